Context: an optimization exercise on an open-source flow, tuned for small area. The choices shown serve that exercise and are no tape-out recipe.
Where RTL was checked, it was by simulation tests only, not by an equivalence proof against the original.
The runs stand in the order in which they began. Some may have run side by side, so a run need not build on the results above it, and the first need not be the original design.
The series may have gaps, and a smaller design here may also do less where the tests do not look.
Only the layout flow was run in runs 3 to 9, 13 to 15 and 20; the RTL was not checked for function there.
Power figures rest on the tool's default switching activity, not on a simulated workload.

### flow/design.v
package isq_pkg;
	localparam int CAPACITY   = 16;
	localparam int DATA_WIDTH = 32;
	localparam int IDX_W      = $clog2(CAPACITY);
	localparam int CNT_W      = $clog2(CAPACITY + 1);
	localparam int REQ_W    = 3;
	localparam int POS_W    = 5;
	localparam int WORD_W   = 32;
	localparam int STATUS_W = 2;
	localparam int COUNT_W  = 5;
	localparam logic [REQ_W-1:0] REQ_PUSH_BACK  = 3'd0;
	localparam logic [REQ_W-1:0] REQ_PUSH_FRONT = 3'd1;
	localparam logic [REQ_W-1:0] REQ_POP_FRONT  = 3'd2;
	localparam logic [REQ_W-1:0] REQ_POP_BACK   = 3'd3;
	localparam logic [REQ_W-1:0] REQ_INSERT     = 3'd4;
	localparam logic [REQ_W-1:0] REQ_REMOVE     = 3'd5;
	localparam logic [REQ_W-1:0] REQ_GET        = 3'd6;
	localparam logic [REQ_W-1:0] REQ_CLEAR      = 3'd7;
	localparam logic [STATUS_W-1:0] STS_OK    = 2'd0;
	localparam logic [STATUS_W-1:0] STS_EMPTY = 2'd1;
	localparam logic [STATUS_W-1:0] STS_RANGE = 2'd2;
	localparam logic [STATUS_W-1:0] STS_FULL  = 2'd3;
	localparam logic [1:0] OP_NONE  = 2'd0;
	localparam logic [1:0] OP_OPEN  = 2'd1;
	localparam logic [1:0] OP_CLOSE = 2'd2;
	localparam logic [1:0] OP_CLEAR = 2'd3;
	typedef struct packed {
		logic                  load;
		logic [1:0]            op;
		logic [IDX_W-1:0]      at;
		logic                  rd_en;
		logic [DATA_WIDTH-1:0] word;
	} isq_cmd_t;
	typedef struct packed {
		logic [CNT_W-1:0] count;
	} isq_sts_t;
endpackage
module isq_ctrl (
	input  logic                            clk,
	input  logic                            arst_n,
	input  logic                            in_valid,
	output logic                            in_ready,
	input  logic [isq_pkg::REQ_W-1:0]       req_type,
	input  logic [isq_pkg::POS_W-1:0]       position,
	input  logic [isq_pkg::WORD_W-1:0]      data_in,
	output logic                            out_valid,
	input  logic                            out_ready,
	output logic [isq_pkg::STATUS_W-1:0]    status,
	output isq_pkg::isq_cmd_t               cmd,
	input  isq_pkg::isq_sts_t               sts
);
	localparam logic S_IDLE = 1'b0;
	localparam logic S_RESP = 1'b1;
	logic                           state_q;
	logic [isq_pkg::STATUS_W-1:0]   status_q;
	logic                           accept;
	logic [isq_pkg::STATUS_W-1:0]   status_d;
	logic [1:0]                     op_d;
	logic [isq_pkg::IDX_W-1:0]      at_d;
	logic                           rd_d;
	logic [isq_pkg::POS_W-1:0]      cnt_ext;
	logic                           full;
	assign in_ready  = (state_q == S_IDLE) || out_ready;
	assign accept    = in_valid && in_ready;
	assign out_valid = (state_q == S_RESP);
	assign status    = status_q;
	assign cnt_ext = isq_pkg::POS_W'(sts.count);
	assign full    = (sts.count >= isq_pkg::CNT_W'(isq_pkg::CAPACITY));
	always_comb begin
		status_d = isq_pkg::STS_OK;
		op_d     = isq_pkg::OP_NONE;
		at_d     = '0;
		rd_d     = 1'b0;
		unique case (req_type)
			isq_pkg::REQ_PUSH_BACK: begin
				if (full) begin
					status_d = isq_pkg::STS_FULL;
				end else begin
					op_d = isq_pkg::OP_OPEN;
					at_d = sts.count[isq_pkg::IDX_W-1:0];
				end
			end
			isq_pkg::REQ_PUSH_FRONT: begin
				if (full) begin
					status_d = isq_pkg::STS_FULL;
				end else begin
					op_d = isq_pkg::OP_OPEN;
				end
			end
			isq_pkg::REQ_POP_FRONT: begin
				if (sts.count == '0) begin
					status_d = isq_pkg::STS_EMPTY;
				end else begin
					op_d = isq_pkg::OP_CLOSE;
				end
			end
			isq_pkg::REQ_POP_BACK: begin
				if (sts.count == '0) begin
					status_d = isq_pkg::STS_EMPTY;
				end else begin
					op_d = isq_pkg::OP_CLOSE;
					at_d = isq_pkg::IDX_W'(sts.count - isq_pkg::CNT_W'(1));
				end
			end
			isq_pkg::REQ_INSERT: begin
				if (position > cnt_ext) begin
					status_d = isq_pkg::STS_RANGE;
				end else if (full) begin
					status_d = isq_pkg::STS_FULL;
				end else begin
					op_d = isq_pkg::OP_OPEN;
					at_d = position[isq_pkg::IDX_W-1:0];
				end
			end
			isq_pkg::REQ_REMOVE: begin
				if (position >= cnt_ext) begin
					status_d = isq_pkg::STS_RANGE;
				end else begin
					op_d = isq_pkg::OP_CLOSE;
					at_d = position[isq_pkg::IDX_W-1:0];
				end
			end
			isq_pkg::REQ_GET: begin
				if (position >= cnt_ext) begin
					status_d = isq_pkg::STS_RANGE;
				end else begin
					rd_d = 1'b1;
					at_d = position[isq_pkg::IDX_W-1:0];
				end
			end
			isq_pkg::REQ_CLEAR: begin
				op_d = isq_pkg::OP_CLEAR;
			end
			default: begin
				op_d = isq_pkg::OP_NONE;
			end
		endcase
	end
	always_comb begin
		cmd.load  = accept;
		cmd.op    = op_d;
		cmd.at    = at_d;
		cmd.rd_en = rd_d;
		cmd.word  = data_in[isq_pkg::DATA_WIDTH-1:0];
	end
	always_ff @(posedge clk or negedge arst_n) begin
		if (!arst_n) begin
			state_q <= S_IDLE;
		end else if (accept) begin
			state_q <= S_RESP;
		end else if (out_ready) begin
			state_q <= S_IDLE;
		end
	end
	always_ff @(posedge clk) begin
		if (accept) begin
			status_q <= status_d;
		end
	end
endmodule
module isq_datapath (
	input  logic                          clk,
	input  logic                          arst_n,
	input  isq_pkg::isq_cmd_t             cmd,
	output isq_pkg::isq_sts_t             sts,
	output logic [isq_pkg::WORD_W-1:0]    read_data
);
	logic [isq_pkg::DATA_WIDTH-1:0] store_q [isq_pkg::CAPACITY];
	logic [isq_pkg::CNT_W-1:0]      count_q;
	logic [isq_pkg::DATA_WIDTH-1:0] rd_q;
	assign sts.count = count_q;
	assign read_data = isq_pkg::WORD_W'(rd_q);
	always_ff @(posedge clk) begin
		if (cmd.load) begin
			for (int i = 0; i < isq_pkg::CAPACITY; i++) begin
				if (cmd.op == isq_pkg::OP_OPEN) begin
					if (i == int'(cmd.at)) begin
						store_q[i] <= cmd.word;
					end else if (i > int'(cmd.at)) begin
						store_q[i] <= store_q[i-1];
					end
				end else if (cmd.op == isq_pkg::OP_CLOSE) begin
					if (i >= int'(cmd.at) && i < isq_pkg::CAPACITY - 1) begin
						store_q[i] <= store_q[i+1];
					end
				end
			end
		end
	end
	always_ff @(posedge clk or negedge arst_n) begin
		if (!arst_n) begin
			count_q <= '0;
		end else if (cmd.load) begin
			unique case (cmd.op)
				isq_pkg::OP_OPEN:  count_q <= count_q + isq_pkg::CNT_W'(1);
				isq_pkg::OP_CLOSE: count_q <= count_q - isq_pkg::CNT_W'(1);
				isq_pkg::OP_CLEAR: count_q <= '0;
				default:           count_q <= count_q;
			endcase
		end
	end
	always_ff @(posedge clk) begin
		if (cmd.load) begin
			rd_q <= cmd.rd_en ? store_q[cmd.at] : '0;
		end
	end
endmodule
module indexed_sequence_store_core (
	input  logic                            clk,
	input  logic                            arst_n,
	input  logic                            req_valid,
	output logic                            req_ready,
	input  logic [isq_pkg::REQ_W-1:0]       req_type,
	input  logic [isq_pkg::POS_W-1:0]       req_position,
	input  logic [isq_pkg::WORD_W-1:0]      req_data_in,
	output logic                            rsp_valid,
	input  logic                            rsp_ready,
	output logic [isq_pkg::WORD_W-1:0]      rsp_read_data,
	output logic [isq_pkg::STATUS_W-1:0]    rsp_status,
	output logic [isq_pkg::COUNT_W-1:0]     rsp_element_count
);
	isq_pkg::isq_cmd_t cmd;
	isq_pkg::isq_sts_t sts;
	isq_ctrl u_ctrl (
		.clk       (clk),
		.arst_n    (arst_n),
		.in_valid  (req_valid),
		.in_ready  (req_ready),
		.req_type  (req_type),
		.position  (req_position),
		.data_in   (req_data_in),
		.out_valid (rsp_valid),
		.out_ready (rsp_ready),
		.status    (rsp_status),
		.cmd       (cmd),
		.sts       (sts)
	);
	isq_datapath u_datapath (
		.clk       (clk),
		.arst_n    (arst_n),
		.cmd       (cmd),
		.sts       (sts),
		.read_data (rsp_read_data)
	);
	assign rsp_element_count = isq_pkg::COUNT_W'(sts.count);
endmodule
### flow/run.sh
#!/bin/bash
# synth_recipe.tcl (not shown) runs the flow's synth.tcl, then flattens the netlist and writes it again
# the make line also repeats each setting of config.mk as NAME=value (left out here)
make -C /OpenROAD-flow-scripts/flow DESIGN_CONFIG=/design/flow/config.mk WORK_HOME=/design/flow/orfs CLKGATE_MAP_FILE= SYNTH_SCRIPT=/design/flow/synth_recipe.tcl finish
### flow/constraint.sdc
create_clock -name core_clock -period 5.0 [get_ports {clk}]
set_input_delay 1.0000 -clock core_clock [delete_from_list [all_inputs] [get_ports {clk}]]
set_output_delay 1.0000 -clock core_clock [all_outputs]
set_load 0.01 [all_outputs]
### flow/config.mk
export PLATFORM = sky130hd
export DESIGN_NAME = indexed_sequence_store_core
export DESIGN_NICKNAME = indexed_sequence_store_core
export VERILOG_FILES = /design/flow/design.v
export SDC_FILE = /design/flow/constraint.sdc
export NUM_CORES = 4
export LEC_CHECK = 0
export CAP_MARGIN = 20
export CORE_MARGIN = 2
export CORE_UTILIZATION = 40
export SLEW_MARGIN = 20
==> qor.yml, run 1 <==
run_status:
  outcome: "no timing/DRC/antenna violations"
setup_path:
  crit_path_start_kind: "input port"
  critPathRequiredTime_ns: 5.34
  timing.critical_path.buf_inv: 3
  critical_path_class: "input port to flop"
  path_max_fanout: 14
  crit_path_frequent_cell: "buf_4"
  crit_slowest_cell: "o211ai_1"
  path_cells: "clkdlybuf4s50_1 > nand2b_1 > or3_1 > nand2_1 > a31oi_4 > o211ai_1 > buf_4 > buf_4 > o21ai_0 > a211oi_1 > a31oi_1"
  critical-path-top-delay-family: "compound AO/OA/AOI/OAI gates"
  max_stage_delay_ns: 0.65
  worst_setup_path_end_kind: "flop"
  arrival_ns: 4.53
synth:
  ys_ff_latch: 552
  synth_edf_count: 546
  syn_area_per_cell_um2: 10.2
  yosysSeqAreaShare: 0.522
  synth_area_um2: 31700
  synth_warnings: 3
  postSynth.asyncResetShare: 0.0109
  ys.flop_type: "edfxtp_1"
  ys_types: 63
  synth_cells: 3096
drt:
  topRoutingLayerUsed: "met4"
  drt-total-wl_mm: 125
  firstDrtPassIters: 8
  wl_met1_mm: 49.4
  wl_met3_mm: 13.2
  wire_per_inst_um: 29.4
  viasPerCell: 6.43
  ant_nets: 0
  dr_wl_met2_mm: 56.0
  first_iter_violations: 3639
  drc_errors: 0
  dr_total_vias: 27311
sta:
  max_freq_mhz: 239
  clock_skew_ns: 0.0269
  final.setup.tns_ns: 0
  relSlewSlack: 0.257
  period_share: 0.836
  finalSetupViolations: 0
  min_period_ns: 4.18
  hold_slack_ns: 0.576
  tightestPinTransition_ns: 1.11
  hold_viol: 0
  worst_slack_ns: 0.819
  slew_violations: 0
  rsz0062_at_grt: "no"
run:
  drv_cap: 0
placed_design:
  post-place-ws_ns: 0.210
  gp_congestion: 0.925
  portBuffers: 84
  dp_hpwl_mm: 77.3
clocking:
  cts_buffer_depth: 3
  hold_buffers: 0
  clkSinkCount: 552
  clkLatencyLatePin_ns: 0.63
  ctsResizeCount: 0
  clockRootBuffer: "clkbuf_16"
  cts_tree: "done"
  cts_inserted_buffers: 67
  postCtsSetupRepairBufs: 0
  htreeDepth: 3
  clk_pin_slew_worst_paths_ns: 0.06
floorplan:
  io_pins: 85
  die_w_um: 286
  initial_core_util: 0.403
  die_height_um: 286
  rows: 103
  design.die.area_um2: 81500
  design.core.area_um2: 78700
final_layout:
  drive_gt1_frac: 0.122
  fill_cells: 7171
  syn_to_final_growth_pct: 16.4
  fin_util: 0.469
  multi_input_area_um2: 14000
  num-nets-final: 3203
  regArea_um2: 16500
min_path:
  hold_path_class: "flop to flop"
pwr:
  leakage_nw: 12.9
  power_density_nw_per_um2: 473
  peakVddDrop_uv: 242
grt:
  grt_pass1_wl_mm: 180
  track_usage: 0.300
  grt_pass1_vias: 25925
  antenna_found_initial: 2
  overflow: 0
  grt_start_max_net_pins: 94
[through the flow]
step	total power [mW]	instances	instance area, um^2
after floorplan	10.2	3096	31700
after global placement	12.7	4128	34900
after detailed placement	12.8	4128	34900
after CTS	17.3	4242	36900
after global routing	18.1	4242	36900
final	17.5	4245	36900
[flip-flops by register name, indices dropped and copies added, names as in the netlist]
signal,flops
u_datapath.count_q,5
u_datapath.rd_q,32
u_datapath.store_q,512
u_ctrl.state_q,1
u_ctrl.status_q,2
[metal layers]
layer  track usage  vias to the layer above
met2         0.466                     1850
li1              -                    11673
met5             0                        -
met4         0.138                        0
met1         0.405                    13411
met3        0.0571                      377
[cells in the final DEF, fill, tap and decap left out, types with 5 or more instances in the layout]
cell type | Yosys | final
a2111oi_4 | 5 | 6
a211oi_1 | 33 | 33
a21oi_1 | 401 | 394
a21oi_4 | 2 | 9
a221oi_1 | 14 | 14
a22o_1 | 23 | 23
a31oi_1 | 153 | 151
a32o_1 | 55 | 55
and2_1 | 14 | 14
and3_1 | 6 | 5
buf_12 | 0 | 57
buf_4 | 26 | 127
clkbuf_1 | 189 | 21
clkbuf_16 | 0 | 68
clkdlybuf4s50_1 | 0 | 84
clkinv_1 | 0 | 14
dfrtp_1 | 6 | 6
edfxtp_1 | 546 | 546
ha_1 | 12 | 11
inv_1 | 26 | 23
mux2_2 | 66 | 66
mux2i_1 | 369 | 369
nand2_1 | 315 | 310
nand2_2 | 0 | 5
nand2b_1 | 5 | 5
nand3_1 | 43 | 41
nor2_1 | 487 | 478
nor2_4 | 1 | 12
nor3_1 | 8 | 6
nor4_1 | 16 | 16
nor4b_1 | 9 | 8
o211ai_1 | 7 | 7
o21ai_0 | 86 | 86
o22ai_1 | 13 | 13
o2bb2ai_1 | 29 | 29
o32ai_1 | 7 | 7
[report_power, final]
part / total (mW) / switching (mW) / leakage, nW / internal [mW]
sequential: 6.71 / 0.556 / 5.09 / 6.15
clock: 4.58 / 2.01 / 0.951 / 2.57
combinational: 6.18 / 4.07 / 6.88 / 2.12
[worst min-delay path, cell delays in order (launching register included)]
cell and delay [ns]:
dfrtp_1 0.34, nand2b_1 0.11, nand2b_1 0.09
[cells by family after synthesis]
group / after synthesis / share of synthesized area
AND/OR/NAND/NOR: 926 / 0.119
AO/OA/AOI/OAI: 857 / 0.169
adder cells (fa/ha/maj): 12 / 0.00473
XOR/XNOR: 2 / 0.000552
flip-flops: 552 / 0.522
buffers and inverters: 312 / 0.0443
multiplexers: 435 / 0.140
[cells in the mapped netlist (all sizes together), types with 3 or more instances]
cell / number / area [um^2]
a2111oi: 7 / 161
a211oi: 33 / 248
a21o: 5 / 37.5
a21oi: 403 / 2040
a221oi: 14 / 123
a222oi: 3 / 30.0
a22o: 23 / 201
a31oi: 153 / 957
a32o: 55 / 551
and2: 14 / 87.6
and3: 6 / 37.5
buf: 97 / 597
clkbuf: 189 / 709
dfrtp: 6 / 150
edfxtp: 546 / 16400
ha: 12 / 150
inv: 26 / 97.6
mux2: 66 / 743
mux2i: 369 / 3690
nand2: 315 / 1180
nand2b: 5 / 31.3
nand3: 44 / 225
nand4: 6 / 50.0
nor2: 491 / 1860
nor2b: 3 / 18.8
nor3: 9 / 50.1
nor4: 17 / 113
nor4b: 9 / 78.8
o211ai: 7 / 52.6
o21ai: 90 / 450
o22ai: 13 / 81.3
o2bb2ai: 29 / 254
o32ai: 7 / 61.3
or2: 3 / 18.8
[path summary, 6_finish.rpt]
| check | slack, ns | cells past startpoint | startpoint | to |
|---|---|---|---|---|
| max | 0.82 | 11 | req_type[0] | u_datapath.rd_q[16] |
| max reg2reg | 0.84 | 13 | u_datapath.count_q[4] | u_datapath.rd_q[1] |
| max in group asynchronous | 4.15 | 1 | arst_n | u_datapath.count_q[3] |
| min reg2reg | 0.58 | 2 | u_ctrl.state_q | u_ctrl.state_q |
| min in group asynchronous | 0.63 | 1 | arst_n | u_ctrl.state_q |
| min | 0.58 | 2 | u_ctrl.state_q | u_ctrl.state_q |
[area by class of cell]
class                      count  share of cell area
clock buffer                  90              0.0486
timing repair buffer         268              0.0795
antenna                        3            0.000203
sequential                   552               0.448
tap                         1050              0.0356
clock inverter                24             0.00458
multi-input combinational   2232               0.380
inverter                      26             0.00285
==> run 2, diff against run 1 <==
==> flow/design.v (replaced) <==
package isq_pkg;
	localparam int CAPACITY   = 16;
	localparam int DATA_WIDTH = 32;
	localparam int IDX_W      = $clog2(CAPACITY);
	localparam int CNT_W      = $clog2(CAPACITY + 1);
	localparam int REQ_W    = 3;
	localparam int POS_W    = 5;
	localparam int WORD_W   = 32;
	localparam int STATUS_W = 2;
	localparam int COUNT_W  = 5;
	localparam logic [REQ_W-1:0] REQ_PUSH_BACK  = 3'd0;
	localparam logic [REQ_W-1:0] REQ_PUSH_FRONT = 3'd1;
	localparam logic [REQ_W-1:0] REQ_POP_FRONT  = 3'd2;
	localparam logic [REQ_W-1:0] REQ_POP_BACK   = 3'd3;
	localparam logic [REQ_W-1:0] REQ_INSERT     = 3'd4;
	localparam logic [REQ_W-1:0] REQ_REMOVE     = 3'd5;
	localparam logic [REQ_W-1:0] REQ_GET        = 3'd6;
	localparam logic [REQ_W-1:0] REQ_CLEAR      = 3'd7;
	localparam logic [STATUS_W-1:0] STS_OK    = 2'd0;
	localparam logic [STATUS_W-1:0] STS_EMPTY = 2'd1;
	localparam logic [STATUS_W-1:0] STS_RANGE = 2'd2;
	localparam logic [STATUS_W-1:0] STS_FULL  = 2'd3;
	localparam logic [1:0] OP_NONE  = 2'd0;
	localparam logic [1:0] OP_OPEN  = 2'd1;
	localparam logic [1:0] OP_CLOSE = 2'd2;
	localparam logic [1:0] OP_CLEAR = 2'd3;
	typedef struct packed {
		logic                  load;
		logic [1:0]            op;
		logic [IDX_W-1:0]      at;
		logic                  rd_en;
		logic [DATA_WIDTH-1:0] word;
	} isq_cmd_t;
	typedef struct packed {
		logic [CNT_W-1:0] count;
	} isq_sts_t;
endpackage
module indexed_sequence_store_core (
	input  logic        clk,
	input  logic        arst_n,
	input  logic        req_valid,
	output logic        req_ready,
	input  logic [2:0]  req_type,
	input  logic [4:0]  req_position,
	input  logic [31:0] req_data_in,
	output logic        rsp_valid,
	input  logic        rsp_ready,
	output logic [31:0] rsp_read_data,
	output logic [1:0]  rsp_status,
	output logic [4:0]  rsp_element_count
);
	logic [31:0] mem_q [16];
	logic [3:0]  perm_q [16];
	logic [4:0]  count_q;
	logic        valid_q;
	logic [1:0]  status_q;
	logic        rd_q;
	logic [3:0]  slot_q;
	logic        accept;
	logic        full, empty;
	logic        ins, rem, get, clr;
	logic [1:0]  status_d;
	logic [3:0]  p;
	logic [3:0]  pslot;
	assign req_ready = !valid_q || rsp_ready;
	assign accept    = req_valid && req_ready;
	assign rsp_valid = valid_q;
	assign rsp_status = status_q;
	assign rsp_element_count = count_q;
	assign full  = count_q[4];
	assign empty = (count_q == 5'd0);
	always_comb begin
		ins      = 1'b0;
		rem      = 1'b0;
		get      = 1'b0;
		clr      = 1'b0;
		status_d = 2'd0;
		p        = req_position[3:0];
		case (req_type)
			3'd0: begin
				p = count_q[3:0];
				if (full) status_d = 2'd3; else ins = 1'b1;
			end
			3'd1: begin
				p = 4'd0;
				if (full) status_d = 2'd3; else ins = 1'b1;
			end
			3'd2: begin
				p = 4'd0;
				if (empty) status_d = 2'd1; else rem = 1'b1;
			end
			3'd3: begin
				p = count_q[3:0] - 4'd1;
				if (empty) status_d = 2'd1; else rem = 1'b1;
			end
			3'd4: begin
				if (req_position > count_q) status_d = 2'd2;
				else if (full) status_d = 2'd3;
				else ins = 1'b1;
			end
			3'd5: begin
				if (req_position >= count_q) status_d = 2'd2; else rem = 1'b1;
			end
			3'd6: begin
				if (req_position >= count_q) status_d = 2'd2; else get = 1'b1;
			end
			default: clr = 1'b1;
		endcase
	end
	assign pslot = perm_q[p];
	always_ff @(posedge clk or negedge arst_n) begin
		if (!arst_n) begin
			valid_q <= 1'b0;
		end else if (accept) begin
			valid_q <= 1'b1;
		end else if (rsp_ready) begin
			valid_q <= 1'b0;
		end
	end
	always_ff @(posedge clk) begin
		if (accept) begin
			status_q <= status_d;
			rd_q     <= get;
			slot_q   <= pslot;
		end
	end
	always_ff @(posedge clk or negedge arst_n) begin
		if (!arst_n) begin
			count_q <= 5'd0;
		end else if (accept) begin
			if (clr) count_q <= 5'd0;
			else if (ins) count_q <= count_q + 5'd1;
			else if (rem) count_q <= count_q - 5'd1;
		end
	end
	always_ff @(posedge clk or negedge arst_n) begin
		if (!arst_n) begin
			for (int i = 0; i < 16; i++) perm_q[i] <= 4'(i);
		end else if (accept) begin
			for (int i = 0; i < 16; i++) begin
				if (ins) begin
					if (i == int'(p)) perm_q[i] <= perm_q[15];
					else if (i > int'(p)) perm_q[i] <= perm_q[i-1];
				end else if (rem) begin
					if (i == 15) perm_q[i] <= pslot;
					else if (i >= int'(p)) perm_q[i] <= perm_q[i+1];
				end
			end
		end
	end
	always_ff @(posedge clk) begin
		for (int s = 0; s < 16; s++) begin
			if (accept && ins && perm_q[15] == 4'(s)) mem_q[s] <= req_data_in;
		end
	end
	assign rsp_read_data = rd_q ? mem_q[slot_q] : 32'd0;
endmodule
==> run 2 against run 1 <==
  * Worst setup slack worse by 0.59 ns
  * First-iteration DRC count shrank 60%
  * Sequential cell count is 37 higher
  * Via count decreased by 44%
  * Register-to-register slack better by 0.54 ns
  * Highest routed layer is now met5
  * Maximum frequency decreased by 12%
  * Clock power up 0.9%
  * Critical path type is now flop to output port
  * Critical endpoint is now rsp_read_data[6]
==> qor.yml, run 2 <==
final_layout:
  syn_to_final_growth_pct: 18.1
  fill_cells: 5060  # -29%
  regMostFlops: "mem_q"
  drive_gt1_frac: 0.176  # +0.0544
  mostFrequentLayoutCells: "edfxtp_1 (519), a22oi_1 (160), o21ai_0 (89), clkdlybuf4s50_1 (83), nand2_1 (81)"
  mostFrequentLayoutCell: "edfxtp_1"
  num-nets-final: 1738  # -46%
  largest_reg_flops: 512  # unchanged
  top_regs: "mem_q: 512 flops, perm_q: 64 flops, count_q: 5 flops"
  diodes: 0  # -3
placed_design:
  post-place-ws_ns: 0.690  # +0.480 ns
  dp_hpwl_mm: 38.8  # -50%
  portBuffers: 84  # unchanged
  gp_congestion: 0.894  # -3.3%
grt:
  antenna_found_initial: 1  # -1
  grt_pass1_vias: 15248  # -41%
  grt_start_max_net_pins: 59  # -37%
  overflow: 0  # unchanged
  grt_pass1_wl_mm: 102  # -43%
  track_usage: 0.219  # -0.0809
drt:
  wire_per_inst_um: 27.3  # -7.2%
  drt-total-wl_mm: 68.4  # -45%
  firstDrtPassIters: 5  # -3
  dr_total_vias: 15243  # -44%
  viasPerCell: 6.08  # -5.5%
  drc_errors: 0  # unchanged
  ant_nets: 0  # unchanged
  first_iter_violations: 1454  # -60%
sta:
  finalSetupViolations: 0  # unchanged
  hold_viol: 0  # unchanged
  worst_slack_ns: 0.225  # -0.593 ns
  slew_violations: 0  # unchanged
  max_freq_mhz: 209  # -12%
  tightestPinTransition_ns: 0.969  # -0.137 ns
  relSlewSlack: 0.354  # +0.0973
  rsz0062_at_grt: "no"
  hold_slack_ns: 0.374  # -0.202 ns
  final.setup.tns_ns: 0  # unchanged
  period_share: 0.955  # +0.119
  clock_skew_ns: 0.0361  # +0.00917 ns
  min_period_ns: 4.77  # +0.593 ns
run:
  drv_cap: 0  # unchanged
floorplan:
  initial_core_util: 0.407  # +0.00389
  die_height_um: 249  # -13%
  rows: 89  # -14%
  die_w_um: 249  # -13%
  io_pins: 85  # unchanged
  design.core.area_um2: 59200  # -25%
  design.die.area_um2: 62200  # -24%
synth:
  ys_types: 69  # +9.5%
  synth_area_um2: 24100  # -24%
  synth_most_common_cell: "edfxtp_1"
  ys.flop_type: "edfxtp_1"
  yosysSeqAreaShare: 0.721  # +0.200
  synth_largest_area_cell: "edfxtp_1"
  postSynth.asyncResetShare: 0.119  # +0.108
  synth_edf_count: 519  # -4.9%
  synth_warnings: 3  # unchanged
  syn_area_per_cell_um2: 15.2  # +49%
  netlist.area_leader.share: 0.647  # +0.130
  synth_cells: 1581  # -49%
  ys_ff_latch: 589  # +6.7%
  yosys-top-cells-count: "edfxtp_1 (519), a22oi_1 (160), o21ai_0 (89)"
  synth.area.top_cells: "edfxtp_1 (65%), a22oi_1 (5.0%), dfrtp_1 (3.9%), dfstp_2 (3.5%), mux2_2 (2.6%)"
clocking:
  htreeDepth: 2  # -1
  cts_buffer_depth: 3  # unchanged
  hold_buffers: 0  # unchanged
  cts_inserted_buffers: 58  # -13%
  ctsResizeCount: 0  # unchanged
  cts_tree: "done"
  clk_pin_slew_worst_paths_ns: 0.06  # about the same
  clockRootBuffer: "clkbuf_16"
  postCtsSetupRepairBufs: 0  # unchanged
  clkLatencyLatePin_ns: 0.63  # about the same
  clkSinkCount: 589  # +6.7%
pwr:
  power_density_nw_per_um2: 451  # -4.8%
  peakVddDrop_uv: 307  # +27%
  leakage_nw: 9.45  # -27%
setup_path:
  path_max_fanout: 24  # +10
  max_stage_delay_ns: 0.79  # +0.14 ns
  worst_setup_path_end_kind: "output port"
  critPathRequiredTime_ns: 4.00  # -1.34 ns
  rrSetupSlack_ns: 1.38  # +0.54 ns
  arrival_ns: 3.77  # -0.76 ns
  critical-path-top-delay-family: "simple AND/OR/NAND/NOR gates"
  crit_slowest_cell: "nor2_4"
  path_cells: "nand2b_1 > nor2_4 > buf_4 > a22oi_1 > and4_1 > a31oi_1 > clkdlybuf4s50_1"
  critical_path_class: "flop to output port"
  crit_path_start_kind: "flop"
  timing.critical_path.buf_inv: 2  # -1
min_path:
  hold_path_class: "input port to async pin"
run_status:
  outcome: "no timing/DRC/antenna violations"
==> run 2: where the power goes <==
| group | internal [mW] | leakage [nW] | switching [mW] |
|---|---|---|---|
| Clock | 2.74 | 0.996 | 1.88 |
| Sequential | 5.66 | 5.52 | 0.403 |
| Combinational | 0.876 | 2.94 | 1.25 |
| Total | 9.27 | 9.45 | 3.54 |
==> run 2: stage by stage <==
stage | area (um^2) | instances | util | total power [mW]
after global routing | 28400 | 2506 | 0.480 | 13.3
after detailed placement | 26400 | 2396 | 0.446 | 8.28
after floorplan | 24100 | 1581 | - | 7.28
after global placement | 26400 | 2396 | 0.446 | 8.24
after CTS | 28400 | 2506 | 0.480 | 12.9
final | 28400 | 2506 | 0.480 | 12.8
==> run 2: logic make-up (layout without fill, tap and decap cells) <==
group,Yosys count,count (layout),synth area share
XOR/XNOR,2,2,0.000727
buffers and inverters,115,267,0.0195
flip-flops,589,589,0.721
adder cells (fa/ha/maj),11,11,0.00603
AND/OR/NAND/NOR,282,282,0.0612
multiplexers,116,116,0.0511
AO/OA/AOI/OAI,466,466,0.140
==> run 2: path summary, 6_finish.rpt <==
path / start / to / cells past startpoint
worst min register to register: perm_q[14][3] / perm_q[14][3] / 2
min in group core_clock: perm_q[14][3] / perm_q[14][3] / 2
worst max-delay path: slot_q[0] / rsp_read_data[6] / 7
max in group asynchronous: arst_n / perm_q[13][3] / 2
worst min-delay path: arst_n / perm_q[3][2] / 1
worst max register to register: count_q[1] / perm_q[5][3] / 9
==> run 2: final cells by class <==
| type | count | area [um^2] | share of cell area |
|---|---|---|---|
| Timing Repair Buffer | 145 | 1510 | 0.0531 |
| Multi-Input combinational cell | 877 | 6500 | 0.229 |
| Tap cell | 773 | 967 | 0.0340 |
| Clock buffer | 67 | 1510 | 0.0530 |
| Inverter | 12 | 45.0 | 0.00158 |
| Clock inverter | 43 | 529 | 0.0186 |
| Sequential cell | 589 | 17400 | 0.611 |
==> run 2: metal layers <==
layer,GRT usage,share of wire,wire length (um),vias to the layer above
li1,-,-,-,6639
met3,0.0325,0.073,4960,121
met5,0,0.00016,11,-
met4,0.0652,0.028,1890,2
met1,0.303,0.42,28600,7839
met2,0.359,0.48,33000,642
==> run 3, diff against run 2 <==
--- a/flow/design.v
+++ b/flow/design.v
@@ -60,3 +60,3 @@
 	logic        full, empty;
-	logic        ins, rem, get, clr;
+	logic        ins, rem, get, clr, dec;
 	logic [1:0]  status_d;
@@ -76,2 +76,3 @@
 		clr      = 1'b0;
+		dec      = 1'b0;
 		status_d = 2'd0;
@@ -92,4 +93,3 @@
 			3'd3: begin
-				p = count_q[3:0] - 4'd1;
-				if (empty) status_d = 2'd1; else rem = 1'b1;
+				if (empty) status_d = 2'd1; else dec = 1'b1;
 			end
@@ -132,3 +132,3 @@
 			else if (ins) count_q <= count_q + 5'd1;
-			else if (rem) count_q <= count_q - 5'd1;
+			else if (rem || dec) count_q <= count_q - 5'd1;
 		end
@@ -155,3 +155,7 @@
 	end
-	assign rsp_read_data = rd_q ? mem_q[slot_q] : 32'd0;
+	always_comb begin
+		rsp_read_data = 32'd0;
+		for (int s = 0; s < 16; s++)
+			if (rd_q && slot_q == 4'(s)) rsp_read_data = rsp_read_data | mem_q[s];
+	end
 endmodule
--- a/flow/config.mk
+++ b/flow/config.mk
@@ -9,3 +9,4 @@
 export CORE_MARGIN = 2
-export CORE_UTILIZATION = 40
+export CORE_UTILIZATION = 60
+export PLACE_DENSITY = 0.75
 export SLEW_MARGIN = 20
==> run 3 against run 2 <==
  * Sequential power is essentially flat
  * Die area shrank 33%
  * Clock-buffer cell count shrank 1
  * Hold slack gained 0.16 ns
  * First-iteration DRC count grew 4.1%
==> qor.yml, run 3 <==
run_status:
  outcome: "no timing/DRC/antenna violations"
drt:
  dr_total_vias: 14578  # -4.4%
  ant_nets: 0  # unchanged
  drc_errors: 0  # unchanged
  first_iter_violations: 1514  # +4.1%
  wire_per_inst_um: 26.8  # -1.9%
  drt-total-wl_mm: 58.0  # -15%
  firstDrtPassIters: 5  # unchanged
  viasPerCell: 6.73  # +11%
clocking:
  htreeDepth: 2  # unchanged
  clk_pin_slew_worst_paths_ns: 0.06  # about the same
  clkSinkCount: 589  # unchanged
  cts_tree: "done"
  clkLatencyLatePin_ns: 0.61  # -0.02 ns
  cts_buffer_depth: 3  # unchanged
  hold_buffers: 0  # unchanged
  cts_inserted_buffers: 55  # -5.2%
  postCtsSetupRepairBufs: 0  # unchanged
  ctsResizeCount: 0  # unchanged
  clockRootBuffer: "clkbuf_16"
grt:
  grt_pass1_wl_mm: 87.7  # -14%
  grt_start_max_net_pins: 106  # +80%
  grt_use_met1: 0.397  # +0.0949
  overflow: 0  # unchanged
  use_met3: 0.0465  # +0.0140
  track_usage: 0.284  # +0.0653
  busiest_layer: "met2"
  grt_pass1_vias: 14522  # -4.8%
  antenna_found_initial: 0  # -1
  grtUsageMet2: 0.452  # +0.0932
sta:
  min_period_ns: 4.79  # +0.0111 ns
  clock_skew_ns: 0.0252  # -0.0109 ns
  rsz0062_at_grt: "no"
  relSlewSlack: 0.295  # -0.0590
  hold_slack_ns: 0.531  # +0.156 ns
  final.setup.tns_ns: 0  # unchanged
  finalSetupViolations: 0  # unchanged
  slew_violations: 0  # unchanged
  hold_viol: 0  # unchanged
  max_freq_mhz: 209  # -0.23%
  period_share: 0.957  # +0.00223
  tightestPinTransition_ns: 1.05  # +0.0859 ns
synth:
  synth_area_um2: 23900  # -0.72%
  ys_ff_latch: 589  # unchanged
  synth_cells: 1497  # -5.3%
  ys.flop_type: "edfxtp_1"
  synth_warnings: 3  # unchanged
  yosys-top-cells-count: "edfxtp_1 (519), a22o_1 (129), a221oi_1 (126)"
  synth_most_common_cell: "edfxtp_1"
  netlist.area_leader.share: 0.652  # +0.00467
  ys_types: 69  # unchanged
  synth_largest_area_cell: "edfxtp_1"
  syn_area_per_cell_um2: 16.0  # +4.9%
  postSynth.asyncResetShare: 0.119  # unchanged
  synth.area.top_cells: "edfxtp_1 (65%), a22o_1 (4.7%), a221oi_1 (4.6%), dfrtp_1 (4.0%), dfstp_2 (3.5%)"
  synth_edf_count: 519  # unchanged
  yosysSeqAreaShare: 0.727  # +0.00521
floorplan:
  design.core.area_um2: 39500  # -33%
  die_w_um: 204  # -18%
  initial_core_util: 0.605  # +0.198
  design.die.area_um2: 41500  # -33%
  die_height_um: 204  # -18%
  rows: 73  # -18%
  io_pins: 85  # unchanged
final_layout:
  diodes: 0  # unchanged
  num-nets-final: 1654  # -4.8%
  regMostFlops: "mem_q"
  drive_gt1_frac: 0.173  # -0.00304
  regArea_um2: 17400  # unchanged
  syn_to_final_growth_pct: 14.9
  largest_reg_flops: 512  # unchanged
  mostFrequentLayoutCell: "edfxtp_1"
  fill_cells: 2506  # -50%
  top_regs: "mem_q: 512 flops, perm_q: 64 flops, count_q: 5 flops"
  multi_input_area_um2: 6310  # -3.0%
  mostFrequentLayoutCells: "edfxtp_1 (519), a22o_1 (129), a221oi_1 (126), nand2_1 (89), o21ai_0 (86)"
setup_path:
  timing.critical_path.buf_inv: 2  # unchanged
  critical-path-top-delay-family: "simple AND/OR/NAND/NOR gates"
  path_cells: "or3b_2 > nor3_2 > buf_4 > a22o_1 > a221oi_1 > nand4_1 > clkdlybuf4s50_1"
  rrSetupSlack_ns: 1.63  # +0.25 ns
  r2r_end: "mem_q[12][25]"
  crit_slowest_cell: "nor3_2"
  crit_path_start_kind: "flop"
  critical_path_class: "flop to output port"
  timing.rr.start: "count_q[1]"
  arrival_ns: 3.79  # +0.02 ns
  path_max_fanout: 16  # -33%
  rr_worst_depth: 10  # +1
  worst_setup_path_end_kind: "output port"
  max_stage_delay_ns: 0.76  # -0.03 ns
  critPathRequiredTime_ns: 4.00  # about the same
pwr:
  power_density_nw_per_um2: 424  # -5.9%
  peakVddDrop_uv: 350  # +14%
  leakage_nw: 9.16  # -3.0%
placed_design:
  gp_congestion: 0.935  # +4.6%
  portBuffers: 84  # unchanged
  dp_hpwl_mm: 33.8  # -13%
run:
  drv_cap: 0  # unchanged
min_path:
  worstHoldEndpoint: "perm_q[14][2]"
  whs_path_depth: 2
  hold_start: "perm_q[14][2]"
  hold_path_class: "flop to flop"
run 3: cell count changes in the layout (fill, tap and decap cells not counted), sizes merged, moves of 12 or more:
cell,change
a22o,+93
a21oi,-29
nand2,+16
a22oi,-151
o221a,-21
a31oi,-12
a221oi,+88
nand3,-20
run 3: where the power goes:
part | internal (mW) | total, mW | switching, mW
Combinational | 0.670 | 1.56 | 0.894
Sequential | 5.66 | 6.05 | 0.387
Clock | 2.28 | 4.04 | 1.75
run 3: how the worst max path moves through the flow:
| stage | startpoint | end | slack [ns] | cells past startpoint |
|---|---|---|---|---|
| floorplan | req_position[3] | mem_q[10][0] | 0.51 | 10 |
| global placement | req_type[1] | perm_q[13][1] | 0.72 | 8 |
| detailed placement | req_type[1] | perm_q[13][2] | 0.62 | 8 |
| CTS | slot_q[3] | rsp_read_data[12] | 0.25 | 7 |
| global route | slot_q[3] | rsp_read_data[14] | 0.12 | 7 |
| finish | slot_q[3] | rsp_read_data[17] | 0.21 | 7 |
run 3: layout make-up:
| type | instances | area share |
|---|---|---|
| timing repair buffer | 142 | 0.0499 |
| sequential | 589 | 0.632 |
| clock buffer | 66 | 0.0516 |
| tap | 525 | 0.0239 |
| multi-input combinational | 804 | 0.230 |
| inverter | 9 | 0.00123 |
| clock inverter | 32 | 0.0116 |
run 3: worst register-to-register path: stages, from the launching register on:
cell,delay (ns)
dfrtp_1,0.53
inv_1,0.16
ha_1,0.33
nor2b_1,0.14
o21ai_0,0.18
and3_1,0.24
nor2_4,0.08
inv_1,0.18
nand4_1,0.43
nor3_4,0.29
buf_4,0.46
run 3: cell families after synthesis:
logic type	Yosys count	share of synthesized area
buffers and inverters	104	0.0201
multiplexers	122	0.0547
adder cells (fa/ha/maj)	9	0.00502
XOR/XNOR	1	0.000366
AND/OR/NAND/NOR	257	0.0577
AO/OA/AOI/OAI	415	0.136
flip-flops	589	0.727
run 3: stage by stage:
stage	utilization	cell area [um^2]	cells	total power, mW	worst slack (ns)
2_1_floorplan	-	23900	1497	6.97	0.506
3_3_place_gp	0.651	25700	2069	7.63	0.719
3_5_place_dp	0.651	25700	2069	7.68	0.618
4_1_cts	0.695	27500	2167	11.7	0.251
5_1_grt	0.695	27500	2167	12.0	0.118
6_report	0.695	27500	2167	11.6	0.214
run 3: layer usage:
metal  routed length, um  vias up
met2               27800      757
met1               23300     7364
met5                   0        -
li1                    -     6329
met3                4990      128
met4                1940        0
==> run 4, diff against run 3 <==
--- a/flow/config.mk
+++ b/flow/config.mk
@@ -9,4 +9,5 @@
 export CORE_MARGIN = 2
-export CORE_UTILIZATION = 60
-export PLACE_DENSITY = 0.75
+export CORE_UTILIZATION = 40
+export CTS_BUF_LIST = sky130_fd_sc_hd__clkbuf_8 sky130_fd_sc_hd__clkbuf_4
+export CTS_CLUSTER_SIZE = 30
 export SLEW_MARGIN = 20
==> run 4 against run 3 <==
  * Clock power about the same
  * Power increased by 0.26%
  * Maximum frequency increased by 0.17%
  * Hold slack got worse by 0.14 ns
  * Core utilization decreased by 22 points
  * Wire length increased by 7.5%
  * Critical path type unchanged
  * Largest cell class unchanged
==> qor.yml, run 4 <==
clocking:
  postCtsSetupRepairBufs: 0  # unchanged
  htreeDepth: 3  # +1
  cts_buffer_depth: 3  # unchanged
  cts_tree: "done"
  cts_inserted_buffers: 94  # +71%
  clockRootBuffer: "clkbuf_8"
  clkSinkCount: 589  # unchanged
  ctsResizeCount: 0  # unchanged
  hold_buffers: 0  # unchanged
  clk_pin_slew_worst_paths_ns: 0.06  # about the same
  clkLatencyLatePin_ns: 0.70  # +0.09 ns
drt:
  dr_total_vias: 14466  # -0.77%
  ant_nets: 0  # unchanged
  firstDrtPassIters: 5  # unchanged
  drt-total-wl_mm: 62.4  # +7.5%
  drc_errors: 0  # unchanged
  wire_per_inst_um: 25.1  # -6.3%
  viasPerCell: 5.82  # -13%
  first_iter_violations: 1190  # -21%
synth:
  synth_area_um2: 23900  # unchanged
  ys_types: 69  # unchanged
  synth_warnings: 3  # unchanged
  ys_ff_latch: 589  # unchanged
  postSynth.asyncResetShare: 0.119  # unchanged
  yosys-top-cells-count: "edfxtp_1 (519), a22o_1 (129), a221oi_1 (126)"
  synth.area.top_cells: "edfxtp_1 (65%), a22o_1 (4.7%), a221oi_1 (4.6%), dfrtp_1 (4.0%), dfstp_2 (3.5%)"
  ys.flop_type: "edfxtp_1"
  yosysSeqAreaShare: 0.727  # unchanged
  synth_most_common_cell: "edfxtp_1"
  netlist.area_leader.share: 0.652  # unchanged
  syn_area_per_cell_um2: 16.0  # unchanged
  synth_largest_area_cell: "edfxtp_1"
  synth_cells: 1497  # unchanged
  synth_edf_count: 519  # unchanged
setup_path:
  crit_path_start_kind: "flop"
  rr_worst_depth: 10  # unchanged
  critical_path_class: "flop to output port"
  crit_path_start: "slot_q[2]"
  arrival_ns: 3.78  # about the same
  r2r_end: "mem_q[14][2]"
  rrSetupSlack_ns: 1.60  # -0.03 ns
  timing.rr.start: "count_q[1]"
  critPathRequiredTime_ns: 4.00  # about the same
  path_max_fanout: 21  # +5
  worst_setup_path_end_kind: "output port"
sta:
  tightestPinTransition_ns: 0.976  # -0.0790 ns
  slew_violations: 0  # unchanged
  relSlewSlack: 0.350  # +0.0543
  min_period_ns: 4.78  # -0.00793 ns
  rsz0062_at_grt: "no"
  worst_slack_ns: 0.222  # +0.00793 ns
  hold_viol: 0  # unchanged
  max_freq_mhz: 209  # +0.17%
  clock_skew_ns: 0.0469  # +0.0217 ns
  final.setup.tns_ns: 0  # unchanged
  finalSetupViolations: 0  # unchanged
  period_share: 0.956  # -0.00159
final_layout:
  mostFrequentLayoutCells: "edfxtp_1 (519), a22o_1 (129), a221oi_1 (126), clkbuf_8 (98), nand2_1 (89)"
  regArea_um2: 17400  # unchanged
  multi_input_area_um2: 6310  # unchanged
  fill_cells: 5067  # +100%
  drive_gt1_frac: 0.210  # +0.0374
  fin_cells: 2485  # +15%
  num-nets-final: 1692  # +2.3%
  largest_reg_flops: 512  # unchanged
  top_regs: "mem_q: 512 flops, perm_q: 64 flops, count_q: 5 flops"
  syn_to_final_growth_pct: 16.7
  regMostFlops: "mem_q"
  mostFrequentLayoutCell: "edfxtp_1"
placed_design:
  portBuffers: 84  # unchanged
  dp_hpwl_mm: 36.5  # +8.2%
  gp_congestion: 0.869  # -7.0%
  dp_cells: 2316  # +12%
  post-place-ws_ns: 0.533  # -0.0842 ns
floorplan:
  rows: 89  # +22%
  design.core.area_um2: 59000  # +49%
  design.die.area_um2: 61800  # +49%
  die_w_um: 249  # +22%
  io_pins: 85  # unchanged
  die_height_um: 249  # +22%
  initial_core_util: 0.405  # -0.199
grt:
  grt_pass1_wl_mm: 93.0  # +6.1%
  use_met3: 0.0355  # -0.0110
  busiest_layer: "met2"
  grt_start_max_net_pins: 104  # -1.9%
  grt_use_met1: 0.266  # -0.131
  track_usage: 0.198  # -0.0858
  grt_pass1_vias: 14651  # +0.89%
  grtUsageMet2: 0.329  # -0.123
  overflow: 0  # unchanged
  antenna_found_initial: 1  # +1
run:
  drv_cap: 0  # unchanged
pwr:
  peakVddDrop_uv: 220  # -37%
  power.total_mw: 11.7  # +0.26%
  power_density_nw_per_um2: 419  # -1.2%
  leakage_nw: 9.29  # +1.4%
run_status:
  outcome: "no timing/DRC/antenna violations"
min_path:
  hold_path_class: "input port to async pin"
[run 4: cell counts after synthesis]
Identical to the previous run, type by type.
[run 4: worst max-delay path by stage]
stage	end	slack, ns	depth (start not counted)
detailed placement	perm_q[13][1]	0.53	8
CTS	rsp_read_data[30]	0.13	7
finish	rsp_read_data[29]	0.22	7
global route	rsp_read_data[0]	0.09	7
global placement	perm_q[13][1]	0.64	8
floorplan	mem_q[10][0]	0.51	10
[run 4: area by class of cell]
class | instances | area share
Tap cell | 773 | 0.0347
Clock buffer | 135 | 0.0583
Clock inverter | 33 | 0.00794
Multi-Input combinational cell | 804 | 0.226
Inverter | 9 | 0.00121
Timing Repair Buffer | 141 | 0.0489
Antenna cell | 1 | 0.0000897
Sequential cell | 589 | 0.623
[run 4: per-layer routing]
layer	part of all wire	up-vias
met2	0.49	509
met1	0.43	7439
met3	0.065	78
li1	-	6440
met4	0.018	0
met5	0	-
[run 4: report_power, final]
part / internal, mW / total (mW) / switching [mW]
clock: 2.16 / 4.05 / 1.89
sequential: 5.66 / 6.05 / 0.389
combinational: 0.671 / 1.58 / 0.905
total: 8.50 / 11.7 / 3.18
[run 4: kinds of logic after synthesis]
group / synth area share
xor+xnor: 0.000366
simple gates: 0.0577
fa+ha+maj: 0.00502
compound gates: 0.136
mux: 0.0547
buf+inv: 0.0201
flops: 0.727
[run 4: critical path, cell delays in order (launching register included)]
cell and delay (ns):
edfxtp_1 0.47, or3b_2 0.60, nor2_4 0.57, buf_4 0.36, a22o_1 0.18, a221oi_1 0.06, nand4_1 0.25, clkdlybuf4s50_1 0.58
[run 4: per-stage QoR]
stage	instance area [um^2]	util	hold WS, ns
finish	27900	0.473	0.388
CTS	27900	0.473	0.390
detailed placement	26100	0.441	0.533
floorplan	23900	-	0.488
global route	27900	0.473	0.451
global placement	26100	0.441	0.513
==> run 5, diff against run 4 <==
--- a/flow/config.mk
+++ b/flow/config.mk
@@ -9,5 +9,5 @@
 export CORE_MARGIN = 2
-export CORE_UTILIZATION = 40
-export CTS_BUF_LIST = sky130_fd_sc_hd__clkbuf_8 sky130_fd_sc_hd__clkbuf_4
-export CTS_CLUSTER_SIZE = 30
+export CORE_UTILIZATION = 60
+export CTS_BUF_LIST = sky130_fd_sc_hd__clkbuf_4
+export PLACE_DENSITY = 0.75
 export SLEW_MARGIN = 20
==> run 5 against run 4 <==
  * Critical endpoint is now rsp_read_data[30]
  * Worst setup slack lost 0.097 ns
  * Clock-buffer cell count grew 67
  * Critical path depth is the same
  * Core utilization grew 23 points
  * First-iteration DRC count grew 29%
  * Power shrank 0.81%
  * Sequential cell count is the same
  * Combinational power is essentially flat
  * Still clean on timing, DRC and antenna
  * Synthesized cell count is the same
  * Wire length shrank 6.4%
  * Sequential power is essentially flat
  * Global-route usage grew 8.9 points
==> qor.yml, run 5 <==
synth:
  synth_largest_area_cell: "edfxtp_1"
  ys.flop_type: "edfxtp_1"
  synth_area_um2: 23900  # unchanged
  yosysSeqAreaShare: 0.727  # unchanged
  synth_cells: 1497  # unchanged
  synth.area.top_cells: "edfxtp_1 (65%), a22o_1 (4.7%), a221oi_1 (4.6%), dfrtp_1 (4.0%), dfstp_2 (3.5%)"
  postSynth.asyncResetShare: 0.119  # unchanged
  ys_ff_latch: 589  # unchanged
  ys_types: 69  # unchanged
  synth_edf_count: 519  # unchanged
  yosys-top-cells-count: "edfxtp_1 (519), a22o_1 (129), a221oi_1 (126)"
  syn_area_per_cell_um2: 16.0  # unchanged
  synth_most_common_cell: "edfxtp_1"
  synth_warnings: 3  # unchanged
  netlist.area_leader.share: 0.652  # unchanged
setup_path:
  path_cells: "or3b_2 > nor2_4 > buf_4 > a22o_1 > a221oi_1 > nand4_1 > clkdlybuf4s50_1"
  crit_slowest_cell: "or3b_2"
  max_stage_delay_ns: 0.65  # +0.05 ns
  critical_path_class: "flop to output port"
  arrival_ns: 3.87  # +0.09 ns
  crit_path_start_kind: "flop"
  worst_setup_path_end_kind: "output port"
  path_max_fanout: 21  # unchanged
  critPathRequiredTime_ns: 4.00  # about the same
  timing.critical_path.buf_inv: 2  # unchanged
  critical-path-top-delay-family: "simple AND/OR/NAND/NOR gates"
grt:
  grt_start_max_net_pins: 106  # +1.9%
  track_usage: 0.287  # +0.0891
  antenna_found_initial: 1  # unchanged
  grt_pass1_wl_mm: 88.7  # -4.7%
  overflow: 0  # unchanged
  grt_pass1_vias: 15161  # +3.5%
final_layout:
  mostFrequentLayoutCells: "edfxtp_1 (519), clkbuf_4 (202), a22o_1 (129), a221oi_1 (126), nand2_1 (89)"
  final_cell_area_um2: 27600  # -1.0%
  fill_cells: 2556  # -50%
  mostFrequentLayoutCell: "edfxtp_1"
  largest_reg_flops: 512  # unchanged
  num-nets-final: 1743  # +3.0%
  drive_gt1_frac: 0.238  # +0.0279
  syn_to_final_growth_pct: 15.5
  regMostFlops: "mem_q"
  fin_cells: 2318  # -6.7%
  top_regs: "mem_q: 512 flops, perm_q: 64 flops, count_q: 5 flops"
placed_design:
  dpl_cell_area_um2: 25700  # -1.2%
  portBuffers: 84  # unchanged
  gp_congestion: 0.935  # +7.5%
  dp_cells: 2069  # -11%
  dp_hpwl_mm: 33.8  # -7.5%
sta:
  finalSetupViolations: 0  # unchanged
  rsz0062_at_grt: "no"
  relSlewSlack: 0.310  # -0.0398
  min_period_ns: 4.87  # +0.0967 ns
  hold_viol: 0  # unchanged
  max_freq_mhz: 205  # -2.0%
  slew_violations: 0  # unchanged
  final.setup.tns_ns: 0  # unchanged
  tightestPinTransition_ns: 1.03  # +0.0572 ns
  clock_skew_ns: 0.0359  # -0.0110 ns
  period_share: 0.975  # +0.0193
pwr:
  power_density_nw_per_um2: 420  # +0.23%
  peakVddDrop_uv: 196  # -11%
  clkPwrFrac: 0.343  # -0.004
  power.switching_mw: 3.13  # -1.6%
  swShare: 0.270  # -0.00230
  intPower_mw: 8.45  # -0.49%
  p_seq_frac: 0.522  # +0.004
  pwr-share-comb: 0.135  # about the same
  leakage_nw: 9.40  # +1.1%
drt:
  first_iter_violations: 1539  # +29%
  drc_errors: 0  # unchanged
  dr_total_vias: 15061  # +4.1%
  ant_nets: 0  # unchanged
  firstDrtPassIters: 9  # +4
  wire_per_inst_um: 25.2  # +0.38%
  viasPerCell: 6.50  # +12%
  drt-total-wl_mm: 58.4  # -6.4%
clocking:
  clockRootBuffer: "clkbuf_4"
  postCtsSetupRepairBufs: 0  # unchanged
  cts_tree: "done"
  cts_inserted_buffers: 143  # +52%
  htreeDepth: 4  # +1
  hold_buffers: 0  # unchanged
  clkLatencyLatePin_ns: 0.87  # +0.17 ns
  clkSinkCount: 589  # unchanged
  cts_buffer_depth: 3  # unchanged
  clk_pin_slew_worst_paths_ns: 0.06  # about the same
run:
  drv_cap: 0  # unchanged
floorplan:
  io_pins: 85  # unchanged
  rows: 73  # -18%
  design.die.area_um2: 41500  # -33%
  initial_core_util: 0.605  # +0.199
  design.core.area_um2: 39500  # -33%
  die_height_um: 204  # -18%
  die_w_um: 204  # -18%
run_status:
  outcome: "no timing/DRC/antenna violations"
min_path:
  hold_path_class: "input port to async pin"
==> run 5: what timing repair did <==
| action | CTS | global route |
|---|---|---|
| cloned | 0 | 1 |
| endpoints found under the setup margin | 17 | 2 |
| pin swaps | 0 | 1 |
| gates resized for setup | 1 | 1 |
==> run 5: metrics by stage <==
stage | hold WS (ns) | power, mW | util | setup WS [ns]
after floorplan | 0.488 | 6.97 | - | 0.506
after global placement | 0.513 | 7.63 | 0.651 | 0.719
after detailed placement | 0.521 | 7.68 | 0.651 | 0.618
after CTS | 0.361 | 11.6 | 0.698 | 0.112
after global routing | 0.417 | 12.1 | 0.698 | 0.0128
final | 0.375 | 11.6 | 0.698 | 0.125
==> run 5: logic make-up after synthesis <==
logic type                 count (synthesis)  share of synthesized area
DFF                                      589                      0.727
AOI/OAI and AO/OA                        415                      0.136
and+or+nand+nor                          257                     0.0577
muxes                                    122                     0.0547
buffers and inverters                    104                     0.0201
adders and majority gates                  9                    0.00502
xor gates and xnor gates                   1                   0.000366
==> run 5: worst paths after layout <==
path	endpoint	startpoint	slack, ns	cells after the start
max in group asynchronous	perm_q[14][0]	arst_n	4.03	2
max	rsp_read_data[30]	slot_q[3]	0.13	7
min	perm_q[3][3]	arst_n	0.37	2
min reg2reg	perm_q[14][2]	perm_q[14][2]	0.53	2
min in group core_clock	perm_q[14][2]	perm_q[14][2]	0.53	2
max reg2reg	mem_q[12][12]	count_q[1]	1.61	10
==> run 5: layout make-up <==
class                      instances  area (um^2)  share of cell area
inverter                           9         33.8             0.00122
multi-input combinational        805         6320               0.229
sequential                       589        17400               0.629
tap                              525          657              0.0238
antenna                            1         2.50           0.0000906
clock inverter                    45          332              0.0120
clock buffer                     202         1520              0.0549
timing repair buffer             142         1370              0.0497
==> run 5: metal layers <==
| metal | vias up | track usage | wire length (um) |
|---|---|---|---|
| met3 | 132 | 0.0716 | 5690 |
| met1 | 7497 | 0.391 | 23000 |
| met2 | 837 | 0.448 | 28000 |
| met5 | - | 0 | 0 |
| met4 | 0 | 0.117 | 1660 |
| li1 | 6595 | - | - |
==> run 5: power by group through the flow <==
stage / Clock (mW) / Combinational [mW] / Sequential, mW
detailed placement: 0 / 1.55 / 6.13
floorplan: 0 / 1.07 / 5.90
global route: 4.29 / 1.71 / 6.07
global placement: 0 / 1.50 / 6.12
finish: 3.98 / 1.56 / 6.05
CTS: 4.05 / 1.56 / 6.03
==> run 6, diff against run 5 <==
--- a/flow/config.mk
+++ b/flow/config.mk
@@ -10,3 +10,5 @@
 export CORE_UTILIZATION = 60
-export CTS_BUF_LIST = sky130_fd_sc_hd__clkbuf_4
+export CTS_BUF_LIST = sky130_fd_sc_hd__clkbuf_8
+export CTS_CLUSTER_DIAMETER = 60
+export CTS_CLUSTER_SIZE = 20
 export PLACE_DENSITY = 0.75
==> run 6 against run 5 <==
  * Combinational power hardly changed
  * Critical endpoint is now rsp_read_data[27]
  * Non-clock buffer count stayed put
  * Power is 15% lower
  * Via count is 5.2% lower
  * Sequential share of layout area is 2.7 points higher
  * Still clean on timing, DRC and antenna
==> qor.yml, run 6 <==
run_status:
  outcome: "no timing/DRC/antenna violations"
sta:
  relSlewSlack: 0.308  # -0.00213
  period_share: 0.981  # +0.00647
  rsz0062_at_grt: "no"
  tightestPinTransition_ns: 1.04  # +0.00319 ns
  hold_viol: 0  # unchanged
  slew_violations: 0  # unchanged
  finalSetupViolations: 0  # unchanged
  max_freq_mhz: 204  # -0.66%
  min_period_ns: 4.91  # +0.0324 ns
  final.setup.tns_ns: 0  # unchanged
  worst_slack_ns: 0.0929  # -0.0324 ns
  clock_skew_ns: 0.0238  # -0.0121 ns
clocking:
  clk_pin_slew_worst_paths_ns: 0.10  # +0.04 ns
  cts_inserted_buffers: 39  # -73%
  htreeDepth: 2  # -2
  hold_buffers: 0  # unchanged
  ctsResizeCount: 0  # -1
  clkLatencyLatePin_ns: 0.61  # -0.26 ns
  clockRootBuffer: "clkbuf_8"
  cts_buffer_depth: 3  # unchanged
  postCtsSetupRepairBufs: 0  # unchanged
  clkSinkCount: 589  # unchanged
  cts_tree: "done"
final_layout:
  top_regs: "mem_q: 512 flops, perm_q: 64 flops, count_q: 5 flops"
  drive_gt1_frac: 0.160  # -0.0786
  largest_reg_flops: 512  # unchanged
  num-nets-final: 1638  # -6.0%
  syn_to_final_growth_pct: 10.7
  regArea_um2: 17400  # unchanged
  fin_cells: 2134  # -7.9%
  diodes: 0  # -1
  mostFrequentLayoutCell: "edfxtp_1"
  fill_cells: 2660  # +4.1%
  multi_input_area_um2: 6310  # -0.24%
  final_cell_area_um2: 26500  # -4.2%
  mostFrequentLayoutCells: "edfxtp_1 (519), a22o_1 (129), a221oi_1 (126), nand2_1 (89), o21ai_0 (86)"
  regMostFlops: "mem_q"
synth:
  synth_cells: 1497  # unchanged
  yosys-top-cells-count: "edfxtp_1 (519), a22o_1 (129), a221oi_1 (126)"
  synth_largest_area_cell: "edfxtp_1"
  synth_edf_count: 519  # unchanged
  ys_ff_latch: 589  # unchanged
  syn_area_per_cell_um2: 16.0  # unchanged
  netlist.area_leader.share: 0.652  # unchanged
  synth.area.top_cells: "edfxtp_1 (65%), a22o_1 (4.7%), a221oi_1 (4.6%), dfrtp_1 (4.0%), dfstp_2 (3.5%)"
  synth_area_um2: 23900  # unchanged
  ys_types: 69  # unchanged
  yosysSeqAreaShare: 0.727  # unchanged
  postSynth.asyncResetShare: 0.119  # unchanged
  synth_most_common_cell: "edfxtp_1"
  ys.flop_type: "edfxtp_1"
  synth_warnings: 3  # unchanged
setup_path:
  path_max_fanout: 16  # -24%
  r2r_end: "mem_q[12][24]"
  critical_path_class: "flop to output port"
  rr_worst_depth: 10  # unchanged
  timing.rr.start: "count_q[1]"
  crit_path_start_kind: "flop"
  endpoint: "rsp_read_data[27]"
  timing.critical_path.buf_inv: 2  # unchanged
  worst-path-stages: 6  # -1
  path_cells: "or3b_2 > nor3_2 > buf_4 > a222oi_1 > nand4_1 > clkdlybuf4s50_1"
  critPathRequiredTime_ns: 4.00  # about the same
  max_stage_delay_ns: 0.81  # +0.16 ns
  worst_setup_path_end_kind: "output port"
  crit_slowest_cell: "nor3_2"
  crit_path_start: "slot_q[3]"
  critical-path-top-delay-family: "simple AND/OR/NAND/NOR gates"
  arrival_ns: 3.91  # +0.04 ns
  rrSetupSlack_ns: 1.63  # +0.02 ns
drt:
  ant_nets: 0  # unchanged
  firstDrtPassIters: 6  # -3
  dr_total_vias: 14281  # -5.2%
  first_iter_violations: 1510  # -1.9%
  wire_per_inst_um: 26.2  # +4.0%
  drt-total-wl_mm: 55.9  # -4.3%
  viasPerCell: 6.69  # +3.0%
  drc_errors: 0  # unchanged
floorplan:
  design.die.area_um2: 41500  # unchanged
  initial_core_util: 0.605  # unchanged
  die_w_um: 204  # unchanged
  die_height_um: 204  # unchanged
  io_pins: 85  # unchanged
  rows: 73  # unchanged
  design.core.area_um2: 39500  # unchanged
min_path:
  hold_path_class: "flop to flop"
grt:
  track_usage: 0.274  # -0.0133
  antenna_found_initial: 0  # -1
  overflow: 0  # unchanged
  grt_pass1_wl_mm: 85.1  # -4.0%
  use_met3: 0.0436  # -0.0280
  grtUsageMet2: 0.438  # -0.0103
  grt_use_met1: 0.391  # about the same
  busiest_layer: "met2"
  grt_pass1_vias: 14110  # -6.9%
  grt_start_max_net_pins: 106  # unchanged
run:
  drv_cap: 0  # unchanged
placed_design:
  dpl_cell_area_um2: 25700  # unchanged
  dp_hpwl_mm: 33.8  # unchanged
  gp_congestion: 0.935  # unchanged
  post-place-ws_ns: 0.618  # unchanged
  portBuffers: 84  # unchanged
  dp_cells: 2069  # unchanged
pwr:
  power_density_nw_per_um2: 373  # -11%
  power.total_mw: 9.86  # -15%
  peakVddDrop_uv: 214  # +9.1%
  leakage_nw: 8.72  # -7.2%
[run 6: logic make-up (layout without fill, tap and decap cells)]
family | count (synthesis) | in the layout | synth area share
AND/OR/NAND/NOR | 257 | 257 | 0.0577
buffers and inverters | 104 | 216 | 0.0201
XOR/XNOR | 1 | 1 | 0.000366
adder cells (fa/ha/maj) | 9 | 9 | 0.00502
multiplexers | 122 | 122 | 0.0547
flip-flops | 589 | 589 | 0.727
AO/OA/AOI/OAI | 415 | 415 | 0.136
[run 6: power by group]
| group | switching, mW | total, mW | internal, mW |
|---|---|---|---|
| registers | 0.381 | 6.03 | 5.65 |
| logic | 0.886 | 1.56 | 0.670 |
| clock network | 1.47 | 2.27 | 0.809 |
| total | 2.73 | 9.86 | 7.13 |
[run 6: worst min path at each step]
stage          slack, ns     startpoint  depth (start not counted)            end
6_report            0.53  perm_q[14][2]                          2  perm_q[14][2]
5_1_grt             0.57  perm_q[14][2]                          2  perm_q[14][2]
4_1_cts             0.54  perm_q[14][2]                          2  perm_q[14][2]
3_5_place_dp        0.52  perm_q[14][2]                          2  perm_q[14][2]
3_3_place_gp        0.51  perm_q[14][2]                          2  perm_q[14][2]
2_1_floorplan       0.49  perm_q[14][3]                          2  perm_q[14][3]
[run 6: cell type report]
cell class,instances,area share
sequential,589,0.657
multi-input combinational,804,0.238
timing repair buffer,142,0.0518
tap,525,0.0248
clock buffer,42,0.0218
clock inverter,23,0.00520
inverter,9,0.00128
[run 6: metal layers]
layer	wire length (um)	vias up
met5	0	-
met4	1660	0
met3	4640	109
met2	26400	682
met1	23200	7208
li1	-	6282
[run 6: worst reg2reg max path: stages, from the launching register on]
cell and delay, ns:
dfrtp_1 0.54, inv_1 0.16, ha_1 0.32, nor2b_1 0.13, o21ai_0 0.18, and3_1 0.24
nor2_4 0.08, inv_1 0.18, nand4_1 0.43, nor3_4 0.29, buf_4 0.45
[run 6: per-stage QoR]
| stage | hold WS (ns) | util |
|---|---|---|
| floorplan | 0.488 | - |
| global placement | 0.513 | 0.651 |
| detailed placement | 0.521 | 0.651 |
| CTS | 0.539 | 0.669 |
| global route | 0.567 | 0.669 |
| finish | 0.534 | 0.669 |
==> run 7, diff against run 6 <==
--- a/flow/config.mk
+++ b/flow/config.mk
@@ -10,5 +10,5 @@
 export CORE_UTILIZATION = 60
-export CTS_BUF_LIST = sky130_fd_sc_hd__clkbuf_8
-export CTS_CLUSTER_DIAMETER = 60
-export CTS_CLUSTER_SIZE = 20
+export CTS_BUF_LIST = sky130_fd_sc_hd__clkbuf_4
+export CTS_CLUSTER_DIAMETER = 50
+export CTS_CLUSTER_SIZE = 10
 export PLACE_DENSITY = 0.75
==> run 7 against run 6 <==
  * Clock power grew 9.3%
  * Largest cell class unchanged
  * Non-clock buffer count is the same
  * First-iteration DRC count grew 2.6%
  * Core utilization grew 0.26 points
  * Still clean
  * Via count grew 1.6%
  * Register-to-register slack lost 0.02 ns
  * Sequential cell count is the same
  * Sequential power is essentially flat
  * Largest power group unchanged
  * Synthesized area is the same
  * Highest routed layer unchanged
  * Critical endpoint is now rsp_read_data[14]
  * Die area is the same
==> qor.yml, run 7 <==
run:
  drv_cap: 0  # unchanged
synth:
  synth_warnings: 3  # unchanged
  ys.flop_type: "edfxtp_1"
  synth_area_um2: 23900  # unchanged
  yosysSeqAreaShare: 0.727  # unchanged
  synth_cells: 1497  # unchanged
  synth_most_common_cell: "edfxtp_1"
  netlist.area_leader.share: 0.652  # unchanged
  yosys-top-cells-count: "edfxtp_1 (519), a22o_1 (129), a221oi_1 (126)"
  syn_area_per_cell_um2: 16.0  # unchanged
  postSynth.asyncResetShare: 0.119  # unchanged
  synth_largest_area_cell: "edfxtp_1"
  ys_ff_latch: 589  # unchanged
  ys_types: 69  # unchanged
  synth_edf_count: 519  # unchanged
  synth.area.top_cells: "edfxtp_1 (65%), a22o_1 (4.7%), a221oi_1 (4.6%), dfrtp_1 (4.0%), dfstp_2 (3.5%)"
placed_design:
  dp_hpwl_mm: 33.8  # unchanged
  gp_congestion: 0.935  # unchanged
  portBuffers: 84  # unchanged
  dpl_cell_area_um2: 25700  # unchanged
clocking:
  clockRootBuffer: "clkbuf_4"
  cts_inserted_buffers: 71  # +82%
  clkSinkCount: 589  # unchanged
  clkLatencyLatePin_ns: 0.80  # +0.19 ns
  hold_buffers: 0  # unchanged
  clk_pin_slew_worst_paths_ns: 0.12  # +0.02 ns
  postCtsSetupRepairBufs: 0  # unchanged
  htreeDepth: 3  # +1
  cts_tree: "done"
  ctsResizeCount: 1  # +1
  cts_buffer_depth: 3  # unchanged
min_path:
  hold_path_class: "input port to async pin"
floorplan:
  io_pins: 85  # unchanged
  die_w_um: 204  # unchanged
  design.core.area_um2: 39500  # unchanged
  design.die.area_um2: 41500  # unchanged
  initial_core_util: 0.605  # unchanged
  rows: 73  # unchanged
  die_height_um: 204  # unchanged
sta:
  hold_slack_ns: 0.414  # -0.119 ns
  rsz0062_at_grt: "no"
  final.setup.tns_ns: 0  # unchanged
  clock_skew_ns: 0.0360  # +0.0122 ns
  max_freq_mhz: 207  # +1.5%
  period_share: 0.967  # -0.0141
  hold_viol: 0  # unchanged
  relSlewSlack: 0.311  # +0.00302
  tightestPinTransition_ns: 1.03  # -0.00452 ns
  finalSetupViolations: 0  # unchanged
  slew_violations: 0  # unchanged
  min_period_ns: 4.84  # -0.0706 ns
setup_path:
  crit_slowest_cell: "nor2_4"
  critPathRequiredTime_ns: 4.00  # about the same
  critical_path_class: "flop to output port"
  path_max_fanout: 25  # +9
  max_stage_delay_ns: 0.67  # -0.14 ns
  worst_setup_path_end_kind: "output port"
  arrival_ns: 3.84  # -0.07 ns
  path_cells: "or3b_2 > nor2_4 > buf_4 > a22o_1 > a221oi_1 > nand4_1 > clkdlybuf4s50_1"
  crit_path_start_kind: "flop"
pwr:
  power.total_mw: 10.1  # +2.2%
  leakage_nw: 8.79  # +0.87%
  peakVddDrop_uv: 200  # -6.3%
  power_density_nw_per_um2: 379  # +1.8%
final_layout:
  mostFrequentLayoutCells: "edfxtp_1 (519), a22o_1 (129), a221oi_1 (126), clkbuf_4 (91), nand2_1 (89)"
  final_cell_area_um2: 26600  # +0.38%
  num-nets-final: 1670  # +2.0%
  drive_gt1_frac: 0.186  # +0.0260
  top_regs: "mem_q: 512 flops, perm_q: 64 flops, count_q: 5 flops"
  regMostFlops: "mem_q"
  syn_to_final_growth_pct: 11.1
  fill_cells: 2673  # +0.49%
  largest_reg_flops: 512  # unchanged
  mostFrequentLayoutCell: "edfxtp_1"
run_status:
  outcome: "no timing/DRC/antenna violations"
grt:
  track_usage: 0.280  # +0.00640
  grt_start_max_net_pins: 106  # unchanged
  overflow: 0  # unchanged
  grt_pass1_vias: 14433  # +2.3%
  grt_pass1_wl_mm: 86.3  # +1.5%
  antenna_found_initial: 1  # +1
drt:
  ant_nets: 0  # unchanged
  wire_per_inst_um: 26.0  # -0.80%
  drt-total-wl_mm: 56.5  # +1.1%
  viasPerCell: 6.68  # -0.22%
  dr_total_vias: 14516  # +1.6%
  drc_errors: 0  # unchanged
  firstDrtPassIters: 6  # unchanged
  first_iter_violations: 1549  # +2.6%
run 7: cell counts after synthesis:
No cell type changed its count.
run 7: kinds of logic (layout without fill, tap and decap cells):
| family | count (synthesis) | count (layout) | synth area share |
|---|---|---|---|
| compound gates | 415 | 415 | 0.136 |
| xor+xnor | 1 | 1 | 0.000366 |
| fa+ha+maj | 9 | 9 | 0.00502 |
| buf+inv | 104 | 255 | 0.0201 |
| flops | 589 | 589 | 0.727 |
| mux | 122 | 122 | 0.0547 |
| other cells | 0 | 1 | 0 |
| simple gates | 257 | 257 | 0.0577 |
run 7: per-stage QoR:
stage / setup slack [ns] / util / std cells
2_1_floorplan: 0.506 / - / 1497
3_3_place_gp: 0.719 / 0.651 / 2069
3_5_place_dp: 0.618 / 0.651 / 2069
4_1_cts: 0.129 / 0.672 / 2173
5_1_grt: 0.0181 / 0.672 / 2174
6_report: 0.163 / 0.672 / 2174
run 7: critical path: cells and delay by family (launching register included):
kind | cells | cell delay [ns]
AND/OR/NAND/NOR | 3 | 1.50
buffers and inverters | 2 | 0.85
flip-flops | 1 | 0.45
AO/OA/AOI/OAI | 2 | 0.23
run 7: path summary, 6_finish.rpt:
check / from / endpoint / slack (ns) / cells past startpoint
worst max-delay path: slot_q[3] / rsp_read_data[14] / 0.16 / 7
worst min-delay path: arst_n / perm_q[8][0] / 0.41 / 2
worst max register to register: count_q[1] / mem_q[12][22] / 1.61 / 10
worst min register to register: perm_q[14][2] / perm_q[14][2] / 0.53 / 2
max in group asynchronous: arst_n / count_q[0] / 3.99 / 2
min in group core_clock: perm_q[14][2] / perm_q[14][2] / 0.53 / 2
run 7: layer usage:
| layer | vias to the layer above | global-route usage | wire length, um |
|---|---|---|---|
| met5 | - | 0 | 0 |
| met4 | 0 | 0.114 | 1830 |
| li1 | 6373 | - | - |
| met2 | 738 | 0.433 | 26500 |
| met1 | 7275 | 0.395 | 23100 |
| met3 | 130 | 0.0569 | 5010 |
run 7: cell type report:
class                      instances  area, um^2  area share
clock inverter                    13         125     0.00471
timing repair buffer             142        1370      0.0516
clock buffer                      91         683      0.0257
sequential                       589       17400       0.654
multi-input combinational        804        6320       0.238
antenna                            1        2.50   0.0000942
tap                              525         657      0.0247
inverter                           9        33.8     0.00127
run 7: report_power, final:
| group | leakage (nW) | internal, mW | switching [mW] | total, mW |
|---|---|---|---|---|
| logic | 2.80 | 0.670 | 0.886 | 1.56 |
| clock network | 0.479 | 0.953 | 1.53 | 2.48 |
| registers | 5.52 | 5.65 | 0.385 | 6.04 |
==> run 8, diff against run 7 <==
==> flow/flow/run.sh (new file) <==
#!/bin/bash
# Standard layout, with the port buffers made of the smallest buffer cell.
bash standard.sh "BUFFER_PORTS_ARGS=-buffer_cell sky130_fd_sc_hd__buf_1" finish > standard.log 2>&1
==> flow/standard.sh (new file) <==
#!/bin/bash
# synth_recipe.tcl (not shown) runs the flow's synth.tcl, then flattens the netlist and writes it again
# the make line also repeats each setting of config.mk as NAME=value (left out here)
make -C /OpenROAD-flow-scripts/flow DESIGN_CONFIG=/design/flow/config.mk WORK_HOME=/design/flow/orfs CLKGATE_MAP_FILE= SYNTH_SCRIPT=/design/flow/synth_recipe.tcl "${@:-finish}"
--- a/flow/config.mk
+++ b/flow/config.mk
@@ -10,5 +10,5 @@
 export CORE_UTILIZATION = 60
-export CTS_BUF_LIST = sky130_fd_sc_hd__clkbuf_4
-export CTS_CLUSTER_DIAMETER = 50
-export CTS_CLUSTER_SIZE = 10
+export CTS_BUF_LIST = sky130_fd_sc_hd__clkbuf_8
+export CTS_CLUSTER_DIAMETER = 60
+export CTS_CLUSTER_SIZE = 20
 export PLACE_DENSITY = 0.75
removed: flow/run.sh
==> run 8 against run 7 <==
  * Synthesized area unchanged
  * Combinational power decreased by 8%
  * Still clean
  * Clock-buffer cell count decreased by 51
  * Core utilization decreased by 1.9 points
  * Clock skew decreased by 0.0027 ns
  * Sequential cell count unchanged
  * Clock power decreased by 7%
  * Register-to-register slack got worse by 0.18 ns
  * Wire length increased by 1.4%
  * Maximum frequency increased by 12%
  * Final cell count decreased by 2.6%
==> qor.yml, run 8 <==
final_layout:
  mostFrequentLayoutCells: "edfxtp_1 (519), a22o_1 (129), a221oi_1 (126), nand2_1 (89), o21ai_0 (86)"
  syn_to_final_growth_pct: 7.92
  mostFrequentLayoutCell: "edfxtp_1"
  drive_gt1_frac: 0.155  # -0.0312
  num-nets-final: 1626  # -2.6%
  regMostFlops: "mem_q"
  fill_cells: 2718  # +1.7%
  largest_reg_flops: 512  # unchanged
  top_regs: "mem_q: 512 flops, perm_q: 64 flops, count_q: 5 flops"
  diodes: 0  # -1
setup_path:
  timing.rr.start: "count_q[1]"
  rr_worst_depth: 9  # -1
  arrival_ns: 3.30  # -0.54 ns
  max_stage_delay_ns: 0.86  # +0.19 ns
  crit_path_start_kind: "flop"
  path_cells: "or3b_2 > nor2_4 > a22o_1 > a221oi_1 > nand4_1 > buf_1"
  rrSetupSlack_ns: 1.43  # -0.18 ns
  r2r_end: "mem_q[3][31]"
  critPathRequiredTime_ns: 4.00  # about the same
  crit_slowest_cell: "nor2_4"
  worst_setup_path_end_kind: "output port"
  path_max_fanout: 32  # +28%
  critical_path_class: "flop to output port"
grt:
  grt_use_met1: 0.396  # +0.00117
  busiest_layer: "met2"
  grt_start_max_net_pins: 106  # unchanged
  antenna_found_initial: 1  # unchanged
  overflow: 0  # unchanged
  track_usage: 0.280  # -0.000283
  grt_pass1_vias: 14071  # -2.5%
  grt_pass1_wl_mm: 86.4  # +0.11%
  use_met3: 0.0398  # -0.0171
  grtUsageMet2: 0.457  # +0.0241
floorplan:
  rows: 73  # unchanged
  initial_core_util: 0.605  # unchanged
  design.core.area_um2: 39500  # unchanged
  io_pins: 85  # unchanged
  die_w_um: 204  # unchanged
  die_height_um: 204  # unchanged
  design.die.area_um2: 41500  # unchanged
clocking:
  clk_pin_slew_worst_paths_ns: 0.11  # about the same
  postCtsSetupRepairBufs: 0  # unchanged
  cts_tree: "done"
  ctsResizeCount: 0  # -1
  clkLatencyLatePin_ns: 0.65  # -0.15 ns
  htreeDepth: 2  # -1
  clkSinkCount: 589  # unchanged
  cts_buffer_depth: 3  # unchanged
  hold_buffers: 0  # unchanged
  cts_inserted_buffers: 39  # -45%
  clockRootBuffer: "clkbuf_8"
drt:
  wire_per_inst_um: 27.1  # +4.2%
  first_iter_violations: 1664  # +7.4%
  firstDrtPassIters: 6  # unchanged
  dr_total_vias: 14332  # -1.3%
  viasPerCell: 6.77  # +1.4%
  drc_errors: 0  # unchanged
  drt-total-wl_mm: 57.3  # +1.4%
  ant_nets: 0  # unchanged
synth:
  netlist.area_leader.share: 0.652  # unchanged
  synth_edf_count: 519  # unchanged
  synth_area_um2: 23900  # unchanged
  synth_warnings: 3  # unchanged
  syn_area_per_cell_um2: 16.0  # unchanged
  ys.flop_type: "edfxtp_1"
  synth_cells: 1497  # unchanged
  postSynth.asyncResetShare: 0.119  # unchanged
  yosysSeqAreaShare: 0.727  # unchanged
  synth.area.top_cells: "edfxtp_1 (65%), a22o_1 (4.7%), a221oi_1 (4.6%), dfrtp_1 (4.0%), dfstp_2 (3.5%)"
  ys_types: 69  # unchanged
  yosys-top-cells-count: "edfxtp_1 (519), a22o_1 (129), a221oi_1 (126)"
  synth_largest_area_cell: "edfxtp_1"
  ys_ff_latch: 589  # unchanged
  synth_most_common_cell: "edfxtp_1"
sta:
  worst_slack_ns: 0.701  # +0.537 ns
  rsz0062_at_grt: "no"
  max_freq_mhz: 233  # +12%
  relSlewSlack: 0.287  # -0.0233
  period_share: 0.860  # -0.107
  clock_skew_ns: 0.0333  # -0.00267 ns
  min_period_ns: 4.30  # -0.537 ns
  final.setup.tns_ns: 0  # unchanged
  slew_violations: 0  # unchanged
  tightestPinTransition_ns: 1.07  # +0.0348 ns
  hold_slack_ns: 0.419  # +0.00457 ns
  finalSetupViolations: 0  # unchanged
  hold_viol: 0  # unchanged
run:
  drv_cap: 0  # unchanged
placed_design:
  gp_congestion: 0.915  # -2.1%
  dp_hpwl_mm: 35.2  # +4.1%
  portBuffers: 84  # unchanged
  post-place-ws_ns: 0.955  # +0.338 ns
pwr:
  leakage_nw: 8.40  # -4.5%
  power_density_nw_per_um2: 378  # -0.23%
  peakVddDrop_uv: 249  # +24%
min_path:
  hold_path_class: "input port to async pin"
run_status:
  outcome: "no timing/DRC/antenna violations"
==> run 8: cell counts after synthesis <==
No cell type changed its count.
==> run 8: area by class of cell <==
type	instances	area (um^2)	area share
Clock buffer	40	551	0.0213
Clock inverter	20	158	0.00611
Inverter	9	33.8	0.00131
Multi-Input combinational cell	804	6310	0.244
Sequential cell	589	17400	0.673
Tap cell	525	657	0.0255
Timing Repair Buffer	130	724	0.0281
==> run 8: worst max-delay path by stage <==
stage / start / end / depth (start not counted)
2_1_floorplan: req_position[3] / mem_q[10][0] / 10
3_3_place_gp: req_position[3] / mem_q[3][0] / 9
3_5_place_dp: req_position[3] / mem_q[15][25] / 10
4_1_cts: slot_q[3] / rsp_read_data[7] / 6
5_1_grt: slot_q[1] / rsp_read_data[4] / 7
6_report: slot_q[3] / rsp_read_data[7] / 6
==> run 8: where the power goes <==
part / leakage [nW] / total (mW) / internal (mW) / switching (mW)
Combinational: 2.51 / 1.44 / 0.547 / 0.895
Clock: 0.376 / 2.30 / 0.787 / 1.51
Sequential: 5.52 / 6.03 / 5.65 / 0.378
==> run 8: metrics by stage <==
step | cell area (um^2) | utilization | std cells | power (mW)
after CTS | 25800 | 0.653 | 2117 | 9.79
after floorplan | 23900 | - | 1497 | 6.97
after global placement | 25100 | 0.635 | 2057 | 7.52
final | 25800 | 0.653 | 2117 | 9.77
after detailed placement | 25100 | 0.635 | 2057 | 7.56
after global routing | 25800 | 0.653 | 2117 | 10.1
==> run 8: critical path, delay by kind of cell, from the launching register on <==
kind,cells,cell delay [ns]
simple gates,3,1.63
buf+inv,1,0.29
compound gates,2,0.31
flops,1,0.43
==> run 8: logic make-up (layout without fill, tap and decap cells) <==
kind of cell	after synthesis	in the layout	synth area share
flip-flops	589	589	0.727
AO/OA/AOI/OAI	415	415	0.136
AND/OR/NAND/NOR	257	257	0.0577
multiplexers	122	122	0.0547
buffers and inverters	104	199	0.0201
adder cells (fa/ha/maj)	9	9	0.00502
XOR/XNOR	1	1	0.000366
==> run 8: routing by layer <==
metal / vias to the layer above / part of all wire
met2: 674 / 0.48
met3: 115 / 0.076
li1: 6257 / -
met4: 2 / 0.028
met1: 7284 / 0.41
met5: - / 0.00021
==> run 9, diff against run 8 <==
==> flow/run.sh (new file) <==
#!/bin/bash
# synth_recipe.tcl (not shown) runs the flow's synth.tcl, then flattens the netlist and writes it again
# the make line also repeats each setting of config.mk as NAME=value (left out here)
make -C /OpenROAD-flow-scripts/flow DESIGN_CONFIG=/design/flow/config.mk WORK_HOME=/design/flow/orfs CLKGATE_MAP_FILE= SYNTH_SCRIPT=/design/flow/synth_recipe.tcl finish
--- a/flow/config.mk
+++ b/flow/config.mk
@@ -7,3 +7,3 @@
 export LEC_CHECK = 0
-export CAP_MARGIN = 20
+export CAP_MARGIN = 0
 export CORE_MARGIN = 2
@@ -14,2 +14,2 @@
 export PLACE_DENSITY = 0.75
-export SLEW_MARGIN = 20
+export SLEW_MARGIN = 0
removed: flow/flow/run.sh
removed: flow/standard.sh
==> run 9 against run 8 <==
  * Via count down 0.36%
  * Maximum frequency down 12%
  * Wire length down 2.4%
  * Clock skew down 0.0095 ns
  * Core utilization up 1.7 points
  * Largest cell class unchanged
==> qor.yml, run 9 <==
sta:
  relSlewSlack: 0.308  # +0.0202
  finalSetupViolations: 0  # unchanged
  tightestPinTransition_ns: 1.04  # -0.0303 ns
  slew_violations: 0  # unchanged
  hold_slack_ns: 0.534  # +0.115 ns
  period_share: 0.981  # +0.122
  min_period_ns: 4.91  # +0.608 ns
  worst_slack_ns: 0.0929  # -0.608 ns
  rsz0062_at_grt: "no"
  clock_skew_ns: 0.0238  # -0.00954 ns
  hold_viol: 0  # unchanged
  final.setup.tns_ns: 0  # unchanged
  max_freq_mhz: 204  # -12%
drt:
  first_iter_violations: 1510  # -9.3%
  drc_errors: 0  # unchanged
  dr_total_vias: 14281  # -0.36%
  viasPerCell: 6.69  # -1.1%
  ant_nets: 0  # unchanged
  wire_per_inst_um: 26.2  # -3.2%
  firstDrtPassIters: 6  # unchanged
  drt-total-wl_mm: 55.9  # -2.4%
synth:
  synthAdderAreaFrac: 0.00502  # unchanged
  synth_comb_area_leader: "compound AO/OA/AOI/OAI gates"
  synth_simple_gate_area_share: 0.0577  # unchanged
  synth_edf_count: 519  # unchanged
  ys_types: 69  # unchanged
  syn_area_per_cell_um2: 16.0  # unchanged
  synth.area.top_cells: "edfxtp_1 (65%), a22o_1 (4.7%), a221oi_1 (4.6%), dfrtp_1 (4.0%), dfstp_2 (3.5%)"
  synth_most_common_cell: "edfxtp_1"
  synth_area_um2: 23900  # unchanged
  synth-compound-area-share: 0.136  # unchanged
  synth_xor_area_frac: 0.000366  # unchanged
  synth_largest_area_cell: "edfxtp_1"
  ys.flop_type: "edfxtp_1"
  netlist.area_leader.share: 0.652  # unchanged
  ys_ff_latch: 589  # unchanged
  synth.mux.area_fraction: 0.0547  # unchanged
  postSynth.asyncResetShare: 0.119  # unchanged
  synth_cells: 1497  # unchanged
  yosys-top-cells-count: "edfxtp_1 (519), a22o_1 (129), a221oi_1 (126)"
  synth_warnings: 3  # unchanged
  yosysSeqAreaShare: 0.727  # unchanged
setup_path:
  critPathRequiredTime_ns: 4.00  # about the same
  arrival_ns: 3.91  # +0.61 ns
  path_cells: "or3b_2 > nor3_2 > buf_4 > a222oi_1 > nand4_1 > clkdlybuf4s50_1"
  crit_slowest_cell: "nor3_2"
  worst_setup_path_end_kind: "output port"
  crit_path_start_kind: "flop"
  max_stage_delay_ns: 0.81  # -0.05 ns
  path_max_fanout: 16  # -50%
  critical_path_class: "flop to output port"
floorplan:
  design.die.area_um2: 41500  # unchanged
  die_height_um: 204  # unchanged
  die_w_um: 204  # unchanged
  design.core.area_um2: 39500  # unchanged
  initial_core_util: 0.605  # unchanged
  io_pins: 85  # unchanged
  rows: 73  # unchanged
clocking:
  postCtsSetupRepairBufs: 0  # unchanged
  hold_buffers: 0  # unchanged
  cts_buffer_depth: 3  # unchanged
  clockRootBuffer: "clkbuf_8"
  htreeDepth: 2  # unchanged
  cts_tree: "done"
  clkLatencyLatePin_ns: 0.61  # -0.04 ns
  clkSinkCount: 589  # unchanged
  ctsResizeCount: 0  # unchanged
  cts_inserted_buffers: 39  # unchanged
  clk_pin_slew_worst_paths_ns: 0.10  # about the same
grt:
  grt_pass1_vias: 14110  # +0.28%
  grt_pass1_wl_mm: 85.1  # -1.5%
  track_usage: 0.274  # -0.00612
  overflow: 0  # unchanged
  grt_start_max_net_pins: 106  # unchanged
  antenna_found_initial: 0  # -1
pwr:
  clkPwrFrac: 0.231  # -0.004
  peakVddDrop_uv: 214  # -14%
  leakage_nw: 8.72  # +3.8%
  swShare: 0.277  # -0.00775
  pwr-share-comb: 0.158  # +0.010
  power_density_nw_per_um2: 373  # -1.5%
  power.total_mw: 9.86  # +0.98%
  p_seq_frac: 0.612  # -0.005
  power.switching_mw: 2.73  # -1.8%
  intPower_mw: 7.13  # +2.1%
final_layout:
  num-nets-final: 1638  # +0.74%
  largest_reg_flops: 512  # unchanged
  regMostFlops: "mem_q"
  syn_to_final_growth_pct: 10.7
  top_regs: "mem_q: 512 flops, perm_q: 64 flops, count_q: 5 flops"
  final_cell_area_um2: 26500  # +2.5%
  mostFrequentLayoutCells: "edfxtp_1 (519), a22o_1 (129), a221oi_1 (126), nand2_1 (89), o21ai_0 (86)"
  drive_gt1_frac: 0.160  # +0.00520
  mostFrequentLayoutCell: "edfxtp_1"
  diodes: 0  # unchanged
  fill_cells: 2660  # -2.1%
min_path:
  hold_path_class: "flop to flop"
run_status:
  outcome: "no timing/DRC/antenna violations"
placed_design:
  portBuffers: 84  # unchanged
  dpl_cell_area_um2: 25700  # +2.6%
  gp_congestion: 0.935  # +2.1%
  post-place-ws_ns: 0.618  # -0.338 ns
  dp_hpwl_mm: 33.8  # -3.9%
run:
  drv_cap: 0  # unchanged
## run 9: power by group through the flow
stage	Sequential (mW)	Clock, mW	Combinational (mW)
after global placement	6.12	0	1.50
after detailed placement	6.13	0	1.55
after CTS	6.02	2.30	1.55
after floorplan	5.90	0	1.07
final	6.03	2.27	1.56
after global routing	6.07	2.47	1.71
## run 9: per-stage QoR
step	instances	utilization
floorplan	1497	-
global placement	2069	0.651
detailed placement	2069	0.651
CTS	2134	0.669
global route	2134	0.669
finish	2134	0.669
## run 9: worst max-delay path: cells and delay by family (launching register included)
kind,cells,cell delay [ns]
flip-flops,1,0.45
AO/OA/AOI/OAI,1,0.14
buffers and inverters,2,1.00
AND/OR/NAND/NOR,3,1.71
## run 9: worst paths after layout
kind / start / to / slack, ns / cells past startpoint
worst max-delay path: slot_q[3] / rsp_read_data[27] / 0.09 / 6
worst min-delay path: perm_q[14][2] / perm_q[14][2] / 0.53 / 2
worst max register to register: count_q[1] / mem_q[12][24] / 1.63 / 10
worst min register to register: perm_q[14][2] / perm_q[14][2] / 0.53 / 2
max in group asynchronous: arst_n / perm_q[1][1] / 3.80 / 2
min in group asynchronous: arst_n / perm_q[13][1] / 0.62 / 2
## run 9: kinds of logic (layout without fill, tap and decap cells)
group           count (synthesis)  in the layout
simple gates                  257            257
compound gates                415            415
fa+ha+maj                       9              9
xor+xnor                        1              1
mux                           122            122
buf+inv                       104            216
flops                         589            589
## run 9: layout make-up
class | instances | area (um^2) | share of cell area
Sequential cell | 589 | 17400 | 0.657
Clock inverter | 23 | 138 | 0.00520
Tap cell | 525 | 657 | 0.0248
Clock buffer | 42 | 578 | 0.0218
Timing Repair Buffer | 142 | 1370 | 0.0518
Inverter | 9 | 33.8 | 0.00128
Multi-Input combinational cell | 804 | 6310 | 0.238
## run 9: metal layers
layer	GRT usage	share of wire	vias to the layer above
li1	-	-	6282
met1	0.391	0.41	7208
met2	0.438	0.47	682
met3	0.0436	0.083	109
met4	0.0868	0.030	0
met5	0	0	-
==> run 10, diff against run 9 <==
--- a/flow/design.v
+++ b/flow/design.v
@@ -135,2 +135,20 @@
 	end
+	logic [15:0] sh_up, sh_dn, put, hold;
+	logic [3:0]  ent [16];
+	always_comb begin
+		for (int i = 0; i < 16; i++) begin
+			sh_up[i] = accept && ins && (i > int'(p));
+			put[i]   = accept && ((ins && i == int'(p)) || (rem && i == 15));
+			sh_dn[i] = accept && rem && i < 15 && (i >= int'(p));
+			hold[i]  = !(sh_up[i] || sh_dn[i] || put[i]);
+		end
+	end
+	for (genvar i = 0; i < 16; i++) begin : g_ent
+		logic [3:0] from_lo, from_hi, from_new;
+		assign from_lo  = (i > 0)  ? perm_q[(i+15)%16] : 4'd0;
+		assign from_hi  = (i < 15) ? perm_q[(i+1)%16] : 4'd0;
+		assign from_new = (i == 15) ? pslot : perm_q[15];
+		assign ent[i] = (perm_q[i] & {4{hold[i]}}) | (from_new & {4{put[i]}})
+		              | (from_lo & {4{sh_up[i]}}) | (from_hi & {4{sh_dn[i]}});
+	end
 	always_ff @(posedge clk or negedge arst_n) begin
@@ -138,12 +156,4 @@
 			for (int i = 0; i < 16; i++) perm_q[i] <= 4'(i);
-		end else if (accept) begin
-			for (int i = 0; i < 16; i++) begin
-				if (ins) begin
-					if (i == int'(p)) perm_q[i] <= perm_q[15];
-					else if (i > int'(p)) perm_q[i] <= perm_q[i-1];
-				end else if (rem) begin
-					if (i == 15) perm_q[i] <= pslot;
-					else if (i >= int'(p)) perm_q[i] <= perm_q[i+1];
-				end
-			end
+		end else begin
+			for (int i = 0; i < 16; i++) perm_q[i] <= ent[i];
 		end
==> flow/flow/run.sh (new file) <==
#!/bin/bash
# Standard layout, with the port buffers made of the smallest buffer cell.
bash standard.sh "BUFFER_PORTS_ARGS=-buffer_cell sky130_fd_sc_hd__buf_1" finish > standard.log 2>&1
==> flow/standard.sh (new file) <==
#!/bin/bash
# synth_recipe.tcl (not shown) runs the flow's synth.tcl, then flattens the netlist and writes it again
# the make line also repeats each setting of config.mk as NAME=value (left out here)
make -C /OpenROAD-flow-scripts/flow DESIGN_CONFIG=/design/flow/config.mk WORK_HOME=/design/flow/orfs CLKGATE_MAP_FILE= SYNTH_SCRIPT=/design/flow/synth_recipe.tcl "${@:-finish}"
--- a/flow/config.mk
+++ b/flow/config.mk
@@ -7,3 +7,3 @@
 export LEC_CHECK = 0
-export CAP_MARGIN = 0
+export CAP_MARGIN = 20
 export CORE_MARGIN = 2
@@ -14,2 +14,2 @@
 export PLACE_DENSITY = 0.75
-export SLEW_MARGIN = 0
+export SLEW_MARGIN = 20
removed: flow/run.sh
==> run 10 against run 9 <==
  * Final cell count decreased by 2.0%
  * Die area decreased by 2.0%
  * Worst setup slack improved by 0.43 ns
  * Synthesized area decreased by 2.1%
  * Clock-buffer cell count decreased by 1
  * Clock power increased by 6%
  * Sequential cell count unchanged
  * Via count increased by 3.4%
  * Design area decreased by 3.8%
  * Combinational power decreased by 21%
  * Wire length increased by 2.2%
  * Largest cell class unchanged
  * Largest power group unchanged
==> qor.yml, run 10 <==
final_layout:
  mostFrequentLayoutCell: "edfxtp_1"
  syn_to_final_growth_pct: 8.65
  largest_reg_flops: 512  # unchanged
  regMostFlops: "mem_q"
  fin_util: 0.660  # -0.00910
  num-nets-final: 1608  # -1.8%
  drive_gt1_frac: 0.119  # -0.0408
  fill_cells: 2677  # +0.64%
  mostFrequentLayoutCells: "edfxtp_1 (519), a22o_1 (137), a221oi_1 (128), nand2_1 (86), buf_1 (83)"
  diodes: 0  # unchanged
  top_regs: "mem_q: 512 flops, perm_q: 64 flops, count_q: 5 flops"
synth:
  yosys-top-cells-count: "edfxtp_1 (519), a22o_1 (137), a221oi_1 (128)"
  synth_area_um2: 23400  # -2.1%
  synth_most_common_cell: "edfxtp_1"
  netlist.area_leader.share: 0.665  # +0.0137
  synth_largest_area_cell: "edfxtp_1"
  synth-compound-area-share: 0.173  # +0.0376
  synth_warnings: 4  # +1
  synth_edf_count: 519  # unchanged
  synth_xor_area_frac: 0.000748  # +0.000382
  synth_cells: 1483  # -0.94%
  ys.flop_type: "edfxtp_1"
  synth_simple_gate_area_share: 0.0566  # -0.00103
  yosysSeqAreaShare: 0.742  # +0.0153
  postSynth.asyncResetShare: 0.119  # unchanged
  synthAdderAreaFrac: 0.00513  # +0.000106
  synth.mux.area_fraction: 0.00449  # -0.0502
  ys_ff_latch: 589  # unchanged
  synth.area.top_cells: "edfxtp_1 (67%), a22o_1 (5.1%), a221oi_1 (4.8%), dfrtp_1 (4.1%), dfstp_2 (3.6%)"
  syn_area_per_cell_um2: 15.8  # -1.1%
  synth_comb_area_leader: "compound AO/OA/AOI/OAI gates"
  ys_types: 73  # +5.8%
clocking:
  clockRootBuffer: "clkbuf_8"
  clkSinkCount: 589  # unchanged
  ctsResizeCount: 0  # unchanged
  clkLatencyLatePin_ns: 0.66  # +0.05 ns
  postCtsSetupRepairBufs: 0  # unchanged
  clk_pin_slew_worst_paths_ns: 0.12  # +0.02 ns
  cts_buffer_depth: 3  # unchanged
  htreeDepth: 2  # unchanged
  cts_inserted_buffers: 40  # +2.6%
  cts_tree: "done"
  hold_buffers: 0  # unchanged
setup_path:
  critical_path_class: "flop to output port"
  crit_path_start_kind: "flop"
  max_stage_delay_ns: 0.78  # -0.03 ns
  timing.critical_path.buf_inv: 2  # unchanged
  crit_slowest_cell: "nor3_2"
  worst_setup_path_end_kind: "output port"
  critPathRequiredTime_ns: 4.00  # about the same
  arrival_ns: 3.48  # -0.43 ns
  critical-path-top-delay-family: "simple AND/OR/NAND/NOR gates"
  path_max_fanout: 23  # +7
  path_cells: "or3b_2 > nor3_2 > buf_12 > a22o_1 > a221oi_1 > nand4_1 > buf_1"
grt:
  antenna_found_initial: 1  # +1
  grt_pass1_wl_mm: 87.2  # +2.5%
  track_usage: 0.283  # +0.00921
  grt_pass1_vias: 14372  # +1.9%
  grt_start_max_net_pins: 71  # -33%
  overflow: 0  # unchanged
drt:
  firstDrtPassIters: 6  # unchanged
  first_iter_violations: 1795  # +19%
  wire_per_inst_um: 27.3  # +4.3%
  ant_nets: 0  # unchanged
  drt-total-wl_mm: 57.1  # +2.2%
  drc_errors: 0  # unchanged
  viasPerCell: 7.06  # +5.5%
  dr_total_vias: 14767  # +3.4%
pwr:
  leakage_nw: 7.95  # -8.8%
  peakVddDrop_uv: 267  # +25%
  power.total_mw: 9.60  # -2.7%
  power_density_nw_per_um2: 377  # +1.2%
floorplan:
  rows: 72  # -1.4%
  die_height_um: 202  # -1.0%
  design.core.area_um2: 38600  # -2.5%
  io_pins: 85  # unchanged
  die_w_um: 202  # -1.0%
  initial_core_util: 0.607  # +0.00278
  design.die.area_um2: 40600  # -2.0%
run_status:
  outcome: "no timing/DRC/antenna violations"
placed_design:
  portBuffers: 84  # unchanged
  dp_hpwl_mm: 34.3  # +1.6%
  gp_congestion: 0.935  # about the same
sta:
  hold_viol: 0  # unchanged
  tightestPinTransition_ns: 1.10  # +0.0595 ns
  rsz0062_at_grt: "no"
  min_period_ns: 4.48  # -0.427 ns
  relSlewSlack: 0.268  # -0.0398
  period_share: 0.896  # -0.0853
  final.setup.tns_ns: 0  # unchanged
  clock_skew_ns: 0.0547  # +0.0309 ns
  max_freq_mhz: 223  # +9.5%
  finalSetupViolations: 0  # unchanged
  slew_violations: 0  # unchanged
min_path:
  hold_path_class: "flop to flop"
run:
  drv_cap: 0  # unchanged
## run 10: metal layers
metal | share of wire | wire [um] | GRT usage
met1 | 0.41 | 23300 | 0.411
met2 | 0.47 | 26900 | 0.448
met4 | 0.028 | 1610 | 0.0848
met5 | 0.00021 | 12 | 0
met3 | 0.092 | 5250 | 0.0470
## run 10: worst paths after layout
check                                   end  slack [ns]         start  cells after the start
max                        rsp_read_data[2]        0.52     slot_q[3]                      7
min                            perm_q[3][1]        0.52  perm_q[3][1]                      1
max reg2reg                     mem_q[4][7]        1.41    count_q[3]                      9
min reg2reg                    perm_q[3][1]        0.52  perm_q[3][1]                      1
max in group asynchronous        count_q[2]        3.88        arst_n                      2
min in group asynchronous      perm_q[2][0]        0.55        arst_n                      2
## run 10: worst register-to-register path, delay by kind of cell (launching register included)
family | cells | cell delay, ns
flops | 1 | 0.52
fa+ha+maj | 1 | 0.31
buf+inv | 2 | 0.59
simple gates | 2 | 0.77
compound gates | 4 | 1.03
## run 10: cell type report
| cell class | count | area (um^2) | area share |
|---|---|---|---|
| flip-flops and latches | 589 | 17400 | 0.683 |
| multi-input cells | 791 | 5870 | 0.231 |
| repair buffers | 123 | 772 | 0.0303 |
| well taps | 518 | 648 | 0.0255 |
| clock buffers | 41 | 564 | 0.0222 |
| clock inverters | 19 | 183 | 0.00718 |
| inverters | 10 | 37.5 | 0.00147 |
## run 10: logic make-up after synthesis
group	Yosys count
AO/OA/AOI/OAI	488
XOR/XNOR	2
adder cells (fa/ha/maj)	9
buffers and inverters	103
flip-flops	589
multiplexers	10
AND/OR/NAND/NOR	282
## run 10: metrics by stage
step / area, um^2 / worst slack [ns] / std cells / hold WS [ns]
floorplan: 23400 / 0.343 / 1483 / 0.471
global placement: 24700 / 0.902 / 2031 / 0.503
detailed placement: 24700 / 0.868 / 2031 / 0.502
CTS: 25400 / 0.516 / 2091 / 0.520
global route: 25400 / 0.371 / 2091 / 0.531
finish: 25400 / 0.520 / 2091 / 0.518
## run 10: power breakdown
group	switching (mW)	internal (mW)	leakage, nW
logic	0.765	0.463	2.04
clock network	1.54	0.862	0.386
registers	0.372	5.60	5.52
==> run 11, diff against run 10 <==
--- a/flow/design.v
+++ b/flow/design.v
@@ -150,4 +150,9 @@
 		assign from_new = (i == 15) ? pslot : perm_q[15];
-		assign ent[i] = (perm_q[i] & {4{hold[i]}}) | (from_new & {4{put[i]}})
-		              | (from_lo & {4{sh_up[i]}}) | (from_hi & {4{sh_dn[i]}});
+		isq_sel4 u_sel (
+			.q  (perm_q[i]), .h (hold[i]),
+			.lo (from_lo),   .u (sh_up[i]),
+			.hi (from_hi),   .d (sh_dn[i]),
+			.nw (from_new),  .p (put[i]),
+			.y  (ent[i])
+		);
 	end
@@ -171 +176,14 @@
 endmodule
+module isq_sel4 (
+	input  logic [3:0] q,
+	input  logic       h,
+	input  logic [3:0] lo,
+	input  logic       u,
+	input  logic [3:0] hi,
+	input  logic       d,
+	input  logic [3:0] nw,
+	input  logic       p,
+	output logic [3:0] y
+);
+	assign y = (q & {4{h}}) | (lo & {4{u}}) | (hi & {4{d}}) | (nw & {4{p}});
+endmodule
--- a/flow/config.mk
+++ b/flow/config.mk
@@ -15 +15,3 @@
 export SLEW_MARGIN = 20
+export SYNTH_HIERARCHICAL = 1
+export SYNTH_MINIMUM_KEEP_SIZE = 0
==> run 11 against run 10 <==
  * Still clean on timing, DRC and antenna
  * Clock power barely moved
  * Die area fell by 1.2%
  * Final cell count grew 0.33%
  * Core utilization grew 0.59 points
  * Combinational power rose by 16%
  * Hold slack worse by 0.11 ns
  * Largest cell class unchanged
==> qor.yml, run 11 <==
setup_path:
  path_max_fanout: 32  # +39%
  crit_slowest_cell: "nor2_4"
  rrSetupSlack_ns: 0.94  # -0.47 ns
  rr_worst_depth: 10  # +1
  crit_path_start: "slot_q[3]"
  critical_path_class: "flop to output port"
  timing.critical_path.buf_inv: 1  # -1
  endpoint: "rsp_read_data[5]"
  worst_setup_path_end_kind: "output port"
  critical-path-top-delay-family: "simple AND/OR/NAND/NOR gates"
  critPathRequiredTime_ns: 4.00  # about the same
  path_cells: "or3b_2 > nor2_4 > a22o_1 > a221oi_1 > nand4_1 > buf_1"
  r2r_end: "mem_q[0][17]"
  worst-path-stages: 6  # -1
  max_stage_delay_ns: 0.79  # about the same
  crit_path_start_kind: "flop"
  timing.rr.start: "count_q[1]"
  arrival_ns: 3.34  # -0.14 ns
synth:
  yosysSeqAreaShare: 0.751  # +0.00890
  synth_largest_area_cell: "edfxtp_1"
  synth-compound-area-share: 0.165  # -0.00809
  ys_ff_latch: 589  # unchanged
  ys_types: 61  # -16%
  synth_edf_count: 519  # unchanged
  synth_cells: 1460  # -1.6%
  synth_xor_area_frac: 0.000757  # +0.00000898
  postSynth.asyncResetShare: 0.119  # unchanged
  yosys-top-cells-count: "edfxtp_1 (519), a22oi_1 (139), a22o_1 (128)"
  synth_area_um2: 23100  # -1.2%
  synth_comb_area_leader: "compound AO/OA/AOI/OAI gates"
  synth_most_common_cell: "edfxtp_1"
  ys.flop_type: "edfxtp_1"
  synth_simple_gate_area_share: 0.0590  # +0.00241
  synth.area.top_cells: "edfxtp_1 (67%), a22o_1 (4.8%), a221oi_1 (4.7%), a22oi_1 (4.5%), dfrtp_1 (4.1%)"
  synth.mux.area_fraction: 0.00395  # -0.000541
  syn_area_per_cell_um2: 15.9  # +0.37%
  netlist.area_leader.share: 0.673  # +0.00799
  synthAdderAreaFrac: 0.00519  # +0.0000615
  synth_warnings: 12  # +8
final_layout:
  multi_input_area_um2: 5720  # -2.5%
  diodes: 0  # unchanged
  drive_gt1_frac: 0.106  # -0.0124
  regArea_um2: 17400  # unchanged
  largest_reg_flops: 512  # unchanged
  fin_cells: 2098  # +0.33%
  syn_to_final_growth_pct: 8.89
  fill_cells: 2612  # -2.4%
  regMostFlops: "mem_q"
  mostFrequentLayoutCells: "edfxtp_1 (519), a22oi_1 (139), a22o_1 (128), a221oi_1 (124), nand2_1 (109)"
  num-nets-final: 1615  # +0.44%
  top_regs: "mem_q: 512 flops, perm_q: 64 flops, count_q: 5 flops"
  mostFrequentLayoutCell: "edfxtp_1"
pwr:
  peakVddDrop_uv: 276  # +3.4%
  power_density_nw_per_um2: 398  # +5.4%
  power.total_mw: 10.0  # +4.4%
  leakage_nw: 8.13  # +2.3%
floorplan:
  initial_core_util: 0.612  # +0.00411
  design.die.area_um2: 40200  # -1.2%
  die_w_um: 200  # -0.58%
  design.core.area_um2: 37800  # -1.8%
  die_height_um: 200  # -0.58%
  rows: 71  # -1.4%
  io_pins: 85  # unchanged
drt:
  ant_nets: 0  # unchanged
  viasPerCell: 6.86  # -2.9%
  wire_per_inst_um: 26.7  # -2.3%
  wl_met3_mm: 4.53  # -14%
  drc_errors: 0  # unchanged
  wl_met1_mm: 23.2  # -0.58%
  topRoutingLayerUsed: "met4"
  first_iter_violations: 1870  # +4.2%
  drt-total-wl_mm: 56.0  # -2.0%
  dr_wl_met2_mm: 27.1  # +0.52%
  dr_total_vias: 14390  # -2.6%
  firstDrtPassIters: 8  # +2
placed_design:
  dp_hpwl_mm: 34.0  # -0.88%
  dp_cells: 2028  # -0.15%
  gp_congestion: 0.927  # -0.94%
  post-place-ws_ns: 0.516  # -0.352 ns
  portBuffers: 84  # unchanged
sta:
  relSlewSlack: 0.238  # -0.0302
  min_period_ns: 4.34  # -0.144 ns
  tightestPinTransition_ns: 1.14  # +0.0452 ns
  rsz0062_at_grt: "no"
  clock_skew_ns: 0.0270  # -0.0277 ns
  worst_slack_ns: 0.663  # +0.144 ns
  slew_violations: 0  # unchanged
  period_share: 0.867  # -0.0288
  final.setup.tns_ns: 0  # unchanged
  max_freq_mhz: 231  # +3.3%
  finalSetupViolations: 0  # unchanged
  hold_viol: 0  # unchanged
clocking:
  clockRootBuffer: "clkbuf_8"
  clkLatencyLatePin_ns: 0.66  # about the same
  htreeDepth: 2  # unchanged
  cts_tree: "done"
  clk_pin_slew_worst_paths_ns: 0.11  # about the same
  ctsResizeCount: 0  # unchanged
  hold_buffers: 0  # unchanged
  cts_inserted_buffers: 40  # unchanged
  cts_buffer_depth: 3  # unchanged
  postCtsSetupRepairBufs: 0  # unchanged
  clkSinkCount: 589  # unchanged
grt:
  grt_pass1_wl_mm: 85.7  # -1.8%
  antenna_found_initial: 0  # -1
  grt_pass1_vias: 14089  # -2.0%
  grt_start_max_net_pins: 38  # -46%
  overflow: 0  # unchanged
  track_usage: 0.280  # -0.00350
min_path:
  hold_path_class: "input port to async pin"
run:
  drv_cap: 0  # unchanged
run_status:
  outcome: "no timing/DRC/antenna violations"
-- run 11: per-layer routing --
layer,up-vias,track usage
met2,740,0.454
met5,-,0
met4,0,0.0823
li1,6271,-
met3,98,0.0439
met1,7281,0.398
-- run 11: how the worst min path moves through the flow --
stage                  from           end  cells after the start  slack (ns)
6_report             arst_n  perm_q[4][1]                      1        0.41
5_1_grt              arst_n  perm_q[4][1]                      1        0.48
4_1_cts              arst_n  perm_q[4][1]                      1        0.41
3_5_place_dp   perm_q[0][2]  perm_q[1][2]                      2        0.54
3_3_place_gp        valid_q       valid_q                      2        0.52
2_1_floorplan  perm_q[0][1]  perm_q[1][1]                      2        0.48
-- run 11: kinds of logic (layout without fill, tap and decap cells) --
family                   Yosys count  after routing
AO/OA/AOI/OAI                    474            474
XOR/XNOR                           2              2
other                              1             16
multiplexers                       9              9
flip-flops                       589            589
AND/OR/NAND/NOR                  294            294
buffers and inverters             82            194
adder cells (fa/ha/maj)            9              9
-- run 11: modules after synthesis (local to each module, per instance) --
module,copies in the design,area [um^2],cells inside
isq_sel4,16,75.1,12
indexed_sequence_store_core,1,21900,1268
-- run 11: final cells by class --
class	count	area share
Timing Repair Buffer	118	0.0263
Clock buffer	41	0.0224
Clock inverter	26	0.00809
Tap cell	511	0.0254
Sequential cell	589	0.690
Inverter	9	0.00134
Multi-Input combinational cell	804	0.227
-- run 11: worst register-to-register path, delay by kind of cell, from the launching register on --
kind | cells | cell delay (ns)
and+or+nand+nor | 5 | 1.91
adders and majority gates | 1 | 0.32
DFF | 1 | 0.57
AOI/OAI and AO/OA | 2 | 0.30
buffers and inverters | 2 | 0.61
-- run 11: power by group --
group / switching (mW) / internal [mW]
Clock: 1.54 / 0.863
Combinational: 0.906 / 0.521
Sequential: 0.478 / 5.71
Total: 2.93 / 7.09
-- run 11: metrics by stage --
step,instance area (um^2),hold WS [ns],util
after floorplan,23200,0.484,-
after global placement,24400,0.517,0.643
after detailed placement,24400,0.540,0.644
after CTS,25100,0.410,0.664
after global routing,25200,0.483,0.666
final,25200,0.405,0.666
==> run 12, diff against run 11 <==
--- a/flow/config.mk
+++ b/flow/config.mk
@@ -9,3 +9,3 @@
 export CORE_MARGIN = 2
-export CORE_UTILIZATION = 60
+export CORE_UTILIZATION = 75
 export CTS_BUF_LIST = sky130_fd_sc_hd__clkbuf_8
@@ -13,3 +13,3 @@
 export CTS_CLUSTER_SIZE = 20
-export PLACE_DENSITY = 0.75
+export PLACE_DENSITY = 0.85
 export SLEW_MARGIN = 20
==> run 12 against run 11 <==
  * Still clean on timing, DRC and antenna
  * Sequential cell count stayed put
  * Synthesized cell count did not move
  * Maximum frequency is 2.3% higher
  * Die area shrank 20%
  * Global-route usage is 7.4 points higher
  * Register-to-register slack better by 0.12 ns
  * Non-clock buffer count is 4 lower
  * Design area shrank 1.3%
  * Clock-buffer cell count increased by 1
  * Wire length up 1.7%
  * Sequential power about the same
==> qor.yml, run 12 <==
setup_path:
  max_stage_delay_ns: 0.80  # about the same
  arrival_ns: 3.24  # -0.10 ns
  crit_path_start_kind: "flop"
  timing.critical_path.buf_inv: 1  # unchanged
  path_cells: "or3b_2 > nor2_4 > a22o_1 > a221oi_1 > nand4_1 > buf_1"
  crit_slowest_cell: "nor2_4"
  critical-path-top-delay-family: "simple AND/OR/NAND/NOR gates"
  path_max_fanout: 32  # unchanged
  critPathRequiredTime_ns: 4.00  # about the same
  worst_setup_path_end_kind: "output port"
  critical_path_class: "flop to output port"
sta:
  finalSetupViolations: 0  # unchanged
  hold_viol: 0  # unchanged
  relSlewSlack: 0.267  # +0.0291
  max_freq_mhz: 236  # +2.3%
  period_share: 0.848  # -0.0196
  rsz0062_at_grt: "no"
  tightestPinTransition_ns: 1.10  # -0.0436 ns
  min_period_ns: 4.24  # -0.0980 ns
  slew_violations: 0  # unchanged
  worst_slack_ns: 0.761  # +0.0980 ns
  clock_skew_ns: 0.0466  # +0.0196 ns
pwr:
  p_seq_frac: 0.631  # +0.013
  leakage_nw: 8.06  # -0.82%
  pwr-share-comb: 0.146  # +0.004
  peakVddDrop_uv: 370  # +34%
  power_density_nw_per_um2: 393  # -1.0%
  power.switching_mw: 2.77  # -5.2%
  power.total_mw: 9.79  # -2.3%
  swShare: 0.283  # -0.00873
  intPower_mw: 7.02  # -1.1%
  clkPwrFrac: 0.223  # -0.017
min_path:
  hold_path_class: "input port to async pin"
floorplan:
  die_w_um: 180  # -10%
  die_height_um: 180  # -10%
  io_pins: 85  # unchanged
  design.core.area_um2: 30500  # -19%
  initial_core_util: 0.759  # +0.147
  design.die.area_um2: 32300  # -20%
  rows: 64  # -9.9%
drt:
  wire_per_inst_um: 28.9  # +8.2%
  dr_total_vias: 14843  # +3.1%
  viasPerCell: 7.53  # +9.8%
  drc_errors: 0  # unchanged
  ant_nets: 0  # unchanged
  drt-total-wl_mm: 56.9  # +1.7%
  firstDrtPassIters: 6  # -2
  first_iter_violations: 2273  # +22%
final_layout:
  mostFrequentLayoutCells: "edfxtp_1 (519), a22oi_1 (139), a22o_1 (128), a221oi_1 (124), nand2_1 (109)"
  syn_to_final_growth_pct: 7.49
  final_cell_area_um2: 24900  # -1.3%
  fin_util: 0.815  # +0.149
  drive_gt1_frac: 0.0990  # -0.00744
  top_regs: "mem_q: 512 flops, perm_q: 64 flops, count_q: 5 flops"
  num-nets-final: 1608  # -0.43%
  regMostFlops: "mem_q"
  mostFrequentLayoutCell: "edfxtp_1"
  diodes: 0  # unchanged
  largest_reg_flops: 512  # unchanged
  fill_cells: 1519  # -42%
grt:
  grt_pass1_wl_mm: 86.7  # +1.2%
  antenna_found_initial: 0  # unchanged
  overflow: 0  # unchanged
  grt_start_max_net_pins: 38  # unchanged
  track_usage: 0.354  # +0.0742
  grt_pass1_vias: 14584  # +3.5%
run:
  drv_cap: 0  # unchanged
synth:
  synth_edf_count: 519  # unchanged
  synth_largest_area_cell: "edfxtp_1"
  synth_area_um2: 23100  # unchanged
  ys_ff_latch: 589  # unchanged
  synth_most_common_cell: "edfxtp_1"
  synth.area.top_cells: "edfxtp_1 (67%), a22o_1 (4.8%), a221oi_1 (4.7%), a22oi_1 (4.5%), dfrtp_1 (4.1%)"
  synth_cells: 1460  # unchanged
  ys_types: 61  # unchanged
  syn_area_per_cell_um2: 15.9  # unchanged
  yosys-top-cells-count: "edfxtp_1 (519), a22oi_1 (139), a22o_1 (128)"
  synth_warnings: 12  # unchanged
  netlist.area_leader.share: 0.673  # unchanged
  postSynth.asyncResetShare: 0.119  # unchanged
  ys.flop_type: "edfxtp_1"
  yosysSeqAreaShare: 0.751  # unchanged
clocking:
  clk_pin_slew_worst_paths_ns: 0.10  # about the same
  hold_buffers: 0  # unchanged
  cts_tree: "done"
  cts_buffer_depth: 3  # unchanged
  cts_inserted_buffers: 37  # -7.5%
  clkLatencyLatePin_ns: 0.61  # -0.05 ns
  htreeDepth: 2  # unchanged
  ctsResizeCount: 0  # unchanged
  clkSinkCount: 589  # unchanged
  clockRootBuffer: "clkbuf_8"
  postCtsSetupRepairBufs: 0  # unchanged
placed_design:
  portBuffers: 84  # unchanged
  dpl_cell_area_um2: 24100  # -0.89%
  gp_congestion: 0.951  # +2.7%
  post-place-ws_ns: 0.553  # +0.0368 ns
  dp_hpwl_mm: 33.7  # -1.0%
run_status:
  outcome: "no timing/DRC/antenna violations"
-- run 12: kinds of logic (layout without fill, tap and decap cells) --
logic type      after synthesis  after routing  synth area share
flops                       589            589             0.751
compound gates              474            474             0.165
simple gates                294            294            0.0590
buf+inv                      82            182            0.0151
fa+ha+maj                     9              9           0.00519
mux                           9              9           0.00395
xor+xnor                      2              2          0.000757
other cells                   1             16          0.000162
-- run 12: layout make-up --
| cell class | count | area (um^2) | area share |
|---|---|---|---|
| clock buffers | 42 | 578 | 0.0232 |
| clock inverters | 17 | 83.8 | 0.00337 |
| inverters | 9 | 33.8 | 0.00136 |
| multi-input cells | 804 | 5720 | 0.230 |
| flip-flops and latches | 589 | 17400 | 0.698 |
| well taps | 396 | 495 | 0.0199 |
| repair buffers | 114 | 594 | 0.0239 |
-- run 12: Yosys stat by module (local to each module, per instance) --
module	cells	area, um^2
isq_sel4	12	75.1
indexed_sequence_store_core	1268	21900
-- run 12: power by group through the flow --
stage          clock network, mW  registers, mW  logic [mW]
6_report                    2.18           6.18        1.43
5_1_grt                     2.35           6.20        1.55
4_1_cts                     2.19           6.15        1.40
3_5_place_dp                   0           6.26        1.39
3_3_place_gp                   0           6.25        1.35
2_1_floorplan                  0           6.06       0.929
-- run 12: worst paths after layout --
kind,start,to,slack (ns),cells after the start
worst min register to register,valid_q,valid_q,0.56,2
worst max-delay path,slot_q[3],rsp_read_data[5],0.76,6
worst max register to register,count_q[1],mem_q[11][13],1.06,9
worst min-delay path,arst_n,perm_q[10][2],0.49,1
max in group asynchronous,arst_n,perm_q[15][3],3.51,2
min in group core_clock,valid_q,valid_q,0.56,2
-- run 12: metal layers --
layer,vias to the layer above,global-route usage,share of wire
met5,-,0,0
met4,0,0.121,0.030
met3,127,0.0703,0.11
met2,1117,0.571,0.49
met1,7354,0.496,0.37
li1,6245,-,-
-- run 12: metrics by stage --
stage | hold WS, ns | std cells | setup TNS, ns
finish | 0.495 | 1971 | 0
detailed placement | 0.536 | 1909 | 0
floorplan | 0.484 | 1475 | -2.86
global route | 0.549 | 1971 | 0
global placement | 0.510 | 1909 | 0
CTS | 0.478 | 1968 | 0
==> run 13, diff against run 12 <==
--- a/flow/design.v
+++ b/flow/design.v
@@ -109,3 +109,13 @@
 	end
-	assign pslot = perm_q[p];
+	logic [15:0] pd, gt;
+	always_comb begin
+		for (int i = 0; i < 16; i++) pd[i] = (p == 4'(i));
+		gt[0] = 1'b0;
+		for (int i = 1; i < 16; i++) gt[i] = gt[i-1] | pd[i-1];
+	end
+	logic [63:0] perm_flat;
+	always_comb begin
+		for (int i = 0; i < 16; i++) perm_flat[4*i +: 4] = perm_q[i];
+	end
+	isq_pick16 u_pick (.tbl(perm_flat), .sel(pd), .y(pslot));
 	always_ff @(posedge clk or negedge arst_n) begin
@@ -139,5 +149,5 @@
 		for (int i = 0; i < 16; i++) begin
-			sh_up[i] = accept && ins && (i > int'(p));
-			put[i]   = accept && ((ins && i == int'(p)) || (rem && i == 15));
-			sh_dn[i] = accept && rem && i < 15 && (i >= int'(p));
+			sh_up[i] = accept && ins && gt[i];
+			put[i]   = accept && ((ins && pd[i]) || (rem && i == 15));
+			sh_dn[i] = accept && rem && i < 15 && (gt[i] || pd[i]);
 			hold[i]  = !(sh_up[i] || sh_dn[i] || put[i]);
@@ -145,12 +155,20 @@
 	end
-	for (genvar i = 0; i < 16; i++) begin : g_ent
-		logic [3:0] from_lo, from_hi, from_new;
-		assign from_lo  = (i > 0)  ? perm_q[(i+15)%16] : 4'd0;
-		assign from_hi  = (i < 15) ? perm_q[(i+1)%16] : 4'd0;
-		assign from_new = (i == 15) ? pslot : perm_q[15];
+	isq_sel3 u_sel_0 (
+		.q  (perm_q[0]),  .h (hold[0]),
+		.a  (perm_q[1]),  .ea (sh_dn[0]),
+		.b  (perm_q[15]), .eb (put[0]),
+		.y  (ent[0])
+	);
+	isq_sel3 u_sel_15 (
+		.q  (perm_q[15]), .h (hold[15]),
+		.a  (perm_q[14]), .ea (sh_up[15]),
+		.b  (pslot),      .eb (put[15]),
+		.y  (ent[15])
+	);
+	for (genvar i = 1; i < 15; i++) begin : g_ent
 		isq_sel4 u_sel (
-			.q  (perm_q[i]), .h (hold[i]),
-			.lo (from_lo),   .u (sh_up[i]),
-			.hi (from_hi),   .d (sh_dn[i]),
-			.nw (from_new),  .p (put[i]),
+			.q  (perm_q[i]),   .h (hold[i]),
+			.lo (perm_q[i-1]), .u (sh_up[i]),
+			.hi (perm_q[i+1]), .d (sh_dn[i]),
+			.nw (perm_q[15]),  .p (put[i]),
 			.y  (ent[i])
@@ -170,7 +188,11 @@
 	end
-	always_comb begin
-		rsp_read_data = 32'd0;
-		for (int s = 0; s < 16; s++)
-			if (rd_q && slot_q == 4'(s)) rsp_read_data = rsp_read_data | mem_q[s];
-	end
+	logic [15:0]  rsel;
+	logic [511:0] mem_flat;
+	always_comb begin
+		for (int i = 0; i < 16; i++) begin
+			rsel[i] = rd_q && slot_q == 4'(i);
+			mem_flat[32*i +: 32] = mem_q[i];
+		end
+	end
+	isq_rdmux u_rd (.words(mem_flat), .sel(rsel), .y(rsp_read_data));
 endmodule
@@ -189 +211,32 @@
 endmodule
+module isq_sel3 (
+	input  logic [3:0] q,
+	input  logic       h,
+	input  logic [3:0] a,
+	input  logic       ea,
+	input  logic [3:0] b,
+	input  logic       eb,
+	output logic [3:0] y
+);
+	assign y = (q & {4{h}}) | (a & {4{ea}}) | (b & {4{eb}});
+endmodule
+module isq_pick16 (
+	input  logic [63:0] tbl,
+	input  logic [15:0] sel,
+	output logic [3:0]  y
+);
+	always_comb begin
+		y = 4'd0;
+		for (int i = 0; i < 16; i++) y = y | (tbl[4*i +: 4] & {4{sel[i]}});
+	end
+endmodule
+module isq_rdmux (
+	input  logic [511:0] words,
+	input  logic [15:0]  sel,
+	output logic [31:0]  y
+);
+	always_comb begin
+		y = 32'd0;
+		for (int i = 0; i < 16; i++) y = y | (words[32*i +: 32] & {32{sel[i]}});
+	end
+endmodule
==> run 13 against run 12 <==
  * Still clean
  * Sequential share of layout area grew 0.51 points
  * Via count fell by 2.3%
  * Worst setup slack lost 0.19 ns
  * Critical endpoint is now rsp_read_data[17]
  * Highest routed layer unchanged
  * Register-to-register slack worse by 0.04 ns
  * Synthesized area fell by 0.25%
  * Power fell by 16%
==> qor.yml, run 13 <==
pwr:
  intPower_mw: 6.34  # -9.6%
  power.total_mw: 8.23  # -16%
  peakVddDrop_uv: 368  # -0.63%
  p_seq_frac: 0.663  # +0.032
  clkPwrFrac: 0.254  # +0.031
  swShare: 0.229  # -0.0541
  leakage_nw: 8.04  # -0.31%
  pwr-share-comb: 0.083  # -0.063
  power.switching_mw: 1.89  # -32%
  power_density_nw_per_um2: 333  # -15%
floorplan:
  io_pins: 85  # unchanged
  die_w_um: 179  # -0.12%
  rows: 64  # unchanged
  initial_core_util: 0.759  # about the same
  design.core.area_um2: 30400  # -0.26%
  die_height_um: 179  # -0.12%
  design.die.area_um2: 32200  # -0.24%
synth:
  ys.flop_type: "edfxtp_1"
  synth_cells: 1395  # -4.5%
  synth_edf_count: 519  # unchanged
  synth_largest_area_cell: "edfxtp_1"
  synth_area_um2: 23100  # -0.25%
  yosys-top-cells-count: "edfxtp_1 (519), a22o_1 (145), a221oi_1 (141)"
  syn_area_per_cell_um2: 16.5  # +4.4%
  synth_warnings: 14  # +2
  synth.area.top_cells: "edfxtp_1 (68%), a22o_1 (5.5%), a221oi_1 (5.3%), dfrtp_1 (4.1%), a22oi_1 (3.7%)"
  ys_ff_latch: 589  # unchanged
  ys_types: 57  # -6.6%
  synth_most_common_cell: "edfxtp_1"
  yosysSeqAreaShare: 0.753  # +0.00187
  postSynth.asyncResetShare: 0.119  # unchanged
  netlist.area_leader.share: 0.675  # +0.00168
placed_design:
  dp_hpwl_mm: 34.5  # +2.4%
  dp_cells: 1847  # -3.2%
  gp_congestion: 0.936  # -1.6%
  portBuffers: 84  # unchanged
drt:
  dr_wl_met2_mm: 28.0  # +0.17%
  ant_nets: 0  # unchanged
  viasPerCell: 7.62  # +1.2%
  dr_total_vias: 14496  # -2.3%
  wl_met1_mm: 20.2  # -4.1%
  topRoutingLayerUsed: "met4"
  drc_errors: 0  # unchanged
  wl_met3_mm: 6.41  # +2.5%
  first_iter_violations: 2045  # -10%
  firstDrtPassIters: 8  # +2
  drt-total-wl_mm: 56.9  # about the same
  wire_per_inst_um: 29.9  # +3.7%
run_status:
  outcome: "no timing/DRC/antenna violations"
final_layout:
  largest_reg_flops: 512  # unchanged
  regMostFlops: "mem_q"
  top_regs: "mem_q: 512 flops, perm_q: 64 flops, count_q: 5 flops"
  mostFrequentLayoutCell: "edfxtp_1"
  num-nets-final: 1545  # -3.9%
  fill_cells: 1482  # -2.4%
  fin_util: 0.812  # -0.00377
  drive_gt1_frac: 0.106  # +0.00719
  diodes: 0  # unchanged
  mostFrequentLayoutCells: "edfxtp_1 (519), a22o_1 (145), a221oi_1 (141), a22oi_1 (114), buf_1 (83)"
  syn_to_final_growth_pct: 6.97
  fin_cells: 1902  # -3.5%
setup_path:
  worst_setup_path_end_kind: "output port"
  rrSetupSlack_ns: 1.02  # -0.04 ns
  critPathRequiredTime_ns: 4.00  # about the same
  crit_path_start: "slot_q[2]"
  rr_worst_depth: 15  # +6
  arrival_ns: 3.43  # +0.19 ns
  timing.rr.start: "count_q[1]"
  path_max_fanout: 22  # -31%
  r2r_end: "count_q[4]"
  crit_path_start_kind: "flop"
  critical_path_class: "flop to output port"
sta:
  min_period_ns: 4.43  # +0.190 ns
  relSlewSlack: 0.229  # -0.0378
  finalSetupViolations: 0  # unchanged
  slew_violations: 0  # unchanged
  rsz0062_at_grt: "no"
  max_freq_mhz: 226  # -4.3%
  tightestPinTransition_ns: 1.15  # +0.0566 ns
  clock_skew_ns: 0.0333  # -0.0133 ns
  hold_viol: 0  # unchanged
  hold_slack_ns: 0.535  # +0.0401 ns
  period_share: 0.886  # +0.0381
min_path:
  hold_path_class: "flop to flop"
  whs_path_depth: 2
  hold_start: "perm_q[0][3]"
  worstHoldEndpoint: "perm_q[1][3]"
clocking:
  htreeDepth: 2  # unchanged
  clkLatencyLatePin_ns: 0.59  # -0.02 ns
  cts_tree: "done"
  hold_buffers: 0  # unchanged
  clk_pin_slew_worst_paths_ns: 0.11  # about the same
  ctsResizeCount: 0  # unchanged
  postCtsSetupRepairBufs: 0  # unchanged
  cts_buffer_depth: 3  # unchanged
  clockRootBuffer: "clkbuf_8"
  cts_inserted_buffers: 36  # -2.7%
  clkSinkCount: 589  # unchanged
grt:
  grt_start_max_net_pins: 71  # +87%
  overflow: 0  # unchanged
  antenna_found_initial: 0  # unchanged
  track_usage: 0.353  # -0.00131
  grt_pass1_vias: 14658  # +0.51%
  grt_pass1_wl_mm: 86.0  # -0.84%
run:
  drv_cap: 0  # unchanged
==> run 13: routing by layer <==
layer  up-vias  GRT usage
met5         -          0
met4         0      0.152
met3       181     0.0715
met2      1078      0.571
met1      7179      0.476
li1       6058          -
==> run 13: cell type report <==
type	count	area, um^2	share of cell area
tap	396	495	0.0201
clock buffer	36	495	0.0201
inverter	19	71.3	0.00289
multi-input combinational	725	5430	0.220
sequential	589	17400	0.704
clock inverter	16	104	0.00420
timing repair buffer	121	722	0.0292
==> run 13: cell families after synthesis <==
kind of cell	after synthesis	share of synthesized area
and+or+nand+nor	251	0.0497
DFF	589	0.753
AOI/OAI and AO/OA	458	0.167
buffers and inverters	81	0.0225
adders and majority gates	9	0.00520
muxes	5	0.00233
xor gates and xnor gates	2	0.000759
==> run 13: how the worst max path moves through the flow <==
stage | endpoint | slack (ns) | depth (start not counted)
final | rsp_read_data[17] | 0.57 | 7
after global routing | rsp_read_data[18] | 0.51 | 7
after CTS | rsp_read_data[17] | 0.62 | 7
after detailed placement | count_q[4] | 0.61 | 15
after global placement | count_q[4] | 0.72 | 15
after floorplan | mem_q[9][0] | -0.12 | 7
==> run 13: critical path: stages (launching register included) <==
cell,delay [ns]
edfxtp_1,0.46
or3b_2,0.62
nor2_4,0.82
buf_4,0.35
a22o_1,0.18
a221oi_1,0.06
nand4_1,0.15
buf_1,0.18
==> run 13: power groups by stage <==
stage	registers, mW	clock network (mW)	logic (mW)
final	5.46	2.09	0.682
after global routing	5.47	2.26	0.750
after CTS	5.46	2.10	0.668
after detailed placement	5.57	0	0.665
after global placement	5.56	0	0.632
after floorplan	5.56	0	0.422
==> run 13: per-module statistics from Yosys (local to each module, per instance) <==
module / flip-flops and latches / cells
isq_sel4: 0 / 12
indexed_sequence_store_core: 589 / 839
isq_pick16: 0 / 36
isq_rdmux: 0 / 336
isq_sel3: 0 / 8
==> run 13: metrics by stage <==
step                      setup WS [ns]  TNS [ns]  area [um^2]
after detailed placement          0.615         0        24000
after global placement            0.723         0        24000
final                             0.571         0        24700
after floorplan                  -0.117    -11.25        23100
after global routing              0.514         0        24700
after CTS                         0.622         0        24600
==> run 14, diff against run 13 <==
--- a/flow/design.v
+++ b/flow/design.v
@@ -188,11 +188,7 @@
 	end
-	logic [15:0]  rsel;
-	logic [511:0] mem_flat;
-	always_comb begin
-		for (int i = 0; i < 16; i++) begin
-			rsel[i] = rd_q && slot_q == 4'(i);
-			mem_flat[32*i +: 32] = mem_q[i];
-		end
-	end
-	isq_rdmux u_rd (.words(mem_flat), .sel(rsel), .y(rsp_read_data));
+	always_comb begin
+		rsp_read_data = 32'd0;
+		for (int s = 0; s < 16; s++)
+			if (rd_q && slot_q == 4'(s)) rsp_read_data = rsp_read_data | mem_q[s];
+	end
 endmodule
@@ -232,11 +228 @@
 endmodule
-module isq_rdmux (
-	input  logic [511:0] words,
-	input  logic [15:0]  sel,
-	output logic [31:0]  y
-);
-	always_comb begin
-		y = 32'd0;
-		for (int i = 0; i < 16; i++) y = y | (words[32*i +: 32] & {32{sel[i]}});
-	end
-endmodule
==> run 14 against run 13 <==
  * Hold slack got worse by 0.056 ns
  * Sequential power about the same
  * Die area increased by 0.18%
  * Via count increased by 4.8%
  * Power about the same
  * Register-to-register slack improved by 0.25 ns
  * Sequential cell count unchanged
  * Critical path type unchanged
  * Non-clock buffer count increased by 21
  * Clock skew increased by 0.0091 ns
  * Still clean
  * Synthesized area increased by 0.19%
==> qor.yml, run 14 <==
run_status:
  outcome: "no timing/DRC/antenna violations"
drt:
  first_iter_violations: 2444  # +20%
  wl_met3_mm: 7.40  # +15%
  wire_per_inst_um: 28.6  # -4.5%
  wl_met1_mm: 20.3  # +0.70%
  dr_total_vias: 15191  # +4.8%
  ant_nets: 0  # unchanged
  drc_errors: 0  # unchanged
  viasPerCell: 7.39  # -3.0%
  topRoutingLayerUsed: "met4"
  firstDrtPassIters: 16  # +8
  dr_wl_met2_mm: 28.8  # +2.8%
  drt-total-wl_mm: 58.7  # +3.1%
floorplan:
  die_w_um: 180  # about the same
  design.core.area_um2: 30500  # +0.26%
  die_height_um: 180  # about the same
  design.die.area_um2: 32300  # +0.18%
  initial_core_util: 0.758  # about the same
  io_pins: 85  # unchanged
  rows: 64  # unchanged
synth:
  netlist.area_leader.share: 0.674  # -0.00128
  synth_warnings: 13  # -1
  ys_ff_latch: 589  # unchanged
  ys.flop_type: "edfxtp_1"
  synth_largest_area_cell: "edfxtp_1"
  synth_edf_count: 519  # unchanged
  yosysSeqAreaShare: 0.751  # -0.00142
  syn_area_per_cell_um2: 15.1  # -8.6%
  synth_cells: 1529  # +9.6%
  yosys-top-cells-count: "edfxtp_1 (519), a22oi_1 (370), nand2_1 (203)"
  synth.area.top_cells: "edfxtp_1 (67%), a22oi_1 (12%), dfrtp_1 (4.1%), dfstp_2 (3.6%), nand2_1 (3.3%)"
  synth_area_um2: 23100  # +0.19%
  postSynth.asyncResetShare: 0.119  # unchanged
  synth_most_common_cell: "edfxtp_1"
  ys_types: 56  # -1.8%
setup_path:
  max_stage_delay_ns: 0.96  # +0.14 ns
  rrSetupSlack_ns: 1.27  # +0.25 ns
  timing.rr.start: "count_q[1]"
  path_cells: "nand2b_1 > nor3_2 > buf_4 > a22oi_1 > nand2_1 > or4_1 > buf_1"
  path_max_fanout: 19  # -14%
  crit_path_start_kind: "flop"
  critical-path-top-delay-family: "simple AND/OR/NAND/NOR gates"
  crit_slowest_cell: "nor3_2"
  arrival_ns: 3.58  # +0.15 ns
  timing.critical_path.buf_inv: 2  # unchanged
  worst_setup_path_end_kind: "output port"
  critical_path_class: "flop to output port"
  rr_worst_depth: 9  # -6
  r2r_end: "mem_q[8][19]"
  critPathRequiredTime_ns: 4.00  # about the same
final_layout:
  largest_reg_flops: 512  # unchanged
  mostFrequentLayoutCell: "edfxtp_1"
  fin_cells: 2055  # +8.0%
  mostFrequentLayoutCells: "edfxtp_1 (519), a22oi_1 (370), nand2_1 (203), buf_1 (83), buf_4 (56)"
  final_cell_area_um2: 25000  # +1.3%
  num-nets-final: 1696  # +9.8%
  top_regs: "mem_q: 512 flops, perm_q: 64 flops, count_q: 5 flops"
  drive_gt1_frac: 0.105  # -0.00130
  syn_to_final_growth_pct: 8.19
  regMostFlops: "mem_q"
  fin_util: 0.820  # +0.00861
clocking:
  clockRootBuffer: "clkbuf_8"
  hold_buffers: 0  # unchanged
  cts_buffer_depth: 3  # unchanged
  ctsResizeCount: 0  # unchanged
  clkLatencyLatePin_ns: 0.61  # +0.02 ns
  postCtsSetupRepairBufs: 0  # unchanged
  cts_tree: "done"
  cts_inserted_buffers: 37  # +2.8%
  clkSinkCount: 589  # unchanged
  clk_pin_slew_worst_paths_ns: 0.11  # about the same
  htreeDepth: 2  # unchanged
sta:
  max_freq_mhz: 218  # -3.3%
  finalSetupViolations: 0  # unchanged
  tightestPinTransition_ns: 1.15  # -0.00638 ns
  period_share: 0.916  # +0.0305
  clock_skew_ns: 0.0424  # +0.00910 ns
  min_period_ns: 4.58  # +0.152 ns
  rsz0062_at_grt: "no"
  relSlewSlack: 0.233  # +0.00426
  hold_viol: 0  # unchanged
  hold_slack_ns: 0.478  # -0.0562 ns
  slew_violations: 0  # unchanged
pwr:
  leakage_nw: 8.84  # +9.9%
  power.total_mw: 8.23  # about the same
  peakVddDrop_uv: 282  # -23%
  power_density_nw_per_um2: 329  # -1.4%
run:
  drv_cap: 0  # unchanged
grt:
  grt_pass1_vias: 15179  # +3.6%
  grt_start_max_net_pins: 38  # -46%
  grt_pass1_wl_mm: 88.9  # +3.4%
  antenna_found_initial: 1  # +1
  overflow: 0  # unchanged
  track_usage: 0.364  # +0.0113
placed_design:
  portBuffers: 84  # unchanged
  dp_cells: 1998  # +8.2%
  gp_congestion: 1.01  # +7.4%
  dpl_cell_area_um2: 24300  # +1.3%
  dp_hpwl_mm: 36.8  # +6.7%
min_path:
  hold_path_class: "input port to async pin"
[run 14: cell types whose count changed after synthesis, sizes merged, moves of 14 or more]
cell / delta
nand2: +123
buf: -25
nor2: -23
a22oi: +256
a221oi: -128
nor3: +14
clkbuf: +30
or4: +31
nand4: -32
a22o: -128
[run 14: logic make-up after synthesis]
kind of cell / count (synthesis) / share of synthesized area
flip-flops: 589 / 0.751
AO/OA/AOI/OAI: 468 / 0.155
AND/OR/NAND/NOR: 375 / 0.0727
buffers and inverters: 85 / 0.0147
adder cells (fa/ha/maj): 9 / 0.00519
XOR/XNOR: 2 / 0.000757
multiplexers: 1 / 0.000433
[run 14: how the worst max path moves through the flow]
| stage | start | end | slack (ns) | depth (start not counted) |
|---|---|---|---|---|
| after CTS | slot_q[3] | rsp_read_data[7] | 0.45 | 7 |
| after detailed placement | req_position[0] | mem_q[8][16] | 0.85 | 10 |
| after global routing | slot_q[3] | rsp_read_data[25] | 0.35 | 7 |
| after floorplan | req_position[4] | mem_q[0][0] | -0.89 | 7 |
| after global placement | req_position[0] | mem_q[8][16] | 0.95 | 10 |
| final | slot_q[3] | rsp_read_data[25] | 0.42 | 7 |
[run 14: final cells by class]
cell class / count / area (um^2)
tap: 396 / 495
clock inverter: 15 / 101
clock buffer: 39 / 537
fill: 1558 / 5480
inverter: 18 / 67.6
antenna: 1 / 2.50
multi-input combinational: 855 / 5660
timing repair buffer: 142 / 785
sequential: 589 / 17400
[run 14: power breakdown]
part | switching (mW) | total [mW] | internal [mW] | leakage (nW)
combinational | 0.430 | 0.621 | 0.190 | 2.97
clock | 1.42 | 2.16 | 0.745 | 0.353
sequential | 0.0628 | 5.44 | 5.38 | 5.52
total | 1.91 | 8.23 | 6.32 | 8.84
[run 14: metrics by stage]
step | TNS (ns) | setup WS, ns
2_1_floorplan | -113.45 | -0.886
3_3_place_gp | 0 | 0.953
3_5_place_dp | 0 | 0.847
4_1_cts | 0 | 0.452
5_1_grt | 0 | 0.351
6_report | 0 | 0.419
[run 14: worst reg2reg max path, cell delays in order (launching register included)]
cell and delay, ns:
dfrtp_1 0.60, inv_1 0.09, ha_1 0.31, nand3_1 0.12, o31a_1 0.32, o31a_1 0.22
or2_2 0.58, buf_4 0.37, nor4_2 0.33, buf_4 0.43
[run 14: Yosys stat by module (local to each module, per instance)]
module	cell area, um^2	cells inside	flip-flops and latches
indexed_sequence_store_core	21700	1309	589
isq_pick16	312	36	0
isq_sel3	55.1	8	0
isq_sel4	75.1	12	0
[run 14: layer usage]
| metal | vias up | GRT usage |
|---|---|---|
| met4 | 0 | 0.143 |
| met5 | - | 0 |
| met2 | 1233 | 0.592 |
| met3 | 195 | 0.0725 |
| met1 | 7353 | 0.496 |
| li1 | 6410 | - |
==> run 15, diff against run 14 <==
--- a/flow/design.v
+++ b/flow/design.v
@@ -188,7 +188,11 @@
 	end
-	always_comb begin
-		rsp_read_data = 32'd0;
-		for (int s = 0; s < 16; s++)
-			if (rd_q && slot_q == 4'(s)) rsp_read_data = rsp_read_data | mem_q[s];
-	end
+	logic [15:0]  rsel;
+	logic [511:0] mem_flat;
+	always_comb begin
+		for (int i = 0; i < 16; i++) begin
+			rsel[i] = rd_q && slot_q == 4'(i);
+			mem_flat[32*i +: 32] = mem_q[i];
+		end
+	end
+	isq_rdmux u_rd (.words(mem_flat), .sel(rsel), .y(rsp_read_data));
 endmodule
@@ -228 +232,11 @@
 endmodule
+module isq_rdmux (
+	input  logic [511:0] words,
+	input  logic [15:0]  sel,
+	output logic [31:0]  y
+);
+	always_comb begin
+		y = 32'd0;
+		for (int i = 0; i < 16; i++) y = y | (words[32*i +: 32] & {32{sel[i]}});
+	end
+endmodule
--- a/flow/config.mk
+++ b/flow/config.mk
@@ -10,5 +10,5 @@
 export CORE_UTILIZATION = 75
-export CTS_BUF_LIST = sky130_fd_sc_hd__clkbuf_8
-export CTS_CLUSTER_DIAMETER = 60
-export CTS_CLUSTER_SIZE = 20
+export CTS_BUF_LIST = sky130_fd_sc_hd__clkbuf_16
+export CTS_CLUSTER_DIAMETER = 70
+export CTS_CLUSTER_SIZE = 28
 export PLACE_DENSITY = 0.85
==> run 15 against run 14 <==
  * Die area shrank 0.18%
  * Maximum frequency grew 3.5%
  * Register-to-register slack lost 0.25 ns
  * Sequential share of layout area up 0.17 points
  * Hold slack better by 0.058 ns
  * Power is 6.2% higher
  * Non-clock buffer count down 21
  * Worst setup slack improved by 0.16 ns
  * Clock skew decreased by 0.028 ns
  * Via count shrank 3.4%
  * Global-route usage about the same
  * Synthesized area decreased by 0.19%
  * Largest power group unchanged
==> qor.yml, run 15 <==
run_status:
  outcome: "no timing/DRC/antenna violations"
placed_design:
  dp_cells: 1847  # -7.6%
  gp_congestion: 0.936  # -6.9%
  portBuffers: 84  # unchanged
  post-place-ws_ns: 0.615  # -0.232 ns
  dp_hpwl_mm: 34.5  # -6.3%
setup_path:
  worst_setup_path_end_kind: "output port"
  critPathRequiredTime_ns: 4.00  # about the same
  path_max_fanout: 22  # +3
  path_cells: "or3b_2 > nor2_4 > buf_4 > a22o_1 > a221oi_1 > nand4_1 > buf_1"
  max_stage_delay_ns: 0.81  # -0.15 ns
  crit_path_start_kind: "flop"
  crit_slowest_cell: "nor2_4"
  critical_path_class: "flop to output port"
  arrival_ns: 3.43  # -0.15 ns
sta:
  rsz0062_at_grt: "no"
  tightestPinTransition_ns: 1.27  # +0.124 ns
  final.setup.tns_ns: 0  # unchanged
  relSlewSlack: 0.151  # -0.0827
  max_freq_mhz: 226  # +3.5%
  slew_violations: 0  # unchanged
  min_period_ns: 4.43  # -0.155 ns
  period_share: 0.885  # -0.0310
  hold_viol: 0  # unchanged
  worst_slack_ns: 0.574  # +0.155 ns
  finalSetupViolations: 0  # unchanged
  clock_skew_ns: 0.0145  # -0.0279 ns
floorplan:
  die_height_um: 179  # about the same
  die_w_um: 179  # about the same
  io_pins: 85  # unchanged
  initial_core_util: 0.759  # about the same
  design.die.area_um2: 32200  # -0.18%
  design.core.area_um2: 30400  # -0.26%
  rows: 64  # unchanged
drt:
  wl_met1_mm: 19.8  # -2.6%
  topRoutingLayerUsed: "met4"
  wl_met3_mm: 7.20  # -2.7%
  firstDrtPassIters: 6  # -10
  dr_total_vias: 14679  # -3.4%
  drt-total-wl_mm: 59.1  # +0.59%
  first_iter_violations: 2443  # -0.041%
  drc_errors: 0  # unchanged
  wire_per_inst_um: 31.1  # +8.8%
  viasPerCell: 7.73  # +4.5%
  dr_wl_met2_mm: 29.3  # +1.7%
  ant_nets: 0  # unchanged
synth:
  yosys-top-cells-count: "edfxtp_1 (519), a22o_1 (145), a221oi_1 (141)"
  synth_cells: 1395  # -8.8%
  netlist.area_leader.share: 0.675  # +0.00128
  syn_area_per_cell_um2: 16.5  # +9.4%
  ys_ff_latch: 589  # unchanged
  synth_area_um2: 23100  # -0.19%
  ys.flop_type: "edfxtp_1"
  yosysSeqAreaShare: 0.753  # +0.00142
  synth.area.top_cells: "edfxtp_1 (68%), a22o_1 (5.5%), a221oi_1 (5.3%), dfrtp_1 (4.1%), a22oi_1 (3.7%)"
  ys_types: 57  # +1.8%
  postSynth.asyncResetShare: 0.119  # unchanged
  synth_most_common_cell: "edfxtp_1"
  synth_edf_count: 519  # unchanged
  synth_largest_area_cell: "edfxtp_1"
  synth_warnings: 14  # +1
clocking:
  cts_buffer_depth: 3  # unchanged
  cts_inserted_buffers: 27  # -27%
  ctsResizeCount: 0  # unchanged
  clkLatencyLatePin_ns: 0.59  # -0.02 ns
  clkSinkCount: 589  # unchanged
  clk_pin_slew_worst_paths_ns: 0.10  # about the same
  cts_tree: "done"
  hold_buffers: 0  # unchanged
  htreeDepth: 1  # -1
  clockRootBuffer: "clkbuf_16"
  postCtsSetupRepairBufs: 0  # unchanged
final_layout:
  mostFrequentLayoutCells: "edfxtp_1 (519), a22o_1 (145), a221oi_1 (141), a22oi_1 (114), buf_1 (83)"
  syn_to_final_growth_pct: 8.13  # about the same
  largest_reg_flops: 512  # unchanged
  top_regs: "mem_q: 512 flops, perm_q: 64 flops, count_q: 5 flops"
  mostFrequentLayoutCell: "edfxtp_1"
  num-nets-final: 1536  # -9.4%
  drive_gt1_frac: 0.104  # -0.00122
  diodes: 0  # -1
  fill_cells: 1444  # -7.3%
  regMostFlops: "mem_q"
  fin_cells: 1900  # -7.5%
run:
  drv_cap: 0  # unchanged
pwr:
  pwr-share-comb: 0.079  # +0.004
  power_density_nw_per_um2: 350  # +6.5%
  power.total_mw: 8.74  # +6.2%
  clkPwrFrac: 0.296  # +0.033
  leakage_nw: 8.16  # -7.6%
  swShare: 0.229  # -0.00343
  peakVddDrop_uv: 432  # +53%
  p_seq_frac: 0.625  # -0.037
  intPower_mw: 6.74  # +6.7%
  power.switching_mw: 2.00  # +4.7%
grt:
  grt_start_max_net_pins: 71  # +87%
  track_usage: 0.364  # about the same
  grt_pass1_vias: 14864  # -2.1%
  antenna_found_initial: 0  # -1
  grt_pass1_wl_mm: 88.4  # -0.62%
  overflow: 0  # unchanged
min_path:
  hold_path_class: "flop to flop"
-- run 15: final timing paths --
check / start / depth (start not counted) / slack (ns) / to
max: slot_q[2] / 7 / 0.57 / rsp_read_data[17]
min: perm_q[0][3] / 2 / 0.54 / perm_q[1][3]
max reg2reg: count_q[1] / 15 / 1.02 / count_q[4]
min reg2reg: perm_q[0][3] / 2 / 0.54 / perm_q[1][3]
max in group asynchronous: arst_n / 2 / 3.79 / perm_q[8][1]
min in group asynchronous: arst_n / 2 / 0.60 / perm_q[10][0]
-- run 15: area by class of cell --
| cell class | count | area [um^2] | area share |
|---|---|---|---|
| inverter | 19 | 71.3 | 0.00286 |
| clock inverter | 23 | 198 | 0.00792 |
| clock buffer | 27 | 676 | 0.0271 |
| multi-input combinational | 725 | 5430 | 0.218 |
| timing repair buffer | 121 | 714 | 0.0286 |
| tap | 396 | 495 | 0.0198 |
| sequential | 589 | 17400 | 0.696 |
-- run 15: layer usage --
| layer | track usage | up-vias |
|---|---|---|
| met1 | 0.476 | 7240 |
| met5 | 0 | - |
| met2 | 0.602 | 1166 |
| li1 | - | 6062 |
| met4 | 0.161 | 0 |
| met3 | 0.0746 | 211 |
-- run 15: Yosys stat by module (local to each module, per instance) --
| module | copies in the design | cells | cell area [um^2] |
|---|---|---|---|
| indexed_sequence_store_core | 1 | 839 | 18800 |
| isq_sel4 | 14 | 12 | 75.1 |
| isq_pick16 | 1 | 36 | 312 |
| isq_rdmux | 1 | 336 | 2830 |
| isq_sel3 | 2 | 8 | 55.1 |
-- run 15: through the flow --
stage / util / area [um^2] / hold slack [ns]
4_1_cts: 0.818 / 24900 / 0.536
6_report: 0.820 / 25000 / 0.537
2_1_floorplan: - / 23100 / 0.483
5_1_grt: 0.820 / 25000 / 0.577
3_5_place_dp: 0.789 / 24000 / 0.513
3_3_place_gp: 0.789 / 24000 / 0.513
-- run 15: power groups by stage --
stage	Clock, mW	Combinational, mW	Sequential (mW)
final	2.59	0.687	5.46
after global routing	2.75	0.751	5.47
after CTS	2.60	0.671	5.46
after detailed placement	0	0.665	5.57
after global placement	0	0.632	5.56
after floorplan	0	0.422	5.56
-- run 15: critical path: cells and delay by family (launching register included) --
kind            cells  cell delay, ns
compound gates      2            0.25
buf+inv             2            0.54
flops               1            0.45
simple gates        3            1.58
-- run 15: cells by family after synthesis --
group | synth area share
adder cells (fa/ha/maj) | 0.00520
AND/OR/NAND/NOR | 0.0497
multiplexers | 0.00233
AO/OA/AOI/OAI | 0.167
flip-flops | 0.753
buffers and inverters | 0.0225
XOR/XNOR | 0.000759
==> run 16, diff against run 15 <==
--- a/flow/design.v
+++ b/flow/design.v
@@ -183,6 +183,21 @@
 	end
+	logic [15:0] we, keep;
+	logic [31:0] mem_d [16];
+	always_comb begin
+		for (int s = 0; s < 16; s++) begin
+			we[s]   = accept && ins && perm_q[15] == 4'(s);
+			keep[s] = !we[s];
+		end
+	end
+	for (genvar s = 0; s < 16; s++) begin : g_slot
+		isq_wsel u_wsel (
+			.q    (mem_q[s]),
+			.keep (keep[s]),
+			.d    (req_data_in),
+			.load (we[s]),
+			.y    (mem_d[s])
+		);
+	end
 	always_ff @(posedge clk) begin
-		for (int s = 0; s < 16; s++) begin
-			if (accept && ins && perm_q[15] == 4'(s)) mem_q[s] <= req_data_in;
-		end
+		for (int s = 0; s < 16; s++) mem_q[s] <= mem_d[s];
 	end
@@ -242 +257,10 @@
 endmodule
+module isq_wsel (
+	input  logic [31:0] q,
+	input  logic        keep,
+	input  logic [31:0] d,
+	input  logic        load,
+	output logic [31:0] y
+);
+	assign y = (q & {32{keep}}) | (d & {32{load}});
+endmodule
--- a/flow/config.mk
+++ b/flow/config.mk
@@ -10,5 +10,5 @@
 export CORE_UTILIZATION = 75
-export CTS_BUF_LIST = sky130_fd_sc_hd__clkbuf_16
-export CTS_CLUSTER_DIAMETER = 70
-export CTS_CLUSTER_SIZE = 28
+export CTS_BUF_LIST = sky130_fd_sc_hd__clkbuf_8
+export CTS_CLUSTER_DIAMETER = 45
+export CTS_CLUSTER_SIZE = 18
 export PLACE_DENSITY = 0.85
==> run 16 against run 15 <==
  * Still clean on timing, DRC and antenna
  * Combinational power rose by 35%
  * Final cell count grew 32%
  * Sequential share of layout area decreased by 20 points
  * Hold slack got worse by 0.044 ns
  * First-iteration DRC count rose by 8.7%
  * Die area increased by 2.6%
  * Clock-buffer cell count is 24 higher
  * Maximum frequency is 0.49% lower
  * Register-to-register slack improved by 0.06 ns
  * Non-clock buffer count up 29
  * Critical path depth fell by 1
  * Worst setup slack lost 0.022 ns
  * Largest power group unchanged
==> qor.yml, run 16 <==
run_status:
  outcome: "no timing/DRC/antenna violations"
sta:
  relSlewSlack: 0.171  # +0.0204
  clock_skew_ns: 0.0584  # +0.0438 ns
  rsz0062_at_grt: "no"
  hold_viol: 0  # unchanged
  period_share: 0.890  # +0.00436
  final.setup.tns_ns: 0  # unchanged
  max_freq_mhz: 225  # -0.49%
  worst_slack_ns: 0.552  # -0.0218 ns
  slew_violations: 0  # unchanged
  finalSetupViolations: 0  # unchanged
  tightestPinTransition_ns: 1.24  # -0.0305 ns
  min_period_ns: 4.45  # +0.0218 ns
final_layout:
  regMostFlops: "mem_q"
  syn_to_final_growth_pct: 4.90
  regArea_um2: 12300  # -29%
  mostFrequentLayoutCell: "a22o_1"
  multi_input_area_um2: 10000  # +84%
  drive_gt1_frac: 0.123  # +0.0189
  num-nets-final: 2115  # +38%
  largest_reg_flops: 512  # unchanged
  final_cell_area_um2: 24900  # -0.39%
  mostFrequentLayoutCells: "a22o_1 (625), dfxtp_1 (512), a221oi_1 (141), a22oi_1 (116), buf_1 (83)"
  top_regs: "mem_q: 512 flops, perm_q: 64 flops, count_q: 5 flops"
  fill_cells: 1946  # +35%
  fin_util: 0.794  # -0.0262
floorplan:
  die_height_um: 182  # +1.3%
  initial_core_util: 0.757  # -0.00167
  io_pins: 85  # unchanged
  die_w_um: 182  # +1.3%
  design.die.area_um2: 33000  # +2.6%
  design.core.area_um2: 31300  # +2.9%
  rows: 65  # +1.6%
clocking:
  cts_tree: "done"
  ctsResizeCount: 0  # unchanged
  postCtsSetupRepairBufs: 0  # unchanged
  clk_pin_slew_worst_paths_ns: 0.10  # about the same
  cts_inserted_buffers: 48  # +78%
  clockRootBuffer: "clkbuf_8"
  hold_buffers: 0  # unchanged
  cts_buffer_depth: 3  # unchanged
  htreeDepth: 2  # +1
  clkSinkCount: 589  # unchanged
  clkLatencyLatePin_ns: 0.67  # +0.08 ns
synth:
  ys_ff_latch: 589  # unchanged
  synth_area_um2: 23700  # +2.7%
  synth.area.top_cells: "dfxtp_1 (43%), a22o_1 (23%), buf_6 (5.7%), a221oi_1 (5.2%), dfrtp_1 (4.0%)"
  yosys-top-cells-count: "a22o_1 (625), dfxtp_1 (512), a221oi_1 (141)"
  synth_largest_area_cell: "dfxtp_1"
  yosysSeqAreaShare: 0.517  # -0.236
  netlist.area_leader.share: 0.432  # -0.243
  synth_edf_count: 7  # -99%
  synth_most_common_cell: "a22o_1"
  ys_types: 58  # +1.8%
  synth_cells: 2027  # +45%
  syn_area_per_cell_um2: 11.7  # -29%
  postSynth.asyncResetShare: 0.119  # unchanged
  synth_warnings: 15  # +1
  ys.flop_type: "dfxtp_1"
setup_path:
  worst_setup_path_end_kind: "output port"
  max_stage_delay_ns: 0.95  # +0.14 ns
  rrSetupSlack_ns: 1.08  # +0.06 ns
  r2r_end: "count_q[4]"
  timing.rr.start: "count_q[4]"
  arrival_ns: 3.45  # +0.02 ns
  crit_path_start_kind: "flop"
  path_cells: "or3b_2 > nor2_4 > a22o_1 > a221oi_1 > nand4_1 > buf_1"
  path_max_fanout: 32  # +45%
  rr_worst_depth: 13  # -2
  critPathRequiredTime_ns: 4.00  # about the same
  worst-path-stages: 6  # -1
  critical-path-top-delay-family: "simple AND/OR/NAND/NOR gates"
  timing.critical_path.buf_inv: 1  # -1
  critical_path_class: "flop to output port"
  crit_slowest_cell: "nor2_4"
pwr:
  power_density_nw_per_um2: 371  # +6.1%
  peakVddDrop_uv: 311  # -28%
  power.total_mw: 9.24  # +5.7%
  leakage_nw: 9.68  # +19%
drt:
  viasPerCell: 7.86  # +1.8%
  dr_total_vias: 19645  # +34%
  ant_nets: 0  # unchanged
  drt-total-wl_mm: 71.7  # +21%
  first_iter_violations: 2655  # +8.7%
  firstDrtPassIters: 7  # +1
  drc_errors: 0  # unchanged
  wire_per_inst_um: 28.7  # -7.8%
grt:
  track_usage: 0.424  # +0.0608
  grt_pass1_wl_mm: 110  # +24%
  overflow: 0  # unchanged
  grt_pass1_vias: 19115  # +29%
  antenna_found_initial: 0  # unchanged
  grt_start_max_net_pins: 71  # unchanged
min_path:
  worstHoldEndpoint: "mem_q[4][18]"
  hold_path_class: "flop to flop"
  whs_path_depth: 1  # -1
  hold_start: "mem_q[4][18]"
placed_design:
  dp_hpwl_mm: 43.7  # +27%
  dpl_cell_area_um2: 23700  # -1.5%
  post-place-ws_ns: 0.735  # +0.120 ns
  gp_congestion: 0.999  # +6.7%
  portBuffers: 84  # unchanged
run:
  drv_cap: 0  # unchanged
==> run 16: changes by cell type in the layout (fill, tap and decap cells not counted), sizes merged, moves of 5 or more <==
cell	change
a22o	+512
buf	+29
bufinv	+8
o21ai	-5
or3	+7
nand2b	+7
nor2	-14
dfxtp	+512
clkinvlp	+5
clkbuf	+24
edfxtp	-512
and3	+5
==> run 16: per-layer routing <==
| layer | routed length, um | part of all wire | up-vias | global-route usage |
|---|---|---|---|---|
| met4 | 3680 | 0.051 | 0 | 0.218 |
| met3 | 8820 | 0.12 | 265 | 0.0945 |
| li1 | - | - | 8297 | - |
| met1 | 27100 | 0.38 | 9625 | 0.565 |
| met2 | 32000 | 0.45 | 1458 | 0.655 |
| met5 | 0 | 0 | - | 0 |
==> run 16: worst max path at each step <==
| stage | startpoint | slack, ns | endpoint |
|---|---|---|---|
| 2_1_floorplan | req_position[3] | 1.19 | mem_q[10][21] |
| 3_3_place_gp | req_position[3] | 0.87 | mem_q[8][0] |
| 3_5_place_dp | req_position[3] | 0.73 | count_q[4] |
| 4_1_cts | slot_q[3] | 0.69 | rsp_read_data[8] |
| 5_1_grt | slot_q[3] | 0.57 | rsp_read_data[8] |
| 6_report | slot_q[3] | 0.55 | rsp_read_data[8] |
==> run 16: area by class of cell <==
class	count	area share
Sequential cell	589	0.493
Clock buffer	51	0.0282
Multi-Input combinational cell	1253	0.403
Inverter	20	0.00302
Antenna cell	1	0.000101
Timing Repair Buffer	150	0.0340
Tap cell	402	0.0202
Clock inverter	33	0.0189
==> run 16: cell families after synthesis <==
kind of cell               synth area share
AOI/OAI and AO/OA                     0.349
DFF                                   0.517
and+or+nand+nor                      0.0585
buffers and inverters                0.0682
adders and majority gates           0.00507
muxes                               0.00185
xor gates and xnor gates           0.000739
==> run 16: per-module statistics from Yosys (local to each module, per instance) <==
module	cells	flops+latches	area [um^2]
isq_wsel	38	0	350
isq_sel4	12	0	75.1
indexed_sequence_store_core	863	589	13800
isq_rdmux	336	0	2830
isq_sel3	8	0	55.1
isq_pick16	36	0	312
==> run 16: report_power, final <==
part	switching (mW)	internal (mW)	total, mW
Sequential	0.179	4.96	5.14
Combinational	0.524	0.404	0.928
Clock	1.66	1.51	3.17
==> run 16: metrics by stage <==
stage | instances | hold slack, ns
after global routing | 2498 | 0.503
after global placement | 2413 | 0.466
after floorplan | 2027 | 0.456
final | 2499 | 0.493
after detailed placement | 2413 | 0.471
after CTS | 2497 | 0.493
==> run 17, diff against run 16 <==
--- a/flow/config.mk
+++ b/flow/config.mk
@@ -11,4 +11,4 @@
 export CTS_BUF_LIST = sky130_fd_sc_hd__clkbuf_8
-export CTS_CLUSTER_DIAMETER = 45
-export CTS_CLUSTER_SIZE = 18
+export CTS_CLUSTER_DIAMETER = 50
+export CTS_CLUSTER_SIZE = 16
 export PLACE_DENSITY = 0.85
==> run 17 against run 16 <==
  * Non-clock buffer count unchanged
  * Sequential power about the same
  * Clock skew down 0.017 ns
  * Critical path type unchanged
  * Largest power group unchanged
==> qor.yml, run 17 <==
run_status:
  outcome: "no timing/DRC/antenna violations"
synth:
  netlist.area_leader.share: 0.432  # unchanged
  ys.flop_type: "dfxtp_1"
  syn_area_per_cell_um2: 11.7  # unchanged
  postSynth.asyncResetShare: 0.119  # unchanged
  yosys-top-cells-count: "a22o_1 (625), dfxtp_1 (512), a221oi_1 (141)"
  synth_cells: 2027  # unchanged
  synth.area.top_cells: "dfxtp_1 (43%), a22o_1 (23%), buf_6 (5.7%), a221oi_1 (5.2%), dfrtp_1 (4.0%)"
  synth_warnings: 15  # unchanged
  synth_area_um2: 23700  # unchanged
  ys_ff_latch: 589  # unchanged
  synth_edf_count: 7  # unchanged
  ys_types: 58  # unchanged
  synth_largest_area_cell: "dfxtp_1"
  yosysSeqAreaShare: 0.517  # unchanged
  synth_most_common_cell: "a22o_1"
drt:
  wl_met1_mm: 27.2  # +0.19%
  topRoutingLayerUsed: "met4"
  viasPerCell: 7.85  # about the same
  ant_nets: 0  # unchanged
  wire_per_inst_um: 28.3  # -1.1%
  first_iter_violations: 2643  # -0.45%
  drt-total-wl_mm: 70.6  # -1.5%
  wl_met3_mm: 8.28  # -6.2%
  drc_errors: 0  # unchanged
  dr_total_vias: 19551  # -0.48%
  dr_wl_met2_mm: 31.9  # -0.21%
  firstDrtPassIters: 7  # unchanged
sta:
  rsz0062_at_grt: "no"
  tightestPinTransition_ns: 1.21  # -0.0260 ns
  min_period_ns: 4.35  # -0.102 ns
  hold_slack_ns: 0.493  # +0.000168 ns
  slew_violations: 0  # unchanged
  worst_slack_ns: 0.654  # +0.102 ns
  clock_skew_ns: 0.0413  # -0.0171 ns
  hold_viol: 0  # unchanged
  final.setup.tns_ns: 0  # unchanged
  period_share: 0.869  # -0.0204
  relSlewSlack: 0.188  # +0.0174
  max_freq_mhz: 230  # +2.4%
  finalSetupViolations: 0  # unchanged
clocking:
  clkSinkCount: 589  # unchanged
  cts_buffer_depth: 3  # unchanged
  clockRootBuffer: "clkbuf_8"
  htreeDepth: 2  # unchanged
  hold_buffers: 0  # unchanged
  ctsResizeCount: 0  # unchanged
  postCtsSetupRepairBufs: 0  # unchanged
  cts_inserted_buffers: 47  # -2.1%
  clk_pin_slew_worst_paths_ns: 0.09  # about the same
  cts_tree: "done"
  clkLatencyLatePin_ns: 0.66  # about the same
setup_path:
  arrival_ns: 3.35  # -0.10 ns
  critical_path_class: "flop to output port"
  path_cells: "or3b_2 > nor2_4 > a22o_1 > a221oi_1 > nand4_1 > buf_1"
  max_stage_delay_ns: 0.88  # -0.07 ns
  critical-path-top-delay-family: "simple AND/OR/NAND/NOR gates"
  path_max_fanout: 32  # unchanged
  timing.critical_path.buf_inv: 1  # unchanged
  worst_setup_path_end_kind: "output port"
  critPathRequiredTime_ns: 4.00  # about the same
  crit_path_start_kind: "flop"
  crit_slowest_cell: "nor2_4"
final_layout:
  syn_to_final_growth_pct: 4.03
  final_cell_area_um2: 24700  # -0.83%
  fill_cells: 1979  # +1.7%
  fin_util: 0.788  # -0.00659
  num-nets-final: 2114  # -0.047%
  multi_input_area_um2: 10000  # unchanged
  regMostFlops: "mem_q"
  mostFrequentLayoutCells: "a22o_1 (625), dfxtp_1 (512), a221oi_1 (141), a22oi_1 (116), buf_1 (83)"
  largest_reg_flops: 512  # unchanged
  drive_gt1_frac: 0.117  # -0.00516
  mostFrequentLayoutCell: "a22o_1"
  fin_cells: 2489  # -0.40%
  regArea_um2: 12300  # unchanged
  top_regs: "mem_q: 512 flops, perm_q: 64 flops, count_q: 5 flops"
placed_design:
  post-place-ws_ns: 0.735  # unchanged
  gp_congestion: 0.999  # unchanged
  dp_hpwl_mm: 43.7  # unchanged
  dp_cells: 2413  # unchanged
  dpl_cell_area_um2: 23700  # unchanged
  portBuffers: 84  # unchanged
pwr:
  pwr-share-comb: 0.104  # +0.004
  power.total_mw: 8.80  # -4.8%
  clkPwrFrac: 0.312  # -0.031
  peakVddDrop_uv: 323  # +3.8%
  swShare: 0.258  # +0.00187
  leakage_nw: 9.60  # -0.82%
  power_density_nw_per_um2: 357  # -4.0%
  power.switching_mw: 2.27  # -4.1%
  p_seq_frac: 0.584  # +0.027
  intPower_mw: 6.53  # -5.0%
floorplan:
  die_height_um: 182  # unchanged
  rows: 65  # unchanged
  initial_core_util: 0.757  # unchanged
  die_w_um: 182  # unchanged
  design.die.area_um2: 33000  # unchanged
  io_pins: 85  # unchanged
  design.core.area_um2: 31300  # unchanged
grt:
  grt_pass1_wl_mm: 108  # -1.4%
  grt_start_max_net_pins: 71  # unchanged
  overflow: 0  # unchanged
  track_usage: 0.419  # -0.00588
  grt_pass1_vias: 18800  # -1.6%
  antenna_found_initial: 1  # +1
run:
  drv_cap: 0  # unchanged
min_path:
  hold_path_class: "flop to flop"
run 17: cell count changes in the layout (fill, tap and decap cells not counted), sizes merged:
cell,before,now
clkbuf,51,54
clkinv,8,7
bufinv,10,3
clkinvlp,6,2
inv,29,28
run 17: cell families after synthesis:
kind of cell / count (synthesis) / synth area share
flip-flops: 589 / 0.517
adder cells (fa/ha/maj): 9 / 0.00507
buffers and inverters: 185 / 0.0682
XOR/XNOR: 2 / 0.000739
multiplexers: 4 / 0.00185
AND/OR/NAND/NOR: 279 / 0.0585
AO/OA/AOI/OAI: 959 / 0.349
run 17: worst paths after layout:
path	cells past startpoint	startpoint	slack, ns	end
hold / removal	1	mem_q[5][2]	0.49	mem_q[5][2]
min in group asynchronous	2	arst_n	0.53	perm_q[1][3]
setup / recovery	6	slot_q[3]	0.65	rsp_read_data[3]
setup reg to reg	13	count_q[4]	1.15	count_q[4]
max in group asynchronous	2	arst_n	3.85	perm_q[11][2]
hold reg to reg	1	mem_q[5][2]	0.49	mem_q[5][2]
run 17: layer usage:
layer | vias up | GRT usage
li1 | 8295 | -
met1 | 9626 | 0.563
met2 | 1387 | 0.655
met3 | 243 | 0.0931
met4 | 0 | 0.183
met5 | - | 0
run 17: power by group through the flow:
| stage | Combinational (mW) | Sequential (mW) | Clock (mW) |
|---|---|---|---|
| after floorplan | 0.625 | 5.20 | 0 |
| after global placement | 0.858 | 5.22 | 0 |
| after detailed placement | 0.894 | 5.24 | 0 |
| after CTS | 0.901 | 5.13 | 2.75 |
| after global routing | 0.992 | 5.17 | 2.92 |
| final | 0.916 | 5.13 | 2.75 |
run 17: Yosys stat by module, one instance, submodules excluded:
module	copies in the design	flops+latches	cells inside
indexed_sequence_store_core	1	589	863
isq_wsel	16	0	38
isq_sel4	14	0	12
isq_sel3	2	0	8
isq_rdmux	1	0	336
isq_pick16	1	0	36
run 17: final cells by class:
| cell class | count | area share |
|---|---|---|
| Sequential cell | 589 | 0.497 |
| Multi-Input combinational cell | 1253 | 0.406 |
| Timing Repair Buffer | 150 | 0.0342 |
| Clock buffer | 54 | 0.0301 |
| Tap cell | 402 | 0.0204 |
| Clock inverter | 20 | 0.00898 |
| Inverter | 20 | 0.00304 |
| Antenna cell | 1 | 0.000101 |
run 17: worst register-to-register path, cell delays in order, from the launching register on:
cell       delay, ns
dfrtp_1         0.49
inv_1           0.15
ha_1            0.34
and3_4          0.22
nand3_4         0.10
a21boi_4        0.16
a2111oi_0       0.65
inv_1           0.25
fa_1            0.46
a21o_1          0.17
a21oi_1         0.33
o21ai_0         0.15
a21oi_1         0.17
o211ai_1        0.09
==> run 18, diff against run 17 <==
==> flow/flow/run.sh (replaced) <==
#!/bin/bash
# Standard layout, with the port buffers made of the smallest buffer cell
# and clock tree synthesis without dummy clock loads.
CTS="-sink_clustering_enable -repair_clock_nets -dont_use_dummy_load -sink_clustering_size 16 -sink_clustering_max_diameter 50 -buf_list sky130_fd_sc_hd__clkbuf_8"
bash standard.sh "BUFFER_PORTS_ARGS=-buffer_cell sky130_fd_sc_hd__buf_1" "CTS_ARGS=$CTS" finish > standard.log 2>&1
==> run 18 against run 17 <==
  * Design area shrank 1.3%
  * Critical path type unchanged
  * Clock skew increased by 0.067 ns
  * Power shrank 5.4%
  * Combinational power about the same
  * Largest power group unchanged
==> qor.yml, run 18 <==
final_layout:
  top_regs: "mem_q: 512 flops, perm_q: 64 flops, count_q: 5 flops"
  final_cell_area_um2: 24300  # -1.3%
  mostFrequentLayoutCells: "a22o_1 (625), dfxtp_1 (512), a221oi_1 (141), a22oi_1 (116), buf_1 (83)"
  syn_to_final_growth_pct: 2.68
  largest_reg_flops: 512  # unchanged
  num-nets-final: 2114  # unchanged
  regMostFlops: "mem_q"
  drive_gt1_frac: 0.109  # -0.00866
  diodes: 0  # -1
  mostFrequentLayoutCell: "a22o_1"
synth:
  synth_comb_area_leader: "compound AO/OA/AOI/OAI gates"
  synth_warnings: 15  # unchanged
  syn_area_per_cell_um2: 11.7  # unchanged
  synth_edf_count: 7  # unchanged
  ys_types: 58  # unchanged
  yosysSeqAreaShare: 0.517  # unchanged
  postSynth.asyncResetShare: 0.119  # unchanged
  yosys-top-cells-count: "a22o_1 (625), dfxtp_1 (512), a221oi_1 (141)"
  ys.flop_type: "dfxtp_1"
  synthAdderAreaFrac: 0.00507  # unchanged
  synth.mux.area_fraction: 0.00185  # unchanged
  synth_cells: 2027  # unchanged
  synth_area_um2: 23700  # unchanged
  synth_largest_area_cell: "dfxtp_1"
  synth.area.top_cells: "dfxtp_1 (43%), a22o_1 (23%), buf_6 (5.7%), a221oi_1 (5.2%), dfrtp_1 (4.0%)"
  synth_xor_area_frac: 0.000739  # unchanged
  synth-compound-area-share: 0.349  # unchanged
  netlist.area_leader.share: 0.432  # unchanged
  synth_most_common_cell: "a22o_1"
  ys_ff_latch: 589  # unchanged
  synth_simple_gate_area_share: 0.0585  # unchanged
clocking:
  htreeDepth: 2  # unchanged
  clockRootBuffer: "clkbuf_8"
  ctsResizeCount: 0  # unchanged
  cts_tree: "done"
  cts_inserted_buffers: 47  # unchanged
  clkLatencyLatePin_ns: 0.65  # about the same
  hold_buffers: 0  # unchanged
  cts_buffer_depth: 3  # unchanged
  clkSinkCount: 589  # unchanged
  clk_pin_slew_worst_paths_ns: 0.07  # -0.02 ns
  postCtsSetupRepairBufs: 0  # unchanged
drt:
  drt-total-wl_mm: 69.9  # -0.90%
  drc_errors: 0  # unchanged
  first_iter_violations: 2636  # -0.26%
  firstDrtPassIters: 8  # +1
  dr_total_vias: 19408  # -0.73%
  ant_nets: 0  # unchanged
  viasPerCell: 7.89  # +0.40%
  wire_per_inst_um: 28.4  # +0.23%
setup_path:
  critPathRequiredTime_ns: 4.00  # about the same
  critical_path_class: "flop to output port"
  rr_worst_depth: 13  # unchanged
  path_max_fanout: 32  # unchanged
  arrival_ns: 3.31  # -0.04 ns
  timing.rr.start: "count_q[4]"
  crit_path_start: "slot_q[3]"
  worst_setup_path_end_kind: "output port"
  crit_path_start_kind: "flop"
grt:
  overflow: 0  # unchanged
  antenna_found_initial: 0  # -1
  grt_start_max_net_pins: 71  # unchanged
  grt_pass1_vias: 18652  # -0.79%
  grt_pass1_wl_mm: 108  # -0.71%
  track_usage: 0.415  # -0.00342
placed_design:
  dpl_cell_area_um2: 23700  # unchanged
  dp_hpwl_mm: 43.7  # unchanged
  portBuffers: 84  # unchanged
  gp_congestion: 0.999  # unchanged
pwr:
  leakage_nw: 9.43  # -1.8%
  power_density_nw_per_um2: 342  # -4.2%
  peakVddDrop_uv: 273  # -15%
sta:
  period_share: 0.862  # -0.00723
  min_period_ns: 4.31  # -0.0362 ns
  finalSetupViolations: 0  # unchanged
  hold_slack_ns: 0.489  # -0.00406 ns
  relSlewSlack: 0.197  # +0.00844
  final.setup.tns_ns: 0  # unchanged
  hold_viol: 0  # unchanged
  rsz0062_at_grt: "no"
  max_freq_mhz: 232  # +0.84%
  slew_violations: 0  # unchanged
  tightestPinTransition_ns: 1.20  # -0.0126 ns
  clock_skew_ns: 0.108  # +0.0667 ns
min_path:
  hold_path_class: "flop to flop"
  hold_start: "mem_q[5][2]"
  whs_path_depth: 1  # unchanged
floorplan:
  rows: 65  # unchanged
  io_pins: 85  # unchanged
  initial_core_util: 0.757  # unchanged
  die_height_um: 182  # unchanged
  die_w_um: 182  # unchanged
  design.die.area_um2: 33000  # unchanged
  design.core.area_um2: 31300  # unchanged
run_status:
  outcome: "no timing/DRC/antenna violations"
run:
  drv_cap: 0  # unchanged
-- run 18: cell counts after synthesis --
No cell type changed its count.
-- run 18: through the flow --
stage / std cells / worst slack (ns) / utilization / total power, mW
global placement: 2413 / 0.866 / 0.756 / 6.08
global route: 2461 / 0.657 / 0.777 / 8.61
finish: 2461 / 0.690 / 0.777 / 8.32
CTS: 2460 / 0.769 / 0.776 / 8.31
detailed placement: 2413 / 0.735 / 0.756 / 6.13
floorplan: 2027 / 1.19 / - / 5.82
-- run 18: cell families after synthesis --
group,Yosys count
AOI/OAI and AO/OA,959
xor gates and xnor gates,2
adders and majority gates,9
buffers and inverters,185
DFF,589
muxes,4
and+or+nand+nor,279
-- run 18: power by group --
part	total (mW)	internal (mW)	leakage, nW	switching (mW)
Combinational	0.915	0.402	4.01	0.513
Sequential	5.13	4.96	5.08	0.173
Clock	2.27	0.841	0.338	1.43
-- run 18: final timing paths --
| kind | endpoint | slack (ns) |
|---|---|---|
| min reg2reg | mem_q[5][2] | 0.49 |
| max in group asynchronous | perm_q[8][2] | 3.77 |
| max | rsp_read_data[3] | 0.69 |
| min | mem_q[5][2] | 0.49 |
| min in group asynchronous | perm_q[3][3] | 0.56 |
| max reg2reg | count_q[4] | 1.15 |
-- run 18: metal layers --
metal  global-route usage  part of all wire
met5                    0                 0
met4                0.182             0.044
met3               0.0882              0.12
met2                0.643              0.45
met1                0.566              0.39
-- run 18: per-module statistics from Yosys, one instance, submodules excluded --
| module | copies in the design | cell area (um^2) | flops+latches | cells inside |
|---|---|---|---|---|
| indexed_sequence_store_core | 1 | 13800 | 589 | 863 |
| isq_pick16 | 1 | 312 | 0 | 36 |
| isq_rdmux | 1 | 2830 | 0 | 336 |
| isq_sel3 | 2 | 55.1 | 0 | 8 |
| isq_sel4 | 14 | 75.1 | 0 | 12 |
| isq_wsel | 16 | 350 | 0 | 38 |
-- run 18: critical path, cell delays in order (launching register included) --
cell and delay [ns]:
edfxtp_1 0.46, or3b_2 0.63, nor2_4 0.89, a22o_1 0.32
a221oi_1 0.07, nand4_1 0.20, buf_1 0.17
-- run 18: final cells by class --
cell class / instances / area [um^2]
clock buffers: 47 / 647
fillers: 2043 / 6970
inverters: 20 / 75.1
multi-input cells: 1253 / 10000
flip-flops and latches: 589 / 12300
well taps: 402 / 503
repair buffers: 150 / 845
==> run 19, diff against run 18 <==
==> flow/flow/run.sh (replaced) <==
#!/bin/bash
# Standard layout, with the port buffers made of the smallest buffer cell
# and clock tree synthesis without dummy clock loads.
CTS="-sink_clustering_enable -repair_clock_nets -dont_use_dummy_load -sink_clustering_size 18 -sink_clustering_max_diameter 55 -buf_list sky130_fd_sc_hd__clkbuf_8"
bash standard.sh "BUFFER_PORTS_ARGS=-buffer_cell sky130_fd_sc_hd__buf_1" "CTS_ARGS=$CTS" finish > standard.log 2>&1
--- a/flow/config.mk
+++ b/flow/config.mk
@@ -11,4 +11,4 @@
 export CTS_BUF_LIST = sky130_fd_sc_hd__clkbuf_8
-export CTS_CLUSTER_DIAMETER = 50
-export CTS_CLUSTER_SIZE = 16
+export CTS_CLUSTER_DIAMETER = 55
+export CTS_CLUSTER_SIZE = 18
 export PLACE_DENSITY = 0.85
==> run 19 against run 18 <==
  * Still clean
  * Wire length shrank 0.16%
  * Critical path depth is the same
  * Synthesized cell count is the same
  * First-iteration DRC count shrank 0.11%
  * Combinational power is essentially flat
  * Die area is the same
  * Core utilization shrank 0.26 points
  * Critical path type unchanged
  * Critical endpoint unchanged
  * Largest power group unchanged
==> qor.yml, run 19 <==
run_status:
  outcome: "no timing/DRC/antenna violations"
setup_path:
  path_max_fanout: 32  # unchanged
  max_stage_delay_ns: 0.93  # +0.04 ns
  arrival_ns: 3.36  # +0.05 ns
  critPathRequiredTime_ns: 4.00  # about the same
  worst_setup_path_end_kind: "output port"
  critical_path_class: "flop to output port"
  timing.critical_path.buf_inv: 1  # unchanged
  critical-path-top-delay-family: "simple AND/OR/NAND/NOR gates"
  crit_path_start_kind: "flop"
  path_cells: "or3b_2 > nor2_4 > a22o_1 > a221oi_1 > nand4_1 > buf_1"
  crit_slowest_cell: "nor2_4"
clocking:
  postCtsSetupRepairBufs: 0  # unchanged
  cts_buffer_depth: 3  # unchanged
  htreeDepth: 2  # unchanged
  cts_inserted_buffers: 41  # -13%
  clkSinkCount: 589  # unchanged
  ctsResizeCount: 0  # unchanged
  hold_buffers: 0  # unchanged
  clkLatencyLatePin_ns: 0.60  # -0.05 ns
  cts_tree: "done"
  clockRootBuffer: "clkbuf_8"
  clk_pin_slew_worst_paths_ns: 0.10  # +0.03 ns
floorplan:
  initial_core_util: 0.757  # unchanged
  design.core.area_um2: 31300  # unchanged
  die_height_um: 182  # unchanged
  rows: 65  # unchanged
  io_pins: 85  # unchanged
  die_w_um: 182  # unchanged
  design.die.area_um2: 33000  # unchanged
drt:
  first_iter_violations: 2633  # -0.11%
  drc_errors: 0  # unchanged
  dr_total_vias: 19337  # -0.37%
  drt-total-wl_mm: 69.8  # -0.16%
  viasPerCell: 7.88  # -0.12%
  wire_per_inst_um: 28.4  # about the same
  ant_nets: 0  # unchanged
  firstDrtPassIters: 6  # -2
placed_design:
  dpl_cell_area_um2: 23700  # unchanged
  dp_hpwl_mm: 43.7  # unchanged
  portBuffers: 84  # unchanged
  post-place-ws_ns: 0.735  # unchanged
  gp_congestion: 0.999  # unchanged
final_layout:
  num-nets-final: 2108  # -0.28%
  drive_gt1_frac: 0.106  # -0.00260
  regMostFlops: "mem_q"
  mostFrequentLayoutCells: "a22o_1 (625), dfxtp_1 (512), a221oi_1 (141), a22oi_1 (116), buf_1 (83)"
  mostFrequentLayoutCell: "a22o_1"
  final_cell_area_um2: 24300  # -0.34%
  diodes: 0  # unchanged
  fin_util: 0.775  # -0.00264
  largest_reg_flops: 512  # unchanged
  top_regs: "mem_q: 512 flops, perm_q: 64 flops, count_q: 5 flops"
  syn_to_final_growth_pct: 2.33
  regArea_um2: 12300  # unchanged
  fill_cells: 2056  # +0.64%
  multi_input_area_um2: 10000  # unchanged
sta:
  max_freq_mhz: 229  # -1.2%
  relSlewSlack: 0.197  # +0.000686
  slew_violations: 0  # unchanged
  period_share: 0.873  # +0.0108
  hold_viol: 0  # unchanged
  worst_slack_ns: 0.637  # -0.0538 ns
  final.setup.tns_ns: 0  # unchanged
  tightestPinTransition_ns: 1.20  # -0.00103 ns
  clock_skew_ns: 0.0503  # -0.0577 ns
  finalSetupViolations: 0  # unchanged
  min_period_ns: 4.36  # +0.0538 ns
  rsz0062_at_grt: "no"
pwr:
  power.switching_mw: 2.07  # -2.0%
  p_seq_frac: 0.628  # +0.011
  clkPwrFrac: 0.260  # -0.013
  power.total_mw: 8.18  # -1.7%
  peakVddDrop_uv: 325  # +19%
  power_density_nw_per_um2: 337  # -1.4%
  intPower_mw: 6.10  # -1.6%
  pwr-share-comb: 0.112  # +0.002
  leakage_nw: 9.39  # -0.46%
  swShare: 0.254  # -0.000717
grt:
  antenna_found_initial: 0  # unchanged
  grt_pass1_wl_mm: 107  # -0.32%
  overflow: 0  # unchanged
  track_usage: 0.413  # -0.00208
  grt_pass1_vias: 18662  # +0.054%
  grt_start_max_net_pins: 71  # unchanged
synth:
  synth_most_common_cell: "a22o_1"
  postSynth.asyncResetShare: 0.119  # unchanged
  netlist.area_leader.share: 0.432  # unchanged
  synth_area_um2: 23700  # unchanged
  synth_edf_count: 7  # unchanged
  synth_warnings: 15  # unchanged
  ys.flop_type: "dfxtp_1"
  ys_types: 58  # unchanged
  yosys-top-cells-count: "a22o_1 (625), dfxtp_1 (512), a221oi_1 (141)"
  synth.area.top_cells: "dfxtp_1 (43%), a22o_1 (23%), buf_6 (5.7%), a221oi_1 (5.2%), dfrtp_1 (4.0%)"
  syn_area_per_cell_um2: 11.7  # unchanged
  synth_largest_area_cell: "dfxtp_1"
  synth_cells: 2027  # unchanged
  yosysSeqAreaShare: 0.517  # unchanged
  ys_ff_latch: 589  # unchanged
min_path:
  hold_path_class: "flop to flop"
run:
  drv_cap: 0  # unchanged
-- run 19: layer usage --
metal | wire [um] | global-route usage | vias to the layer above
li1 | - | - | 8247
met1 | 26800 | 0.561 | 9492
met2 | 31400 | 0.651 | 1358
met3 | 8380 | 0.0792 | 240
met4 | 3240 | 0.178 | 0
met5 | 0 | 0 | -
-- run 19: power by group through the flow --
stage | registers [mW] | logic [mW] | clock network (mW)
after global routing | 5.17 | 0.990 | 2.30
final | 5.14 | 0.913 | 2.13
after floorplan | 5.20 | 0.625 | 0
after CTS | 5.13 | 0.899 | 2.13
after global placement | 5.22 | 0.858 | 0
after detailed placement | 5.24 | 0.894 | 0
-- run 19: cell type report --
type,instances,area share
Multi-Input combinational cell,1253,0.413
Tap cell,402,0.0207
Clock buffer,41,0.0233
Timing Repair Buffer,150,0.0348
Sequential cell,589,0.505
Inverter,20,0.00309
-- run 19: worst register-to-register path: stages (launching register included) --
cell	delay (ns)
dfrtp_1	0.50
inv_1	0.17
ha_1	0.34
and3_4	0.22
nand3_4	0.10
a21boi_4	0.16
a2111oi_0	0.67
inv_1	0.25
fa_1	0.46
a21o_1	0.17
a21oi_1	0.32
o21ai_0	0.14
a21oi_1	0.16
o211ai_1	0.09
-- run 19: modules after synthesis (local to each module, per instance) --
module                       area (um^2)  copies in the design
indexed_sequence_store_core        13800                     1
isq_sel3                            55.1                     2
isq_sel4                            75.1                    14
isq_wsel                             350                    16
isq_pick16                           312                     1
isq_rdmux                           2830                     1
-- run 19: through the flow --
stage | hold slack (ns) | instances
3_5_place_dp | 0.471 | 2413
6_report | 0.489 | 2455
5_1_grt | 0.500 | 2455
4_1_cts | 0.490 | 2454
3_3_place_gp | 0.466 | 2413
2_1_floorplan | 0.456 | 2027
-- run 19: logic make-up (layout without fill, tap and decap cells) --
| family | count (synthesis) | count (layout) | share of synthesized area |
|---|---|---|---|
| AO/OA/AOI/OAI | 959 | 959 | 0.349 |
| buffers and inverters | 185 | 211 | 0.0682 |
| AND/OR/NAND/NOR | 279 | 279 | 0.0585 |
| flip-flops | 589 | 589 | 0.517 |
| adder cells (fa/ha/maj) | 9 | 9 | 0.00507 |
| multiplexers | 4 | 4 | 0.00185 |
| XOR/XNOR | 2 | 2 | 0.000739 |
-- run 19: path summary, 6_finish.rpt --
kind / cells past startpoint / startpoint / slack, ns / to
hold reg to reg: 1 / mem_q[2][26] / 0.49 / mem_q[2][26]
max in group asynchronous: 2 / arst_n / 3.77 / perm_q[0][3]
min in group asynchronous: 2 / arst_n / 0.62 / perm_q[0][0]
setup reg to reg: 13 / count_q[4] / 1.12 / count_q[4]
setup / recovery: 6 / slot_q[3] / 0.64 / rsp_read_data[3]
hold / removal: 1 / mem_q[2][26] / 0.49 / mem_q[2][26]
==> run 20, diff against run 19 <==
--- a/flow/design.v
+++ b/flow/design.v
@@ -183,17 +183,20 @@
 	end
-	logic [15:0] we, keep;
+	logic [15:0] load_lo, keep_lo, load_hi, keep_hi;
 	logic [31:0] mem_d [16];
-	always_comb begin
-		for (int s = 0; s < 16; s++) begin
-			we[s]   = accept && ins && perm_q[15] == 4'(s);
-			keep[s] = !we[s];
-		end
-	end
+	isq_wdec u_wdec_lo (.slot(perm_q[15]), .en(accept && ins), .load(load_lo), .keep(keep_lo));
+	isq_wdec u_wdec_hi (.slot(perm_q[15]), .en(accept && ins), .load(load_hi), .keep(keep_hi));
 	for (genvar s = 0; s < 16; s++) begin : g_slot
-		isq_wsel u_wsel (
-			.q    (mem_q[s]),
-			.keep (keep[s]),
-			.d    (req_data_in),
-			.load (we[s]),
-			.y    (mem_d[s])
+		isq_wsel u_wsel_lo (
+			.q    (mem_q[s][15:0]),
+			.keep (keep_lo[s]),
+			.d    (req_data_in[15:0]),
+			.load (load_lo[s]),
+			.y    (mem_d[s][15:0])
+		);
+		isq_wsel u_wsel_hi (
+			.q    (mem_q[s][31:16]),
+			.keep (keep_hi[s]),
+			.d    (req_data_in[31:16]),
+			.load (load_hi[s]),
+			.y    (mem_d[s][31:16])
 		);
@@ -258,9 +261,22 @@
 module isq_wsel (
-	input  logic [31:0] q,
+	input  logic [15:0] q,
 	input  logic        keep,
-	input  logic [31:0] d,
+	input  logic [15:0] d,
 	input  logic        load,
-	output logic [31:0] y
-);
-	assign y = (q & {32{keep}}) | (d & {32{load}});
-endmodule
+	output logic [15:0] y
+);
+	assign y = (q & {16{keep}}) | (d & {16{load}});
+endmodule
+module isq_wdec (
+	input  logic [3:0]  slot,
+	input  logic        en,
+	output logic [15:0] load,
+	output logic [15:0] keep
+);
+	always_comb begin
+		for (int s = 0; s < 16; s++) begin
+			load[s] = en && slot == 4'(s);
+			keep[s] = !load[s];
+		end
+	end
+endmodule
==> run 20 against run 19 <==
  * Combinational power shrank 6.2%
  * Still clean on timing, DRC and antenna
  * Sequential cell count is the same
  * Core utilization shrank 1.5 points
  * Via count grew 1.2%
==> qor.yml, run 20 <==
run_status:
  outcome: "no timing/DRC/antenna violations"
floorplan:
  design.die.area_um2: 34500  # +4.5%
  die_w_um: 186  # +2.2%
  rows: 66  # +1.5%
  io_pins: 85  # unchanged
  design.core.area_um2: 32500  # +3.9%
  initial_core_util: 0.762  # +0.00476
  die_height_um: 186  # +2.2%
drt:
  viasPerCell: 7.68  # -2.5%
  dr_total_vias: 19566  # +1.2%
  wire_per_inst_um: 27.3  # -4.1%
  first_iter_violations: 2699  # +2.5%
  drc_errors: 0  # unchanged
  ant_nets: 0  # unchanged
  firstDrtPassIters: 8  # +2
  drt-total-wl_mm: 69.5  # -0.47%
pwr:
  power_density_nw_per_um2: 327  # -3.0%
  leakage_nw: 9.60  # +2.2%
  power.switching_mw: 2.07  # -0.10%
  p_seq_frac: 0.624  # -0.004
  pwr-share-comb: 0.106  # -0.006
  swShare: 0.256  # +0.00268
  peakVddDrop_uv: 255  # -22%
  intPower_mw: 6.01  # -1.5%
  clkPwrFrac: 0.270  # +0.010
synth:
  postSynth.asyncResetShare: 0.119  # unchanged
  netlist.area_leader.share: 0.414  # -0.0189
  yosys-top-cells-count: "dfxtp_1 (512), a22o_1 (465), a22o_2 (194)"
  synth_largest_area_cell: "dfxtp_1"
  synth_edf_count: 7  # unchanged
  ys_types: 69  # +19%
  ys_ff_latch: 589  # unchanged
  yosysSeqAreaShare: 0.494  # -0.0226
  synth_cells: 2111  # +4.1%
  ys.flop_type: "dfxtp_1"
  syn_area_per_cell_um2: 11.7  # +0.41%
  synth.area.top_cells: "dfxtp_1 (41%), a22o_1 (16%), a22o_2 (7.8%), buf_6 (5.7%), a221oi_1 (5.0%)"
  synth_warnings: 16  # +1
  synth_area_um2: 24800  # +4.6%
  synth_most_common_cell: "dfxtp_1"
setup_path:
  rr_worst_depth: 11  # -2
  crit_slowest_cell: "nor2_2"
  worst_setup_path_end_kind: "output port"
  r2r_end: "mem_q[2][0]"
  path_cells: "or3b_2 > nor2_2 > buf_4 > a22o_1 > a221oi_1 > nand4_1 > buf_1"
  timing.rr.start: "count_q[1]"
  arrival_ns: 3.37  # about the same
  crit_path_start_kind: "flop"
  rrSetupSlack_ns: 0.81  # -0.31 ns
  path_max_fanout: 18  # -44%
  critical_path_class: "flop to output port"
  max_stage_delay_ns: 0.76  # -0.17 ns
  critPathRequiredTime_ns: 4.00  # about the same
run:
  drv_cap: 0  # unchanged
placed_design:
  gp_congestion: 1.08  # +8.1%
  portBuffers: 84  # unchanged
  dp_hpwl_mm: 44.8  # +2.5%
grt:
  grt_pass1_wl_mm: 106  # -0.77%
  busiest_layer: "met2"
  grt_start_max_net_pins: 38  # -46%
  grt_use_met1: 0.543  # -0.0173
  use_met3: 0.112  # +0.0329
  grt_pass1_vias: 18639  # -0.12%
  antenna_found_initial: 0  # unchanged
  track_usage: 0.396  # -0.0170
  overflow: 0  # unchanged
  grtUsageMet2: 0.602  # -0.0490
clocking:
  clkLatencyLatePin_ns: 0.65  # +0.05 ns
  cts_inserted_buffers: 42  # +2.4%
  htreeDepth: 2  # unchanged
  ctsResizeCount: 0  # unchanged
  clk_pin_slew_worst_paths_ns: 0.11  # about the same
  postCtsSetupRepairBufs: 0  # unchanged
  clockRootBuffer: "clkbuf_8"
  hold_buffers: 0  # unchanged
  clkSinkCount: 589  # unchanged
  cts_tree: "done"
  cts_buffer_depth: 3  # unchanged
final_layout:
  multi_input_area_um2: 10500  # +4.6%
  drive_gt1_frac: 0.191  # +0.0852
  mostFrequentLayoutCells: "dfxtp_1 (512), a22o_1 (465), a22o_2 (194), a221oi_1 (141), a22oi_1 (114)"
  mostFrequentLayoutCell: "dfxtp_1"
  fill_cells: 2210  # +7.5%
  num-nets-final: 2161  # +2.5%
  largest_reg_flops: 512  # unchanged
  regMostFlops: "mem_q"
  regArea_um2: 12300  # unchanged
  top_regs: "mem_q: 512 flops, perm_q: 64 flops, count_q: 5 flops"
  syn_to_final_growth_pct: -0.237
  diodes: 0  # unchanged
sta:
  slew_violations: 0  # unchanged
  clock_skew_ns: 0.0710  # +0.0207 ns
  tightestPinTransition_ns: 1.10  # -0.0995 ns
  final.setup.tns_ns: 0  # unchanged
  min_period_ns: 4.37  # +0.00251 ns
  relSlewSlack: 0.266  # +0.0682
  period_share: 0.873  # about the same
  finalSetupViolations: 0  # unchanged
  rsz0062_at_grt: "no"
  max_freq_mhz: 229  # about the same
  hold_slack_ns: 0.475  # -0.0141 ns
  hold_viol: 0  # unchanged
min_path:
  hold_path_class: "input port to async pin"
-- run 20: changes by cell type in the layout (fill, tap and decap cells not counted), moves of 12 or more --
cell and delta:
nor3_2 +18, nor3_1 -18, a22o_2 +160, nor2_2 +12
a22o_1 -160, nor2_1 +30, nand2_1 +26, nor2_4 -12
-- run 20: worst max path at each step --
stage / start / end / slack (ns) / cells after the start
2_1_floorplan: req_position[3] / count_q[4] / 0.90 / 12
3_3_place_gp: req_position[3] / mem_q[1][15] / 0.63 / 12
3_5_place_dp: req_position[1] / mem_q[7][0] / 0.49 / 11
4_1_cts: slot_q[3] / rsp_read_data[17] / 0.70 / 7
5_1_grt: slot_q[1] / rsp_read_data[0] / 0.55 / 7
6_report: slot_q[3] / rsp_read_data[17] / 0.63 / 7
-- run 20: worst max-delay path, delay by kind of cell (launching register included) --
kind / cells / cell delay (ns)
buffers and inverters: 2 / 0.57
flip-flops: 1 / 0.43
AND/OR/NAND/NOR: 3 / 1.53
AO/OA/AOI/OAI: 2 / 0.24
-- run 20: metal layers --
metal  routed length (um)  vias to the layer above
li1                     -                     8402
met1                27600                     9595
met2                30600                     1333
met3                 8660                      236
met4                 2680                        0
met5                    0                        -
-- run 20: power by group through the flow --
stage	clock, mW	sequential [mW]	combinational, mW
2_1_floorplan	0	5.12	0.588
3_3_place_gp	0	5.13	0.797
3_5_place_dp	0	5.14	0.830
4_1_cts	2.18	5.04	0.836
5_1_grt	2.35	5.07	0.914
6_report	2.18	5.04	0.856
-- run 20: Yosys stat by module, one instance, submodules excluded, excerpt --
| module | flops+latches | cells | times used |
|---|---|---|---|
| indexed_sequence_store_core | 589 | 819 | 1 |
| isq_rdmux | 0 | 336 | 1 |
| isq_pick16 | 0 | 36 | 1 |
| isq_wsel | 0 | 20 | 32 |
| isq_sel4 | 0 | 12 | 14 |
| isq_sel3 | 0 | 8 | 2 |
-- run 20: cells by family after synthesis --
logic type               synth area share
buffers and inverters              0.0860
adder cells (fa/ha/maj)           0.00485
XOR/XNOR                         0.000707
multiplexers                      0.00247
flip-flops                          0.494
AO/OA/AOI/OAI                       0.347
AND/OR/NAND/NOR                    0.0651
-- run 20: cell type report --
type	instances	share of cell area
multi-input cells	1309	0.424
flip-flops and latches	589	0.495
clock buffers	42	0.0234
well taps	442	0.0224
inverters	19	0.00288
repair buffers	147	0.0319
-- run 20: through the flow --
| stage | utilization | total power, mW | worst slack (ns) | std cells | instance area, um^2 |
|---|---|---|---|---|---|
| after global placement | 0.742 | 5.93 | 0.627 | 2506 | 24100 |
| after global routing | 0.760 | 8.33 | 0.548 | 2548 | 24700 |
| after floorplan | - | 5.70 | 0.904 | 2111 | 24800 |
| after detailed placement | 0.742 | 5.97 | 0.492 | 2506 | 24100 |
| after CTS | 0.760 | 8.06 | 0.703 | 2548 | 24700 |
| final | 0.760 | 8.08 | 0.634 | 2548 | 24700 |
==> run 21, diff against run 20 <==
--- a/flow/design.v
+++ b/flow/design.v
@@ -183,20 +183,17 @@
 	end
-	logic [15:0] load_lo, keep_lo, load_hi, keep_hi;
+	logic [15:0] we, keep;
 	logic [31:0] mem_d [16];
-	isq_wdec u_wdec_lo (.slot(perm_q[15]), .en(accept && ins), .load(load_lo), .keep(keep_lo));
-	isq_wdec u_wdec_hi (.slot(perm_q[15]), .en(accept && ins), .load(load_hi), .keep(keep_hi));
+	always_comb begin
+		for (int s = 0; s < 16; s++) begin
+			we[s]   = accept && ins && perm_q[15] == 4'(s);
+			keep[s] = !we[s];
+		end
+	end
 	for (genvar s = 0; s < 16; s++) begin : g_slot
-		isq_wsel u_wsel_lo (
-			.q    (mem_q[s][15:0]),
-			.keep (keep_lo[s]),
-			.d    (req_data_in[15:0]),
-			.load (load_lo[s]),
-			.y    (mem_d[s][15:0])
-		);
-		isq_wsel u_wsel_hi (
-			.q    (mem_q[s][31:16]),
-			.keep (keep_hi[s]),
-			.d    (req_data_in[31:16]),
-			.load (load_hi[s]),
-			.y    (mem_d[s][31:16])
+		isq_wsel u_wsel (
+			.q    (mem_q[s]),
+			.keep (keep[s]),
+			.d    (req_data_in),
+			.load (we[s]),
+			.y    (mem_d[s])
 		);
@@ -261,22 +258,9 @@
 module isq_wsel (
-	input  logic [15:0] q,
+	input  logic [31:0] q,
 	input  logic        keep,
-	input  logic [15:0] d,
+	input  logic [31:0] d,
 	input  logic        load,
-	output logic [15:0] y
-);
-	assign y = (q & {16{keep}}) | (d & {16{load}});
-endmodule
-module isq_wdec (
-	input  logic [3:0]  slot,
-	input  logic        en,
-	output logic [15:0] load,
-	output logic [15:0] keep
-);
-	always_comb begin
-		for (int s = 0; s < 16; s++) begin
-			load[s] = en && slot == 4'(s);
-			keep[s] = !load[s];
-		end
-	end
-endmodule
+	output logic [31:0] y
+);
+	assign y = (q & {32{keep}}) | (d & {32{load}});
+endmodule
--- a/flow/config.mk
+++ b/flow/config.mk
@@ -9,3 +9,3 @@
 export CORE_MARGIN = 2
-export CORE_UTILIZATION = 75
+export CORE_UTILIZATION = 80
 export CTS_BUF_LIST = sky130_fd_sc_hd__clkbuf_8
@@ -13,3 +13,3 @@
 export CTS_CLUSTER_SIZE = 18
-export PLACE_DENSITY = 0.85
+export PLACE_DENSITY = 0.9
 export SLEW_MARGIN = 20
==> run 21 against run 20 <==
  * Still clean on timing, DRC and antenna
  * Clock-buffer cell count unchanged
  * Register-to-register slack improved by 0.53 ns
  * Clock power about the same
  * Clock skew decreased by 0.0013 ns
  * First-iteration DRC count increased by 11%
  * Synthesized cell count decreased by 4.0%
  * Sequential share of layout area increased by 0.75 points
  * Combinational power increased by 7.2%
  * Hold slack improved by 0.017 ns
  * Final cell count decreased by 3.8%
  * Design area decreased by 1.5%
  * Largest power group unchanged
  * Highest routed layer unchanged
==> qor.yml, run 21 <==
clocking:
  clkLatencyLatePin_ns: 0.62  # -0.03 ns
  hold_buffers: 0  # unchanged
  htreeDepth: 2  # unchanged
  cts_tree: "done"
  cts_buffer_depth: 3  # unchanged
  ctsResizeCount: 0  # unchanged
  cts_inserted_buffers: 42  # unchanged
  clk_pin_slew_worst_paths_ns: 0.08  # -0.03 ns
  postCtsSetupRepairBufs: 0  # unchanged
  clockRootBuffer: "clkbuf_8"
  clkSinkCount: 589  # unchanged
setup_path:
  worst_setup_path_end_kind: "output port"
  crit_path_start_kind: "flop"
  timing.rr.start: "count_q[4]"
  rr_worst_depth: 10  # -1
  path_max_fanout: 28  # +10
  rrSetupSlack_ns: 1.34  # +0.53 ns
  critPathRequiredTime_ns: 4.00  # about the same
  arrival_ns: 3.34  # -0.03 ns
  critical_path_class: "flop to output port"
  r2r_end: "mem_q[13][31]"
synth:
  ys.flop_type: "dfxtp_1"
  ys_types: 58  # -16%
  synth_edf_count: 7  # unchanged
  synth_cells: 2027  # -4.0%
  synth_largest_area_cell: "dfxtp_1"
  ys_ff_latch: 589  # unchanged
  synth_area_um2: 23700  # -4.4%
  yosys-top-cells-count: "a22o_1 (625), dfxtp_1 (512), a221oi_1 (141)"
  synth_warnings: 15  # -1
  synth.area.top_cells: "dfxtp_1 (43%), a22o_1 (23%), buf_6 (5.7%), a221oi_1 (5.2%), dfrtp_1 (4.0%)"
  postSynth.asyncResetShare: 0.119  # unchanged
  syn_area_per_cell_um2: 11.7  # -0.40%
  yosysSeqAreaShare: 0.517  # +0.0226
  netlist.area_leader.share: 0.432  # +0.0189
  synth_most_common_cell: "a22o_1"
drt:
  dr_total_vias: 19855  # +1.5%
  ant_nets: 0  # unchanged
  drt-total-wl_mm: 72.1  # +3.7%
  firstDrtPassIters: 8  # unchanged
  wire_per_inst_um: 29.4  # +7.8%
  drc_errors: 0  # unchanged
  first_iter_violations: 2994  # +11%
  viasPerCell: 8.10  # +5.5%
run:
  drv_cap: 0  # unchanged
sta:
  worst_slack_ns: 0.656  # +0.0216 ns
  relSlewSlack: 0.144  # -0.121
  clock_skew_ns: 0.0696  # -0.00134 ns
  min_period_ns: 4.34  # -0.0216 ns
  max_freq_mhz: 230  # +0.50%
  final.setup.tns_ns: 0  # unchanged
  period_share: 0.869  # -0.00432
  finalSetupViolations: 0  # unchanged
  rsz0062_at_grt: "no"
  slew_violations: 0  # unchanged
  tightestPinTransition_ns: 1.28  # +0.179 ns
  hold_viol: 0  # unchanged
pwr:
  peakVddDrop_uv: 319  # +25%
  leakage_nw: 9.45  # -1.5%
  power_density_nw_per_um2: 338  # +3.4%
grt:
  grt_pass1_wl_mm: 110  # +3.5%
  overflow: 0  # unchanged
  grt_start_max_net_pins: 71  # +87%
  track_usage: 0.454  # +0.0584
  antenna_found_initial: 0  # unchanged
  grt_pass1_vias: 19042  # +2.2%
placed_design:
  dp_cells: 2408  # -3.9%
  dp_hpwl_mm: 44.6  # -0.45%
  gp_congestion: 1.00  # -7.0%
  post-place-ws_ns: 0.823  # +0.331 ns
  portBuffers: 84  # unchanged
final_layout:
  syn_to_final_growth_pct: 2.77
  mostFrequentLayoutCells: "a22o_1 (625), dfxtp_1 (512), a221oi_1 (141), a22oi_1 (116), buf_1 (83)"
  top_regs: "mem_q: 512 flops, perm_q: 64 flops, count_q: 5 flops"
  mostFrequentLayoutCell: "a22o_1"
  fin_cells: 2452  # -3.8%
  regMostFlops: "mem_q"
  diodes: 0  # unchanged
  fin_util: 0.829  # +0.0685
  drive_gt1_frac: 0.110  # -0.0813
  largest_reg_flops: 512  # unchanged
  fill_cells: 1713  # -22%
  num-nets-final: 2117  # -2.0%
min_path:
  whs_path_depth: 1
  hold_start: "mem_q[4][21]"
  worstHoldEndpoint: "mem_q[4][21]"
  hold_path_class: "flop to flop"
floorplan:
  rows: 63  # -4.5%
  die_height_um: 176  # -5.2%
  io_pins: 85  # unchanged
  initial_core_util: 0.806  # +0.0444
  design.die.area_um2: 31000  # -10%
  die_w_um: 176  # -5.2%
  design.core.area_um2: 29400  # -9.6%
run_status:
  outcome: "no timing/DRC/antenna violations"
run 21: modules after synthesis (local to each module, per instance):
module,flops+latches,cells inside,times used,area (um^2)
indexed_sequence_store_core,589,863,1,13800
isq_rdmux,0,336,1,2830
isq_sel3,0,8,2,55.1
isq_sel4,0,12,14,75.1
isq_pick16,0,36,1,312
isq_wsel,0,38,16,350
run 21: final cells by class:
cell class,instances,area [um^2],area share
clock buffers,42,578,0.0237
inverters,20,75.1,0.00308
multi-input cells,1253,10000,0.411
flip-flops and latches,589,12300,0.503
well taps,390,488,0.0200
repair buffers,158,950,0.0390
run 21: logic make-up (layout without fill, tap and decap cells):
family | count (synthesis) | count (layout) | synth area share
AOI/OAI and AO/OA | 959 | 959 | 0.349
xor gates and xnor gates | 2 | 2 | 0.000739
adders and majority gates | 9 | 9 | 0.00507
buffers and inverters | 185 | 220 | 0.0682
DFF | 589 | 589 | 0.517
muxes | 4 | 4 | 0.00185
and+or+nand+nor | 279 | 279 | 0.0585
run 21: worst max-delay path by stage:
stage / start / to / slack [ns] / cells past startpoint
floorplan: req_position[3] / mem_q[10][21] / 1.19 / 11
global placement: req_position[3] / mem_q[13][31] / 0.88 / 10
detailed placement: req_position[3] / mem_q[13][31] / 0.82 / 10
CTS: slot_q[3] / rsp_read_data[25] / 0.78 / 6
global route: slot_q[3] / rsp_read_data[22] / 0.67 / 5
finish: slot_q[3] / rsp_read_data[22] / 0.66 / 5
run 21: report_power, final:
part           total [mW]  leakage, nW  internal [mW]  switching, mW
clock network        2.18        0.302          0.758           1.42
registers            5.14         5.08           4.96          0.177
logic               0.918         4.06          0.405          0.514
run 21: metrics by stage:
stage	area, um^2	hold slack [ns]	total power [mW]
floorplan	23700	0.456	5.82
global placement	23700	0.466	6.06
detailed placement	23700	0.471	6.13
CTS	24300	0.491	8.20
global route	24400	0.506	8.49
finish	24400	0.491	8.24
run 21: per-layer routing:
metal,vias to the layer above,GRT usage,wire length (um),part of all wire
li1,8289,-,-,-
met1,9611,0.586,26300,0.37
met2,1604,0.709,32200,0.45
met3,351,0.121,9340,0.13
met4,0,0.231,4210,0.058
met5,-,0,0,0
run 21: worst max-delay path, cell delays in order, from the launching register on:
cell and delay [ns]:
edfxtp_1 0.43, or3b_2 0.61, nor2_4 0.91, a221oi_1 0.46, nand4_1 0.19, buf_1 0.16
==> run 22, diff against run 21 <==
--- a/flow/config.mk
+++ b/flow/config.mk
@@ -9,3 +9,3 @@
 export CORE_MARGIN = 2
-export CORE_UTILIZATION = 80
+export CORE_UTILIZATION = 70
 export CTS_BUF_LIST = sky130_fd_sc_hd__clkbuf_8
@@ -13,3 +13,3 @@
 export CTS_CLUSTER_SIZE = 18
-export PLACE_DENSITY = 0.9
+export PLACE_DENSITY = 0.8
 export SLEW_MARGIN = 20
==> run 22 against run 21 <==
  * Clock-buffer cell count decreased by 1
  * Global-route usage decreased by 5.5 points
  * Maximum frequency decreased by 0.79%
  * Clock skew decreased by 0.028 ns
  * Sequential share of layout area about the same
  * Sequential power about the same
  * Critical path depth unchanged
  * Die area increased by 14%
  * Non-clock buffer count decreased by 1
  * Final cell count increased by 2.3%
  * Hold slack got worse by 0.0054 ns
  * Worst setup slack got worse by 0.035 ns
==> qor.yml, run 22 <==
synth:
  netlist.area_leader.share: 0.432  # unchanged
  synth_cells: 2027  # unchanged
  ys_ff_latch: 589  # unchanged
  yosys-top-cells-count: "a22o_1 (625), dfxtp_1 (512), a221oi_1 (141)"
  synth.area.top_cells: "dfxtp_1 (43%), a22o_1 (23%), buf_6 (5.7%), a221oi_1 (5.2%), dfrtp_1 (4.0%)"
  ys.flop_type: "dfxtp_1"
  postSynth.asyncResetShare: 0.119  # unchanged
  synth_area_um2: 23700  # unchanged
  syn_area_per_cell_um2: 11.7  # unchanged
  ys_types: 58  # unchanged
  synth_largest_area_cell: "dfxtp_1"
  yosysSeqAreaShare: 0.517  # unchanged
  synth_edf_count: 7  # unchanged
  synth_most_common_cell: "a22o_1"
  synth_warnings: 15  # unchanged
sta:
  max_freq_mhz: 228  # -0.79%
  finalSetupViolations: 0  # unchanged
  slew_violations: 0  # unchanged
  relSlewSlack: 0.196  # +0.0513
  clock_skew_ns: 0.0420  # -0.0276 ns
  min_period_ns: 4.38  # +0.0347 ns
  period_share: 0.876  # +0.00694
  hold_viol: 0  # unchanged
  tightestPinTransition_ns: 1.20  # -0.0767 ns
  rsz0062_at_grt: "no"
  final.setup.tns_ns: 0  # unchanged
min_path:
  worstHoldEndpoint: "mem_q[14][22]"
  hold_start: "mem_q[14][22]"
  whs_path_depth: 1  # unchanged
  hold_path_class: "flop to flop"
pwr:
  leakage_nw: 9.42  # -0.32%
  power_density_nw_per_um2: 337  # -0.23%
  peakVddDrop_uv: 293  # -7.9%
drt:
  wire_per_inst_um: 28.8  # -2.2%
  drt-total-wl_mm: 72.1  # about the same
  viasPerCell: 7.70  # -4.9%
  firstDrtPassIters: 6  # -2
  ant_nets: 0  # unchanged
  drc_errors: 0  # unchanged
  dr_total_vias: 19318  # -2.7%
  first_iter_violations: 2362  # -21%
grt:
  overflow: 0  # unchanged
  grt_pass1_wl_mm: 110  # +0.28%
  grt_pass1_vias: 18678  # -1.9%
  antenna_found_initial: 1  # +1
  grt_start_max_net_pins: 71  # unchanged
  track_usage: 0.399  # -0.0550
floorplan:
  design.die.area_um2: 35400  # +14%
  die_w_um: 188  # +6.7%
  io_pins: 85  # unchanged
  initial_core_util: 0.709  # -0.0975
  design.core.area_um2: 33400  # +14%
  rows: 67  # +6.3%
  die_height_um: 188  # +6.7%
clocking:
  postCtsSetupRepairBufs: 0  # unchanged
  clkSinkCount: 589  # unchanged
  clk_pin_slew_worst_paths_ns: 0.08  # about the same
  cts_buffer_depth: 3  # unchanged
  cts_tree: "done"
  hold_buffers: 0  # unchanged
  cts_inserted_buffers: 41  # -2.4%
  clkLatencyLatePin_ns: 0.61  # about the same
  clockRootBuffer: "clkbuf_8"
  htreeDepth: 2  # unchanged
  ctsResizeCount: 0  # unchanged
setup_path:
  rrSetupSlack_ns: 1.29  # -0.05 ns
  crit_slowest_cell: "nor2_4"
  path_max_fanout: 32  # +14%
  max_stage_delay_ns: 0.94  # +0.03 ns
  rr_worst_depth: 10  # unchanged
  r2r_end: "mem_q[6][31]"
  arrival_ns: 3.38  # +0.04 ns
  critPathRequiredTime_ns: 4.00  # about the same
  critical_path_class: "flop to output port"
  timing.rr.start: "count_q[4]"
  worst_setup_path_end_kind: "output port"
  path_cells: "or3b_2 > nor2_4 > a221oi_1 > nand4_1 > buf_1"
  crit_path_start: "slot_q[3]"
  crit_path_start_kind: "flop"
final_layout:
  syn_to_final_growth_pct: 2.78  # about the same
  mostFrequentLayoutCell: "a22o_1"
  mostFrequentLayoutCells: "a22o_1 (625), dfxtp_1 (512), a221oi_1 (141), a22oi_1 (116), buf_1 (83)"
  largest_reg_flops: 512  # unchanged
  num-nets-final: 2115  # -0.094%
  regMostFlops: "mem_q"
  diodes: 0  # unchanged
  fin_util: 0.728  # -0.100
  drive_gt1_frac: 0.110  # about the same
  top_regs: "mem_q: 512 flops, perm_q: 64 flops, count_q: 5 flops"
run_status:
  outcome: "no timing/DRC/antenna violations"
placed_design:
  gp_congestion: 1.01  # +0.97%
  portBuffers: 84  # unchanged
  dp_hpwl_mm: 44.6  # about the same
run:
  drv_cap: 0  # unchanged
-- run 22: how the worst max path moves through the flow --
stage | end | slack (ns)
global placement | mem_q[6][31] | 0.84
finish | rsp_read_data[22] | 0.62
detailed placement | mem_q[6][31] | 0.79
global route | rsp_read_data[22] | 0.63
CTS | rsp_read_data[22] | 0.71
floorplan | mem_q[10][21] | 1.19
-- run 22: layout make-up --
cell class              count  area (um^2)
repair buffers            157          890
clock buffers              41          564
multi-input cells        1253        10000
inverters                  20         75.1
well taps                 448          561
flip-flops and latches    589        12300
fillers                  2409         9090
-- run 22: logic make-up after synthesis --
group / after synthesis / share of synthesized area
xor+xnor: 2 / 0.000739
fa+ha+maj: 9 / 0.00507
flops: 589 / 0.517
mux: 4 / 0.00185
simple gates: 279 / 0.0585
buf+inv: 185 / 0.0682
compound gates: 959 / 0.349
-- run 22: per-stage QoR --
stage / hold slack [ns] / instance area, um^2 / total power [mW] / std cells / setup slack, ns
2_1_floorplan: 0.456 / 23700 / 5.82 / 2027 / 1.19
3_3_place_gp: 0.466 / 23800 / 6.08 / 2467 / 0.844
3_5_place_dp: 0.470 / 23800 / 6.13 / 2467 / 0.788
4_1_cts: 0.491 / 24400 / 8.20 / 2508 / 0.713
5_1_grt: 0.508 / 24400 / 8.46 / 2508 / 0.626
6_report: 0.486 / 24400 / 8.22 / 2508 / 0.621
-- run 22: worst max-delay path, delay by kind of cell, from the launching register on --
kind	cells	cell delay, ns
flip-flops	1	0.46
AO/OA/AOI/OAI	1	0.33
AND/OR/NAND/NOR	3	1.81
buffers and inverters	1	0.18
-- run 22: per-layer routing --
metal  vias to the layer above  wire length [um]  track usage
met5                         -                12            0
met3                       239              7970       0.0897
met1                      9602             29000        0.542
met4                         2              3330        0.181
met2                      1192             31800        0.612
li1                       8283                 -            -
-- run 22: modules after synthesis, one instance, submodules excluded --
module,times used,cell area [um^2]
isq_sel4,14,75.1
indexed_sequence_store_core,1,13800
isq_sel3,2,55.1
isq_wsel,16,350
isq_pick16,1,312
isq_rdmux,1,2830
-- run 22: power by group --
part           leakage (nW)  internal, mW  switching, mW
sequential             5.08          4.96          0.173
combinational          4.04         0.404          0.515
clock                 0.295         0.741           1.42
total                  9.42          6.11           2.11

==> what the ideal ports hide <==
The results above use ideal ports. As a check the final layouts listed here were re-extracted and re-timed, cells and wires unchanged.
Step 1: set_driving_cell puts a clkbuf_16 on clk and a buf_2 on each other input, an assumption about the parent block.
Step 2 times the ports against the registers' clock, not the clock port: input delays grow and output delays shrink by t, the midpoint of the rising clock arrivals with the driver on.
Three values: ideal, step 1, step 2; two values: the first two.
| run | shift t [ns] | setup WS [ns] | worst register clock-pin slew, ns |
|---|---|---|---|
| run 1 | 0.682 | 0.819 / 0.843 / 0.177 | 0.06 / 0.06 |
| run 2 | 0.668 | 0.225 / 0.169 / 0.633 | 0.07 / 0.07 |
| run 3 | 0.653 | 0.214 / 0.158 / 0.534 | 0.07 / 0.07 |
| run 4 | 0.730 | 0.222 / 0.167 / 0.443 | 0.07 / 0.07 |
| run 5 | 0.895 | 0.125 / 0.074 / 0.542 | 0.08 / 0.08 |
| run 6 | 0.649 | 0.093 / 0.042 / 0.587 | 0.12 / 0.12 |
| run 7 | 0.837 | 0.163 / 0.116 / 0.576 | 0.12 / 0.12 |
| run 8 | 0.677 | 0.701 / 0.651 / 0.934 | 0.12 / 0.12 |
| run 9 | 0.649 | 0.093 / 0.042 / 0.587 | 0.12 / 0.12 |
| run 10 | 0.691 | 0.520 / 0.466 / 0.841 | 0.12 / 0.12 |
| run 11 | 0.699 | 0.663 / 0.612 / 0.506 | 0.12 / 0.12 |
| run 12 | 0.634 | 0.761 / 0.712 / 0.600 | 0.12 / 0.12 |
| run 13 | 0.622 | 0.571 / 0.526 / 0.554 | 0.12 / 0.12 |
| run 14 | 0.635 | 0.419 / 0.369 / 0.772 | 0.12 / 0.12 |
| run 15 | 0.634 | 0.574 / 0.522 / 0.568 | 0.11 / 0.11 |
| run 16 | 0.688 | 0.552 / 0.501 / 0.593 | 0.11 / 0.11 |
| run 17 | 0.691 | 0.654 / 0.602 / 0.648 | 0.11 / 0.11 |
| run 18 | 0.643 | 0.690 / 0.640 / 0.671 | 0.10 / 0.10 |
| run 19 | 0.623 | 0.637 / 0.585 / 0.607 | 0.11 / 0.11 |
| run 20 | 0.655 | 0.634 / 0.583 / 0.384 | 0.11 / 0.11 |
| run 21 | 0.621 | 0.656 / 0.609 / 0.798 | 0.11 / 0.11 |
| run 22 | 0.647 | 0.621 / 0.566 / 0.739 | 0.11 / 0.11 |
After both steps setup and hold are still met in every run listed. For run 1, which loses most, drivers alone change the setup slack by +0.024 ns; drivers and shift together by -0.642 ns.
